Background: an optimization exercise with open tools, aiming at small area, a short achievable clock period and few clock cycles. Do not read the settings as production practice. RTL that was checked went through simulation tests only; none was proved equivalent to the original. The runs stand in the order in which they began. Some may have run side by side, so a run need not build on the results above it, and the first need not be the original design. The series may have gaps, and a smaller design here may also do less where the tests do not look. No functional check of the RTL was part of runs 1 and 2. Power is estimated from default activity; no workload was simulated.

--- flow/config.mk ---
export PLATFORM = sky130hd
export DESIGN_NAME = roc_top
export DESIGN_NICKNAME = roc_top
export VERILOG_FILES = /design/flow/design.v
export SDC_FILE = /design/flow/constraint.sdc
export NUM_CORES = 4
export LEC_CHECK = 0
export CAP_MARGIN = 20
export CORE_MARGIN = 2
export CORE_UTILIZATION = 40
export PLACE_DENSITY = 0.6
export SLEW_MARGIN = 20
--- flow/constraint.sdc ---
create_clock -name core_clock -period 5.0 [get_ports {clk_i}]
set_input_delay 1.0000 -clock core_clock [delete_from_list [all_inputs] [get_ports {clk_i}]]
set_output_delay 1.0000 -clock core_clock [all_outputs]
set_load 0.01 [all_outputs]
--- flow/design.v ---
`default_nettype none
package roc_pkg;
  localparam int unsigned AddrWidth = 32;
  localparam int unsigned DataWidth = 32;
  typedef logic [AddrWidth-1:0] addr_t;
  typedef logic [DataWidth-1:0] data_t;
endpackage
`default_nettype wire
`timescale 1ns/1ps
`default_nettype none
module roc_region_decode #(
  parameter int unsigned NrRegions = 2
) (
  input  wire logic                    enable_i,
  input  wire logic [NrRegions*64-1:0] regions_i,
  input  wire logic [31:0]             addr_i,
  output logic                         cacheable_o
);
  logic in_region;
  always_comb begin
    in_region = 1'b0;
    for (int unsigned i = 0; i < NrRegions; i++) begin
      if ((addr_i >= regions_i[i*64+32 +: 32]) &&
          (addr_i < regions_i[i*64 +: 32])) begin
        in_region = 1'b1;
      end
    end
  end
  assign cacheable_o = enable_i && in_region;
endmodule
`default_nettype wire
`timescale 1ns/1ps
`default_nettype none
module roc_line_store (
  input  wire logic        clk_i,
  input  wire logic        rst_n_i,
  input  wire logic [3:0]  rd_idx_i,
  output logic             rd_valid_o,
  output logic [25:0]      rd_tag_o,
  output logic [31:0]      rd_data_o,
  input  wire logic        wr_i,
  input  wire logic [3:0]  wr_idx_i,
  input  wire logic [25:0] wr_tag_i,
  input  wire logic [31:0] wr_data_i,
  input  wire logic        flush_i
);
  logic [25:0] tag_mem  [16];
  logic [31:0] data_mem [16];
  logic [15:0] valid_q;
  assign rd_valid_o = valid_q[rd_idx_i];
  assign rd_tag_o   = tag_mem[rd_idx_i];
  assign rd_data_o  = data_mem[rd_idx_i];
  always_ff @(posedge clk_i or negedge rst_n_i) begin
    if (!rst_n_i) begin
      valid_q <= '0;
    end else if (flush_i) begin
      valid_q <= '0;
    end else if (wr_i) begin
      valid_q[wr_idx_i] <= 1'b1;
    end
  end
  always_ff @(posedge clk_i) begin
    if (wr_i) begin
      tag_mem[wr_idx_i]  <= wr_tag_i;
      data_mem[wr_idx_i] <= wr_data_i;
    end
  end
endmodule
`default_nettype wire
`timescale 1ns/1ps
`default_nettype none
module roc_refill #(
  parameter int unsigned Depth = 4   
) (
  input  wire logic        clk_i,
  input  wire logic        rst_n_i,
  input  wire logic        push_i,
  input  wire logic        push_hit_i,
  input  wire logic        push_cacheable_i,
  input  wire logic [31:0] push_addr_i,
  input  wire logic [31:0] push_data_i,
  output logic             full_o,
  output logic             empty_o,
  input  wire logic [3:0]  chk_idx_i,
  output logic             chk_pending_o,
  output logic [32:0]      rsp_o,
  output logic             rsp_valid_o,
  input  wire logic        rsp_ready_i,
  output logic [31:0]      mem_addr_o,
  output logic             mem_req_valid_o,
  input  wire logic        mem_req_ready_i,
  input  wire logic [32:0] mem_rsp_i,
  input  wire logic        mem_rsp_valid_i,
  output logic             fill_o,
  output logic [3:0]       fill_idx_o,
  output logic [25:0]      fill_tag_o,
  output logic [31:0]      fill_data_o
);
  localparam int unsigned PW = (Depth > 1) ? $clog2(Depth) : 1;
  logic [Depth-1:0] vld_q;     
  logic [Depth-1:0] rdy_q;     
  logic [Depth-1:0] need_q;    
  logic [Depth-1:0] wait_q;    
  logic [Depth-1:0] c_q;       
  logic [Depth-1:0] err_q;
  logic [31:0]      d_q [Depth];
  logic [PW-1:0]             hd_q;
  logic [PW-1:0]             tl_q;
  function automatic logic [PW-1:0] oldest(input logic [Depth-1:0] f, input logic [PW-1:0] hd);
    logic [2*Depth-1:0] ff;
    logic [PW-1:0] r;
    logic [PW-1:0] kk;
    logic found;
    ff    = {f, f} >> hd;
    r     = hd;
    found = 1'b0;
    for (int unsigned k = 0; k < Depth; k++) begin
      if (!found && ff[k]) begin
        kk    = k[PW-1:0];
        r     = hd + kk;
        found = 1'b1;
      end
    end
    oldest = r;
  endfunction
  logic [PW-1:0] iss_sel;
  logic [PW-1:0] fill_sel;
  logic issue;
  logic pop;
  assign iss_sel  = oldest(need_q, hd_q);
  assign fill_sel = oldest(wait_q, hd_q);
  assign mem_req_valid_o = |need_q;
  assign mem_addr_o      = d_q[iss_sel];
  assign issue           = mem_req_valid_o && mem_req_ready_i;
  assign rsp_valid_o = vld_q[hd_q] && rdy_q[hd_q];
  assign rsp_o       = {d_q[hd_q], err_q[hd_q]};
  assign pop         = rsp_valid_o && rsp_ready_i;
  assign full_o  = vld_q[tl_q];
  assign empty_o = ~|vld_q;
  assign fill_o      = mem_rsp_valid_i && c_q[fill_sel] && !mem_rsp_i[0];
  assign fill_idx_o  = d_q[fill_sel][5:2];
  assign fill_tag_o  = d_q[fill_sel][31:6];
  assign fill_data_o = mem_rsp_i[32:1];
  always_comb begin
    chk_pending_o = 1'b0;
    for (int unsigned i = 0; i < Depth; i++) begin
      if ((need_q[i] || wait_q[i]) && c_q[i] && (d_q[i][5:2] == chk_idx_i)) begin
        chk_pending_o = 1'b1;
      end
    end
  end
  always_ff @(posedge clk_i or negedge rst_n_i) begin
    if (!rst_n_i) begin
      vld_q  <= '0;
      rdy_q  <= '0;
      need_q <= '0;
      wait_q <= '0;
      hd_q   <= '0;
      tl_q   <= '0;
    end else begin
      if (pop) begin
        vld_q[hd_q] <= 1'b0;
        hd_q        <= hd_q + 1'b1;
      end
      if (issue) begin
        need_q[iss_sel] <= 1'b0;
        wait_q[iss_sel] <= 1'b1;
      end
      if (mem_rsp_valid_i) begin
        wait_q[fill_sel] <= 1'b0;
        rdy_q[fill_sel]  <= 1'b1;
      end
      if (push_i) begin
        vld_q[tl_q]  <= 1'b1;
        rdy_q[tl_q]  <= push_hit_i;
        need_q[tl_q] <= !push_hit_i;
        tl_q         <= tl_q + 1'b1;
      end
    end
  end
  always_ff @(posedge clk_i) begin
    if (mem_rsp_valid_i) begin
      d_q[fill_sel]   <= mem_rsp_i[32:1];
      err_q[fill_sel] <= mem_rsp_i[0];
    end
    if (push_i) begin
      d_q[tl_q]   <= push_hit_i ? push_data_i : push_addr_i;
      err_q[tl_q] <= 1'b0;
      c_q[tl_q]   <= push_cacheable_i && !push_hit_i;
    end
  end
endmodule
`default_nettype wire
`timescale 1ns/1ps
`default_nettype none
module roc_top #(
  parameter int unsigned LineCount = 16,
  parameter int unsigned NrRegions = 2,
  parameter int unsigned Depth     = 8
) (
  input  wire logic                              clk_i,
  input  wire logic                              rst_n_i,
  input  wire logic                              enable_i,
  input  wire logic [NrRegions*64-1:0]           regions_i,
  input  wire logic [31:0]                       req_i,
  input  wire logic                              req_valid_i,
  output logic                                   req_ready_o,
  output logic [32:0]                            rsp_o,
  output logic                                   rsp_valid_o,
  input  wire logic                              rsp_ready_i,
  output logic [31:0]                            mem_addr_o,
  output logic                                   mem_req_valid_o,
  input  wire logic                              mem_req_ready_i,
  input  wire logic [32:0]                       mem_rsp_i,
  input  wire logic                              mem_rsp_valid_i,
  input  wire logic                              flush_valid_i,
  output logic                                   flush_ready_o
);
  logic        cacheable;
  logic        req_v_q;
  logic [31:0] req_q;
  logic        req_c_q;
  logic        line_valid;
  logic [25:0] line_tag;
  logic [31:0] line_data;
  logic        hit;
  logic        pending;
  logic        q_full;
  logic        q_empty;
  logic        advance;
  logic        fill;
  logic [3:0]  fill_idx;
  logic [25:0] fill_tag;
  logic [31:0] fill_data;
  logic        flush;
  roc_region_decode #(
    .NrRegions ( NrRegions )
  ) i_region_decode (
    .enable_i    ( enable_i  ),
    .regions_i   ( regions_i ),
    .addr_i      ( req_i     ),
    .cacheable_o ( cacheable )
  );
  assign advance     = req_v_q && !q_full && !(req_c_q && pending);
  assign req_ready_o = !req_v_q || advance;
  always_ff @(posedge clk_i or negedge rst_n_i) begin
    if (!rst_n_i) begin
      req_v_q <= 1'b0;
    end else if (req_ready_o) begin
      req_v_q <= req_valid_i;
    end
  end
  always_ff @(posedge clk_i) begin
    if (req_ready_o && req_valid_i) begin
      req_q   <= req_i;
      req_c_q <= cacheable;
    end
  end
  roc_line_store i_line_store (
    .clk_i      ( clk_i       ),
    .rst_n_i    ( rst_n_i     ),
    .rd_idx_i   ( req_q[5:2]  ),
    .rd_valid_o ( line_valid  ),
    .rd_tag_o   ( line_tag    ),
    .rd_data_o  ( line_data   ),
    .wr_i       ( fill        ),
    .wr_idx_i   ( fill_idx    ),
    .wr_tag_i   ( fill_tag    ),
    .wr_data_i  ( fill_data   ),
    .flush_i    ( flush       )
  );
  assign hit = req_c_q && line_valid && (line_tag == req_q[31:6]);
  roc_refill #(
    .Depth ( Depth )
  ) i_refill (
    .clk_i            ( clk_i           ),
    .rst_n_i          ( rst_n_i         ),
    .push_i           ( advance         ),
    .push_hit_i       ( hit             ),
    .push_cacheable_i ( req_c_q         ),
    .push_addr_i      ( req_q           ),
    .push_data_i      ( line_data       ),
    .full_o           ( q_full          ),
    .empty_o          ( q_empty         ),
    .chk_idx_i        ( req_q[5:2]      ),
    .chk_pending_o    ( pending         ),
    .rsp_o            ( rsp_o           ),
    .rsp_valid_o      ( rsp_valid_o     ),
    .rsp_ready_i      ( rsp_ready_i     ),
    .mem_addr_o       ( mem_addr_o      ),
    .mem_req_valid_o  ( mem_req_valid_o ),
    .mem_req_ready_i  ( mem_req_ready_i ),
    .mem_rsp_i        ( mem_rsp_i       ),
    .mem_rsp_valid_i  ( mem_rsp_valid_i ),
    .fill_o           ( fill            ),
    .fill_idx_o       ( fill_idx        ),
    .fill_tag_o       ( fill_tag        ),
    .fill_data_o      ( fill_data       )
  );
  assign flush_ready_o = !req_v_q && q_empty;
  assign flush         = flush_valid_i && flush_ready_o;
endmodule
`default_nettype wire
--- flow/run.sh ---
#!/bin/bash
# synth_recipe.tcl (not shown) runs the flow's synth.tcl, then flattens the netlist and writes it again
# the make line also repeats each setting of config.mk as NAME=value (left out here)
make -C /OpenROAD-flow-scripts/flow DESIGN_CONFIG=/design/flow/config.mk WORK_HOME=/design/flow/orfs CLKGATE_MAP_FILE= SYNTH_SCRIPT=/design/flow/synth_recipe.tcl finish
==> results.toml, run 1 <==
[critical_path]
worstSetupPathType = "register to output port"
max_stage_delay_ns = 0.52
crit_path_end_kind = "output port"
worstRegToRegCells = 18
reg2reg_to = "i_line_store.tag_mem[15][10]"
critPathSlowestCell = "mux4_2"
reg2reg_slack_ns = 0.14
cp_data_required_time_ns = 4.00
reg2reg_from = "i_refill.hd_q[0]"
cp.arrival_ns = 4.94
cp_max_fo = 8
cp-start-kind = "register"
path_cells = "mux4_2, mux2_4, or4b_4, or3_4, nor3b_4, buf_6, a211oi_4, xnor2_4, buf_12, buf_12, buf_16, mux4_2, mux2_4, buf_6"

[floorplan]
core_um2 = 156000
die_w_um = 400
die_h_um = 400
die-area_um2 = 160000
rows = 145
ios = 270
initial_core_util_pct = 40.2

[clock_network]
cts.sinks = 1292
cts_hold_buf = 0
root_buffer = "clkbuf_16"
cts_tree = "built"
cts_inserted_buffers = 141
htree_levels = 4
clk_path_buf_depth = 3
insertion_delay_ns = 0.76
clk_pin_slew_worst_paths_ns = 0.05

[yosys]
ys_types = 85
synth-warning-count = 4
syn_nets = 4166
netlist_area_um2 = 62900
seq_area_frac_synth_pct = 61.1
ys_ff_latch = 1292
synth.area.top_cells = "edfxtp_1 59%, mux4_2 15%, mux2_2 6.1%"
async_flop_share_pct = 4.26
netlist.area_leader.share_pct = 58.5
syn_avg_cell_area_um2 = 16.5
synth_edf_count = 1225
netlist_instances = 3820
synthFlopType = "edfxtp_1"
yosysTopAreaCell = "edfxtp_1"

[finish]
final_nets = 4792
layout-drive-gt1-share_pct = 33.8
nFillCells = 12900
syn_to_final_growth_pct = 23.6
final_common_cell = "edfxtp_1"
fin_area_um2 = 77700
final_core_util_pct = 49.7
fin_cells = 6622
layout_common_cells = "1225 x edfxtp_1, 433 x mux4_2, 396 x nand2_1"

[detailed_routing]
final_antenna_net_count = 0
vias_per_cell = 5.80
via_count = 38400
drt-total-wl_um = 186000
wl_per_cell_um = 28.0
first_pass_iters = 5
drt_iter0_drc = 3930
drc = 0

[global_route]
track_usage_pct = 22.9
gr-total-overflow = 0
grt_antenna_before_repair = 12
grt_pass1_wl_um = 272000
grt_max_degree = 116
first_global_vias = 39200

[sta]
final-setup-viol-count = 32
worst_pin_slew_ns = 1.04
finalMaxSlewViolations = 0
maxSlewHeadroom_pct = 30.6
skew_ns = 0.0284
fmax_ghz = 0.168
fin_ws_ns = -0.938
min_period_over_period_pct = 119
rsz0062_at_grt = "yes"
tns_ns = -28.29
finalHoldViolations = 0
period_minus_slack_ns = 5.94

[hold_path]
hold_path.class = "input port to asynchronous set/reset pin"

[place]
postPlaceCellArea_um2 = 72000
port-buffer-count = 269
place.gp.congestion = 0.884
hpwl_um = 125000
place_inst = 6301

[run_status]
so.violations = "negative setup slack"
outcome = "complete, but fails checks"

[job]
cap_viol_max_count = 0
-- critical path: cells and delay by family, from the launching register on --
family	cells	cell delay [ns]
compound gates	1	0.05
buf+inv	5	0.77
xor+xnor	1	0.16
mux	4	1.60
simple gates	3	1.10
flops	1	0.45
-- routing by layer --
| metal | vias up | share of wire [%] | track usage (%) |
|---|---|---|---|
| met5 | - | 0.068 | 0 |
| met4 | 16 | 2.3 | 6.15 |
| met3 | 247 | 5.9 | 3.23 |
| met2 | 1373 | 49 | 38.5 |
| met1 | 20300 | 43 | 31.3 |
| li1 | 16500 | - | - |
-- metrics by stage --
stage          worst slack (ns)  hold WS (ns)
6_report                 -0.938         0.395
5_1_grt                   -1.09         0.449
4_1_cts                  -0.975         0.396
3_5_place_dp             -0.688         0.474
3_3_place_gp             -0.715         0.459
2_1_floorplan            -0.498         0.427
-- cell usage after synthesis, types with 5 or more instances --
cell type,n
and3_1,38
buf_2,35
buf_6,5
o22ai_1,5
o21ai_0,49
o21a_1,5
a32o_1,6
nor3_1,19
xnor2_1,35
mux4_1,30
o31ai_1,38
nand3b_1,6
a211oi_1,30
inv_1,152
o31a_1,5
clkbuf_1,110
nand3_1,50
and2_1,32
mux2_2,339
nor3b_1,5
mux4_2,409
mux2i_1,83
a31o_2,7
nand2b_1,30
a21o_1,53
edfxtp_1,1225
a21oi_1,51
dfrtp_1,55
a21boi_0,5
o211ai_1,43
nand4_1,33
nand2_1,398
nor4_1,17
dfxtp_1,12
buf_1,64
xor2_1,38
nor2_1,55
ha_1,145
nor2b_1,24
-- flip-flops by register name, summed over array words and instances, names as in the netlist, named ones only --
signal	flops
i_line_store.data_mem	512
i_line_store.tag_mem	416
i_line_store.valid_q	16
i_refill.c_q	8
i_refill.d_q	256
i_refill.err_q	8
i_refill.hd_q	3
i_refill.need_q	8
i_refill.rdy_q	8
i_refill.tl_q	3
i_refill.vld_q	8
i_refill.wait_q	8
req_c_q	1
req_q	32
req_v_q	1
-- cell families (layout without fill, tap and decap cells) --
group	after synthesis	in the layout	synth area share [%]
compound gates	338	338	3.73
xor+xnor	75	75	1.07
fa+ha+maj	145	145	2.89
buf+inv	374	1116	2.39
flops	1292	1292	61.1
mux	864	864	23.4
other cells	0	2	0
simple gates	732	732	5.45
-- how the worst max path moves through the flow --
stage                                               to             start  slack [ns]
final                                   mem_addr_o[21]  i_refill.hd_q[0]       -0.94
after global placement                  mem_addr_o[25]  i_refill.hd_q[0]       -0.71
after CTS                                mem_addr_o[0]  i_refill.hd_q[0]       -0.98
after floorplan           i_line_store.data_mem[13][0]  i_refill.hd_q[1]       -0.50
after detailed placement                mem_addr_o[25]  i_refill.hd_q[0]       -0.69
after global routing                    mem_addr_o[17]  i_refill.hd_q[0]       -1.09
-- layout make-up --
class	count	area (µm²)	area share [%]
antenna	2	5.00	0.00644
clock buffer	180	3740	4.81
clock inverter	79	913	1.18
inverter	156	591	0.760
multi-input combinational	2154	23500	30.2
sequential	1292	38400	49.5
tap	2058	2570	3.31
timing repair buffer	701	7950	10.2
-- what timing repair did --
action / CTS / global route
pin swaps: 4 / 13
hold endpoints to repair: 0 / 0
setup buffers: 30 / 23
endpoints found under the setup margin: 989 / 1356
resized for setup: 227 / 62
gates cloned: 6 / 5
Power of run 1 is not shown: default switching activity piles up to over one toggle a cycle in this logic, so the estimate is an artifact.
==> run 2: changes to the inputs <==
--- a/flow/design.v
+++ b/flow/design.v
@@ -198,3 +198,3 @@
   parameter int unsigned NrRegions = 2,
-  parameter int unsigned Depth     = 8
+  parameter int unsigned Depth     = 4
 ) (
==> run 2 against run 1 <==
Net effect: the run now finishes clean; non-clock buffer count shrank 291; sequential share of layout area grew 6.1 points; global-route usage is essentially flat; critical path depth shrank 4; final cell count shrank 22%; critical endpoint is now mem_addr_o[25].
==> results.toml, run 2 <==
[run_status]
outcome = "no timing/DRC/antenna violations"

[finish]
final_common_cell = "edfxtp_1"
top_regs = "i_line_store.data_mem: 512 flops, i_line_store.tag_mem: 416 flops, i_refill.d_q: 128 flops"
largest-register = "i_line_store.data_mem"
nFillCells = 10700
layout_common_cells = "1093 x edfxtp_1, 330 x mux4_2, 299 x nand2_1"
syn_to_final_growth_pct = 18.8
final_nets = 3779
layout-drive-gt1-share_pct = 21.4
fin_area_um2 = 61100
largest_reg_flops = 512

[global_route]
track_usage_pct = 22.9
grt_pass1_wl_um = 216000
first_global_vias = 30400
gr-total-overflow = 0
grt_max_degree = 60
grt_antenna_before_repair = 7

[detailed_routing]
drt_iter0_drc = 3156
drt-total-wl_um = 151000
first_pass_iters = 5
drc = 0
via_count = 30100
vias_per_cell = 5.80
wl_per_cell_um = 29.1
final_antenna_net_count = 0

[floorplan]
ios = 270
rows = 131
core_um2 = 128000
initial_core_util_pct = 40.3
die-area_um2 = 131000
die_w_um = 363
die_h_um = 363

[clock_network]
cts_tree = "built"
root_buffer = "clkbuf_16"
clk_pin_slew_worst_paths_ns = 0.06
htree_levels = 3
cts_inserted_buffers = 115
cts.sinks = 1138
insertion_delay_ns = 0.71
cts_hold_buf = 0
clk_path_buf_depth = 3

[yosys]
ys_types = 82
netlist_instances = 3061
synthFlopType = "edfxtp_1"
syn_nets = 3409
syn_avg_cell_area_um2 = 16.8
netlist.area_leader.share_pct = 63.8
ys_ff_latch = 1138
async_flop_share_pct = 3.25
synth_edf_count = 1093
seq_area_frac_synth_pct = 65.9
ys_top_cells_by_count = "1093 x edfxtp_1, 330 x mux4_2, 307 x nand2_1, 162 x inv_1, 147 x ha_1"
synth.most_common_cell = "edfxtp_1"
synth.area.top_cells = "edfxtp_1 64%, mux4_2 14%, ha_1 3.6%"
netlist_area_um2 = 51400
yosysTopAreaCell = "edfxtp_1"
synth-warning-count = 4

[sta]
finalMaxSlewViolations = 0
skew_ns = 0.0315
maxSlewHeadroom_pct = 29.4
finalHoldViolations = 0
min_period_over_period_pct = 97.3
final-setup-viol-count = 0
fmax_ghz = 0.206
period_minus_slack_ns = 4.87
worst_pin_slew_ns = 1.06

[critical_path]
cp_data_required_time_ns = 4.00
cp-start-kind = "register"
worstSetupPathType = "register to output port"
critPathLaunch = "i_refill.hd_q[0]"
cp.arrival_ns = 3.87
reg2reg_slack_ns = 0.56
crit_path_end_kind = "output port"
cp_max_fo = 11
reg2reg_from = "i_refill.hd_q[0]"

[place]
place.gp.congestion = 0.899
hpwl_um = 101000
port-buffer-count = 269
postPlaceCellArea_um2 = 57100

[job]
cap_viol_max_count = 0

[hold_path]
hold_path.class = "input port to asynchronous set/reset pin"
-- run 2: metal layers --
layer / part of all wire (%) / vias up / global-route usage, %
met3: 8.8 / 197 / 4.59
met4: 2.5 / 4 / 6.13
met1: 41 / 15700 / 31.4
met2: 48 / 1332 / 37.3
li1: - / 12900 / -
met5: 0.017 / - / 0
-- run 2: through the flow --
stage | util, % | cells | hold slack, ns | TNS (ns) | setup WS (ns)
after detailed placement | 44.8 | 4964 | 0.461 | 0 | 0.555
after global routing | 47.9 | 5191 | 0.485 | -0.00225 | -0.00225
after floorplan | - | 3061 | 0.438 | 0 | 0.0126
after CTS | 47.8 | 5179 | 0.435 | 0 | 0.00617
after global placement | 44.8 | 4964 | 0.463 | 0 | 0.662
final | 47.9 | 5192 | 0.438 | 0 | 0.134
-- run 2: cell families after synthesis --
group	after synthesis	share of synthesized area [%]
and+or+nand+nor	570	5.27
AOI/OAI and AO/OA	427	5.19
DFF	1138	65.9
xor gates and xnor gates	36	0.613
adders and majority gates	147	3.58
buffers and inverters	321	2.59
muxes	422	16.8
-- run 2: repair_timing --
| action | in CTS | in global routing |
|---|---|---|
| setup buffers | 0 | 10 |
| setup endpoints to repair | 0 | 21 |
| gates resized for setup | 0 | 9 |
-- run 2: area by class of cell --
| type | instances | area, µm² | area share (%) |
|---|---|---|---|
| well taps | 1662 | 2080 | 3.40 |
| clock inverters | 80 | 848 | 1.39 |
| clock buffers | 135 | 2970 | 4.87 |
| repair buffers | 410 | 4260 | 6.97 |
| diodes | 1 | 2.50 | 0.00410 |
| multi-input cells | 1602 | 16400 | 26.8 |
| inverters | 164 | 622 | 1.02 |
| flip-flops and latches | 1138 | 33900 | 55.5 |
-- run 2: final timing paths --
| check | endpoint | depth (start not counted) |
|---|---|---|
| worst min register to register | i_line_store.valid_q[14] | 2 |
| worst max-delay path | mem_addr_o[25] | 10 |
| worst min-delay path | i_refill.hd_q[0] | 1 |
| max in group asynchronous | i_refill.hd_q[0] | 1 |
| min in group core_clock | i_line_store.valid_q[14] | 2 |
| worst max register to register | i_line_store.data_mem[0][0] | 13 |
-- run 2: critical path: stages (launching register included) --
cell,delay (ns)
dfrtp_4,0.50
clkinvlp_4,0.18
ha_1,0.39
inv_1,0.10
a22oi_1,0.11
o31ai_4,0.30
buf_12,0.18
clkbuf_16,0.22
buf_4,0.14
mux4_2,0.50
clkdlybuf4s50_1,0.49
Power of run 2 is not shown: the default activity estimate is doubtful for this run.
==> run 3: changes to the inputs <==
--- a/flow/design.v
+++ b/flow/design.v
@@ -36,6 +36,7 @@
   input  wire logic        rst_n_i,
-  input  wire logic [3:0]  rd_idx_i,
-  output logic             rd_valid_o,
-  output logic [25:0]      rd_tag_o,
-  output logic [31:0]      rd_data_o,
+  input  wire logic [3:0]  tag_idx_i,
+  output logic             tag_valid_o,
+  output logic [25:0]      tag_o,
+  input  wire logic [3:0]  data_idx_i,
+  output logic [31:0]      data_o,
   input  wire logic        wr_i,
@@ -49,5 +50,5 @@
   logic [15:0] valid_q;
-  assign rd_valid_o = valid_q[rd_idx_i];
-  assign rd_tag_o   = tag_mem[rd_idx_i];
-  assign rd_data_o  = data_mem[rd_idx_i];
+  assign tag_valid_o = valid_q[tag_idx_i];
+  assign tag_o       = tag_mem[tag_idx_i];
+  assign data_o      = data_mem[data_idx_i];
   always_ff @(posedge clk_i or negedge rst_n_i) begin
@@ -72,3 +73,3 @@
 module roc_refill #(
-  parameter int unsigned Depth = 4   
+  parameter int unsigned Depth = 4
 ) (
@@ -82,3 +83,4 @@
   output logic             full_o,
-  output logic             empty_o,
+  output logic             empty_nx_o,
+  input  wire logic        chk_c_i,
   input  wire logic [3:0]  chk_idx_i,
@@ -98,3 +100,2 @@
 );
-  localparam int unsigned PW = (Depth > 1) ? $clog2(Depth) : 1;
   logic [Depth-1:0] vld_q;     
@@ -106,39 +107,75 @@
   logic [31:0]      d_q [Depth];
-  logic [PW-1:0]             hd_q;
-  logic [PW-1:0]             tl_q;
-  function automatic logic [PW-1:0] oldest(input logic [Depth-1:0] f, input logic [PW-1:0] hd);
-    logic [2*Depth-1:0] ff;
-    logic [PW-1:0] r;
-    logic [PW-1:0] kk;
-    logic found;
-    ff    = {f, f} >> hd;
-    r     = hd;
-    found = 1'b0;
-    for (int unsigned k = 0; k < Depth; k++) begin
-      if (!found && ff[k]) begin
-        kk    = k[PW-1:0];
-        r     = hd + kk;
-        found = 1'b1;
+  logic [Depth-1:0] hd_q, tl_q, iss_q, fil_q;
+  logic             rsp_v_q;
+  logic [32:0]      rsp_q;
+  logic             mem_v_q;
+  logic [31:0]      mem_q;
+  function automatic logic [Depth-1:0] rotl(input logic [Depth-1:0] v);
+    rotl = {v[Depth-2:0], v[Depth-1]};
+  endfunction
+  function automatic logic [Depth-1:0] first_from(input logic [Depth-1:0] f,
+                                                  input logic [Depth-1:0] p);
+    logic [Depth-1:0] r;
+    logic             found;
+    r = '0;
+    for (int unsigned s = 0; s < Depth; s++) begin
+      found = 1'b0;
+      for (int unsigned k = 0; k < Depth; k++) begin
+        if (!found && f[(s + k) % Depth]) begin
+          if (p[s]) r[(s + k) % Depth] = 1'b1;
+          found = 1'b1;
+        end
       end
     end
-    oldest = r;
+    first_from = (|f) ? r : p;
   endfunction
-  logic [PW-1:0] iss_sel;
-  logic [PW-1:0] fill_sel;
-  logic issue;
-  logic pop;
-  assign iss_sel  = oldest(need_q, hd_q);
-  assign fill_sel = oldest(wait_q, hd_q);
-  assign mem_req_valid_o = |need_q;
-  assign mem_addr_o      = d_q[iss_sel];
-  assign issue           = mem_req_valid_o && mem_req_ready_i;
-  assign rsp_valid_o = vld_q[hd_q] && rdy_q[hd_q];
-  assign rsp_o       = {d_q[hd_q], err_q[hd_q]};
-  assign pop         = rsp_valid_o && rsp_ready_i;
-  assign full_o  = vld_q[tl_q];
-  assign empty_o = ~|vld_q;
-  assign fill_o      = mem_rsp_valid_i && c_q[fill_sel] && !mem_rsp_i[0];
-  assign fill_idx_o  = d_q[fill_sel][5:2];
-  assign fill_tag_o  = d_q[fill_sel][31:6];
+  logic             rsp_free, mem_free;
+  logic             head_fill, pop, load_q, load_push, push_miss;
+  logic [Depth-1:0] push_oh, pop_oh, iss_oh, fil_oh;
+  logic [Depth-1:0] pend_nx;
+  logic [32:0]      head;
+  logic [31:0]      iss_addr;
+  assign rsp_valid_o     = rsp_v_q;
+  assign rsp_o           = rsp_q;
+  assign mem_req_valid_o = mem_v_q;
+  assign mem_addr_o      = mem_q;
+  assign rsp_free = !rsp_v_q || rsp_ready_i;
+  assign mem_free = !mem_v_q || mem_req_ready_i;
+  always_comb begin
+    head       = '0;
+    iss_addr   = '0;
+    fill_o     = 1'b0;
+    fill_idx_o = '0;
+    fill_tag_o = '0;
+    for (int unsigned i = 0; i < Depth; i++) begin
+      if (hd_q[i])  head     = head | {d_q[i], err_q[i]};
+      if (iss_q[i]) iss_addr = iss_addr | d_q[i];
+      if (fil_q[i]) begin
+        fill_o     = fill_o | c_q[i];
+        fill_idx_o = fill_idx_o | d_q[i][5:2];
+        fill_tag_o = fill_tag_o | d_q[i][31:6];
+      end
+    end
+    fill_o = fill_o && mem_rsp_valid_i && !mem_rsp_i[0];
+  end
   assign fill_data_o = mem_rsp_i[32:1];
+  assign head_fill = mem_rsp_valid_i && |(hd_q & fil_q & wait_q);
+  assign pop       = rsp_free && |(hd_q & vld_q) && (|(hd_q & rdy_q) || head_fill);
+  assign push_miss = push_i && !push_hit_i;
+  assign load_q    = mem_free && |(iss_q & need_q);
+  assign load_push = mem_free && ~|need_q && push_miss;
+  assign push_oh = push_i ? tl_q : '0;
+  assign pop_oh  = pop ? hd_q : '0;
+  assign iss_oh  = load_q ? iss_q : '0;
+  assign fil_oh  = mem_rsp_valid_i ? fil_q : '0;
+  logic             full_q;
+  logic [Depth-1:0] vld_nx;
+  logic [Depth-1:0] tl_nx;
+  logic             rsp_v_nx;
+  assign vld_nx   = (vld_q & ~pop_oh) | push_oh;
+  assign tl_nx    = push_i ? rotl(tl_q) : tl_q;
+  assign rsp_v_nx = rsp_free ? pop : rsp_v_q;
+  assign full_o   = full_q;
+  assign empty_nx_o = ~|vld_nx && !rsp_v_nx;
+  assign pend_nx = ((need_q | wait_q) & c_q & ~fil_oh);
   always_comb begin
@@ -146,6 +183,6 @@
     for (int unsigned i = 0; i < Depth; i++) begin
-      if ((need_q[i] || wait_q[i]) && c_q[i] && (d_q[i][5:2] == chk_idx_i)) begin
-        chk_pending_o = 1'b1;
-      end
+      if (pend_nx[i] && (d_q[i][5:2] == chk_idx_i)) chk_pending_o = 1'b1;
     end
+    if (push_miss && push_cacheable_i && (push_addr_i[5:2] == chk_idx_i)) chk_pending_o = 1'b1;
+    chk_pending_o = chk_pending_o && chk_c_i;
   end
@@ -153,27 +190,25 @@
     if (!rst_n_i) begin
-      vld_q  <= '0;
-      rdy_q  <= '0;
-      need_q <= '0;
-      wait_q <= '0;
-      hd_q   <= '0;
-      tl_q   <= '0;
+      vld_q   <= '0;
+      rdy_q   <= '0;
+      need_q  <= '0;
+      wait_q  <= '0;
+      hd_q    <= Depth'(1);
+      tl_q    <= Depth'(1);
+      iss_q   <= Depth'(1);
+      fil_q   <= Depth'(1);
+      rsp_v_q <= 1'b0;
+      mem_v_q <= 1'b0;
+      full_q  <= 1'b0;
     end else begin
-      if (pop) begin
-        vld_q[hd_q] <= 1'b0;
-        hd_q        <= hd_q + 1'b1;
-      end
-      if (issue) begin
-        need_q[iss_sel] <= 1'b0;
-        wait_q[iss_sel] <= 1'b1;
-      end
-      if (mem_rsp_valid_i) begin
-        wait_q[fill_sel] <= 1'b0;
-        rdy_q[fill_sel]  <= 1'b1;
-      end
-      if (push_i) begin
-        vld_q[tl_q]  <= 1'b1;
-        rdy_q[tl_q]  <= push_hit_i;
-        need_q[tl_q] <= !push_hit_i;
-        tl_q         <= tl_q + 1'b1;
-      end
+      full_q  <= |(tl_nx & vld_nx);
+      vld_q   <= vld_nx;
+      rdy_q   <= ((rdy_q | fil_oh) & ~pop_oh & ~push_oh) | (push_hit_i ? push_oh : '0);
+      need_q  <= (need_q & ~iss_oh) | ((push_miss && !load_push) ? push_oh : '0);
+      wait_q  <= (wait_q & ~fil_oh) | iss_oh | (load_push ? push_oh : '0);
+      if (pop)    hd_q <= rotl(hd_q);
+      tl_q    <= tl_nx;
+      iss_q   <= first_from((need_q & ~iss_oh) | push_oh, iss_q);
+      fil_q   <= first_from(((need_q | wait_q) & ~fil_oh) | push_oh, fil_q);
+      rsp_v_q <= rsp_v_nx;
+      if (mem_free) mem_v_q <= load_q || load_push;
     end
@@ -181,10 +216,20 @@
   always_ff @(posedge clk_i) begin
-    if (mem_rsp_valid_i) begin
-      d_q[fill_sel]   <= mem_rsp_i[32:1];
-      err_q[fill_sel] <= mem_rsp_i[0];
-    end
-    if (push_i) begin
-      d_q[tl_q]   <= push_hit_i ? push_data_i : push_addr_i;
-      err_q[tl_q] <= 1'b0;
-      c_q[tl_q]   <= push_cacheable_i && !push_hit_i;
+    for (int unsigned i = 0; i < Depth; i++) begin
+      if (fil_oh[i]) begin
+        d_q[i]   <= mem_rsp_i[32:1];
+        err_q[i] <= mem_rsp_i[0];
+      end
+      if (push_oh[i]) begin
+        d_q[i]   <= push_hit_i ? push_data_i : push_addr_i;
+        err_q[i] <= 1'b0;
+        c_q[i]   <= push_cacheable_i && !push_hit_i;
+      end
+    end
+    if (pop) begin
+      rsp_q <= head_fill ? mem_rsp_i : head;
+    end
+    if (load_q) begin
+      mem_q <= iss_addr;
+    end else if (load_push) begin
+      mem_q <= push_addr_i;
     end
@@ -198,3 +243,3 @@
   parameter int unsigned NrRegions = 2,
-  parameter int unsigned Depth     = 4
+  parameter int unsigned Depth     = 6
 ) (
@@ -219,13 +264,21 @@
   logic        cacheable;
-  logic        req_v_q;
-  logic [31:0] req_q;
-  logic        req_c_q;
-  logic        line_valid;
-  logic [25:0] line_tag;
-  logic [31:0] line_data;
+  logic        s1_v_q;
+  logic [31:0] s1_addr_q;
+  logic        s1_c_q;
+  logic        s1_move;
+  logic        s2_v_q;
+  logic [31:0] s2_addr_q;
+  logic        s2_c_q;
+  logic        s2_lv_q;
+  logic [25:0] s2_ltag_q;
+  logic        s2_move;
+  logic        rd_valid;
+  logic [25:0] rd_tag;
+  logic [31:0] rd_data;
   logic        hit;
-  logic        pending;
+  logic        s2_pend_q;
+  logic        pend_nx;
   logic        q_full;
-  logic        q_empty;
-  logic        advance;
+  logic        q_empty_nx;
+  logic        idle_q;
   logic        fill;
@@ -243,9 +296,19 @@
   );
-  assign advance     = req_v_q && !q_full && !(req_c_q && pending);
-  assign req_ready_o = !req_v_q || advance;
+  assign s2_move     = s2_v_q && !q_full && !s2_pend_q;
+  assign s1_move     = s1_v_q && (!s2_v_q || s2_move);
+  assign req_ready_o = !(s1_v_q && s2_v_q && (q_full || s2_pend_q));
   always_ff @(posedge clk_i or negedge rst_n_i) begin
     if (!rst_n_i) begin
-      req_v_q <= 1'b0;
-    end else if (req_ready_o) begin
-      req_v_q <= req_valid_i;
+      s1_v_q <= 1'b0;
+      s2_v_q <= 1'b0;
+    end else begin
+      if (req_ready_o) s1_v_q <= req_valid_i;
+      if (!s2_v_q || s2_move) s2_v_q <= s1_v_q;
+    end
+  end
+  always_ff @(posedge clk_i or negedge rst_n_i) begin
+    if (!rst_n_i) begin
+      s2_pend_q <= 1'b0;
+    end else begin
+      s2_pend_q <= pend_nx;
     end
@@ -254,4 +317,26 @@
     if (req_ready_o && req_valid_i) begin
-      req_q   <= req_i;
-      req_c_q <= cacheable;
+      s1_addr_q <= req_i;
+      s1_c_q    <= cacheable;
+    end
+    if (s1_move) begin
+      s2_addr_q <= s1_addr_q;
+      s2_c_q    <= s1_c_q;
+    end
+  end
+  always_ff @(posedge clk_i or negedge rst_n_i) begin
+    if (!rst_n_i) begin
+      s2_lv_q <= 1'b0;
+    end else if (flush) begin
+      s2_lv_q <= 1'b0;
+    end else if (s1_move) begin
+      s2_lv_q <= (fill && (fill_idx == s1_addr_q[5:2])) || rd_valid;
+    end else if (fill && (fill_idx == s2_addr_q[5:2])) begin
+      s2_lv_q <= 1'b1;
+    end
+  end
+  always_ff @(posedge clk_i) begin
+    if (s1_move) begin
+      s2_ltag_q <= (fill && (fill_idx == s1_addr_q[5:2])) ? fill_tag : rd_tag;
+    end else if (fill && (fill_idx == s2_addr_q[5:2])) begin
+      s2_ltag_q <= fill_tag;
     end
@@ -259,15 +344,16 @@
   roc_line_store i_line_store (
-    .clk_i      ( clk_i       ),
-    .rst_n_i    ( rst_n_i     ),
-    .rd_idx_i   ( req_q[5:2]  ),
-    .rd_valid_o ( line_valid  ),
-    .rd_tag_o   ( line_tag    ),
-    .rd_data_o  ( line_data   ),
-    .wr_i       ( fill        ),
-    .wr_idx_i   ( fill_idx    ),
-    .wr_tag_i   ( fill_tag    ),
-    .wr_data_i  ( fill_data   ),
-    .flush_i    ( flush       )
+    .clk_i       ( clk_i          ),
+    .rst_n_i     ( rst_n_i        ),
+    .tag_idx_i   ( s1_addr_q[5:2] ),
+    .tag_valid_o ( rd_valid       ),
+    .tag_o       ( rd_tag         ),
+    .data_idx_i  ( s2_addr_q[5:2] ),
+    .data_o      ( rd_data        ),
+    .wr_i        ( fill           ),
+    .wr_idx_i    ( fill_idx       ),
+    .wr_tag_i    ( fill_tag       ),
+    .wr_data_i   ( fill_data      ),
+    .flush_i     ( flush          )
   );
-  assign hit = req_c_q && line_valid && (line_tag == req_q[31:6]);
+  assign hit = s2_c_q && s2_lv_q && (s2_ltag_q == s2_addr_q[31:6]);
   roc_refill #(
@@ -277,11 +363,12 @@
     .rst_n_i          ( rst_n_i         ),
-    .push_i           ( advance         ),
+    .push_i           ( s2_move         ),
     .push_hit_i       ( hit             ),
-    .push_cacheable_i ( req_c_q         ),
-    .push_addr_i      ( req_q           ),
-    .push_data_i      ( line_data       ),
+    .push_cacheable_i ( s2_c_q          ),
+    .push_addr_i      ( s2_addr_q       ),
+    .push_data_i      ( rd_data         ),
     .full_o           ( q_full          ),
-    .empty_o          ( q_empty         ),
-    .chk_idx_i        ( req_q[5:2]      ),
-    .chk_pending_o    ( pending         ),
+    .empty_nx_o       ( q_empty_nx      ),
+    .chk_c_i          ( s1_move ? s1_c_q : s2_c_q ),
+    .chk_idx_i        ( s1_move ? s1_addr_q[5:2] : s2_addr_q[5:2] ),
+    .chk_pending_o    ( pend_nx         ),
     .rsp_o            ( rsp_o           ),
@@ -299,3 +386,11 @@
   );
-  assign flush_ready_o = !req_v_q && q_empty;
+  always_ff @(posedge clk_i or negedge rst_n_i) begin
+    if (!rst_n_i) begin
+      idle_q <= 1'b0;
+    end else begin
+      idle_q <= !(req_ready_o ? req_valid_i : s1_v_q) &&
+                !((!s2_v_q || s2_move) ? s1_v_q : s2_v_q) && q_empty_nx;
+    end
+  end
+  assign flush_ready_o = idle_q;
   assign flush         = flush_valid_i && flush_ready_o;
--- a/flow/config.mk
+++ b/flow/config.mk
@@ -11,2 +11,3 @@
 export PLACE_DENSITY = 0.6
+export SETUP_SLACK_MARGIN = 2.5
 export SLEW_MARGIN = 20
==> run 3 against run 2 <==
Net effect: still clean; critical path depth fell by 3; non-clock buffer count is 152 higher; sequential share of layout area is 0.70 points lower; highest routed layer unchanged.
==> results.toml, run 3 <==
[floorplan]
initial_core_util_pct = 40.4
core_um2 = 148000
die_w_um = 390
die-area_um2 = 152000
die_h_um = 390
rows = 141
ios = 270

[yosys]
netlist.area_leader.share_pct = 64.5
seq_area_frac_synth_pct = 68.1
ys_ff_latch = 1369
netlist_instances = 3669
synth.area.top_cells = "edfxtp_1 65%, mux4_2 11%, dfrtp_1 2.9%"
synthFlopType = "edfxtp_1"
async_flop_share_pct = 5.26
yosysTopAreaCell = "edfxtp_1"
ys_top_cells_by_count = "1282 x edfxtp_1, 295 x mux4_2, 239 x nand2_1, 180 x o21ai_0, 171 x a22oi_1"
synth.most_common_cell = "edfxtp_1"
ys_types = 79
synth_edf_count = 1282
syn_nets = 4000
netlist_area_um2 = 59700
syn_avg_cell_area_um2 = 16.3
synth-warning-count = 5

[power_and_ir_drop]
ir_worst_vdd_mv = 0.275
total_power_mw = 25.1
p_per_area_nw_per_um2 = 338
p_sw_mw = 5.69
swShare_pct = 22.7
p_leak_nw = 27.2
combPwrFrac_pct = 7.5
p_clk_share_pct = 41.9
p_int_mw = 19.4
seqPwrFrac_pct = 50.6

[sta]
fmax_ghz = 0.371
worst_pin_slew_ns = 1.24
tns_ns = 0
finalHoldViolations = 0
maxSlewHeadroom_pct = 17.1
period_minus_slack_ns = 2.70
min_period_over_period_pct = 53.9
skew_ns = 0.0699
final-setup-viol-count = 0
rsz0062_at_grt = "yes"
fin_ws_ns = 2.30
finalMaxSlewViolations = 0

[global_route]
grt_max_degree = 73
grt_antenna_before_repair = 4
track_usage_pct = 24.2
grt_pass1_wl_um = 265000
first_global_vias = 36800
gr-total-overflow = 0

[critical_path]
worstSetupPathType = "register to register"
cp_max_fo = 15
crit_path_end_kind = "register"
cp.arrival_ns = 3.19
cp-start-kind = "register"
cp_data_required_time_ns = 5.50

[finish]
syn_to_final_growth_pct = 24.3
layout-drive-gt1-share_pct = 25.9
largest-register = "i_line_store.data_mem"
top_regs = "i_line_store.data_mem: 512 flops, i_line_store.tag_mem: 416 flops, i_refill.d_q: 192 flops"
final_nets = 4501
layout_common_cells = "1282 x edfxtp_1, 295 x mux4_2, 224 x nand2_1"
largest_reg_flops = 512
final_common_cell = "edfxtp_1"
fin_cells = 6212

[clock_network]
cts.sinks = 1369
insertion_delay_ns = 0.80
cts_tree = "built"
clk_pin_slew_worst_paths_ns = 0.06
htree_levels = 4
root_buffer = "clkbuf_16"
cts_inserted_buffers = 146
clk_path_buf_depth = 3

[place]
place_ws_ns = 1.09
port-buffer-count = 269
hpwl_um = 114000
place_inst = 5769
place.gp.congestion = 0.899

[detailed_routing]
final_antenna_net_count = 0
vias_per_cell = 6.10
drt_iter0_drc = 4974
first_pass_iters = 8
wl_per_cell_um = 30.8
via_count = 37900
drc = 0
drt-total-wl_um = 191000

[job]
cap_viol_max_count = 0

[run_status]
outcome = "no timing/DRC/antenna violations"

[hold_path]
hold_path.class = "input port to asynchronous set/reset pin"
## run 3: cell count changes in the layout (fill, tap and decap cells not counted), moves of 48 or more
cell             previous run  this run
a22oi_1                    10       157
nor2_1                     53       134
buf_4                     100       148
edfxtp_1                 1093      1282
a22o_1                      5        65
nand2_1                   299       224
a221oi_1                    2        67
clkdlybuf4s50_1           265       170
a31oi_1                    21        77
## run 3: logic make-up after synthesis
group	Yosys count	synth area share, %
adder cells (fa/ha/maj)	130	2.73
AND/OR/NAND/NOR	575	4.30
flip-flops	1369	68.1
XOR/XNOR	65	0.954
buffers and inverters	375	2.46
AO/OA/AOI/OAI	794	9.17
multiplexers	361	12.3
## run 3: layout make-up
type / instances / area (µm²)
Inverter: 160 / 614
Clock buffer: 191 / 3910
Tap cell: 1930 / 2410
Antenna cell: 1 / 2.50
Multi-Input combinational cell: 1931 / 19400
Timing Repair Buffer: 562 / 6460
Clock inverter: 68 / 692
Fill cell: 12100 / 73700
Sequential cell: 1369 / 40700
## run 3: repair_timing
item                                    4_1_cts  5_1_grt
endpoints found under the setup margin     1937     1083
cloned                                       19       16
hold buffers                                  0        0
pin swaps                                    36       64
setup buffers                                93       55
resized for setup                           416      309
## run 3: worst paths after layout
| kind | slack [ns] | end | cells past startpoint | start |
|---|---|---|---|---|
| worst max-delay path | 2.30 | i_refill.d_q[3][27] | 7 | register |
| worst min-delay path | 0.35 | i_refill.iss_q[1] | 1 | rst_n_i |
| worst max register to register | 2.30 | i_refill.d_q[3][27] | 7 | register |
| worst min register to register | 0.42 | s2_addr_q[14] | 0 | s1_addr_q[14] |
| max in group asynchronous | 3.88 | i_refill.fil_q[2] | 1 | rst_n_i |
| min in group core_clock | 0.42 | s2_addr_q[14] | 0 | s1_addr_q[14] |
## run 3: worst max-delay path: stages, from the launching register on
cell and delay [ns]:
dfxtp_4 0.36, buf_12 0.17, buf_4 0.18, buf_16 0.19, mux4_2 0.52, mux4_2 0.58, mux2i_4 0.25, o21ai_0 0.12
## run 3: per-layer routing
layer / share of wire (%) / global-route usage, % / routed length [µm] / vias up
met3: 10 / 4.68 / 19200 / 478
met5: 0.010 / 0.925 / 20 / -
met1: 39 / 33.3 / 74400 / 19400
met4: 3.8 / 8.37 / 7330 / 2
li1: - / - / - / 15800
met2: 47 / 38.5 / 90100 / 2204
## run 3: power groups by stage
stage               Clock [mW]  Combinational, mW  Sequential (mW)
floorplan                    0              0.895             12.8
global placement             0               1.51             13.0
detailed placement           0               1.53             13.0
CTS                       10.6               1.80             12.7
global route              11.1               2.00             12.7
finish                    10.5               1.87             12.7
## run 3: stage by stage
step                instance area (µm²)  utilization (%)  hold slack [ns]
finish                            74200             50.2            0.352
global route                      74200             50.2            0.421
CTS                               72400             49.0            0.382
detailed placement                65400             44.2            0.405
global placement                  65400             44.2            0.402
floorplan                         59900                -            0.400
Testbench counts for the RTL of run 3, summed over its fixed seeds: cycles 18,413.
==> run 4: changes to the inputs <==
--- a/flow/design.v
+++ b/flow/design.v
@@ -36,9 +36,9 @@
   input  wire logic        rst_n_i,
-  input  wire logic [3:0]  tag_idx_i,
+  input  wire logic [15:0] tag_sel_i,
   output logic             tag_valid_o,
   output logic [25:0]      tag_o,
-  input  wire logic [3:0]  data_idx_i,
+  input  wire logic [15:0] data_sel_i,
   output logic [31:0]      data_o,
   input  wire logic        wr_i,
-  input  wire logic [3:0]  wr_idx_i,
+  input  wire logic [15:0] wr_sel_i,
   input  wire logic [25:0] wr_tag_i,
@@ -50,5 +50,11 @@
   logic [15:0] valid_q;
-  assign tag_valid_o = valid_q[tag_idx_i];
-  assign tag_o       = tag_mem[tag_idx_i];
-  assign data_o      = data_mem[data_idx_i];
+  always_comb begin
+    tag_valid_o = |(valid_q & tag_sel_i);
+    tag_o       = '0;
+    data_o      = '0;
+    for (int unsigned k = 0; k < 16; k++) begin
+      tag_o  = tag_o  | (tag_mem[k]  & {26{tag_sel_i[k]}});
+      data_o = data_o | (data_mem[k] & {32{data_sel_i[k]}});
+    end
+  end
   always_ff @(posedge clk_i or negedge rst_n_i) begin
@@ -59,3 +65,3 @@
     end else if (wr_i) begin
-      valid_q[wr_idx_i] <= 1'b1;
+      valid_q <= valid_q | wr_sel_i;
     end
@@ -63,5 +69,7 @@
   always_ff @(posedge clk_i) begin
-    if (wr_i) begin
-      tag_mem[wr_idx_i]  <= wr_tag_i;
-      data_mem[wr_idx_i] <= wr_data_i;
+    for (int unsigned k = 0; k < 16; k++) begin
+      if (wr_i && wr_sel_i[k]) begin
+        tag_mem[k]  <= wr_tag_i;
+        data_mem[k] <= wr_data_i;
+      end
     end
@@ -83,2 +91,3 @@
   output logic             full_o,
+  output logic             full_nx_o,
   output logic             empty_nx_o,
@@ -96,3 +105,3 @@
   output logic             fill_o,
-  output logic [3:0]       fill_idx_o,
+  output logic [15:0]      fill_sel_o,
   output logic [25:0]      fill_tag_o,
@@ -129,3 +138,3 @@
     end
-    first_from = (|f) ? r : p;
+    first_from = r;
   endfunction
@@ -146,4 +155,2 @@
     iss_addr   = '0;
-    fill_o     = 1'b0;
-    fill_idx_o = '0;
     fill_tag_o = '0;
@@ -152,10 +159,49 @@
       if (iss_q[i]) iss_addr = iss_addr | d_q[i];
-      if (fil_q[i]) begin
-        fill_o     = fill_o | c_q[i];
-        fill_idx_o = fill_idx_o | d_q[i][5:2];
-        fill_tag_o = fill_tag_o | d_q[i][31:6];
+      if (fil_q[i]) fill_tag_o = fill_tag_o | d_q[i][31:6];
+    end
+  end
+  logic [Depth-1:0] fil_nx, fil_nx_f, fil_nx_n;
+  logic [15:0]      fill_sel_q;
+  logic             fill_c_q;
+  logic [3:0]       fidx_f, fidx_n;
+  logic             fc_f, fc_n;
+  logic [Depth-1:0] fs_f, fs_n;
+  logic             any_f, any_n;
+  assign fs_f  = first_from((need_q | wait_q) & ~fil_q, fil_q);
+  assign fs_n  = first_from(need_q | wait_q, fil_q);
+  assign any_f = |((need_q | wait_q) & ~fil_q);
+  assign any_n = |(need_q | wait_q);
+  assign fil_nx_f = any_f ? fs_f : (push_i ? tl_q : fil_q);
+  assign fil_nx_n = any_n ? fs_n : (push_i ? tl_q : fil_q);
+  assign fil_nx   = mem_rsp_valid_i ? fil_nx_f : fil_nx_n;
+  always_comb begin
+    fidx_f = '0;
+    fidx_n = '0;
+    fc_f   = 1'b0;
+    fc_n   = 1'b0;
+    for (int unsigned i = 0; i < Depth; i++) begin
+      if (fs_f[i]) begin
+        fidx_f = fidx_f | d_q[i][5:2];
+        fc_f   = fc_f | c_q[i];
+      end
+      if (fs_n[i]) begin
+        fidx_n = fidx_n | d_q[i][5:2];
+        fc_n   = fc_n | c_q[i];
       end
     end
-    fill_o = fill_o && mem_rsp_valid_i && !mem_rsp_i[0];
+    if (!any_f) begin
+      fidx_f = push_addr_i[5:2];
+      fc_f   = push_i && push_cacheable_i && !push_hit_i;
+    end
+    if (!any_n) begin
+      fidx_n = push_addr_i[5:2];
+      fc_n   = push_i && push_cacheable_i && !push_hit_i;
+    end
   end
+  always_ff @(posedge clk_i) begin
+    fill_sel_q <= mem_rsp_valid_i ? (16'd1 << fidx_f) : (16'd1 << fidx_n);
+    fill_c_q   <= mem_rsp_valid_i ? fc_f : fc_n;
+  end
+  assign fill_o     = fill_c_q && mem_rsp_valid_i && !mem_rsp_i[0];
+  assign fill_sel_o = fill_sel_q;
   assign fill_data_o = mem_rsp_i[32:1];
@@ -177,3 +223,4 @@
   assign rsp_v_nx = rsp_free ? pop : rsp_v_q;
-  assign full_o   = full_q;
+  assign full_o    = full_q;
+  assign full_nx_o = |(tl_nx & vld_nx);
   assign empty_nx_o = ~|vld_nx && !rsp_v_nx;
@@ -202,3 +249,3 @@
     end else begin
-      full_q  <= |(tl_nx & vld_nx);
+      full_q  <= full_nx_o;
       vld_q   <= vld_nx;
@@ -209,4 +256,5 @@
       tl_q    <= tl_nx;
-      iss_q   <= first_from((need_q & ~iss_oh) | push_oh, iss_q);
-      fil_q   <= first_from(((need_q | wait_q) & ~fil_oh) | push_oh, fil_q);
+      iss_q   <= (|(need_q & ~iss_oh)) ? first_from(need_q & ~iss_oh, iss_q)
+                                       : (push_i ? tl_q : iss_q);
+      fil_q   <= fil_nx;
       rsp_v_q <= rsp_v_nx;
@@ -232,3 +280,3 @@
       mem_q <= iss_addr;
-    end else if (load_push) begin
+    end else if (mem_free && ~|need_q && push_i) begin
       mem_q <= push_addr_i;
@@ -266,2 +314,3 @@
   logic [31:0] s1_addr_q;
+  logic [15:0] s1_sel_q;
   logic        s1_c_q;
@@ -270,5 +319,5 @@
   logic [31:0] s2_addr_q;
+  logic [15:0] s2_sel_q;
   logic        s2_c_q;
-  logic        s2_lv_q;
-  logic [25:0] s2_ltag_q;
+  logic        s2_hit_q;
   logic        s2_move;
@@ -284,3 +333,5 @@
   logic        fill;
-  logic [3:0]  fill_idx;
+  logic [15:0] fill_sel;
+  logic        q_full_nx;
+  logic        ready_q;
   logic [25:0] fill_tag;
@@ -298,3 +349,14 @@
   assign s1_move     = s1_v_q && (!s2_v_q || s2_move);
-  assign req_ready_o = !(s1_v_q && s2_v_q && (q_full || s2_pend_q));
+  assign req_ready_o = ready_q;
+  logic s1_v_nx;
+  logic s2_v_nx;
+  assign s1_v_nx = req_ready_o ? req_valid_i : s1_v_q;
+  assign s2_v_nx = (!s2_v_q || s2_move) ? s1_v_q : s2_v_q;
+  always_ff @(posedge clk_i or negedge rst_n_i) begin
+    if (!rst_n_i) begin
+      ready_q <= 1'b1;
+    end else begin
+      ready_q <= !(s1_v_nx && s2_v_nx && (q_full_nx || pend_nx));
+    end
+  end
   always_ff @(posedge clk_i or negedge rst_n_i) begin
@@ -304,4 +366,4 @@
     end else begin
-      if (req_ready_o) s1_v_q <= req_valid_i;
-      if (!s2_v_q || s2_move) s2_v_q <= s1_v_q;
+      s1_v_q <= s1_v_nx;
+      s2_v_q <= s2_v_nx;
     end
@@ -318,2 +380,3 @@
       s1_addr_q <= req_i;
+      s1_sel_q  <= 16'd1 << req_i[5:2];
       s1_c_q    <= cacheable;
@@ -322,2 +385,3 @@
       s2_addr_q <= s1_addr_q;
+      s2_sel_q  <= s1_sel_q;
       s2_c_q    <= s1_c_q;
@@ -325,18 +389,13 @@
   end
-  always_ff @(posedge clk_i or negedge rst_n_i) begin
-    if (!rst_n_i) begin
-      s2_lv_q <= 1'b0;
-    end else if (flush) begin
-      s2_lv_q <= 1'b0;
-    end else if (s1_move) begin
-      s2_lv_q <= (fill && (fill_idx == s1_addr_q[5:2])) || rd_valid;
-    end else if (fill && (fill_idx == s2_addr_q[5:2])) begin
-      s2_lv_q <= 1'b1;
-    end
-  end
+  logic s1_hit;
+  logic s1_fill_hit;
+  logic s2_fill_hit;
+  assign s1_hit      = s1_c_q && rd_valid && (rd_tag == s1_addr_q[31:6]);
+  assign s1_fill_hit = s1_c_q && (fill_tag == s1_addr_q[31:6]);
+  assign s2_fill_hit = s2_c_q && (fill_tag == s2_addr_q[31:6]);
   always_ff @(posedge clk_i) begin
     if (s1_move) begin
-      s2_ltag_q <= (fill && (fill_idx == s1_addr_q[5:2])) ? fill_tag : rd_tag;
-    end else if (fill && (fill_idx == s2_addr_q[5:2])) begin
-      s2_ltag_q <= fill_tag;
+      s2_hit_q <= (fill && |(fill_sel & s1_sel_q)) ? s1_fill_hit : s1_hit;
+    end else if (fill && |(fill_sel & s2_sel_q)) begin
+      s2_hit_q <= s2_fill_hit;
     end
@@ -346,9 +405,9 @@
     .rst_n_i     ( rst_n_i        ),
-    .tag_idx_i   ( s1_addr_q[5:2] ),
+    .tag_sel_i   ( s1_sel_q       ),
     .tag_valid_o ( rd_valid       ),
     .tag_o       ( rd_tag         ),
-    .data_idx_i  ( s2_addr_q[5:2] ),
+    .data_sel_i  ( s2_sel_q       ),
     .data_o      ( rd_data        ),
     .wr_i        ( fill           ),
-    .wr_idx_i    ( fill_idx       ),
+    .wr_sel_i    ( fill_sel       ),
     .wr_tag_i    ( fill_tag       ),
@@ -357,3 +416,3 @@
   );
-  assign hit = s2_c_q && s2_lv_q && (s2_ltag_q == s2_addr_q[31:6]);
+  assign hit = s2_hit_q;
   roc_refill #(
@@ -369,2 +428,3 @@
     .full_o           ( q_full          ),
+    .full_nx_o        ( q_full_nx       ),
     .empty_nx_o       ( q_empty_nx      ),
@@ -382,3 +442,3 @@
     .fill_o           ( fill            ),
-    .fill_idx_o       ( fill_idx        ),
+    .fill_sel_o       ( fill_sel        ),
     .fill_tag_o       ( fill_tag        ),
@@ -390,4 +450,3 @@
     end else begin
-      idle_q <= !(req_ready_o ? req_valid_i : s1_v_q) &&
-                !((!s2_v_q || s2_move) ? s1_v_q : s2_v_q) && q_empty_nx;
+      idle_q <= !s1_v_nx && !s2_v_nx && q_empty_nx;
     end
==> run 4 against run 3 <==
Net effect: non-clock buffer count down 12; first-iteration DRC count increased by 42%; global-route usage increased by 4.7 points; critical path type unchanged; critical endpoint is now s2_hit_q.
==> results.toml, run 4 <==
[yosys]
synth.most_common_cell = "edfxtp_1"
synth_edf_count = 1289
netlist_area_um2 = 59700
ys_ff_latch = 1385
async_flop_share_pct = 5.20
netlist_instances = 4271
yosysTopAreaCell = "edfxtp_1"
syn_avg_cell_area_um2 = 14.0
ys_types = 99
ys_top_cells_by_count = "1289 x edfxtp_1, 310 x nand2_1, 278 x a221oi_1, 275 x o21ai_0, 272 x a22o_1"
syn_nets = 4598
synth-warning-count = 7
netlist.area_leader.share_pct = 64.9
seq_area_frac_synth_pct = 68.7
synthFlopType = "edfxtp_1"
synth.area.top_cells = "edfxtp_1 65%, a221oi_1 4.1%, a22o_1 4.0%"

[sta]
rsz0062_at_grt = "yes"
finalMaxSlewViolations = 0
maxSlewHeadroom_pct = 20.5
final-setup-viol-count = 0
period_minus_slack_ns = 2.91
worst_pin_slew_ns = 1.19
finalHoldViolations = 0
holdWs_ns = 0.308
min_period_over_period_pct = 58.2
fmax_ghz = 0.344
tns_ns = 0
fin_ws_ns = 2.09
skew_ns = 0.0708

[clock_network]
clk_path_buf_depth = 3
cts.sinks = 1385
root_buffer = "clkbuf_16"
cts_inserted_buffers = 147
cts_hold_buf = 0
insertion_delay_ns = 0.84
clk_pin_slew_worst_paths_ns = 0.07
cts_tree = "built"
htree_levels = 4

[critical_path]
worstSetupPathType = "register to register"
cp-start-kind = "register"
cp.arrival_ns = 3.59
max_stage_delay_ns = 0.42
cp_max_fo = 29
reg2reg_slack_ns = 2.09
worstRegToRegCells = 9
path_buf_inv = 1
crit_path_end_kind = "register"
crit_family = "simple AND/OR/NAND/NOR gates"
path_cells = "buf_6, a22o_1, a221oi_2, nand4_1, xor2_1, nor4_2, nand4_1, nor4_2, or3_1"
reg2reg_from = "s1_sel_q[11]"
critPathSlowestCell = "nor4_2"
cp_data_required_time_ns = 5.68
reg2reg_to = "s2_hit_q"

[finish]
nFillCells = 12500
final_core_util_pct = 49.2
layout-drive-gt1-share_pct = 16.7
final_common_cell = "edfxtp_1"
layout_common_cells = "1289 x edfxtp_1, 293 x nand2_1, 272 x a22o_1"
final_nets = 5034
top_regs = "i_line_store.data_mem: 512 flops, i_line_store.tag_mem: 416 flops, i_refill.d_q: 192 flops"
largest-register = "i_line_store.data_mem"
syn_to_final_growth_pct = 21.9
fin_cells = 6758
fin_area_um2 = 72800
largest_reg_flops = 512

[detailed_routing]
final_antenna_net_count = 0
vias_per_cell = 6.51
drt-total-wl_um = 226000
first_pass_iters = 8
drc = 0
via_count = 44000
drt_iter0_drc = 7048
wl_per_cell_um = 33.5

[global_route]
grt_antenna_before_repair = 10
grt_pass1_wl_um = 316000
first_global_vias = 42300
track_usage_pct = 28.9
grt_max_degree = 74
gr-total-overflow = 0

[job]
cap_viol_max_count = 0

[floorplan]
rows = 141
core_um2 = 148000
initial_core_util_pct = 40.4
die-area_um2 = 152000
ios = 270
die_w_um = 390
die_h_um = 390

[power_and_ir_drop]
total_power_mw = 28.0
ir_worst_vdd_mv = 0.393
p_per_area_nw_per_um2 = 385
p_leak_nw = 25.9

[place]
port-buffer-count = 269
postPlaceCellArea_um2 = 65400
place.gp.congestion = 0.946
place_ws_ns = 1.08
place_inst = 6359
hpwl_um = 135000

[hold_path]
hold_path.class = "input port to asynchronous set/reset pin"

[run_status]
outcome = "no timing/DRC/antenna violations"
[run 4: power breakdown]
group	leakage [nW]	internal, mW	total, mW	switching, mW
logic	10.8	1.36	3.88	2.52
registers	12.9	13.2	13.5	0.315
clock network	2.24	5.89	10.7	4.76
total	25.9	20.4	28.0	7.60
[run 4: timing repair]
action / CTS / global route
gates resized for setup: 384 / 204
endpoints found under the setup margin: 1537 / 536
pin swaps: 63 / 70
cloned: 5 / 9
setup buffers: 98 / 17
[run 4: cell families after synthesis]
family / synth area share (%)
buffers and inverters: 2.93
DFF: 68.7
muxes: 0.132
and+or+nand+nor: 6.61
xor gates and xnor gates: 1.56
adders and majority gates: 2.64
AOI/OAI and AO/OA: 17.4
[run 4: area by class of cell]
cell class | count | area (µm²) | area share [%]
flip-flops and latches | 1385 | 41000 | 56.4
diodes | 5 | 12.5 | 0.0172
repair inverters | 3 | 28.8 | 0.0396
multi-input cells | 2452 | 18400 | 25.3
inverters | 168 | 688 | 0.946
repair buffers | 550 | 5520 | 7.58
clock inverters | 71 | 761 | 1.05
clock buffers | 194 | 3910 | 5.37
well taps | 1930 | 2410 | 3.32
[run 4: how the worst max path moves through the flow]
stage	start	endpoint	slack (ns)	depth (start not counted)
after global placement	mem_rsp_i[0]	i_line_store.tag_mem[0][19]	1.10	4
after global routing	s1_sel_q[5]	s2_hit_q	2.07	10
after floorplan	req_i[7]	s1_c_q	2.35	8
after detailed placement	mem_rsp_i[0]	i_line_store.tag_mem[0][18]	1.08	4
final	s1_sel_q[11]	s2_hit_q	2.09	9
after CTS	s1_sel_q[1]	s2_hit_q	2.25	10
[run 4: per-layer routing]
metal	global-route usage (%)	routed length (µm)	part of all wire, %	vias to the layer above
li1	-	-	-	18100
met1	39.4	84700	37	21900
met2	43.9	99500	44	3428
met3	7.37	30600	14	612
met4	12.5	11500	5.1	2
met5	0	10	0.0044	-
Testbench counts for the RTL of run 4, summed over its fixed seeds: cycles 18,413.
==> run 5: changes to the inputs <==
--- a/flow/config.mk
+++ b/flow/config.mk
@@ -9,4 +9,5 @@
 export CORE_MARGIN = 2
-export CORE_UTILIZATION = 40
-export PLACE_DENSITY = 0.6
+export CORE_UTILIZATION = 65
+export CTS_BUF_LIST = sky130_fd_sc_hd__clkbuf_8
+export PLACE_DENSITY = 0.75
 export SETUP_SLACK_MARGIN = 2.5
==> run 5 against run 4 <==
Net effect: still clean; area after synthesis is the same; sequential power is essentially flat; final area shrank 2.2%; sequential share of layout area grew 1.2 points; clock skew grew 0.0042 ns; routed wire length shrank 5.3%; combinational power shrank 4%; global-route usage grew 15 points; final cell count shrank 8.8%; critical path depth is the same; critical path type unchanged; largest cell class unchanged.
==> results.toml, run 5 <==
[critical_path]
path_buf_inv = 1
cp_max_fo = 29
critPathSlowestCell = "edfxtp_1"
crit_path_end_kind = "register"
reg2reg_to = "s2_hit_q"
max_stage_delay_ns = 0.44
cp.arrival_ns = 3.65
cp-start-kind = "register"
cp_data_required_time_ns = 5.82
crit_family = "simple AND/OR/NAND/NOR gates"
cpMostUsedCell = "nand4_1"
worstSetupPathType = "register to register"
reg2reg_from = "s1_sel_q[5]"
reg2reg_slack_ns = 2.17
worstRegToRegCells = 9
path_cells = "buf_12, a22o_1, a221oi_1, nand4_1, xor2_1, nor4_2, nand4_1, nor4_4, or3_1"

[yosys]
synth.area.top_cells = "edfxtp_1 65%, a221oi_1 4.1%, a22o_1 4.0%"
seq_area_frac_synth_pct = 68.7
synth-warning-count = 7
async_flop_share_pct = 5.20
ys_ff_latch = 1385
synth-simple-area-share_pct = 6.61
syn_avg_cell_area_um2 = 14.0
netlist_area_um2 = 59700
ys_top_cells_by_count = "1289 x edfxtp_1, 310 x nand2_1, 278 x a221oi_1, 275 x o21ai_0, 272 x a22o_1"
synth_edf_count = 1289
synthFlopType = "edfxtp_1"
synthXorXnorAreaFrac_pct = 1.56
synth_comb_area_leader = "compound AO/OA/AOI/OAI gates"
netlist_instances = 4271
syn_nets = 4598
synth_mux_area_share_pct = 0.132
synthAdderAreaFrac_pct = 2.64
ys_types = 99
synth-compound-area-share_pct = 17.4
netlist.area_leader.share_pct = 64.9
yosysTopAreaCell = "edfxtp_1"
synth.most_common_cell = "edfxtp_1"

[power_and_ir_drop]
ir_worst_vdd_mv = 0.322
seqPwrFrac_pct = 52.1
p_sw_mw = 7.25
p_int_mw = 18.7
combPwrFrac_pct = 14.4
p_clk_share_pct = 33.5
swShare_pct = 27.9
p_per_area_nw_per_um2 = 365
total_power_mw = 26.0
p_leak_nw = 25.9

[sta]
final-setup-viol-count = 0
worst_pin_slew_ns = 1.27
fmax_ghz = 0.353
fin_ws_ns = 2.17
maxSlewHeadroom_pct = 15.2
min_period_over_period_pct = 56.7
period_minus_slack_ns = 2.83
rsz0062_at_grt = "yes"
skew_ns = 0.0750
tns_ns = 0
finalMaxSlewViolations = 0
finalHoldViolations = 0

[clock_network]
clk_path_buf_depth = 3
insertion_delay_ns = 0.95
htree_levels = 4
cts_hold_buf = 0
root_buffer = "clkbuf_8"
cts_inserted_buffers = 208
cts.sinks = 1385
cts_tree = "built"
clk_pin_slew_worst_paths_ns = 0.06

[floorplan]
ios = 270
die_w_um = 307
core_um2 = 91400
initial_core_util_pct = 65.3
rows = 111
die-area_um2 = 94200
die_h_um = 307

[finish]
fin_area_um2 = 71200
syn_to_final_growth_pct = 19.3
final_nets = 5128
layout_common_cells = "1289 x edfxtp_1, 293 x nand2_1, 272 x a22o_1"
top_regs = "i_line_store.data_mem: 512 flops, i_line_store.tag_mem: 416 flops, i_refill.d_q: 192 flops"
largest_reg_flops = 512
nFillCells = 5278
final_common_cell = "edfxtp_1"
largest-register = "i_line_store.data_mem"
layout-drive-gt1-share_pct = 18.6

[global_route]
grt_max_degree = 73
grt_pass1_wl_um = 297000
gr-total-overflow = 0
track_usage_pct = 44.2
grt_antenna_before_repair = 8
first_global_vias = 43300

[job]
cap_viol_max_count = 0

[detailed_routing]
via_count = 45400
wl_per_cell_um = 34.8
drc = 0
first_pass_iters = 10
drt-total-wl_um = 214000
vias_per_cell = 7.38
final_antenna_net_count = 0
drt_iter0_drc = 8216

[place]
place.gp.congestion = 1.01
postPlaceCellArea_um2 = 64300
place_ws_ns = 1.20
port-buffer-count = 269
hpwl_um = 123000

[hold_path]
hold_path.class = "input port to asynchronous set/reset pin"

[run_status]
outcome = "no timing/DRC/antenna violations"
==> run 5: cell counts after synthesis <==
No cell type changed its count.
==> run 5: logic make-up (layout without fill, tap and decap cells) <==
| group | Yosys count | count (layout) |
|---|---|---|
| fa+ha+maj | 126 | 126 |
| other cells | 0 | 6 |
| flops | 1385 | 1385 |
| simple gates | 818 | 830 |
| mux | 4 | 4 |
| buf+inv | 442 | 1128 |
| xor+xnor | 106 | 106 |
| compound gates | 1390 | 1390 |
==> run 5: cell type report <==
type	instances	area, µm²	share of cell area [%]
Clock buffer	214	2950	4.14
Tap cell	1186	1480	2.09
Clock inverter	164	878	1.23
Inverter	168	678	0.953
Antenna cell	6	15.0	0.0211
Timing Repair inverter	3	26.3	0.0369
Multi-Input combinational cell	2456	18500	25.9
Sequential cell	1385	41000	57.6
Timing Repair Buffer	579	5670	7.96
==> run 5: routing by layer <==
layer | global-route usage, % | up-vias | wire (µm)
met5 | 0 | - | 12
met4 | 27.5 | 2 | 15900
met3 | 13.8 | 1051 | 34800
met2 | 65.5 | 4438 | 93700
met1 | 57.5 | 21700 | 69900
li1 | - | 18300 | -
==> run 5: power groups by stage <==
stage	Combinational (mW)	Sequential (mW)	Clock, mW
final	3.73	13.5	8.70
after global routing	3.85	13.5	9.12
after CTS	3.40	13.5	8.64
after detailed placement	3.21	13.8	0
after global placement	3.16	13.8	0
after floorplan	1.76	13.6	0
==> run 5: what timing repair did <==
action | CTS | global route
setup buffers | 100 | 58
pin swaps | 76 | 80
endpoints found under the setup margin | 839 | 432
cloned | 11 | 10
gates resized for setup | 503 | 168
==> run 5: through the flow <==
| step | std cells | utilization, % | hold slack [ns] |
|---|---|---|---|
| 2_1_floorplan | 4271 | - | 0.400 |
| 3_3_place_gp | 5598 | 70.4 | 0.448 |
| 3_5_place_dp | 5598 | 70.4 | 0.450 |
| 4_1_cts | 6087 | 76.4 | 0.219 |
| 5_1_grt | 6159 | 77.9 | 0.287 |
| 6_report | 6161 | 77.9 | 0.218 |
==> run 5: worst max-delay path by stage <==
stage	start	endpoint	cells after the start	slack, ns
after floorplan	req_i[7]	s1_c_q	8	2.35
after detailed placement	mem_rsp_i[0]	i_line_store.tag_mem[12][19]	5	1.20
after global placement	mem_rsp_i[0]	i_line_store.tag_mem[12][19]	5	1.21
after CTS	s1_sel_q[7]	s2_hit_q	10	2.24
final	s1_sel_q[5]	s2_hit_q	9	2.17
after global routing	s1_sel_q[7]	s2_hit_q	10	2.14
==> run 6: changes to the inputs <==
--- a/flow/design.v
+++ b/flow/design.v
@@ -315,2 +315,4 @@
   logic [15:0] s1_sel_q;
+  logic        s1_lv_q;
+  logic [25:0] s1_ltag_q;
   logic        s1_c_q;
@@ -377,2 +379,4 @@
   end
+  logic [15:0] req_sel;
+  assign req_sel = 16'd1 << req_i[5:2];
   always_ff @(posedge clk_i) begin
@@ -380,3 +384,3 @@
       s1_addr_q <= req_i;
-      s1_sel_q  <= 16'd1 << req_i[5:2];
+      s1_sel_q  <= req_sel;
       s1_c_q    <= cacheable;
@@ -389,2 +393,20 @@
   end
+  always_ff @(posedge clk_i or negedge rst_n_i) begin
+    if (!rst_n_i) begin
+      s1_lv_q <= 1'b0;
+    end else if (flush) begin
+      s1_lv_q <= 1'b0;
+    end else if (req_ready_o && req_valid_i) begin
+      s1_lv_q <= (fill && |(fill_sel & req_sel)) || rd_valid;
+    end else if (fill && |(fill_sel & s1_sel_q)) begin
+      s1_lv_q <= 1'b1;
+    end
+  end
+  always_ff @(posedge clk_i) begin
+    if (req_ready_o && req_valid_i) begin
+      s1_ltag_q <= (fill && |(fill_sel & req_sel)) ? fill_tag : rd_tag;
+    end else if (fill && |(fill_sel & s1_sel_q)) begin
+      s1_ltag_q <= fill_tag;
+    end
+  end
   logic s1_hit;
@@ -392,3 +414,3 @@
   logic s2_fill_hit;
-  assign s1_hit      = s1_c_q && rd_valid && (rd_tag == s1_addr_q[31:6]);
+  assign s1_hit      = s1_c_q && s1_lv_q && (s1_ltag_q == s1_addr_q[31:6]);
   assign s1_fill_hit = s1_c_q && (fill_tag == s1_addr_q[31:6]);
@@ -405,3 +427,3 @@
     .rst_n_i     ( rst_n_i        ),
-    .tag_sel_i   ( s1_sel_q       ),
+    .tag_sel_i   ( req_sel        ),
     .tag_valid_o ( rd_valid       ),
--- a/flow/config.mk
+++ b/flow/config.mk
@@ -9,5 +9,4 @@
 export CORE_MARGIN = 2
-export CORE_UTILIZATION = 65
-export CTS_BUF_LIST = sky130_fd_sc_hd__clkbuf_8
-export PLACE_DENSITY = 0.75
+export CORE_UTILIZATION = 40
+export PLACE_DENSITY = 0.6
 export SETUP_SLACK_MARGIN = 2.5
==> run 6 against run 5 <==
Net effect: hold slack better by 0.13 ns; final area up 4.4%; still clean on timing, DRC and antenna; critical path depth unchanged; routed wire length up 5.5%; first-iteration DRC count down 16%; clock skew down 0.026 ns; critical path type unchanged; sequential share of layout area down 1.3 points; via count down 3.2%; register-to-register slack better by 0.03 ns; die area up 64%; synthesized cell count about the same.
==> results.toml, run 6 <==
[detailed_routing]
first_pass_iters = 6
wl_per_cell_um = 32.9
via_count = 44000
drt-total-wl_um = 226000
final_antenna_net_count = 0
drc = 0
vias_per_cell = 6.39
drt_iter0_drc = 6905

[finish]
multi_input_area_um2 = 18800
layout-drive-gt1-share_pct = 17.7
layout_common_cells = "1315 x edfxtp_1, 300 x nand2_1, 274 x a22o_1"
final_nets = 5077
largest_reg_flops = 512
largest-register = "i_line_store.data_mem"
top_regs = "i_line_store.data_mem: 512 flops, i_line_store.tag_mem: 416 flops, i_refill.d_q: 192 flops"
final_common_cell = "edfxtp_1"
nFillCells = 12800
syn_to_final_growth_pct = 22.8
seqCellArea_um2 = 41800
fin_area_um2 = 74300

[floorplan]
die_w_um = 393
initial_core_util_pct = 40.3
ios = 270
die_h_um = 393
core_um2 = 150000
rows = 142
die-area_um2 = 154000

[place]
hpwl_um = 132000
port-buffer-count = 269
place.gp.congestion = 0.921
postPlaceCellArea_um2 = 66700

[critical_path]
cp_max_fo = 6
cp_data_required_time_ns = 5.67
path_cells = "buf_4, a22oi_1, nand3_4, xnor2_1, nand4_1, or4_1, nor4_2, a31oi_1, o22ai_1"
crit_family = "simple AND/OR/NAND/NOR gates"
worstSetupPathType = "register to register"
critPathSlowestCell = "dfrtp_4"
crit_path_end_kind = "register"
worstRegToRegCells = 9
crit_cells = 9
cp-start-kind = "register"
cp.arrival_ns = 3.48
path_buf_inv = 1
max_stage_delay_ns = 0.57

[sta]
tns_ns = 0
finalMaxSlewViolations = 0
skew_ns = 0.0487
finalHoldViolations = 0
period_minus_slack_ns = 2.81
final-setup-viol-count = 0
rsz0062_at_grt = "yes"
worst_pin_slew_ns = 1.17
fmax_ghz = 0.356
maxSlewHeadroom_pct = 22.0
min_period_over_period_pct = 56.2

[global_route]
gr-total-overflow = 0
grt_max_degree = 74
track_usage_pct = 28.6
grt_pass1_wl_um = 314000
first_global_vias = 41800
grt_antenna_before_repair = 9

[clock_network]
htree_levels = 4
cts_inserted_buffers = 150
root_buffer = "clkbuf_16"
cts.sinks = 1412
insertion_delay_ns = 0.82
cts_tree = "built"
cts_hold_buf = 0
clk_pin_slew_worst_paths_ns = 0.06
clk_path_buf_depth = 3

[run_status]
outcome = "no timing/DRC/antenna violations"

[yosys]
seq_area_frac_synth_pct = 69.1
ys_top_cells_by_count = "1315 x edfxtp_1, 329 x nand2_1, 282 x a221oi_1, 278 x o21ai_0, 274 x a22o_1"
synth_edf_count = 1315
synthFlopType = "edfxtp_1"
async_flop_share_pct = 5.17
synth.area.top_cells = "edfxtp_1 65%, a221oi_1 4.1%, a22o_1 4.0%"
ys_ff_latch = 1412
synth.most_common_cell = "edfxtp_1"
netlist_instances = 4274
yosysTopAreaCell = "edfxtp_1"
netlist.area_leader.share_pct = 65.3
netlist_area_um2 = 60500
ys_types = 82
syn_avg_cell_area_um2 = 14.2
syn_nets = 4601
synth-warning-count = 7

[power_and_ir_drop]
ir_worst_vdd_mv = 0.331
p_leak_nw = 26.1
p_per_area_nw_per_um2 = 414

[hold_path]
hold_path.class = "input port to asynchronous set/reset pin"

[job]
cap_viol_max_count = 0
[run 6: cell types whose count changed in the layout (fill, tap and decap cells not counted), moves of 28 or more]
cell	change
nor2_1	-51
clkbuf_16	+148
inv_1	-99
clkbuf_8	-215
clkbuf_1	+40
a221oi_1	+30
dlygate4sd2_1	+34
clkdlybuf4s15_1	+28
buf_2	-59
buf_4	+28
[run 6: worst paths after layout]
check / slack [ns] / start / end
max in group asynchronous: 3.87 / rst_n_i / i_refill.hd_q[2]
worst min-delay path: 0.35 / rst_n_i / i_refill.fil_q[5]
min in group core_clock: 0.42 / req_i[6] / s1_addr_q[6]
worst min register to register: 0.46 / s1_sel_q[7] / s2_sel_q[7]
worst max register to register: 2.19 / i_refill.fil_q[3] / s2_hit_q
worst max-delay path: 2.19 / i_refill.fil_q[3] / s2_hit_q
[run 6: worst register-to-register path: cells and delay by family, from the launching register on]
family	cells	cell delay, ns
AND/OR/NAND/NOR	4	1.16
flip-flops	1	0.57
AO/OA/AOI/OAI	3	0.52
buffers and inverters	1	0.21
XOR/XNOR	1	0.21
[run 6: what timing repair did]
action / CTS / global route
setup endpoints to repair: 1595 / 476
pin swaps: 57 / 52
cloned: 9 / 6
setup buffers: 85 / 63
resized for setup: 404 / 166
[run 6: cells by family (layout without fill, tap and decap cells)]
| family | count (synthesis) | after routing | synth area share (%) |
|---|---|---|---|
| flip-flops | 1412 | 1412 | 69.1 |
| AO/OA/AOI/OAI | 1388 | 1388 | 17.0 |
| AND/OR/NAND/NOR | 801 | 808 | 6.50 |
| buffers and inverters | 417 | 1002 | 2.78 |
| adder cells (fa/ha/maj) | 126 | 126 | 2.61 |
| XOR/XNOR | 104 | 104 | 1.51 |
| multiplexers | 26 | 26 | 0.484 |
| other | 0 | 2 | 0 |
[run 6: through the flow]
stage / hold slack (ns) / utilization (%) / cells / worst slack [ns] / total power [mW]
after global placement: 0.440 / 44.4 / 6451 / 0.938 / 19.2
after global routing: 0.391 / 49.5 / 6883 / 2.13 / 31.5
final: 0.345 / 49.6 / 6884 / 2.19 / 30.7
after detailed placement: 0.439 / 44.4 / 6451 / 0.923 / 19.2
after CTS: 0.358 / 48.8 / 6813 / 2.26 / 30.3
after floorplan: 0.400 / - / 4274 / 2.08 / 16.9
[run 6: layout make-up]
class	count	share of cell area (%)
repair buffers	585	7.86
clock inverters	75	1.04
well taps	2016	3.39
multi-input cells	2452	25.3
flip-flops and latches	1412	56.3
diodes	2	0.00674
clock buffers	193	5.30
inverters	149	0.781
[run 6: layer usage]
layer | up-vias | GRT usage [%] | routed length (µm)
met5 | - | 0 | 50
met4 | 8 | 11.4 | 9940
met3 | 547 | 8.01 | 29000
met2 | 3207 | 42.6 | 99100
met1 | 22100 | 39.5 | 88100
li1 | 18200 | - | -
[run 6: power breakdown]
part / total (mW) / switching, mW / leakage [nW] / internal [mW]
combinational: 5.48 / 3.55 / 10.9 / 1.92
clock: 10.8 / 4.80 / 2.28 / 5.99
sequential: 14.5 / 0.629 / 13.0 / 13.9
Testbench counts for the RTL of run 6, summed over its fixed seeds: cycles 18,413.
==> run 7: changes to the inputs <==
--- a/flow/design.v
+++ b/flow/design.v
@@ -87,2 +87,7 @@
   input  wire logic        push_hit_i,
+  input  wire logic        push_issued_i,  
+  output logic             early_ok_o,
+  input  wire logic        early_i,
+  input  wire logic [31:0] early_addr_i,
+  input  wire logic        early_after_push_i,  
   input  wire logic        push_cacheable_i,
@@ -163,3 +168,3 @@
   logic [Depth-1:0] fil_nx, fil_nx_f, fil_nx_n;
-  logic [15:0]      fill_sel_q;
+  logic [3:0]       fill_idx_q;
   logic             fill_c_q;
@@ -201,3 +206,3 @@
   always_ff @(posedge clk_i) begin
-    fill_sel_q <= mem_rsp_valid_i ? (16'd1 << fidx_f) : (16'd1 << fidx_n);
+    fill_idx_q <= mem_rsp_valid_i ? fidx_f : fidx_n;
     fill_c_q   <= mem_rsp_valid_i ? fc_f : fc_n;
@@ -205,3 +210,3 @@
   assign fill_o     = fill_c_q && mem_rsp_valid_i && !mem_rsp_i[0];
-  assign fill_sel_o = fill_sel_q;
+  assign fill_sel_o = 16'd1 << fill_idx_q;
   assign fill_data_o = mem_rsp_i[32:1];
@@ -211,3 +216,4 @@
   assign load_q    = mem_free && |(iss_q & need_q);
-  assign load_push = mem_free && ~|need_q && push_miss;
+  assign load_push  = mem_free && ~|need_q && push_miss && !push_issued_i;
+  assign early_ok_o = mem_free && ~|need_q;
   assign push_oh = push_i ? tl_q : '0;
@@ -252,4 +258,4 @@
       rdy_q   <= ((rdy_q | fil_oh) & ~pop_oh & ~push_oh) | (push_hit_i ? push_oh : '0);
-      need_q  <= (need_q & ~iss_oh) | ((push_miss && !load_push) ? push_oh : '0);
-      wait_q  <= (wait_q & ~fil_oh) | iss_oh | (load_push ? push_oh : '0);
+      need_q  <= (need_q & ~iss_oh) | ((push_miss && !load_push && !push_issued_i) ? push_oh : '0);
+      wait_q  <= (wait_q & ~fil_oh) | iss_oh | ((load_push || (push_miss && push_issued_i)) ? push_oh : '0);
       if (pop)    hd_q <= rotl(hd_q);
@@ -260,3 +266,3 @@
       rsp_v_q <= rsp_v_nx;
-      if (mem_free) mem_v_q <= load_q || load_push;
+      if (mem_free) mem_v_q <= load_q || load_push || early_i;
     end
@@ -280,4 +286,4 @@
       mem_q <= iss_addr;
-    end else if (mem_free && ~|need_q && push_i) begin
-      mem_q <= push_addr_i;
+    end else if (mem_free && ~|need_q) begin
+      mem_q <= early_after_push_i ? push_addr_i : early_addr_i;
     end
@@ -324,2 +330,6 @@
   logic        s2_hit_q;
+  logic        s2_iss_q;
+  logic        early_ok;
+  logic        early;
+  logic        s1_hit_nx;
   logic        s2_move;
@@ -393,11 +403,15 @@
   end
+  logic s1_fupd_q;
+  logic s1_fhit_q;
+  logic req_fill;
+  logic s1_fill;
+  assign req_fill = fill && |(fill_sel & req_sel);
+  assign s1_fill  = fill && |(fill_sel & s1_sel_q);
   always_ff @(posedge clk_i or negedge rst_n_i) begin
     if (!rst_n_i) begin
-      s1_lv_q <= 1'b0;
-    end else if (flush) begin
-      s1_lv_q <= 1'b0;
+      s1_fupd_q <= 1'b0;
     end else if (req_ready_o && req_valid_i) begin
-      s1_lv_q <= (fill && |(fill_sel & req_sel)) || rd_valid;
-    end else if (fill && |(fill_sel & s1_sel_q)) begin
-      s1_lv_q <= 1'b1;
+      s1_fupd_q <= req_fill;
+    end else if (s1_fill) begin
+      s1_fupd_q <= 1'b1;
     end
@@ -406,5 +420,7 @@
     if (req_ready_o && req_valid_i) begin
-      s1_ltag_q <= (fill && |(fill_sel & req_sel)) ? fill_tag : rd_tag;
-    end else if (fill && |(fill_sel & s1_sel_q)) begin
-      s1_ltag_q <= fill_tag;
+      s1_lv_q   <= rd_valid;
+      s1_ltag_q <= rd_tag;
+      s1_fhit_q <= (fill_tag == req_i[31:6]);
+    end else if (s1_fill) begin
+      s1_fhit_q <= (fill_tag == s1_addr_q[31:6]);
     end
@@ -414,8 +430,17 @@
   logic s2_fill_hit;
-  assign s1_hit      = s1_c_q && s1_lv_q && (s1_ltag_q == s1_addr_q[31:6]);
+  assign s1_hit      = s1_c_q && (s1_fupd_q ? s1_fhit_q
+                                            : (s1_lv_q && (s1_ltag_q == s1_addr_q[31:6])));
   assign s1_fill_hit = s1_c_q && (fill_tag == s1_addr_q[31:6]);
   assign s2_fill_hit = s2_c_q && (fill_tag == s2_addr_q[31:6]);
+  assign s1_hit_nx = s1_fill ? s1_fill_hit : s1_hit;
+  assign early = s1_move && !s1_fill && !s1_hit && early_ok && !q_full_nx && !pend_nx &&
+                 !(s2_v_q && (s2_pend_q || (!s2_hit_q && !s2_iss_q)));
   always_ff @(posedge clk_i) begin
     if (s1_move) begin
-      s2_hit_q <= (fill && |(fill_sel & s1_sel_q)) ? s1_fill_hit : s1_hit;
+      s2_iss_q <= early;
+    end
+  end
+  always_ff @(posedge clk_i) begin
+    if (s1_move) begin
+      s2_hit_q <= s1_hit_nx;
     end else if (fill && |(fill_sel & s2_sel_q)) begin
@@ -446,2 +471,7 @@
     .push_hit_i       ( hit             ),
+    .push_issued_i    ( s2_iss_q        ),
+    .early_ok_o       ( early_ok        ),
+    .early_i          ( early           ),
+    .early_addr_i     ( s1_addr_q       ),
+    .early_after_push_i ( s2_v_q && !s2_hit_q && !s2_iss_q ),
     .push_cacheable_i ( s2_c_q          ),
--- a/flow/config.mk
+++ b/flow/config.mk
@@ -9,4 +9,5 @@
 export CORE_MARGIN = 2
-export CORE_UTILIZATION = 40
-export PLACE_DENSITY = 0.6
+export CORE_UTILIZATION = 65
+export CTS_BUF_LIST = sky130_fd_sc_hd__clkbuf_8
+export PLACE_DENSITY = 0.75
 export SETUP_SLACK_MARGIN = 2.5
==> run 7 against run 6 <==
Net effect: still clean; critical path depth is 1 higher; clock skew is 0.017 ns higher; synthesized cell count is 1.5% higher; count of clock-buffer cells in the layout is 25 higher; via count is 5.6% higher; combinational power is 63% lower; routed wire length is 2.6% lower; hold slack worse by 0.094 ns; sequential share of layout area is 1.4 points higher; non-clock buffer count is 11 lower; largest cell class unchanged.
==> results.toml, run 7 <==
[finish]
layout_common_cells = "1318 x edfxtp_1, 326 x nand2_1, 275 x a22o_1"
multi_input_area_um2 = 18700
largest_reg_flops = 512
final_common_cell = "edfxtp_1"
top_regs = "i_line_store.data_mem: 512 flops, i_line_store.tag_mem: 416 flops, i_refill.d_q: 192 flops"
largest-register = "i_line_store.data_mem"
layout-drive-gt1-share_pct = 18.3
syn_to_final_growth_pct = 19.3
seqCellArea_um2 = 41700
nFillCells = 5355
fin_cells = 6276
final_nets = 5185

[global_route]
gr-total-overflow = 0
grt_use_met2_pct = 65.2
top_usage_layer = "met2"
grt_use_met3_pct = 17.4
grt_antenna_before_repair = 4
first_global_vias = 43700
use_met1_pct = 58.1
track_usage_pct = 44.8
grt_pass1_wl_um = 302000
grt_max_degree = 74

[sta]
fin_ws_ns = 2.19
fmax_ghz = 0.356
skew_ns = 0.0659
finalHoldViolations = 0
final-setup-viol-count = 0
period_minus_slack_ns = 2.81
rsz0062_at_grt = "yes"
maxSlewHeadroom_pct = 23.2
worst_pin_slew_ns = 1.15
finalMaxSlewViolations = 0
tns_ns = 0
holdWs_ns = 0.251
min_period_over_period_pct = 56.1

[critical_path]
max_stage_delay_ns = 0.55
crit_path_end_kind = "register"
critPathSlowestCell = "dfrtp_4"
crit_cells = 10
path_buf_inv = 3
worstSetupPathType = "register to register"
cpMostUsedCell = "nand4_1"
cp_data_required_time_ns = 5.74
crit_family = "simple AND/OR/NAND/NOR gates"
cp_max_fo = 3
cp-start-kind = "register"
worstRegToRegCells = 10
cp.arrival_ns = 3.55
path_cells = "buf_6, buf_4, a22oi_1, nand3_2, buf_12, xnor2_4, nand4_1, nor4_4, nand4_1, o221ai_1"

[yosys]
yosysTopAreaCell = "edfxtp_1"
netlist_instances = 4340
synth.area.top_cells = "edfxtp_1 65%, a221oi_1 4.1%, a22o_1 4.0%"
synth.most_common_cell = "edfxtp_1"
seq_area_frac_synth_pct = 68.8
ys_types = 81
syn_nets = 4667
netlist_area_um2 = 60500
async_flop_share_pct = 5.20
synth-warning-count = 7
ys_top_cells_by_count = "1318 x edfxtp_1, 345 x nand2_1, 292 x o21ai_0, 280 x a221oi_1, 275 x a22o_1"
synthFlopType = "edfxtp_1"
syn_avg_cell_area_um2 = 14.0
netlist.area_leader.share_pct = 65.4
synth_edf_count = 1318
ys_ff_latch = 1403

[clock_network]
cts.sinks = 1403
htree_levels = 4
root_buffer = "clkbuf_8"
cts_tree = "built"
cts_inserted_buffers = 211
insertion_delay_ns = 0.97
clk_path_buf_depth = 3
cts_hold_buf = 0
clk_pin_slew_worst_paths_ns = 0.08

[place]
place_ws_ns = 1.01
place_inst = 5755
port-buffer-count = 269
place.gp.congestion = 0.991
hpwl_um = 127000

[power_and_ir_drop]
p_clk_share_pct = 37.1
combPwrFrac_pct = 8.3
p_leak_nw = 26.5
p_sw_mw = 6.02
seqPwrFrac_pct = 54.6
p_per_area_nw_per_um2 = 335
ir_worst_vdd_mv = 0.289
swShare_pct = 24.9
p_int_mw = 18.2

[floorplan]
ios = 270
die-area_um2 = 95600
die_h_um = 309
rows = 111
die_w_um = 309
initial_core_util_pct = 65.9
core_um2 = 91900

[run_status]
outcome = "no timing/DRC/antenna violations"

[detailed_routing]
drc = 0
via_count = 46500
wl_per_cell_um = 35.1
drt_iter0_drc = 8665
vias_per_cell = 7.40
drt-total-wl_um = 220000
final_antenna_net_count = 0
first_pass_iters = 10

[hold_path]
hold_path.class = "input port to asynchronous set/reset pin"

[job]
cap_viol_max_count = 0
## run 7: power by group through the flow
stage                     clock network [mW]  registers, mW  logic [mW]
after floorplan                            0           13.4       0.846
after global placement                     0           13.4        1.71
after detailed placement                   0           13.4        1.74
after CTS                               8.92           13.2        1.82
after global routing                    9.42           13.2        2.09
final                                   8.97           13.2        2.01
## run 7: cell families after synthesis
kind of cell    Yosys count  share of synthesized area [%]
fa+ha+maj               126                           2.60
buf+inv                 433                           2.71
xor+xnor                132                           1.91
compound gates         1415                           17.2
mux                      16                          0.341
simple gates            815                           6.42
flops                  1403                           68.8
## run 7: what timing repair did
item	4_1_cts	5_1_grt
pin swaps	34	83
endpoints found under the setup margin	1206	660
cloned	3	7
setup buffers	79	44
resized for setup	543	227
## run 7: per-stage QoR
step | power [mW] | cell area [µm²] | utilization [%]
floorplan | 14.2 | 60700 | -
global placement | 15.2 | 65500 | 71.2
detailed placement | 15.2 | 65500 | 71.2
CTS | 23.9 | 70800 | 77.0
global route | 24.7 | 72200 | 78.5
finish | 24.2 | 72200 | 78.5
## run 7: metal layers
layer	vias up	share of wire [%]
met5	-	0.099
met4	8	6.9
met3	1039	18
met2	4767	43
met1	22100	32
li1	18500	-
## run 7: worst reg2reg max path, delay by kind of cell (launching register included)
family / cells / cell delay (ns)
and+or+nand+nor: 4 / 0.97
xor gates and xnor gates: 1 / 0.19
DFF: 1 / 0.55
buffers and inverters: 3 / 0.49
AOI/OAI and AO/OA: 2 / 0.41
## run 7: path summary, 6_finish.rpt
kind                                        start  slack (ns)                end
max in group asynchronous                 rst_n_i        4.03  i_refill.fil_q[3]
worst min-delay path                      rst_n_i        0.25  i_refill.fil_q[4]
min in group core_clock                  req_i[0]        0.42       s1_addr_q[0]
worst max register to register  i_refill.fil_q[2]        2.19           s2_hit_q
worst min register to register        s1_sel_q[3]        0.46        s2_sel_q[3]
worst max-delay path            i_refill.fil_q[2]        2.19           s2_hit_q
## run 7: cell type report
cell class                      instances  area share, %
Antenna cell                            3         0.0104
Clock buffer                          218           4.16
Clock inverter                        167           1.32
Inverter                              162          0.854
Multi-Input combinational cell       2506           26.0
Sequential cell                      1403           57.7
Tap cell                             1243           2.15
Timing Repair Buffer                  574           7.82
Testbench counts for the RTL of run 7, summed over its fixed seeds: cycles 18,054.
==> run 8: changes to the inputs <==
--- a/flow/design.v
+++ b/flow/design.v
@@ -318,19 +318,16 @@
   logic        cacheable;
-  logic        s1_v_q;
-  logic [31:0] s1_addr_q;
-  logic [15:0] s1_sel_q;
-  logic        s1_lv_q;
-  logic [25:0] s1_ltag_q;
-  logic        s1_c_q;
-  logic        s1_move;
-  logic        s2_v_q;
-  logic [31:0] s2_addr_q;
-  logic [15:0] s2_sel_q;
-  logic        s2_c_q;
-  logic        s2_hit_q;
-  logic        s2_iss_q;
-  logic        early_ok;
-  logic        early;
-  logic        s1_hit_nx;
-  logic        s2_move;
+  logic        accept;
+  logic [15:0] req_sel;
+  logic        s_v_q;
+  logic [31:0] s_addr_q;
+  logic [15:0] s_sel_q;
+  logic        s_c_q;
+  logic        s_lv_q;
+  logic [25:0] s_ltag_q;
+  logic        s_fupd_q;
+  logic        s_fhit_q;
+  logic        hit;
+  logic        s_pend_q;
+  logic        s_move;
+  logic        s_v_nx;
   logic        rd_valid;
@@ -338,7 +335,7 @@
   logic [31:0] rd_data;
-  logic        hit;
-  logic        s2_pend_q;
   logic        pend_nx;
   logic        q_full;
+  logic        q_full_nx;
   logic        q_empty_nx;
+  logic        ready_q;
   logic        idle_q;
@@ -346,4 +343,2 @@
   logic [15:0] fill_sel;
-  logic        q_full_nx;
-  logic        ready_q;
   logic [25:0] fill_tag;
@@ -359,83 +354,29 @@
   );
-  assign s2_move     = s2_v_q && !q_full && !s2_pend_q;
-  assign s1_move     = s1_v_q && (!s2_v_q || s2_move);
+  assign s_move      = s_v_q && !q_full && !s_pend_q;
   assign req_ready_o = ready_q;
-  logic s1_v_nx;
-  logic s2_v_nx;
-  assign s1_v_nx = req_ready_o ? req_valid_i : s1_v_q;
-  assign s2_v_nx = (!s2_v_q || s2_move) ? s1_v_q : s2_v_q;
-  always_ff @(posedge clk_i or negedge rst_n_i) begin
-    if (!rst_n_i) begin
-      ready_q <= 1'b1;
-    end else begin
-      ready_q <= !(s1_v_nx && s2_v_nx && (q_full_nx || pend_nx));
-    end
-  end
-  always_ff @(posedge clk_i or negedge rst_n_i) begin
-    if (!rst_n_i) begin
-      s1_v_q <= 1'b0;
-      s2_v_q <= 1'b0;
-    end else begin
-      s1_v_q <= s1_v_nx;
-      s2_v_q <= s2_v_nx;
-    end
-  end
+  assign accept      = req_ready_o && req_valid_i;
+  assign s_v_nx      = accept || (s_v_q && !s_move);
   always_ff @(posedge clk_i or negedge rst_n_i) begin
     if (!rst_n_i) begin
-      s2_pend_q <= 1'b0;
+      ready_q  <= 1'b1;
+      s_v_q    <= 1'b0;
+      s_pend_q <= 1'b0;
     end else begin
-      s2_pend_q <= pend_nx;
-    end
-  end
-  logic [15:0] req_sel;
-  assign req_sel = 16'd1 << req_i[5:2];
-  always_ff @(posedge clk_i) begin
-    if (req_ready_o && req_valid_i) begin
-      s1_addr_q <= req_i;
-      s1_sel_q  <= req_sel;
-      s1_c_q    <= cacheable;
-    end
-    if (s1_move) begin
-      s2_addr_q <= s1_addr_q;
-      s2_sel_q  <= s1_sel_q;
-      s2_c_q    <= s1_c_q;
+      ready_q  <= !(s_v_nx && (q_full_nx || pend_nx));
+      s_v_q    <= s_v_nx;
+      s_pend_q <= pend_nx;
     end
   end
-  logic s1_fupd_q;
-  logic s1_fhit_q;
   logic req_fill;
-  logic s1_fill;
+  logic s_fill;
+  assign req_sel  = 16'd1 << req_i[5:2];
   assign req_fill = fill && |(fill_sel & req_sel);
-  assign s1_fill  = fill && |(fill_sel & s1_sel_q);
+  assign s_fill   = fill && |(fill_sel & s_sel_q);
   always_ff @(posedge clk_i or negedge rst_n_i) begin
     if (!rst_n_i) begin
-      s1_fupd_q <= 1'b0;
-    end else if (req_ready_o && req_valid_i) begin
-      s1_fupd_q <= req_fill;
-    end else if (s1_fill) begin
-      s1_fupd_q <= 1'b1;
-    end
-  end
-  always_ff @(posedge clk_i) begin
-    if (req_ready_o && req_valid_i) begin
-      s1_lv_q   <= rd_valid;
-      s1_ltag_q <= rd_tag;
-      s1_fhit_q <= (fill_tag == req_i[31:6]);
-    end else if (s1_fill) begin
-      s1_fhit_q <= (fill_tag == s1_addr_q[31:6]);
-    end
-  end
-  logic s1_hit;
-  logic s1_fill_hit;
-  logic s2_fill_hit;
-  assign s1_hit      = s1_c_q && (s1_fupd_q ? s1_fhit_q
-                                            : (s1_lv_q && (s1_ltag_q == s1_addr_q[31:6])));
-  assign s1_fill_hit = s1_c_q && (fill_tag == s1_addr_q[31:6]);
-  assign s2_fill_hit = s2_c_q && (fill_tag == s2_addr_q[31:6]);
-  assign s1_hit_nx = s1_fill ? s1_fill_hit : s1_hit;
-  assign early = s1_move && !s1_fill && !s1_hit && early_ok && !q_full_nx && !pend_nx &&
-                 !(s2_v_q && (s2_pend_q || (!s2_hit_q && !s2_iss_q)));
-  always_ff @(posedge clk_i) begin
-    if (s1_move) begin
-      s2_iss_q <= early;
+      s_fupd_q <= 1'b0;
+    end else if (accept) begin
+      s_fupd_q <= req_fill;
+    end else if (s_fill) begin
+      s_fupd_q <= 1'b1;
     end
@@ -443,23 +384,28 @@
   always_ff @(posedge clk_i) begin
-    if (s1_move) begin
-      s2_hit_q <= s1_hit_nx;
-    end else if (fill && |(fill_sel & s2_sel_q)) begin
-      s2_hit_q <= s2_fill_hit;
+    if (accept) begin
+      s_addr_q <= req_i;
+      s_sel_q  <= req_sel;
+      s_c_q    <= cacheable;
+      s_lv_q   <= rd_valid;
+      s_ltag_q <= rd_tag;
+      s_fhit_q <= (fill_tag == req_i[31:6]);
+    end else if (s_fill) begin
+      s_fhit_q <= (fill_tag == s_addr_q[31:6]);
     end
   end
+  assign hit = s_c_q && (s_fupd_q ? s_fhit_q : (s_lv_q && (s_ltag_q == s_addr_q[31:6])));
   roc_line_store i_line_store (
-    .clk_i       ( clk_i          ),
-    .rst_n_i     ( rst_n_i        ),
-    .tag_sel_i   ( req_sel        ),
-    .tag_valid_o ( rd_valid       ),
-    .tag_o       ( rd_tag         ),
-    .data_sel_i  ( s2_sel_q       ),
-    .data_o      ( rd_data        ),
-    .wr_i        ( fill           ),
-    .wr_sel_i    ( fill_sel       ),
-    .wr_tag_i    ( fill_tag       ),
-    .wr_data_i   ( fill_data      ),
-    .flush_i     ( flush          )
+    .clk_i       ( clk_i     ),
+    .rst_n_i     ( rst_n_i   ),
+    .tag_sel_i   ( req_sel   ),
+    .tag_valid_o ( rd_valid  ),
+    .tag_o       ( rd_tag    ),
+    .data_sel_i  ( s_sel_q   ),
+    .data_o      ( rd_data   ),
+    .wr_i        ( fill      ),
+    .wr_sel_i    ( fill_sel  ),
+    .wr_tag_i    ( fill_tag  ),
+    .wr_data_i   ( fill_data ),
+    .flush_i     ( flush     )
   );
-  assign hit = s2_hit_q;
   roc_refill #(
@@ -469,11 +415,11 @@
     .rst_n_i          ( rst_n_i         ),
-    .push_i           ( s2_move         ),
+    .push_i           ( s_move          ),
     .push_hit_i       ( hit             ),
-    .push_issued_i    ( s2_iss_q        ),
-    .early_ok_o       ( early_ok        ),
-    .early_i          ( early           ),
-    .early_addr_i     ( s1_addr_q       ),
-    .early_after_push_i ( s2_v_q && !s2_hit_q && !s2_iss_q ),
-    .push_cacheable_i ( s2_c_q          ),
-    .push_addr_i      ( s2_addr_q       ),
+    .push_issued_i    ( 1'b0            ),
+    .early_ok_o       (                 ),
+    .early_i          ( 1'b0            ),
+    .early_addr_i     ( '0              ),
+    .early_after_push_i ( 1'b1          ),
+    .push_cacheable_i ( s_c_q           ),
+    .push_addr_i      ( s_addr_q        ),
     .push_data_i      ( rd_data         ),
@@ -482,4 +428,4 @@
     .empty_nx_o       ( q_empty_nx      ),
-    .chk_c_i          ( s1_move ? s1_c_q : s2_c_q ),
-    .chk_idx_i        ( s1_move ? s1_addr_q[5:2] : s2_addr_q[5:2] ),
+    .chk_c_i          ( accept ? cacheable : s_c_q ),
+    .chk_idx_i        ( accept ? req_i[5:2] : s_addr_q[5:2] ),
     .chk_pending_o    ( pend_nx         ),
@@ -502,3 +448,3 @@
     end else begin
-      idle_q <= !s1_v_nx && !s2_v_nx && q_empty_nx;
+      idle_q <= !s_v_nx && q_empty_nx;
     end
==> run 8 against run 7 <==
Net effect: largest cell class unchanged; still clean on timing, DRC and antenna; critical endpoint is now i_refill.d_q[1][12]; clock skew decreased by 0.016 ns; final cell count shrank 4.5%; via count decreased by 5.1%; utilization increased by 0.48 points.
==> results.toml, run 8 <==
[sta]
finalHoldViolations = 0
finalMaxSlewViolations = 0
final-setup-viol-count = 0
tns_ns = 0
fin_ws_ns = 2.23
fmax_ghz = 0.361
worst_pin_slew_ns = 1.19
maxSlewHeadroom_pct = 20.5
skew_ns = 0.0502
rsz0062_at_grt = "yes"
min_period_over_period_pct = 55.4
period_minus_slack_ns = 2.77
holdWs_ns = 0.0303

[floorplan]
initial_core_util_pct = 65.7
rows = 109
ios = 270
die-area_um2 = 92000
die_w_um = 303
core_um2 = 88600
die_h_um = 303

[clock_network]
htree_levels = 4
cts_tree = "built"
cts.sinks = 1351
root_buffer = "clkbuf_8"
clk_path_buf_depth = 3
insertion_delay_ns = 0.92
cts_inserted_buffers = 200
cts_hold_buf = 0
clk_pin_slew_worst_paths_ns = 0.06

[power_and_ir_drop]
p_int_mw = 17.7
combPwrFrac_pct = 9.8
swShare_pct = 25.3
p_sw_mw = 5.98
ir_worst_vdd_mv = 0.326
p_per_area_nw_per_um2 = 338
seqPwrFrac_pct = 54.2
p_leak_nw = 25.2
p_clk_share_pct = 35.9

[critical_path]
worstSetupPathType = "register to register"
cp_max_fo = 8
crit_path_end_kind = "register"
worstRegToRegCells = 10
cp-start-kind = "register"
cp_data_required_time_ns = 5.62
cp.arrival_ns = 3.39

[finish]
final_nets = 4982
layout_common_cells = "1267 x edfxtp_1, 304 x a221oi_1, 303 x a22o_1"
syn_to_final_growth_pct = 20.3
top_regs = "i_line_store.data_mem: 512 flops, i_line_store.tag_mem: 416 flops, i_refill.d_q: 192 flops"
layout-drive-gt1-share_pct = 19.4
largest-register = "i_line_store.data_mem"
final_common_cell = "edfxtp_1"
largest_reg_flops = 512

[yosys]
yosysTopAreaCell = "edfxtp_1"
syn_avg_cell_area_um2 = 14.1
syn_nets = 4469
netlist.area_leader.share_pct = 65.3
synth.most_common_cell = "edfxtp_1"
ys_top_cells_by_count = "1267 x edfxtp_1, 314 x nand2_1, 309 x a221oi_1, 303 x a22o_1, 237 x clkbuf_1"
synth.area.top_cells = "edfxtp_1 65%, a221oi_1 4.6%, a22o_1 4.6%"
ys_types = 88
async_flop_share_pct = 5.33
netlist_instances = 4142
seq_area_frac_synth_pct = 68.9
synthFlopType = "edfxtp_1"
synth_edf_count = 1267
netlist_area_um2 = 58200
ys_ff_latch = 1351
synth-warning-count = 7

[global_route]
first_global_vias = 41000
grt_max_degree = 71
grt_antenna_before_repair = 6
track_usage_pct = 44.2
grt_pass1_wl_um = 286000
gr-total-overflow = 0

[place]
port-buffer-count = 269
hpwl_um = 117000
place_ws_ns = 0.974
place.gp.congestion = 0.970

[detailed_routing]
drt_iter0_drc = 7562
wl_per_cell_um = 34.7
vias_per_cell = 7.36
drc = 0
final_antenna_net_count = 0
first_pass_iters = 9
via_count = 44100
drt-total-wl_um = 208000

[hold_path]
hold_path.class = "input port to asynchronous set/reset pin"

[job]
cap_viol_max_count = 0

[run_status]
outcome = "no timing/DRC/antenna violations"
[run 8: cell types whose count changed in the layout (fill, tap and decap cells not counted), moves of 51 or more]
cell	delta
edfxtp_1	-51
xor2_1	-66
o21ai_0	-219
a22oi_1	-61
o21ai_1	+182
[run 8: path summary, 6_finish.rpt]
path	from	endpoint	slack [ns]
max in group asynchronous	rst_n_i	i_line_store.valid_q[0]	3.91
min in group core_clock	req_i[11]	s_addr_q[11]	0.44
max	s_ltag_q[18]	i_refill.d_q[1][12]	2.23
max reg2reg	s_ltag_q[18]	i_refill.d_q[1][12]	2.23
min	rst_n_i	i_refill.iss_q[3]	0.03
min reg2reg	i_refill.err_q[5]	i_refill.err_q[5]	0.46
[run 8: cell families (layout without fill, tap and decap cells)]
| kind of cell | count (synthesis) | after routing | share of synthesized area (%) |
|---|---|---|---|
| flip-flops | 1351 | 1351 | 68.9 |
| AO/OA/AOI/OAI | 1349 | 1349 | 17.3 |
| XOR/XNOR | 81 | 81 | 1.22 |
| buffers and inverters | 430 | 1108 | 2.83 |
| multiplexers | 67 | 67 | 1.23 |
| AND/OR/NAND/NOR | 738 | 739 | 5.86 |
| other | 0 | 7 | 0 |
| adder cells (fa/ha/maj) | 126 | 126 | 2.71 |
[run 8: per-stage QoR]
stage          cell area, µm²  power, mW  std cells  util [%]
6_report                70000       23.7       5993      79.0
5_1_grt                 70000       24.2       5991      79.0
4_1_cts                 68400       23.3       5900      77.2
3_5_place_dp            62900       14.9       5445      70.9
3_3_place_gp            62900       14.9       5445      70.9
2_1_floorplan           58400       13.9       4142         -
[run 8: area by class of cell]
type / count / area [µm²]
multi-input cells: 2362 / 18300
well taps: 1165 / 1460
clock inverters: 155 / 835
clock buffers: 213 / 2930
fillers: 5083 / 18600
inverters: 159 / 639
repair inverters: 4 / 37.5
diodes: 7 / 17.5
flip-flops and latches: 1351 / 40100
repair buffers: 577 / 5670
[run 8: critical path: stages (launching register included)]
cell and delay, ns:
edfxtp_1 0.47, xor2_1 0.20, nor4_1 0.31, nand4_1 0.15
nor3_2 0.17, a22oi_2 0.15, nand2b_4 0.26, buf_12 0.19
buf_16 0.17, mux2i_4 0.29, o21ai_1 0.11
[run 8: per-layer routing]
metal	track usage (%)	wire length (µm)	up-vias
met3	15.5	35200	930
met4	25.3	15200	0
met1	59.2	69500	21200
met2	63.5	88300	4128
li1	-	-	17800
met5	0	0	-
[run 8: repair_timing]
item / 4_1_cts / 5_1_grt
gates cloned: 14 / 6
pin swaps: 23 / 77
endpoints found under the setup margin: 1594 / 911
endpoints found under the hold margin: 0 / 0
setup buffers: 73 / 80
gates resized for setup: 548 / 201
[run 8: power groups by stage]
stage | registers, mW | clock network, mW | logic (mW)
detailed placement | 13.1 | 0 | 1.80
CTS | 12.8 | 8.49 | 2.00
floorplan | 13.0 | 0 | 0.915
finish | 12.8 | 8.51 | 2.32
global placement | 13.1 | 0 | 1.77
global route | 12.8 | 8.97 | 2.40
Testbench counts for the RTL of run 8, summed over its fixed seeds: cycles 18,390.
==> run 9: changes to the inputs <==
--- a/flow/design.v
+++ b/flow/design.v
@@ -160,3 +160,2 @@
     iss_addr   = '0;
-    fill_tag_o = '0;
     for (int unsigned i = 0; i < Depth; i++) begin
@@ -164,3 +163,2 @@
       if (iss_q[i]) iss_addr = iss_addr | d_q[i];
-      if (fil_q[i]) fill_tag_o = fill_tag_o | d_q[i][31:6];
     end
@@ -170,4 +168,2 @@
   logic             fill_c_q;
-  logic [3:0]       fidx_f, fidx_n;
-  logic             fc_f, fc_n;
   logic [Depth-1:0] fs_f, fs_n;
@@ -181,29 +177,32 @@
   assign fil_nx   = mem_rsp_valid_i ? fil_nx_f : fil_nx_n;
+  logic [Depth-1:0] fs;
+  logic             any;
+  logic [3:0]       fidx_nx;
+  logic [25:0]      ftag_nx;
+  logic             fc_nx;
+  logic [25:0]      fill_tag_q;
+  assign fs  = mem_rsp_valid_i ? fs_f : fs_n;
+  assign any = mem_rsp_valid_i ? any_f : any_n;
   always_comb begin
-    fidx_f = '0;
-    fidx_n = '0;
-    fc_f   = 1'b0;
-    fc_n   = 1'b0;
+    fidx_nx = '0;
+    ftag_nx = '0;
+    fc_nx   = 1'b0;
     for (int unsigned i = 0; i < Depth; i++) begin
-      if (fs_f[i]) begin
-        fidx_f = fidx_f | d_q[i][5:2];
-        fc_f   = fc_f | c_q[i];
-      end
-      if (fs_n[i]) begin
-        fidx_n = fidx_n | d_q[i][5:2];
-        fc_n   = fc_n | c_q[i];
+      if (fs[i]) begin
+        fidx_nx = fidx_nx | d_q[i][5:2];
+        ftag_nx = ftag_nx | d_q[i][31:6];
+        fc_nx   = fc_nx | c_q[i];
       end
     end
-    if (!any_f) begin
-      fidx_f = push_addr_i[5:2];
-      fc_f   = push_i && push_cacheable_i && !push_hit_i;
-    end
-    if (!any_n) begin
-      fidx_n = push_addr_i[5:2];
-      fc_n   = push_i && push_cacheable_i && !push_hit_i;
+    if (!any) begin
+      fidx_nx = push_addr_i[5:2];
+      ftag_nx = push_addr_i[31:6];
+      fc_nx   = push_i && push_cacheable_i && !push_hit_i;
     end
   end
+  assign fill_tag_o = fill_tag_q;
   always_ff @(posedge clk_i) begin
-    fill_idx_q <= mem_rsp_valid_i ? fidx_f : fidx_n;
-    fill_c_q   <= mem_rsp_valid_i ? fc_f : fc_n;
+    fill_tag_q <= ftag_nx;
+    fill_idx_q <= fidx_nx;
+    fill_c_q   <= fc_nx;
   end
@@ -318,16 +317,19 @@
   logic        cacheable;
-  logic        accept;
-  logic [15:0] req_sel;
-  logic        s_v_q;
-  logic [31:0] s_addr_q;
-  logic [15:0] s_sel_q;
-  logic        s_c_q;
-  logic        s_lv_q;
-  logic [25:0] s_ltag_q;
-  logic        s_fupd_q;
-  logic        s_fhit_q;
-  logic        hit;
-  logic        s_pend_q;
-  logic        s_move;
-  logic        s_v_nx;
+  logic        s1_v_q;
+  logic [31:0] s1_addr_q;
+  logic [15:0] s1_sel_q;
+  logic        s1_lv_q;
+  logic [25:0] s1_ltag_q;
+  logic        s1_c_q;
+  logic        s1_move;
+  logic        s2_v_q;
+  logic [31:0] s2_addr_q;
+  logic [15:0] s2_sel_q;
+  logic        s2_c_q;
+  logic        s2_hit_q;
+  logic        s2_iss_q;
+  logic        early_ok;
+  logic        early;
+  logic        s1_hit_nx;
+  logic        s2_move;
   logic        rd_valid;
@@ -335,7 +337,7 @@
   logic [31:0] rd_data;
+  logic        hit;
+  logic        s2_pend_q;
   logic        pend_nx;
   logic        q_full;
-  logic        q_full_nx;
   logic        q_empty_nx;
-  logic        ready_q;
   logic        idle_q;
@@ -343,2 +345,4 @@
   logic [15:0] fill_sel;
+  logic        q_full_nx;
+  logic        ready_q;
   logic [25:0] fill_tag;
@@ -354,29 +358,83 @@
   );
-  assign s_move      = s_v_q && !q_full && !s_pend_q;
+  assign s2_move     = s2_v_q && !q_full && !s2_pend_q;
+  assign s1_move     = s1_v_q && (!s2_v_q || s2_move);
   assign req_ready_o = ready_q;
-  assign accept      = req_ready_o && req_valid_i;
-  assign s_v_nx      = accept || (s_v_q && !s_move);
+  logic s1_v_nx;
+  logic s2_v_nx;
+  assign s1_v_nx = req_ready_o ? req_valid_i : s1_v_q;
+  assign s2_v_nx = (!s2_v_q || s2_move) ? s1_v_q : s2_v_q;
+  always_ff @(posedge clk_i or negedge rst_n_i) begin
+    if (!rst_n_i) begin
+      ready_q <= 1'b1;
+    end else begin
+      ready_q <= !(s1_v_nx && s2_v_nx && (q_full_nx || pend_nx));
+    end
+  end
+  always_ff @(posedge clk_i or negedge rst_n_i) begin
+    if (!rst_n_i) begin
+      s1_v_q <= 1'b0;
+      s2_v_q <= 1'b0;
+    end else begin
+      s1_v_q <= s1_v_nx;
+      s2_v_q <= s2_v_nx;
+    end
+  end
   always_ff @(posedge clk_i or negedge rst_n_i) begin
     if (!rst_n_i) begin
-      ready_q  <= 1'b1;
-      s_v_q    <= 1'b0;
-      s_pend_q <= 1'b0;
+      s2_pend_q <= 1'b0;
     end else begin
-      ready_q  <= !(s_v_nx && (q_full_nx || pend_nx));
-      s_v_q    <= s_v_nx;
-      s_pend_q <= pend_nx;
+      s2_pend_q <= pend_nx;
+    end
+  end
+  logic [15:0] req_sel;
+  assign req_sel = 16'd1 << req_i[5:2];
+  always_ff @(posedge clk_i) begin
+    if (req_ready_o && req_valid_i) begin
+      s1_addr_q <= req_i;
+      s1_sel_q  <= req_sel;
+      s1_c_q    <= cacheable;
+    end
+    if (s1_move) begin
+      s2_addr_q <= s1_addr_q;
+      s2_sel_q  <= s1_sel_q;
+      s2_c_q    <= s1_c_q;
     end
   end
+  logic s1_fupd_q;
+  logic s1_fhit_q;
   logic req_fill;
-  logic s_fill;
-  assign req_sel  = 16'd1 << req_i[5:2];
+  logic s1_fill;
   assign req_fill = fill && |(fill_sel & req_sel);
-  assign s_fill   = fill && |(fill_sel & s_sel_q);
+  assign s1_fill  = fill && |(fill_sel & s1_sel_q);
   always_ff @(posedge clk_i or negedge rst_n_i) begin
     if (!rst_n_i) begin
-      s_fupd_q <= 1'b0;
-    end else if (accept) begin
-      s_fupd_q <= req_fill;
-    end else if (s_fill) begin
-      s_fupd_q <= 1'b1;
+      s1_fupd_q <= 1'b0;
+    end else if (req_ready_o && req_valid_i) begin
+      s1_fupd_q <= req_fill;
+    end else if (s1_fill) begin
+      s1_fupd_q <= 1'b1;
+    end
+  end
+  always_ff @(posedge clk_i) begin
+    if (req_ready_o && req_valid_i) begin
+      s1_lv_q   <= rd_valid;
+      s1_ltag_q <= rd_tag;
+      s1_fhit_q <= (fill_tag == req_i[31:6]);
+    end else if (s1_fill) begin
+      s1_fhit_q <= (fill_tag == s1_addr_q[31:6]);
+    end
+  end
+  logic s1_hit;
+  logic s1_fill_hit;
+  logic s2_fill_hit;
+  assign s1_hit      = s1_c_q && (s1_fupd_q ? s1_fhit_q
+                                            : (s1_lv_q && (s1_ltag_q == s1_addr_q[31:6])));
+  assign s1_fill_hit = s1_c_q && (fill_tag == s1_addr_q[31:6]);
+  assign s2_fill_hit = s2_c_q && (fill_tag == s2_addr_q[31:6]);
+  assign s1_hit_nx = s1_fill ? s1_fill_hit : s1_hit;
+  assign early = s1_move && !s1_fill && !s1_hit && early_ok && !q_full_nx && !pend_nx &&
+                 !(s2_v_q && (s2_pend_q || (!s2_hit_q && !s2_iss_q)));
+  always_ff @(posedge clk_i) begin
+    if (s1_move) begin
+      s2_iss_q <= early;
     end
@@ -384,28 +442,23 @@
   always_ff @(posedge clk_i) begin
-    if (accept) begin
-      s_addr_q <= req_i;
-      s_sel_q  <= req_sel;
-      s_c_q    <= cacheable;
-      s_lv_q   <= rd_valid;
-      s_ltag_q <= rd_tag;
-      s_fhit_q <= (fill_tag == req_i[31:6]);
-    end else if (s_fill) begin
-      s_fhit_q <= (fill_tag == s_addr_q[31:6]);
+    if (s1_move) begin
+      s2_hit_q <= s1_hit_nx;
+    end else if (fill && |(fill_sel & s2_sel_q)) begin
+      s2_hit_q <= s2_fill_hit;
     end
   end
-  assign hit = s_c_q && (s_fupd_q ? s_fhit_q : (s_lv_q && (s_ltag_q == s_addr_q[31:6])));
   roc_line_store i_line_store (
-    .clk_i       ( clk_i     ),
-    .rst_n_i     ( rst_n_i   ),
-    .tag_sel_i   ( req_sel   ),
-    .tag_valid_o ( rd_valid  ),
-    .tag_o       ( rd_tag    ),
-    .data_sel_i  ( s_sel_q   ),
-    .data_o      ( rd_data   ),
-    .wr_i        ( fill      ),
-    .wr_sel_i    ( fill_sel  ),
-    .wr_tag_i    ( fill_tag  ),
-    .wr_data_i   ( fill_data ),
-    .flush_i     ( flush     )
+    .clk_i       ( clk_i          ),
+    .rst_n_i     ( rst_n_i        ),
+    .tag_sel_i   ( req_sel        ),
+    .tag_valid_o ( rd_valid       ),
+    .tag_o       ( rd_tag         ),
+    .data_sel_i  ( s2_sel_q       ),
+    .data_o      ( rd_data        ),
+    .wr_i        ( fill           ),
+    .wr_sel_i    ( fill_sel       ),
+    .wr_tag_i    ( fill_tag       ),
+    .wr_data_i   ( fill_data      ),
+    .flush_i     ( flush          )
   );
+  assign hit = s2_hit_q;
   roc_refill #(
@@ -415,11 +468,11 @@
     .rst_n_i          ( rst_n_i         ),
-    .push_i           ( s_move          ),
+    .push_i           ( s2_move         ),
     .push_hit_i       ( hit             ),
-    .push_issued_i    ( 1'b0            ),
-    .early_ok_o       (                 ),
-    .early_i          ( 1'b0            ),
-    .early_addr_i     ( '0              ),
-    .early_after_push_i ( 1'b1          ),
-    .push_cacheable_i ( s_c_q           ),
-    .push_addr_i      ( s_addr_q        ),
+    .push_issued_i    ( s2_iss_q        ),
+    .early_ok_o       ( early_ok        ),
+    .early_i          ( early           ),
+    .early_addr_i     ( s1_addr_q       ),
+    .early_after_push_i ( s2_v_q && !s2_hit_q && !s2_iss_q ),
+    .push_cacheable_i ( s2_c_q          ),
+    .push_addr_i      ( s2_addr_q       ),
     .push_data_i      ( rd_data         ),
@@ -428,4 +481,4 @@
     .empty_nx_o       ( q_empty_nx      ),
-    .chk_c_i          ( accept ? cacheable : s_c_q ),
-    .chk_idx_i        ( accept ? req_i[5:2] : s_addr_q[5:2] ),
+    .chk_c_i          ( s1_move ? s1_c_q : s2_c_q ),
+    .chk_idx_i        ( s1_move ? s1_addr_q[5:2] : s2_addr_q[5:2] ),
     .chk_pending_o    ( pend_nx         ),
@@ -448,3 +501,3 @@
     end else begin
-      idle_q <= !s_v_nx && q_empty_nx;
+      idle_q <= !s1_v_nx && !s2_v_nx && q_empty_nx;
     end
==> run 9 against run 8 <==
Net effect: critical path type is now register to output port; maximum frequency grew 3.2%; largest cell class unchanged; final cell count increased by 6.7%; hold slack improved by 0.012 ns; critical path depth decreased by 9; critical endpoint is now req_ready_o; still clean on timing, DRC and antenna.
==> results.toml, run 9 <==
[yosys]
netlist.area_leader.share_pct = 64.8
synth.area.top_cells = "edfxtp_1 65%, a221oi_1 4.3%, a22o_1 3.9%"
async_flop_share_pct = 5.11
synth_edf_count = 1318
yosysTopAreaCell = "edfxtp_1"
ys_ff_latch = 1429
netlist_area_um2 = 61100
syn_nets = 4701
synth-compound-area-share_pct = 17.2
synthFlopType = "edfxtp_1"
synth-simple-area-share_pct = 6.14
seq_area_frac_synth_pct = 69.1
syn_avg_cell_area_um2 = 14.0
synthXorXnorAreaFrac_pct = 1.86
ys_types = 76
netlist_instances = 4374
synth_comb_area_leader = "compound AO/OA/AOI/OAI gates"
synth-warning-count = 7
synthAdderAreaFrac_pct = 2.58
synth.most_common_cell = "edfxtp_1"
synth_mux_area_share_pct = 0.367
ys_top_cells_by_count = "1318 x edfxtp_1, 350 x nand2_1, 302 x a221oi_1, 287 x o21ai_0, 274 x a22o_1"

[detailed_routing]
via_count = 48000
drt_iter0_drc = 9074
drt-total-wl_um = 232000
drc = 0
final_antenna_net_count = 0
wl_per_cell_um = 36.2
vias_per_cell = 7.50
first_pass_iters = 22

[place]
place_ws_ns = 1.11
hpwl_um = 130000
place.gp.congestion = 0.974
place_inst = 5795
port-buffer-count = 269

[power_and_ir_drop]
p_sw_mw = 6.79
p_int_mw = 18.9
p_clk_share_pct = 36.1
seqPwrFrac_pct = 54.0
combPwrFrac_pct = 9.9
p_leak_nw = 26.5
p_per_area_nw_per_um2 = 349
swShare_pct = 26.5
total_power_mw = 25.7
ir_worst_vdd_mv = 0.291

[finish]
final_core_util_pct = 78.9
fin_cells = 6396
layout-drive-gt1-share_pct = 18.6
final_nets = 5274
seqCellArea_um2 = 42200
syn_to_final_growth_pct = 20.4
multi_input_area_um2 = 18500
largest_reg_flops = 512
top_regs = "i_line_store.data_mem: 512 flops, i_line_store.tag_mem: 416 flops, i_refill.d_q: 192 flops"
final_common_cell = "edfxtp_1"
largest-register = "i_line_store.data_mem"
nFillCells = 5345
layout_common_cells = "1318 x edfxtp_1, 335 x nand2_1, 278 x a221oi_1"

[sta]
fmax_ghz = 0.372
maxSlewHeadroom_pct = 21.6
finalHoldViolations = 0
tns_ns = 0
rsz0062_at_grt = "yes"
min_period_over_period_pct = 53.7
final-setup-viol-count = 0
finalMaxSlewViolations = 0
fin_ws_ns = 2.31
skew_ns = 0.0693
period_minus_slack_ns = 2.69
worst_pin_slew_ns = 1.17

[critical_path]
critPathSlowestCell = "dfstp_2"
cp-start-kind = "register"
crit_family = "flip-flops"
path_cells = "buf_6"
worstSetupPathType = "register to output port"
critPathLaunch = "ready_q"
max_stage_delay_ns = 0.59
cp.arrival_ns = 1.69
reg2reg_from = "i_refill.need_q[0]"
path_buf_inv = 1
crit_path_end_kind = "output port"
cp_data_required_time_ns = 4.00
cp_max_fo = 2

[clock_network]
cts.sinks = 1429
cts_inserted_buffers = 215
root_buffer = "clkbuf_8"
cts_tree = "built"
clk_pin_slew_worst_paths_ns = 0.06
insertion_delay_ns = 0.98
htree_levels = 4
clk_path_buf_depth = 3
cts_hold_buf = 0

[floorplan]
ios = 270
die_w_um = 311
die_h_um = 311
rows = 112
initial_core_util_pct = 65.5
core_um2 = 93200
die-area_um2 = 96400

[global_route]
track_usage_pct = 46.3
grt_antenna_before_repair = 12
gr-total-overflow = 0
grt_max_degree = 74
first_global_vias = 45900
grt_pass1_wl_um = 318000

[run_status]
outcome = "no timing/DRC/antenna violations"

[job]
cap_viol_max_count = 0

[hold_path]
hold_path.class = "input port to asynchronous set/reset pin"
-- run 9: power by group through the flow --
stage / registers, mW / logic [mW] / clock network (mW)
global placement: 14.1 / 2.13 / 0
finish: 13.9 / 2.55 / 9.25
global route: 13.9 / 2.64 / 9.68
detailed placement: 14.1 / 2.17 / 0
CTS: 13.8 / 2.28 / 9.17
floorplan: 14.0 / 1.08 / 0
-- run 9: worst paths after layout --
kind / end / slack (ns) / cells past startpoint
max: req_ready_o / 2.31 / 1
min: i_refill.iss_q[3] / 0.04 / 1
max reg2reg: i_refill.fill_tag_q[14] / 2.34 / 11
min reg2reg: s2_sel_q[6] / 0.44 / 0
max in group asynchronous: i_refill.hd_q[5] / 4.30 / 1
min in group core_clock: s2_sel_q[6] / 0.44 / 0
-- run 9: final cells by class --
| class | instances | share of cell area (%) |
|---|---|---|
| Sequential cell | 1429 | 57.4 |
| Multi-Input combinational cell | 2505 | 25.2 |
| Timing Repair Buffer | 638 | 8.88 |
| Clock buffer | 217 | 4.06 |
| Tap cell | 1254 | 2.13 |
| Clock inverter | 186 | 1.50 |
| Inverter | 158 | 0.834 |
| Antenna cell | 9 | 0.0306 |
-- run 9: worst reg2reg max path: stages (launching register included) --
cell and delay (ns):
dfrtp_2 0.50, buf_6 0.15, nor2_4 0.22, a21o_1 0.19
a211oi_4 0.07, buf_6 0.13, a211oi_4 0.30, mux2_4 0.34
buf_12 0.17, clkbuf_16 0.17, a22oi_2 0.08, a31oi_1 0.24
-- run 9: what timing repair did --
| item | CTS | global route |
|---|---|---|
| setup buffers | 90 | 74 |
| pin swaps | 24 | 86 |
| resized for setup | 447 | 238 |
| gates cloned | 11 | 14 |
| endpoints found under the setup margin | 1309 | 546 |
-- run 9: kinds of logic after synthesis --
logic type | after synthesis
xor+xnor | 130
mux | 20
fa+ha+maj | 126
buf+inv | 443
simple gates | 794
compound gates | 1432
flops | 1429
-- run 9: layer usage --
| layer | global-route usage [%] | up-vias | share of wire, % |
|---|---|---|---|
| met3 | 20.6 | 1320 | 19 |
| met4 | 27.3 | 10 | 7.6 |
| met2 | 66.2 | 5208 | 42 |
| li1 | - | 18700 | - |
| met5 | 1.83 | - | 0.13 |
| met1 | 58.4 | 22700 | 31 |
-- run 9: metrics by stage --
step	area [µm²]	hold slack [ns]
6_report	73500	0.0428
5_1_grt	73500	0.110
4_1_cts	71700	0.219
3_5_place_dp	66300	0.443
3_3_place_gp	66300	0.440
2_1_floorplan	61300	0.418
Testbench counts for the RTL of run 9, summed over its fixed seeds: cycles 18,054.
==> run 10: changes to the inputs <==
--- a/flow/design.v
+++ b/flow/design.v
@@ -160,2 +160,3 @@
     iss_addr   = '0;
+    fill_tag_o = '0;
     for (int unsigned i = 0; i < Depth; i++) begin
@@ -163,2 +164,3 @@
       if (iss_q[i]) iss_addr = iss_addr | d_q[i];
+      if (fil_q[i]) fill_tag_o = fill_tag_o | d_q[i][31:6];
     end
@@ -168,2 +170,4 @@
   logic             fill_c_q;
+  logic [3:0]       fidx_f, fidx_n;
+  logic             fc_f, fc_n;
   logic [Depth-1:0] fs_f, fs_n;
@@ -177,32 +181,29 @@
   assign fil_nx   = mem_rsp_valid_i ? fil_nx_f : fil_nx_n;
-  logic [Depth-1:0] fs;
-  logic             any;
-  logic [3:0]       fidx_nx;
-  logic [25:0]      ftag_nx;
-  logic             fc_nx;
-  logic [25:0]      fill_tag_q;
-  assign fs  = mem_rsp_valid_i ? fs_f : fs_n;
-  assign any = mem_rsp_valid_i ? any_f : any_n;
   always_comb begin
-    fidx_nx = '0;
-    ftag_nx = '0;
-    fc_nx   = 1'b0;
+    fidx_f = '0;
+    fidx_n = '0;
+    fc_f   = 1'b0;
+    fc_n   = 1'b0;
     for (int unsigned i = 0; i < Depth; i++) begin
-      if (fs[i]) begin
-        fidx_nx = fidx_nx | d_q[i][5:2];
-        ftag_nx = ftag_nx | d_q[i][31:6];
-        fc_nx   = fc_nx | c_q[i];
+      if (fs_f[i]) begin
+        fidx_f = fidx_f | d_q[i][5:2];
+        fc_f   = fc_f | c_q[i];
+      end
+      if (fs_n[i]) begin
+        fidx_n = fidx_n | d_q[i][5:2];
+        fc_n   = fc_n | c_q[i];
       end
     end
-    if (!any) begin
-      fidx_nx = push_addr_i[5:2];
-      ftag_nx = push_addr_i[31:6];
-      fc_nx   = push_i && push_cacheable_i && !push_hit_i;
+    if (!any_f) begin
+      fidx_f = push_addr_i[5:2];
+      fc_f   = push_i && push_cacheable_i && !push_hit_i;
+    end
+    if (!any_n) begin
+      fidx_n = push_addr_i[5:2];
+      fc_n   = push_i && push_cacheable_i && !push_hit_i;
     end
   end
-  assign fill_tag_o = fill_tag_q;
   always_ff @(posedge clk_i) begin
-    fill_tag_q <= ftag_nx;
-    fill_idx_q <= fidx_nx;
-    fill_c_q   <= fc_nx;
+    fill_idx_q <= mem_rsp_valid_i ? fidx_f : fidx_n;
+    fill_c_q   <= mem_rsp_valid_i ? fc_f : fc_n;
   end
@@ -317,19 +318,15 @@
   logic        cacheable;
-  logic        s1_v_q;
-  logic [31:0] s1_addr_q;
-  logic [15:0] s1_sel_q;
-  logic        s1_lv_q;
-  logic [25:0] s1_ltag_q;
-  logic        s1_c_q;
-  logic        s1_move;
-  logic        s2_v_q;
-  logic [31:0] s2_addr_q;
-  logic [15:0] s2_sel_q;
-  logic        s2_c_q;
-  logic        s2_hit_q;
-  logic        s2_iss_q;
-  logic        early_ok;
-  logic        early;
-  logic        s1_hit_nx;
-  logic        s2_move;
+  logic        accept;
+  logic [15:0] req_sel;
+  logic        s_v_q;
+  logic [31:0] s_addr_q;
+  logic [15:0] s_sel_q;
+  logic        s_c_q;
+  logic        s_teq_q;
+  logic        s_fupd_q;
+  logic        s_fhit_q;
+  logic        hit;
+  logic        s_pend_q;
+  logic        s_move;
+  logic        s_v_nx;
   logic        rd_valid;
@@ -337,7 +334,7 @@
   logic [31:0] rd_data;
-  logic        hit;
-  logic        s2_pend_q;
   logic        pend_nx;
   logic        q_full;
+  logic        q_full_nx;
   logic        q_empty_nx;
+  logic        ready_q;
   logic        idle_q;
@@ -345,4 +342,2 @@
   logic [15:0] fill_sel;
-  logic        q_full_nx;
-  logic        ready_q;
   logic [25:0] fill_tag;
@@ -358,83 +353,29 @@
   );
-  assign s2_move     = s2_v_q && !q_full && !s2_pend_q;
-  assign s1_move     = s1_v_q && (!s2_v_q || s2_move);
+  assign s_move      = s_v_q && !q_full && !s_pend_q;
   assign req_ready_o = ready_q;
-  logic s1_v_nx;
-  logic s2_v_nx;
-  assign s1_v_nx = req_ready_o ? req_valid_i : s1_v_q;
-  assign s2_v_nx = (!s2_v_q || s2_move) ? s1_v_q : s2_v_q;
-  always_ff @(posedge clk_i or negedge rst_n_i) begin
-    if (!rst_n_i) begin
-      ready_q <= 1'b1;
-    end else begin
-      ready_q <= !(s1_v_nx && s2_v_nx && (q_full_nx || pend_nx));
-    end
-  end
-  always_ff @(posedge clk_i or negedge rst_n_i) begin
-    if (!rst_n_i) begin
-      s1_v_q <= 1'b0;
-      s2_v_q <= 1'b0;
-    end else begin
-      s1_v_q <= s1_v_nx;
-      s2_v_q <= s2_v_nx;
-    end
-  end
+  assign accept      = req_ready_o && req_valid_i;
+  assign s_v_nx      = accept || (s_v_q && !s_move);
   always_ff @(posedge clk_i or negedge rst_n_i) begin
     if (!rst_n_i) begin
-      s2_pend_q <= 1'b0;
+      ready_q  <= 1'b1;
+      s_v_q    <= 1'b0;
+      s_pend_q <= 1'b0;
     end else begin
-      s2_pend_q <= pend_nx;
-    end
-  end
-  logic [15:0] req_sel;
-  assign req_sel = 16'd1 << req_i[5:2];
-  always_ff @(posedge clk_i) begin
-    if (req_ready_o && req_valid_i) begin
-      s1_addr_q <= req_i;
-      s1_sel_q  <= req_sel;
-      s1_c_q    <= cacheable;
-    end
-    if (s1_move) begin
-      s2_addr_q <= s1_addr_q;
-      s2_sel_q  <= s1_sel_q;
-      s2_c_q    <= s1_c_q;
+      ready_q  <= !(s_v_nx && (q_full_nx || pend_nx));
+      s_v_q    <= s_v_nx;
+      s_pend_q <= pend_nx;
     end
   end
-  logic s1_fupd_q;
-  logic s1_fhit_q;
   logic req_fill;
-  logic s1_fill;
+  logic s_fill;
+  assign req_sel  = 16'd1 << req_i[5:2];
   assign req_fill = fill && |(fill_sel & req_sel);
-  assign s1_fill  = fill && |(fill_sel & s1_sel_q);
+  assign s_fill   = fill && |(fill_sel & s_sel_q);
   always_ff @(posedge clk_i or negedge rst_n_i) begin
     if (!rst_n_i) begin
-      s1_fupd_q <= 1'b0;
-    end else if (req_ready_o && req_valid_i) begin
-      s1_fupd_q <= req_fill;
-    end else if (s1_fill) begin
-      s1_fupd_q <= 1'b1;
-    end
-  end
-  always_ff @(posedge clk_i) begin
-    if (req_ready_o && req_valid_i) begin
-      s1_lv_q   <= rd_valid;
-      s1_ltag_q <= rd_tag;
-      s1_fhit_q <= (fill_tag == req_i[31:6]);
-    end else if (s1_fill) begin
-      s1_fhit_q <= (fill_tag == s1_addr_q[31:6]);
-    end
-  end
-  logic s1_hit;
-  logic s1_fill_hit;
-  logic s2_fill_hit;
-  assign s1_hit      = s1_c_q && (s1_fupd_q ? s1_fhit_q
-                                            : (s1_lv_q && (s1_ltag_q == s1_addr_q[31:6])));
-  assign s1_fill_hit = s1_c_q && (fill_tag == s1_addr_q[31:6]);
-  assign s2_fill_hit = s2_c_q && (fill_tag == s2_addr_q[31:6]);
-  assign s1_hit_nx = s1_fill ? s1_fill_hit : s1_hit;
-  assign early = s1_move && !s1_fill && !s1_hit && early_ok && !q_full_nx && !pend_nx &&
-                 !(s2_v_q && (s2_pend_q || (!s2_hit_q && !s2_iss_q)));
-  always_ff @(posedge clk_i) begin
-    if (s1_move) begin
-      s2_iss_q <= early;
+      s_fupd_q <= 1'b0;
+    end else if (accept) begin
+      s_fupd_q <= req_fill;
+    end else if (s_fill) begin
+      s_fupd_q <= 1'b1;
     end
@@ -442,23 +383,27 @@
   always_ff @(posedge clk_i) begin
-    if (s1_move) begin
-      s2_hit_q <= s1_hit_nx;
-    end else if (fill && |(fill_sel & s2_sel_q)) begin
-      s2_hit_q <= s2_fill_hit;
+    if (accept) begin
+      s_addr_q <= req_i;
+      s_sel_q  <= req_sel;
+      s_c_q    <= cacheable;
+      s_teq_q  <= rd_valid && (rd_tag == req_i[31:6]);
+      s_fhit_q <= (fill_tag == req_i[31:6]);
+    end else if (s_fill) begin
+      s_fhit_q <= (fill_tag == s_addr_q[31:6]);
     end
   end
+  assign hit = s_c_q && (s_fupd_q ? s_fhit_q : s_teq_q);
   roc_line_store i_line_store (
-    .clk_i       ( clk_i          ),
-    .rst_n_i     ( rst_n_i        ),
-    .tag_sel_i   ( req_sel        ),
-    .tag_valid_o ( rd_valid       ),
-    .tag_o       ( rd_tag         ),
-    .data_sel_i  ( s2_sel_q       ),
-    .data_o      ( rd_data        ),
-    .wr_i        ( fill           ),
-    .wr_sel_i    ( fill_sel       ),
-    .wr_tag_i    ( fill_tag       ),
-    .wr_data_i   ( fill_data      ),
-    .flush_i     ( flush          )
+    .clk_i       ( clk_i     ),
+    .rst_n_i     ( rst_n_i   ),
+    .tag_sel_i   ( req_sel   ),
+    .tag_valid_o ( rd_valid  ),
+    .tag_o       ( rd_tag    ),
+    .data_sel_i  ( s_sel_q   ),
+    .data_o      ( rd_data   ),
+    .wr_i        ( fill      ),
+    .wr_sel_i    ( fill_sel  ),
+    .wr_tag_i    ( fill_tag  ),
+    .wr_data_i   ( fill_data ),
+    .flush_i     ( flush     )
   );
-  assign hit = s2_hit_q;
   roc_refill #(
@@ -468,11 +413,11 @@
     .rst_n_i          ( rst_n_i         ),
-    .push_i           ( s2_move         ),
+    .push_i           ( s_move          ),
     .push_hit_i       ( hit             ),
-    .push_issued_i    ( s2_iss_q        ),
-    .early_ok_o       ( early_ok        ),
-    .early_i          ( early           ),
-    .early_addr_i     ( s1_addr_q       ),
-    .early_after_push_i ( s2_v_q && !s2_hit_q && !s2_iss_q ),
-    .push_cacheable_i ( s2_c_q          ),
-    .push_addr_i      ( s2_addr_q       ),
+    .push_issued_i    ( 1'b0            ),
+    .early_ok_o       (                 ),
+    .early_i          ( 1'b0            ),
+    .early_addr_i     ( '0              ),
+    .early_after_push_i ( 1'b1          ),
+    .push_cacheable_i ( s_c_q           ),
+    .push_addr_i      ( s_addr_q        ),
     .push_data_i      ( rd_data         ),
@@ -481,4 +426,4 @@
     .empty_nx_o       ( q_empty_nx      ),
-    .chk_c_i          ( s1_move ? s1_c_q : s2_c_q ),
-    .chk_idx_i        ( s1_move ? s1_addr_q[5:2] : s2_addr_q[5:2] ),
+    .chk_c_i          ( accept ? cacheable : s_c_q ),
+    .chk_idx_i        ( accept ? req_i[5:2] : s_addr_q[5:2] ),
     .chk_pending_o    ( pend_nx         ),
@@ -501,3 +446,3 @@
     end else begin
-      idle_q <= !s1_v_nx && !s2_v_nx && q_empty_nx;
+      idle_q <= !s_v_nx && q_empty_nx;
     end
==> run 10 against run 9 <==
Net effect: via count shrank 5.1%; final area decreased by 5.3%; routed wire length shrank 8.7%; area after synthesis fell by 3.9%; largest cell class unchanged; global-route usage fell by 1.4 points; final cell count fell by 3.6%; first-iteration DRC count shrank 5.8%; critical path depth increased by 10; setup slack worse by 0.19 ns; synthesized cell count decreased by 0.89%.
==> results.toml, run 10 <==
[run_status]
outcome = "no timing/DRC/antenna violations"

[yosys]
ys_types = 95
syn_avg_cell_area_um2 = 13.5
synth_edf_count = 1241
synth-warning-count = 7
syn_nets = 4662
synth.most_common_cell = "edfxtp_1"
netlist_instances = 4335
synth.area.top_cells = "edfxtp_1 64%, a22oi_1 3.5%, a221oi_1 2.9%"
netlist_area_um2 = 58700
ys_ff_latch = 1325
yosysTopAreaCell = "edfxtp_1"
synthFlopType = "edfxtp_1"
seq_area_frac_synth_pct = 67.0
netlist.area_leader.share_pct = 63.5
ys_top_cells_by_count = "1241 x edfxtp_1, 344 x nand2_1, 280 x o21ai_0, 274 x a22oi_1, 208 x clkbuf_1"
async_flop_share_pct = 5.43

[global_route]
grt_antenna_before_repair = 7
grt_pass1_wl_um = 298000
track_usage_pct = 44.9
first_global_vias = 43300
gr-total-overflow = 0
grt_max_degree = 73
use_met1_pct = 60.6
grt_use_met2_pct = 64.8
top_usage_layer = "met2"
grt_use_met3_pct = 15.9

[hold_path]
hold_path.class = "register to register"

[finish]
top_regs = "i_line_store.data_mem: 512 flops, i_line_store.tag_mem: 416 flops, i_refill.d_q: 192 flops"
layout_common_cells = "1241 x edfxtp_1, 332 x nand2_1, 272 x a22oi_1"
final_nets = 5138
nFillCells = 5377
largest_reg_flops = 512
largest-register = "i_line_store.data_mem"
final_common_cell = "edfxtp_1"
layout-drive-gt1-share_pct = 18.9
syn_to_final_growth_pct = 18.7
fin_area_um2 = 69700

[critical_path]
max_stage_delay_ns = 0.63
cpMostUsedCell = "nand4_1"
crit_cells = 11
cp_max_fo = 16
path_cells = "buf_16, buf_12, nor4b_2, buf_4, a22oi_1, nand4_1, o21a_1, o22ai_1, nor4_1, nand4_1, nor4_2"
critPathSlowestCell = "nor4b_2"
crit_path_end_kind = "register"
cp_data_required_time_ns = 5.69
critPathLaunch = "req_i[2]"
cp-start-kind = "input port"
reg2reg_slack_ns = 2.32
path_buf_inv = 3
endpoint = "s_teq_q"
worstRegToRegCells = 8
reg2reg_to = "s_fhit_q"
worstSetupPathType = "input port to register"
cp.arrival_ns = 3.56
crit_family = "simple AND/OR/NAND/NOR gates"
reg2reg_from = "i_refill.fil_q[2]"

[detailed_routing]
final_antenna_net_count = 0
drt_iter0_drc = 8544
drt-total-wl_um = 212000
via_count = 45500
first_pass_iters = 7
drc = 0
wl_per_cell_um = 34.3
vias_per_cell = 7.38

[place]
postPlaceCellArea_um2 = 63300
place.gp.congestion = 1.04
port-buffer-count = 269
hpwl_um = 123000

[clock_network]
clk_pin_slew_worst_paths_ns = 0.07
clk_path_buf_depth = 3
cts_inserted_buffers = 202
cts_tree = "built"
htree_levels = 4
cts.sinks = 1325
insertion_delay_ns = 0.92
root_buffer = "clkbuf_8"

[floorplan]
die-area_um2 = 92700
core_um2 = 89700
die_w_um = 304
rows = 110
die_h_um = 304
ios = 270
initial_core_util_pct = 65.4

[sta]
maxSlewHeadroom_pct = 23.2
holdWs_ns = 0.462
final-setup-viol-count = 0
tns_ns = 0
fmax_ghz = 0.348
min_period_over_period_pct = 57.4
finalHoldViolations = 0
worst_pin_slew_ns = 1.15
skew_ns = 0.0672
period_minus_slack_ns = 2.87
finalMaxSlewViolations = 0
rsz0062_at_grt = "yes"

[power_and_ir_drop]
ir_worst_vdd_mv = 0.336
p_per_area_nw_per_um2 = 332
p_leak_nw = 25.4

[job]
cap_viol_max_count = 0
-- run 10: worst register-to-register path, delay by kind of cell, from the launching register on --
| family | cells | cell delay, ns |
|---|---|---|
| compound gates | 1 | 0.18 |
| simple gates | 4 | 0.86 |
| flops | 1 | 0.51 |
| xor+xnor | 1 | 0.13 |
| buf+inv | 2 | 0.82 |
-- run 10: cells by family after synthesis --
| family | share of synthesized area [%] |
|---|---|
| AOI/OAI and AO/OA | 17.5 |
| xor gates and xnor gates | 1.07 |
| adders and majority gates | 2.69 |
| buffers and inverters | 3.19 |
| DFF | 67.0 |
| muxes | 2.01 |
| and+or+nand+nor | 6.55 |
-- run 10: area by class of cell --
class / count / area (µm²) / area share (%)
clock buffers: 214 / 2950 / 4.23
inverters: 168 / 652 / 0.936
clock inverters: 166 / 891 / 1.28
repair inverters: 3 / 13.8 / 0.0198
repair buffers: 557 / 5360 / 7.70
diodes: 3 / 7.51 / 0.0108
multi-input cells: 2554 / 19000 / 27.2
well taps: 1176 / 1470 / 2.11
flip-flops and latches: 1325 / 39300 / 56.5
-- run 10: report_power, final --
| part | internal [mW] | switching, mW | total (mW) |
|---|---|---|---|
| sequential | 12.3 | 0.115 | 12.4 |
| combinational | 0.755 | 1.35 | 2.11 |
| clock | 4.25 | 4.36 | 8.61 |
-- run 10: metal layers --
metal | wire (µm) | vias up
li1 | - | 18300
met1 | 70500 | 21700
met2 | 89700 | 4509
met3 | 37200 | 952
met4 | 14100 | 2
met5 | 22 | -
-- run 10: how the worst min path moves through the flow --
| stage | depth (start not counted) | from | end | slack (ns) |
|---|---|---|---|---|
| floorplan | 2 | i_refill.err_q[2] | i_refill.err_q[2] | 0.44 |
| detailed placement | 2 | i_refill.err_q[2] | i_refill.err_q[2] | 0.45 |
| global route | 2 | i_refill.err_q[5] | i_refill.err_q[5] | 0.48 |
| global placement | 2 | i_refill.err_q[2] | i_refill.err_q[2] | 0.44 |
| finish | 2 | i_refill.err_q[2] | i_refill.err_q[2] | 0.46 |
| CTS | 2 | i_refill.err_q[2] | i_refill.err_q[2] | 0.46 |
-- run 10: through the flow --
| step | setup WS (ns) | utilization (%) | power (mW) | instances |
|---|---|---|---|---|
| 3_3_place_gp | 0.768 | 70.5 | 14.4 | 5654 |
| 4_1_cts | 2.28 | 76.3 | 22.9 | 6114 |
| 3_5_place_dp | 0.848 | 70.5 | 14.4 | 5655 |
| 2_1_floorplan | 1.28 | - | 13.5 | 4335 |
| 6_report | 2.13 | 77.6 | 23.1 | 6166 |
| 5_1_grt | 2.14 | 77.6 | 23.7 | 6166 |
-- run 10: repair_timing --
action,4_1_cts,5_1_grt
endpoints found under the setup margin,1054,648
resized for setup,547,198
pin swaps,32,40
setup buffers,67,47
hold buffers,1,0
hold endpoints to repair,5,0
cloned,11,2
Testbench counts for the RTL of run 10, summed over its fixed seeds: cycles 18,390.
==> run 11: changes to the inputs <==
--- a/flow/design.v
+++ b/flow/design.v
@@ -98,5 +98,8 @@
   output logic             empty_nx_o,
-  input  wire logic        chk_c_i,
-  input  wire logic [3:0]  chk_idx_i,
-  output logic             chk_pending_o,
+  input  wire logic        chk_a_c_i,
+  input  wire logic [3:0]  chk_a_idx_i,
+  output logic             chk_a_pending_o,
+  input  wire logic        chk_b_c_i,
+  input  wire logic [3:0]  chk_b_idx_i,
+  output logic             chk_b_pending_o,
   output logic [32:0]      rsp_o,
@@ -234,8 +237,11 @@
   always_comb begin
-    chk_pending_o = 1'b0;
+    chk_a_pending_o = 1'b0;
+    chk_b_pending_o = 1'b0;
     for (int unsigned i = 0; i < Depth; i++) begin
-      if (pend_nx[i] && (d_q[i][5:2] == chk_idx_i)) chk_pending_o = 1'b1;
+      if (pend_nx[i] && (d_q[i][5:2] == chk_a_idx_i)) chk_a_pending_o = 1'b1;
+      if (pend_nx[i] && (d_q[i][5:2] == chk_b_idx_i)) chk_b_pending_o = 1'b1;
     end
-    if (push_miss && push_cacheable_i && (push_addr_i[5:2] == chk_idx_i)) chk_pending_o = 1'b1;
-    chk_pending_o = chk_pending_o && chk_c_i;
+    if (push_miss && push_cacheable_i && (push_addr_i[5:2] == chk_a_idx_i)) chk_a_pending_o = 1'b1;
+    chk_a_pending_o = chk_a_pending_o && chk_a_c_i;
+    chk_b_pending_o = chk_b_pending_o && chk_b_c_i;
   end
@@ -324,3 +330,4 @@
   logic        s_c_q;
-  logic        s_teq_q;
+  logic        s_teq_lo_q;
+  logic [12:0] s_ltag_hi_q;
   logic        s_fupd_q;
@@ -335,2 +342,4 @@
   logic        pend_nx;
+  logic        pend_req;
+  logic        pend_s;
   logic        q_full;
@@ -357,2 +366,3 @@
   assign s_v_nx      = accept || (s_v_q && !s_move);
+  assign pend_nx     = accept ? pend_req : pend_s;
   always_ff @(posedge clk_i or negedge rst_n_i) begin
@@ -387,3 +397,4 @@
       s_c_q    <= cacheable;
-      s_teq_q  <= rd_valid && (rd_tag == req_i[31:6]);
+      s_teq_lo_q  <= rd_valid && (rd_tag[12:0] == req_i[18:6]);
+      s_ltag_hi_q <= rd_tag[25:13];
       s_fhit_q <= (fill_tag == req_i[31:6]);
@@ -393,3 +404,4 @@
   end
-  assign hit = s_c_q && (s_fupd_q ? s_fhit_q : s_teq_q);
+  assign hit = s_c_q && (s_fupd_q ? s_fhit_q
+                                  : (s_teq_lo_q && (s_ltag_hi_q == s_addr_q[31:19])));
   roc_line_store i_line_store (
@@ -426,5 +438,8 @@
     .empty_nx_o       ( q_empty_nx      ),
-    .chk_c_i          ( accept ? cacheable : s_c_q ),
-    .chk_idx_i        ( accept ? req_i[5:2] : s_addr_q[5:2] ),
-    .chk_pending_o    ( pend_nx         ),
+    .chk_a_c_i        ( cacheable       ),
+    .chk_a_idx_i      ( req_i[5:2]      ),
+    .chk_a_pending_o  ( pend_req        ),
+    .chk_b_c_i        ( s_c_q           ),
+    .chk_b_idx_i      ( s_addr_q[5:2]   ),
+    .chk_b_pending_o  ( pend_s          ),
     .rsp_o            ( rsp_o           ),
==> run 11 against run 10 <==
Net effect: register-to-register slack got worse by 0.44 ns; clock skew about the same; clock power decreased by 2%; sequential share of layout area increased by 0.21 points; count of clock-buffer cells in the layout decreased by 4; still clean; final cell count decreased by 1.9%; setup slack got worse by 0.24 ns; highest routed layer unchanged.
==> results.toml, run 11 <==
[floorplan]
ios = 270
die_w_um = 303
rows = 109
core_um2 = 88500
die_h_um = 303
die-area_um2 = 91900
initial_core_util_pct = 65.7

[finish]
layout_common_cells = "1255 x edfxtp_1, 333 x nand2_1, 267 x a22oi_1"
final_common_cell = "edfxtp_1"
final_nets = 5054
top_regs = "i_line_store.data_mem: 512 flops, i_line_store.tag_mem: 416 flops, i_refill.d_q: 192 flops"
syn_to_final_growth_pct = 20.6
layout-drive-gt1-share_pct = 19.2
largest_reg_flops = 512
largest-register = "i_line_store.data_mem"

[power_and_ir_drop]
p_per_area_nw_per_um2 = 320
seqPwrFrac_pct = 55.3
ir_worst_vdd_mv = 0.313
p_int_mw = 17.0
p_clk_share_pct = 37.6
swShare_pct = 24.4
combPwrFrac_pct = 7.1
p_sw_mw = 5.48
p_leak_nw = 25.7

[clock_network]
clk_pin_slew_worst_paths_ns = 0.06
htree_levels = 4
cts_tree = "built"
clk_path_buf_depth = 3
insertion_delay_ns = 0.94
cts.sinks = 1338
root_buffer = "clkbuf_8"
cts_inserted_buffers = 201
cts_hold_buf = 0

[critical_path]
cp.arrival_ns = 3.87
reg2reg_to = "i_refill.d_q[5][23]"
cp-start-kind = "register"
reg2reg_from = "s_ltag_hi_q[11]"
worstSetupPathType = "register to register"
worstRegToRegCells = 10
crit_path_end_kind = "register"
cp_max_fo = 18
cp_data_required_time_ns = 5.75
reg2reg_slack_ns = 1.88

[sta]
period_minus_slack_ns = 3.12
fin_ws_ns = 1.88
final-setup-viol-count = 0
maxSlewHeadroom_pct = 21.2
tns_ns = 0
finalMaxSlewViolations = 0
worst_pin_slew_ns = 1.18
min_period_over_period_pct = 62.3
fmax_ghz = 0.321
finalHoldViolations = 0
rsz0062_at_grt = "yes"
skew_ns = 0.0673

[detailed_routing]
drt_iter0_drc = 7906
wirelength_met1_um = 69100
route.met3.wl_um = 36400
top_layer = "met5"
wl_met2_um = 89000
drt-total-wl_um = 209000
final_antenna_net_count = 0
via_count = 44500
vias_per_cell = 7.36
drc = 0
first_pass_iters = 9
wl_per_cell_um = 34.5

[yosys]
syn_avg_cell_area_um2 = 13.8
ys_top_cells_by_count = "1255 x edfxtp_1, 345 x nand2_1, 267 x a22oi_1, 259 x o21ai_0, 250 x a221oi_1"
ys_ff_latch = 1338
syn_nets = 4547
netlist.area_leader.share_pct = 64.8
yosysTopAreaCell = "edfxtp_1"
netlist_instances = 4220
netlist_area_um2 = 58100
synth.area.top_cells = "edfxtp_1 65%, a221oi_1 3.8%, a22o_1 3.7%"
ys_types = 80
synth.most_common_cell = "edfxtp_1"
seq_area_frac_synth_pct = 68.3
synthFlopType = "edfxtp_1"
synth_edf_count = 1255
async_flop_share_pct = 5.38
synth-warning-count = 7

[global_route]
track_usage_pct = 44.4
grt_antenna_before_repair = 11
grt_max_degree = 72
first_global_vias = 42000
grt_pass1_wl_um = 288000
gr-total-overflow = 0

[place]
place_ws_ns = 0.850
hpwl_um = 119000
port-buffer-count = 269
place.gp.congestion = 1.04

[hold_path]
hold_path.class = "input port to asynchronous set/reset pin"

[run_status]
outcome = "no timing/DRC/antenna violations"

[job]
cap_viol_max_count = 0
[run 11: changes by cell type in the layout (fill, tap and decap cells not counted), sizes merged, moves of 18 or more]
cell and change:
a22o +59, a221oi +57, buf +45, mux2i -36, clkinv -28, xnor2 +27, mux2 -26, o21ai -23
a21oi -21, nor3 -18
[run 11: layout make-up]
type	instances	area (µm²)
clock inverters	145	797
repair buffers	602	5970
inverters	152	592
clock buffers	210	2890
diodes	5	12.5
fillers	4954	18400
flip-flops and latches	1338	39700
multi-input cells	2432	18700
well taps	1165	1460
[run 11: cells by family (layout without fill, tap and decap cells)]
| kind of cell | after synthesis | count (layout) | synth area share, % |
|---|---|---|---|
| DFF | 1338 | 1338 | 68.3 |
| muxes | 43 | 43 | 0.848 |
| and+or+nand+nor | 760 | 763 | 6.16 |
| buffers and inverters | 453 | 1109 | 3.01 |
| adders and majority gates | 126 | 126 | 2.71 |
| other | 0 | 5 | 0 |
| xor gates and xnor gates | 106 | 106 | 1.60 |
| AOI/OAI and AO/OA | 1394 | 1394 | 17.4 |
[run 11: power groups by stage]
| stage | Combinational (mW) | Clock, mW | Sequential [mW] |
|---|---|---|---|
| floorplan | 0.676 | 0 | 12.6 |
| detailed placement | 1.34 | 0 | 12.6 |
| finish | 1.60 | 8.45 | 12.4 |
| global route | 1.69 | 8.88 | 12.4 |
| global placement | 1.31 | 0 | 12.6 |
| CTS | 1.46 | 8.39 | 12.4 |
[run 11: worst max-delay path by stage]
| stage | startpoint | cells after the start | slack (ns) | endpoint |
|---|---|---|---|---|
| floorplan | mem_rsp_valid_i | 5 | 1.25 | i_line_store.data_mem[0][0] |
| global placement | req_i[11] | 9 | 0.88 | ready_q |
| detailed placement | req_i[11] | 9 | 0.85 | ready_q |
| CTS | s_addr_q[24] | 11 | 2.09 | i_refill.d_q[4][28] |
| global route | s_addr_q[22] | 11 | 1.89 | i_refill.d_q[3][27] |
| finish | s_ltag_hi_q[11] | 10 | 1.88 | i_refill.d_q[5][23] |
[run 11: metrics by stage]
stage	instances	util [%]	hold slack, ns	power [mW]	area (µm²)
after detailed placement	5534	71.2	0.456	14.0	63000
after CTS	5979	77.6	0.0625	22.3	68700
after global placement	5534	71.2	0.443	14.0	63000
after global routing	6048	79.2	0.127	23.0	70100
final	6049	79.2	0.0883	22.5	70100
after floorplan	4220	-	0.434	13.2	58300
[run 11: critical path: stages (launching register included)]
cell      delay, ns
edfxtp_1       0.53
xor2_1         0.23
nor4_2         0.42
nand4b_1       0.18
o31ai_2        0.29
buf_4          0.22
nand2_8        0.15
buf_16         0.26
a31oi_4        0.31
a21oi_2        0.11
o21ai_0        0.22
[run 11: metal layers]
metal / vias to the layer above / GRT usage (%)
li1: 17900 / -
met1: 21400 / 59.1
met2: 4374 / 64.1
met3: 845 / 16.0
met4: 2 / 24.7
met5: - / 0
[run 11: timing repair]
action / in CTS / in global routing
endpoints found under the setup margin: 1403 / 578
pin swaps: 52 / 81
gates cloned: 14 / 4
setup buffers: 76 / 61
resized for setup: 622 / 243
Testbench counts for the RTL of run 11, summed over its fixed seeds: cycles 18,390.
==> run 12: changes to the inputs <==
==> flow/design.v: back to that of run 9 <==
--- a/flow/config.mk
+++ b/flow/config.mk
@@ -9,5 +9,4 @@
 export CORE_MARGIN = 2
-export CORE_UTILIZATION = 65
-export CTS_BUF_LIST = sky130_fd_sc_hd__clkbuf_8
-export PLACE_DENSITY = 0.75
+export CORE_UTILIZATION = 50
+export PLACE_DENSITY = 0.65
 export SETUP_SLACK_MARGIN = 2.5
==> run 12 against run 11 <==
Net effect: area after synthesis rose by 5.0%; critical path depth shrank 3; sequential cell count grew 91; global-route usage down 10 points; utilization down 19 points; hold slack gained 0.045 ns.
==> results.toml, run 12 <==
[run_status]
outcome = "no timing/DRC/antenna violations"

[finish]
final_nets = 5097
largest_reg_flops = 512
syn_to_final_growth_pct = 20.0
top_regs = "i_line_store.data_mem: 512 flops, i_line_store.tag_mem: 416 flops, i_refill.d_q: 192 flops"
layout-drive-gt1-share_pct = 14.6
multi_input_area_um2 = 18600
seqCellArea_um2 = 42200
final_common_cell = "edfxtp_1"
layout_common_cells = "1318 x edfxtp_1, 336 x nand2_1, 301 x a221oi_1"
largest-register = "i_line_store.data_mem"
nFillCells = 9264

[clock_network]
insertion_delay_ns = 0.78
cts.sinks = 1429
cts_tree = "built"
htree_levels = 4
cts_inserted_buffers = 148
root_buffer = "clkbuf_16"
clk_path_buf_depth = 3
clk_pin_slew_worst_paths_ns = 0.06

[global_route]
gr-total-overflow = 0
first_global_vias = 43100
track_usage_pct = 34.5
grt_pass1_wl_um = 310000
grt_antenna_before_repair = 6
grt_max_degree = 67

[place]
hpwl_um = 125000
port-buffer-count = 269
place.gp.congestion = 0.969

[critical_path]
reg2reg_slack_ns = 2.40
cp-start-kind = "register"
reg2reg_from = "i_refill.need_q[5]"
cp_data_required_time_ns = 5.49
worstSetupPathType = "register to register"
reg2reg_to = "i_refill.mem_q[16]"
cp_max_fo = 17
cp.arrival_ns = 3.09
crit_path_end_kind = "register"
endpoint = "i_refill.mem_q[16]"
worstRegToRegCells = 7
critPathLaunch = "i_refill.need_q[5]"

[sta]
worst_pin_slew_ns = 1.16
final-setup-viol-count = 0
tns_ns = 0
period_minus_slack_ns = 2.60
rsz0062_at_grt = "yes"
skew_ns = 0.0348
fmax_ghz = 0.385
min_period_over_period_pct = 51.9
finalHoldViolations = 0
maxSlewHeadroom_pct = 22.2
finalMaxSlewViolations = 0

[yosys]
syn_avg_cell_area_um2 = 14.0
synth-warning-count = 7
netlist_instances = 4374
synthFlopType = "edfxtp_1"
yosysTopAreaCell = "edfxtp_1"
ys_types = 76
syn_nets = 4701
ys_top_cells_by_count = "1318 x edfxtp_1, 350 x nand2_1, 302 x a221oi_1, 287 x o21ai_0, 274 x a22o_1"
netlist_area_um2 = 61100
ys_ff_latch = 1429
async_flop_share_pct = 5.11
synth.most_common_cell = "edfxtp_1"
netlist.area_leader.share_pct = 64.8
synth_edf_count = 1318
synth.area.top_cells = "edfxtp_1 65%, a221oi_1 4.3%, a22o_1 3.9%"
seq_area_frac_synth_pct = 69.1

[detailed_routing]
first_pass_iters = 8
vias_per_cell = 6.91
final_antenna_net_count = 0
wirelength_met1_um = 78800
drc = 0
top_layer = "met5"
wl_per_cell_um = 33.9
drt-total-wl_um = 220000
route.met3.wl_um = 29300
wl_met2_um = 98200
drt_iter0_drc = 7321
via_count = 45000

[job]
cap_viol_max_count = 0

[power_and_ir_drop]
p_leak_nw = 25.7
total_power_mw = 27.0
p_per_area_nw_per_um2 = 368
ir_worst_vdd_mv = 0.333

[floorplan]
ios = 270
initial_core_util_pct = 50.2
core_um2 = 122000
rows = 128
die_h_um = 353
die-area_um2 = 125000
die_w_um = 353

[hold_path]
hold_path.class = "input port to asynchronous set/reset pin"
==> run 12: worst max-delay path: stages, from the launching register on <==
cell and delay [ns]:
dfrtp_1 0.60, a22oi_1 0.12, nand2_1 0.12, a221oi_4 0.07, nor2_4 0.44, buf_4 0.37, a211oi_1 0.08, a31oi_1 0.50
==> run 12: kinds of logic after synthesis <==
family / Yosys count / synth area share (%)
AO/OA/AOI/OAI: 1432 / 17.2
XOR/XNOR: 130 / 1.86
adder cells (fa/ha/maj): 126 / 2.58
buffers and inverters: 443 / 2.75
flip-flops: 1429 / 69.1
multiplexers: 20 / 0.367
AND/OR/NAND/NOR: 794 / 6.14
==> run 12: area by class of cell <==
type	count	share of cell area (%)
clock inverter	65	0.851
sequential	1429	57.6
antenna	7	0.0239
clock buffer	194	5.39
inverter	158	0.828
timing repair buffer	527	7.12
tap	1625	2.78
multi-input combinational	2506	25.4
==> run 12: where the power goes <==
group	internal, mW	switching (mW)
registers	13.5	0.353
clock network	6.03	4.62
logic	0.882	1.57
==> run 12: layer usage <==
| layer | track usage [%] | up-vias |
|---|---|---|
| met5 | 0 | - |
| met4 | 18.5 | 6 |
| met1 | 45.7 | 22200 |
| li1 | - | 18400 |
| met3 | 8.60 | 803 |
| met2 | 52.6 | 3621 |
==> run 12: worst min-delay path by stage <==
| stage | from | cells past startpoint | to |
|---|---|---|---|
| detailed placement | s1_sel_q[15] | 0 | s2_sel_q[15] |
| global route | rst_n_i | 1 | i_refill.iss_q[3] |
| floorplan | s1_addr_q[0] | 0 | s2_addr_q[0] |
| finish | rst_n_i | 1 | i_refill.iss_q[5] |
| global placement | s1_sel_q[2] | 0 | s2_sel_q[2] |
| CTS | rst_n_i | 1 | i_refill.iss_q[3] |
==> run 12: timing repair <==
action | CTS | global route
setup buffers | 51 | 35
endpoints found under the setup margin | 1514 | 451
pin swaps | 33 | 71
cloned | 9 | 5
gates resized for setup | 284 | 224
hold buffers | 0 | 0
==> run 12: per-stage QoR <==
stage / utilization [%] / cells / cell area, µm² / hold WS, ns / setup WS [ns]
3_3_place_gp: 54.6 / 6144 / 66400 / 0.434 / 1.16
3_5_place_dp: 54.6 / 6145 / 66400 / 0.438 / 1.11
6_report: 60.3 / 6511 / 73200 / 0.133 / 2.40
5_1_grt: 60.2 / 6505 / 73200 / 0.154 / 2.41
2_1_floorplan: - / 4374 / 61300 / 0.418 / 1.51
4_1_cts: 59.3 / 6464 / 72100 / 0.122 / 2.28
Testbench counts for the RTL of run 12, summed over its fixed seeds: cycles 18,054.
==> run 13: changes to the inputs <==
--- a/flow/config.mk
+++ b/flow/config.mk
@@ -9,4 +9,4 @@
 export CORE_MARGIN = 2
-export CORE_UTILIZATION = 50
-export PLACE_DENSITY = 0.65
+export CORE_UTILIZATION = 40
+export PLACE_DENSITY = 0.6
 export SETUP_SLACK_MARGIN = 2.5
==> run 13 against run 12 <==
Net effect: sequential share of layout area down 1.5 points; still clean on timing, DRC and antenna; largest cell class unchanged; hold slack better by 0.092 ns; first-iteration DRC count down 0.15%; critical endpoint is now i_refill.mem_v_q; utilization down 11 points; count of clock-buffer cells in the layout down 8; area after synthesis unchanged.
==> results.toml, run 13 <==
[detailed_routing]
via_count = 45800
vias_per_cell = 6.53
drc = 0
wl_per_cell_um = 33.5
final_antenna_net_count = 0
drt-total-wl_um = 235000
first_pass_iters = 9
drt_iter0_drc = 7310

[finish]
nFillCells = 13000
layout-drive-gt1-share_pct = 17.2
fin_area_um2 = 75200
fin_cells = 7008
syn_to_final_growth_pct = 23.2
largest-register = "i_line_store.data_mem"
top_regs = "i_line_store.data_mem: 512 flops, i_line_store.tag_mem: 416 flops, i_refill.d_q: 192 flops"
final_nets = 5184
final_common_cell = "edfxtp_1"
largest_reg_flops = 512
layout_common_cells = "1318 x edfxtp_1, 328 x nand2_1, 288 x a221oi_1"

[critical_path]
cpMostUsedCell = "nand4_1"
max_stage_delay_ns = 0.49
reg2reg_from = "s1_addr_q[8]"
worstRegToRegCells = 9
path_cells = "xnor2_1, nand4_1, nor4_2, a32o_2, nand2_1, nand4_1, a2111oi_4, buf_4, nand3b_1"
crit_path_end_kind = "register"
path_buf_inv = 1
cp-start-kind = "register"
critPathSlowestCell = "edfxtp_1"
crit_family = "simple AND/OR/NAND/NOR gates"
cp_max_fo = 2
cp_data_required_time_ns = 5.69
reg2reg_to = "i_refill.mem_v_q"
worstSetupPathType = "register to register"
cp.arrival_ns = 3.42
reg2reg_slack_ns = 2.27

[global_route]
top_usage_layer = "met2"
grt_antenna_before_repair = 9
first_global_vias = 43900
grt_use_met2_pct = 44.2
grt_max_degree = 74
track_usage_pct = 28.9
grt_use_met3_pct = 8.14
gr-total-overflow = 0
use_met1_pct = 37.6
grt_pass1_wl_um = 323000

[sta]
worst_pin_slew_ns = 1.10
min_period_over_period_pct = 54.6
skew_ns = 0.0607
finalHoldViolations = 0
rsz0062_at_grt = "yes"
final-setup-viol-count = 0
fin_ws_ns = 2.27
period_minus_slack_ns = 2.73
tns_ns = 0
finalMaxSlewViolations = 0
fmax_ghz = 0.366
maxSlewHeadroom_pct = 26.4

[yosys]
syn_nets = 4701
synth-warning-count = 7
synth_mux_area_share_pct = 0.367
synth.most_common_cell = "edfxtp_1"
async_flop_share_pct = 5.11
syn_avg_cell_area_um2 = 14.0
netlist_area_um2 = 61100
yosysTopAreaCell = "edfxtp_1"
ys_ff_latch = 1429
ys_top_cells_by_count = "1318 x edfxtp_1, 350 x nand2_1, 302 x a221oi_1, 287 x o21ai_0, 274 x a22o_1"
synthXorXnorAreaFrac_pct = 1.86
synth-simple-area-share_pct = 6.14
seq_area_frac_synth_pct = 69.1
synthFlopType = "edfxtp_1"
synth_edf_count = 1318
synth.area.top_cells = "edfxtp_1 65%, a221oi_1 4.3%, a22o_1 3.9%"
ys_types = 76
netlist_instances = 4374
synth_comb_area_leader = "compound AO/OA/AOI/OAI gates"
synth-compound-area-share_pct = 17.2
netlist.area_leader.share_pct = 64.8
synthAdderAreaFrac_pct = 2.58

[clock_network]
cts.sinks = 1429
htree_levels = 4
clk_pin_slew_worst_paths_ns = 0.07
cts_hold_buf = 0
insertion_delay_ns = 0.82
cts_inserted_buffers = 149
cts_tree = "built"
clk_path_buf_depth = 3
root_buffer = "clkbuf_16"

[hold_path]
hold_path.class = "input port to asynchronous set/reset pin"

[floorplan]
rows = 143
die_h_um = 395
die_w_um = 395
ios = 270
initial_core_util_pct = 40.2
die-area_um2 = 156000
core_um2 = 152000

[place]
place_inst = 6565
postPlaceCellArea_um2 = 67100
hpwl_um = 130000
port-buffer-count = 269
place_ws_ns = 0.715
place.gp.congestion = 0.932

[power_and_ir_drop]
total_power_mw = 27.3
p_leak_nw = 26.4
p_per_area_nw_per_um2 = 362
ir_worst_vdd_mv = 0.408

[run_status]
outcome = "no timing/DRC/antenna violations"

[job]
cap_viol_max_count = 0
run 13: cell counts after synthesis:
No cell type changed its count.
run 13: power by group:
part | leakage [nW] | internal (mW) | switching, mW | total (mW)
Combinational | 10.9 | 0.908 | 1.65 | 2.56
Clock | 2.29 | 6.03 | 4.82 | 10.9
Sequential | 13.2 | 13.5 | 0.338 | 13.8
run 13: worst max-delay path by stage:
stage               cells after the start                     endpoint       startpoint
floorplan                               3  i_line_store.data_mem[2][0]     mem_rsp_i[0]
global placement                        9                     s2_iss_q  mem_rsp_valid_i
CTS                                     9             i_refill.mem_v_q    s1_addr_q[19]
global route                            9             i_refill.mem_v_q        s2_pend_q
detailed placement                      9                     s2_iss_q  mem_rsp_valid_i
finish                                  9             i_refill.mem_v_q     s1_addr_q[8]
run 13: kinds of logic after synthesis:
group | after synthesis
AND/OR/NAND/NOR | 794
XOR/XNOR | 130
buffers and inverters | 443
adder cells (fa/ha/maj) | 126
flip-flops | 1429
AO/OA/AOI/OAI | 1432
multiplexers | 20
run 13: area by class of cell:
| cell class | count | area [µm²] | area share, % |
|---|---|---|---|
| diodes | 1 | 2.50 | 0.00333 |
| clock buffers | 186 | 3870 | 5.14 |
| clock inverters | 85 | 852 | 1.13 |
| inverters | 158 | 619 | 0.823 |
| multi-input cells | 2510 | 18900 | 25.1 |
| flip-flops and latches | 1429 | 42200 | 56.1 |
| well taps | 2030 | 2540 | 3.38 |
| repair buffers | 609 | 6220 | 8.27 |
run 13: layer usage:
layer  vias to the layer above  share of wire, %
met1                     22800                37
met3                       797                13
met2                      3613                44
met5                         -             0.049
li1                      18500                 -
met4                        10               6.1
run 13: what timing repair did:
| item | CTS | global route |
|---|---|---|
| gates resized for setup | 398 | 248 |
| setup endpoints to repair | 1615 | 550 |
| pin swaps | 53 | 75 |
| setup buffers | 87 | 60 |
| cloned | 15 | 9 |
run 13: per-stage QoR:
| step | hold slack [ns] | util (%) |
|---|---|---|
| 3_5_place_dp | 0.435 | 44.2 |
| 5_1_grt | 0.273 | 49.6 |
| 4_1_cts | 0.403 | 48.5 |
| 3_3_place_gp | 0.437 | 44.2 |
| 2_1_floorplan | 0.418 | - |
| 6_report | 0.225 | 49.6 |
==> run 14: changes to the inputs <==
--- a/flow/config.mk
+++ b/flow/config.mk
@@ -9,5 +9,5 @@
 export CORE_MARGIN = 2
-export CORE_UTILIZATION = 40
-export PLACE_DENSITY = 0.6
-export SETUP_SLACK_MARGIN = 2.5
+export CORE_UTILIZATION = 50
+export PLACE_DENSITY = 0.65
+export SETUP_SLACK_MARGIN = 2.7
 export SLEW_MARGIN = 20
==> run 14 against run 13 <==
Net effect: still clean; setup slack better by 0.13 ns; maximum frequency up 4.9%; first-iteration DRC count up 12%; clock skew down 0.027 ns; final area up 3.6%; utilization up 15 points; sequential cell count unchanged.
==> results.toml, run 14 <==
[clock_network]
insertion_delay_ns = 0.77
root_buffer = "clkbuf_16"
clk_path_buf_depth = 3
cts.sinks = 1429
cts_hold_buf = 0
cts_inserted_buffers = 148
cts_tree = "built"
htree_levels = 4
clk_pin_slew_worst_paths_ns = 0.06

[detailed_routing]
first_pass_iters = 10
drc = 0
drt-total-wl_um = 237000
via_count = 47000
drt_iter0_drc = 8219
final_antenna_net_count = 0
wl_per_cell_um = 35.5
vias_per_cell = 7.03

[critical_path]
worstRegToRegCells = 10
worstSetupPathType = "input port to register"
cp.arrival_ns = 3.05
cp_data_required_time_ns = 5.45
crit_path_end_kind = "register"
cp-start-kind = "input port"
cp_max_fo = 17

[yosys]
syn_nets = 4701
synth.most_common_cell = "edfxtp_1"
ys_types = 76
async_flop_share_pct = 5.11
synth_edf_count = 1318
ys_top_cells_by_count = "1318 x edfxtp_1, 350 x nand2_1, 302 x a221oi_1, 287 x o21ai_0, 274 x a22o_1"
ys_ff_latch = 1429
netlist_instances = 4374
netlist.area_leader.share_pct = 64.8
synth.area.top_cells = "edfxtp_1 65%, a221oi_1 4.3%, a22o_1 3.9%"
netlist_area_um2 = 61100
synth-warning-count = 7
synthFlopType = "edfxtp_1"
yosysTopAreaCell = "edfxtp_1"
syn_avg_cell_area_um2 = 14.0
seq_area_frac_synth_pct = 69.1

[global_route]
grt_max_degree = 67
first_global_vias = 44100
grt_antenna_before_repair = 10
grt_pass1_wl_um = 321000
track_usage_pct = 35.7
gr-total-overflow = 0

[finish]
syn_to_final_growth_pct = 27.6
final_common_cell = "edfxtp_1"
largest-register = "i_line_store.data_mem"
layout_common_cells = "1318 x edfxtp_1, 326 x nand2_1, 274 x a22o_1"
largest_reg_flops = 512
top_regs = "i_line_store.data_mem: 512 flops, i_line_store.tag_mem: 416 flops, i_refill.d_q: 192 flops"
nFillCells = 8590
final_nets = 5267
layout-drive-gt1-share_pct = 26.5
fin_area_um2 = 77900

[sta]
finalHoldViolations = 0
fmax_ghz = 0.384
worst_pin_slew_ns = 1.17
maxSlewHeadroom_pct = 22.1
rsz0062_at_grt = "yes"
finalMaxSlewViolations = 0
min_period_over_period_pct = 52.0
skew_ns = 0.0341
final-setup-viol-count = 0
period_minus_slack_ns = 2.60
tns_ns = 0

[place]
postPlaceCellArea_um2 = 66400
hpwl_um = 125000
place.gp.congestion = 0.969
port-buffer-count = 269

[floorplan]
core_um2 = 122000
rows = 128
die-area_um2 = 125000
ios = 270
initial_core_util_pct = 50.2
die_w_um = 353
die_h_um = 353

[power_and_ir_drop]
ir_worst_vdd_mv = 0.333
total_power_mw = 27.4
p_per_area_nw_per_um2 = 352
p_leak_nw = 27.7

[job]
cap_viol_max_count = 0

[run_status]
outcome = "no timing/DRC/antenna violations"

[hold_path]
hold_path.class = "input port to asynchronous set/reset pin"
run 14: cell count changes in the layout (fill, tap and decap cells not counted), sizes merged, moves of 2 or more:
cell           before  now
buf               334  475
clkdlybuf4s50     152   95
clkbuf            199  239
clkdlybuf4s15      41    2
dlymetal6s2s       11   48
dlygate4sd2        50   14
clkinv             73   51
bufbuf              8   14
diode               1    7
inv               157  160
or2                 6    8
run 14: cell type report:
type	count	area [µm²]	area share (%)
antenna	7	17.5	0.0225
clock buffer	194	3950	5.07
clock inverter	65	623	0.800
inverter	158	623	0.800
multi-input combinational	2510	21000	27.0
sequential	1429	42200	54.2
tap	1625	2030	2.61
timing repair buffer	693	7400	9.50
run 14: per-layer routing:
layer	wire length, µm	track usage, %	vias up
met3	34400	9.54	981
met1	81400	46.8	23200
met5	224	0	-
li1	-	-	18700
met2	104000	54.0	4045
met4	16700	20.9	12
run 14: critical path: stages:
cell and delay, ns:
clkdlybuf4s50_1 0.52, nor2b_4 0.10, nor2_4 0.43, buf_12 0.26, a211oi_1 0.06, a31oi_1 0.67
run 14: what timing repair did:
action,CTS,global route
pin swaps,134,275
endpoints found under the setup margin,1647,687
gates cloned,25,22
setup buffers,138,85
resized for setup,867,682
run 14: final timing paths:
check / startpoint / end / slack, ns
min: rst_n_i / i_refill.iss_q[3] / 0.13
max in group asynchronous: rst_n_i / i_refill.hd_q[3] / 3.76
max reg2reg: i_refill.need_q[0] / i_refill.fill_tag_q[25] / 2.40
max: mem_req_ready_i / i_refill.mem_q[0] / 2.40
min reg2reg: s1_sel_q[9] / s2_sel_q[9] / 0.45
min in group core_clock: req_i[0] / s1_addr_q[0] / 0.43
run 14: stage by stage:
| step | std cells | util (%) | hold WS (ns) | setup WS (ns) |
|---|---|---|---|---|
| global route | 6677 | 64.1 | 0.152 | 2.40 |
| global placement | 6144 | 54.6 | 0.434 | 1.16 |
| detailed placement | 6145 | 54.6 | 0.438 | 1.11 |
| finish | 6681 | 64.1 | 0.133 | 2.40 |
| floorplan | 4374 | - | 0.418 | 1.51 |
| CTS | 6567 | 61.2 | 0.121 | 2.51 |
run 14: where the power goes:
group | leakage (nW) | switching [mW] | internal [mW]
registers | 13.2 | 0.365 | 13.5
logic | 12.3 | 1.80 | 1.11
clock network | 2.22 | 4.63 | 6.03
run 14: cells by family after synthesis:
| family | Yosys count | share of synthesized area [%] |
|---|---|---|
| compound gates | 1432 | 17.2 |
| xor+xnor | 130 | 1.86 |
| fa+ha+maj | 126 | 2.58 |
| buf+inv | 443 | 2.75 |
| flops | 1429 | 69.1 |
| mux | 20 | 0.367 |
| simple gates | 794 | 6.14 |

-- afterwards: timing with drivers on the ports --
How much do the figures lean on ideal ports? The routed layouts below were timed once more, with nothing changed but the port constraints.
Step 1 (the two cells are an assumption about what drives the block):
set clk [get_ports {clk_i}]
set_driving_cell -lib_cell sky130_fd_sc_hd__clkbuf_16 $clk
set_driving_cell -lib_cell sky130_fd_sc_hd__buf_2 [delete_from_list [all_inputs] $clk]
Step 2 times the ports against the registers' clock, not the clock port: input delays grow and output delays shrink by t, the midpoint of the rising clock arrivals with the driver on.
Three values: ideal, step 1, step 2; two values: the first two.
run	t (ns)	slack for setup (ns)	worst register clock-pin slew, ns	worst data-port slew with drivers (ns)
run 1	0.829	-0.938 / -1.017 / -0.188	0.07 / 0.07	0.17
run 2	0.769	0.134 / 0.066 / 0.563	0.07 / 0.07	0.15
run 3	0.843	2.303 / 2.260 / 1.698	0.07 / 0.07	0.09
run 4	0.883	2.089 / 2.089 / 1.732	0.07 / 0.07	0.11
run 5	0.979	2.166 / 2.166 / 1.456	0.07 / 0.07	0.10
run 6	0.881	2.191 / 2.191 / 1.583	0.07 / 0.07	0.12
run 7	0.996	2.193 / 2.193 / 1.463	0.08 / 0.08	0.06
run 8	0.956	2.228 / 2.228 / 1.539	0.08 / 0.08	0.10
run 9	1.013	2.314 / 2.245 / 1.482	0.07 / 0.07	0.10
run 10	0.958	2.128 / 2.017 / 1.060	0.07 / 0.07	0.21
run 11	0.978	1.884 / 1.884 / 1.170	0.08 / 0.08	0.20
run 12	0.839	2.403 / 2.403 / 1.702	0.07 / 0.07	0.15
run 13	0.885	2.270 / 2.270 / 1.529	0.07 / 0.07	0.11
run 14	0.841	2.398 / 2.398 / 1.618	0.07 / 0.07	0.15
The setup slack of run 10, which loses most, moves by -0.111 ns with the drivers and by -1.068 ns with both steps.
